What follows belongs to an exercise in optimizing a design on an open flow for small area, a short achievable clock period and few clock cycles per item; a production flow would make more cautious choices.
In this exercise RTL edits were held to simulation tests only and were not proved equivalent to the original.
Runs are listed by start time; runs that overlapped did not see each other's results, and the first one shown may already differ from the original design.
The series may have gaps, and a smaller design here may also do less where the tests do not look.
No activity file was given, so power comes from the tool's default toggle rates.

### flow/config.mk
export PLATFORM = sky130hd
export DESIGN_NAME = rigid_body_drag_integrator
export DESIGN_NICKNAME = rigid_body_drag_integrator
export VERILOG_FILES = /design/flow/design.v
export SDC_FILE = /design/flow/constraint.sdc
export NUM_CORES = 4
export LEC_CHECK = 0
export CAP_MARGIN = 20
export CORE_MARGIN = 2
export CORE_UTILIZATION = 40
export SLEW_MARGIN = 20
### flow/constraint.sdc
create_clock -name core_clock -period 13.0 [get_ports {i_clk}]
set_input_delay 2.6000 -clock core_clock [delete_from_list [all_inputs] [get_ports {i_clk}]]
set_output_delay 2.6000 -clock core_clock [all_outputs]
set_load 0.01 [all_outputs]
### flow/design.v
package rbdi_pkg;
    typedef logic [1:0] t_axis;
    localparam t_axis AxisX = 2'd0;
    localparam t_axis AxisY = 2'd1;
    localparam t_axis AxisZ = 2'd2;
    localparam int unsigned DivSteps = 41;
    localparam logic [5:0]  DivLast  = 6'(DivSteps - 1);
    localparam logic [40:0] CapVal    = 41'h100_0000_0000;
    localparam logic [31:0] DeadZone  = 32'd655;
    localparam logic [30:0] MassReset = 31'd65536;
    localparam logic [30:0] DragReset = 31'd65536;
    localparam logic signed [42:0] SumMax = 43'sd2147483647;
    localparam logic signed [42:0] SumMin = -43'sd2147483648;
    typedef enum logic [0:0] {
        CFG_MASS = 1'b0,
        CFG_DRAG = 1'b1
    } t_cfg_idx;
    typedef struct packed {
        logic        [30:0] dt;
        logic signed [31:0] force_x;
        logic signed [31:0] force_y;
        logic signed [31:0] force_z;
    } t_in_req;
    typedef struct packed {
        logic signed [31:0] vel_x;
        logic signed [31:0] vel_y;
        logic signed [31:0] vel_z;
        logic signed [31:0] disp_x;
        logic signed [31:0] disp_y;
        logic signed [31:0] disp_z;
    } t_out_req;
    typedef enum logic [3:0] {
        DP_NOP      = 4'd0,
        DP_LOAD     = 4'd1,
        DP_SQ       = 4'd2,
        DP_SQ_CAP   = 4'd3,
        DP_ML_LO    = 4'd4,
        DP_ML_HI    = 4'd5,
        DP_ML_CAP   = 4'd6,
        DP_NET      = 4'd7,
        DP_DIV_INIT = 4'd8,
        DP_DIV_STEP = 4'd9,
        DP_DIV_END  = 4'd10,
        DP_VEL      = 4'd11,
        DP_DISP_MUL = 4'd12,
        DP_DISP     = 4'd13
    } t_dp_op;
    typedef struct packed {
        t_dp_op op;
        t_axis  axis;
        logic   use_dt;
        logic   capture;
        logic   publish;
    } t_dp_cmd;
endpackage
module rbdi_ctrl (
    input  logic              i_clk,
    input  logic              i_rst_n,
    input  logic              i_in_valid,
    output logic              o_in_stall,
    output logic              o_out_valid,
    input  logic              i_out_stall,
    output rbdi_pkg::t_dp_cmd o_cmd
);
    typedef enum logic [17:0] {
        S_IDLE     = 18'h00001,
        S_LOAD     = 18'h00002,
        S_SQ       = 18'h00004,
        S_SQ_CAP   = 18'h00008,
        S_DRG_LO   = 18'h00010,
        S_DRG_HI   = 18'h00020,
        S_DRG_CAP  = 18'h00040,
        S_NET      = 18'h00080,
        S_DIV_INIT = 18'h00100,
        S_DIV_STEP = 18'h00200,
        S_DIV_END  = 18'h00400,
        S_DV_LO    = 18'h00800,
        S_DV_HI    = 18'h01000,
        S_DV_CAP   = 18'h02000,
        S_VEL      = 18'h04000,
        S_DISP_MUL = 18'h08000,
        S_DISP     = 18'h10000,
        S_DONE     = 18'h20000
    } t_state;
    t_state          r_state, n_state;
    rbdi_pkg::t_axis r_axis, n_axis;
    logic [5:0]      r_cnt, n_cnt;
    logic            r_out_valid, n_out_valid;
    logic w_in_accept;
    logic w_publish;
    assign w_in_accept = i_in_valid && (r_state == S_IDLE);
    assign w_publish   = (r_state == S_DONE) && (!r_out_valid || !i_out_stall);
    assign o_in_stall  = (r_state != S_IDLE);
    assign o_out_valid = r_out_valid;
    always_comb begin
        n_state = r_state;
        n_axis  = r_axis;
        n_cnt   = r_cnt;
        case (r_state)
            S_IDLE: begin
                if (w_in_accept) begin
                    n_state = S_LOAD;
                    n_axis  = rbdi_pkg::AxisX;
                end
            end
            S_LOAD:     n_state = S_SQ;
            S_SQ:       n_state = S_SQ_CAP;
            S_SQ_CAP:   n_state = S_DRG_LO;
            S_DRG_LO:   n_state = S_DRG_HI;
            S_DRG_HI:   n_state = S_DRG_CAP;
            S_DRG_CAP:  n_state = S_NET;
            S_NET:      n_state = S_DIV_INIT;
            S_DIV_INIT: begin
                n_state = S_DIV_STEP;
                n_cnt   = '0;
            end
            S_DIV_STEP: begin
                if (r_cnt == rbdi_pkg::DivLast) begin
                    n_state = S_DIV_END;
                end else begin
                    n_cnt = r_cnt + 6'd1;
                end
            end
            S_DIV_END:  n_state = S_DV_LO;
            S_DV_LO:    n_state = S_DV_HI;
            S_DV_HI:    n_state = S_DV_CAP;
            S_DV_CAP:   n_state = S_VEL;
            S_VEL:      n_state = S_DISP_MUL;
            S_DISP_MUL: n_state = S_DISP;
            S_DISP: begin
                if (r_axis == rbdi_pkg::AxisZ) begin
                    n_state = S_DONE;
                end else begin
                    n_state = S_LOAD;
                    n_axis  = r_axis + 2'd1;
                end
            end
            S_DONE: begin
                if (w_publish) begin
                    n_state = S_IDLE;
                end
            end
            default:    n_state = S_IDLE;
        endcase
    end
    always_comb begin
        if (w_publish) begin
            n_out_valid = 1'b1;
        end else if (!i_out_stall) begin
            n_out_valid = 1'b0;
        end else begin
            n_out_valid = r_out_valid;
        end
    end
    always_comb begin
        o_cmd.op      = rbdi_pkg::DP_NOP;
        o_cmd.axis    = r_axis;
        o_cmd.use_dt  = (r_state == S_DV_LO) || (r_state == S_DV_HI) || (r_state == S_DV_CAP);
        o_cmd.capture = w_in_accept;
        o_cmd.publish = w_publish;
        case (r_state)
            S_LOAD:             o_cmd.op = rbdi_pkg::DP_LOAD;
            S_SQ:               o_cmd.op = rbdi_pkg::DP_SQ;
            S_SQ_CAP:           o_cmd.op = rbdi_pkg::DP_SQ_CAP;
            S_DRG_LO, S_DV_LO:  o_cmd.op = rbdi_pkg::DP_ML_LO;
            S_DRG_HI, S_DV_HI:  o_cmd.op = rbdi_pkg::DP_ML_HI;
            S_DRG_CAP, S_DV_CAP: o_cmd.op = rbdi_pkg::DP_ML_CAP;
            S_NET:              o_cmd.op = rbdi_pkg::DP_NET;
            S_DIV_INIT:         o_cmd.op = rbdi_pkg::DP_DIV_INIT;
            S_DIV_STEP:         o_cmd.op = rbdi_pkg::DP_DIV_STEP;
            S_DIV_END:          o_cmd.op = rbdi_pkg::DP_DIV_END;
            S_VEL:              o_cmd.op = rbdi_pkg::DP_VEL;
            S_DISP_MUL:         o_cmd.op = rbdi_pkg::DP_DISP_MUL;
            S_DISP:             o_cmd.op = rbdi_pkg::DP_DISP;
            default:            o_cmd.op = rbdi_pkg::DP_NOP;
        endcase
    end
    always_ff @(posedge i_clk) begin
        if (!i_rst_n) begin
            r_state     <= S_IDLE;
            r_axis      <= rbdi_pkg::AxisX;
            r_cnt       <= '0;
            r_out_valid <= 1'b0;
        end else begin
            r_state     <= n_state;
            r_axis      <= n_axis;
            r_cnt       <= n_cnt;
            r_out_valid <= n_out_valid;
        end
    end
endmodule
module rbdi_dp (
    input  logic               i_clk,
    input  logic               i_rst_n,
    input  rbdi_pkg::t_dp_cmd  i_cmd,
    input  rbdi_pkg::t_in_req  i_in_req,
    output rbdi_pkg::t_out_req o_out_req,
    input  logic               i_cfg_valid,
    input  rbdi_pkg::t_cfg_idx i_cfg_index,
    input  logic [31:0]        i_cfg_data
);
    logic [30:0]        r_mass, n_mass;
    logic [30:0]        r_drag, n_drag;
    logic signed [31:0] r_vel_x, n_vel_x;
    logic signed [31:0] r_vel_y, n_vel_y;
    logic signed [31:0] r_vel_z, n_vel_z;
    rbdi_pkg::t_in_req  r_in, n_in;
    logic signed [31:0] r_v, n_v;
    logic signed [31:0] r_f, n_f;
    logic signed [31:0] r_nv, n_nv;
    logic [63:0]        r_prod, n_prod;
    logic [47:0]        r_acc, n_acc;
    logic [40:0]        r_a, n_a;
    logic [40:0]        r_q, n_q;
    logic [30:0]        r_rem, n_rem;
    logic               r_neg, n_neg;
    logic               r_ovf, n_ovf;
    rbdi_pkg::t_out_req r_res, n_res;
    rbdi_pkg::t_out_req r_out, n_out;
    logic [30:0]        w_div;
    logic [30:0]        w_b;
    logic [31:0]        w_vm;
    logic [31:0]        w_nvm;
    logic [31:0]        w_mul_a;
    logic [31:0]        w_mul_b;
    logic [63:0]        w_prod;
    logic signed [31:0] w_vel_sel;
    logic signed [31:0] w_force_sel;
    logic [40:0]        w_sq_cap;
    logic [48:0]        w_ml_sum;
    logic [40:0]        w_ml_cap;
    logic [42:0]        w_dm;
    logic signed [42:0] w_drag;
    logic signed [42:0] w_net;
    logic [42:0]        w_nm;
    logic [40:0]        w_nm_cap;
    logic [15:0]        w_rem_init;
    logic [31:0]        w_t;
    logic [31:0]        w_sub;
    logic               w_ge;
    logic [40:0]        w_q_cap;
    logic signed [42:0] w_dv;
    logic signed [42:0] w_sum;
    logic signed [31:0] w_sat;
    logic [31:0]        w_sat_mag;
    logic signed [31:0] w_new_v;
    logic [46:0]        w_pm;
    logic signed [31:0] w_disp;
    assign o_out_req = r_out;
    assign w_div = (r_mass == '0) ? 31'd1 : r_mass;
    assign w_b   = i_cmd.use_dt ? r_in.dt : r_drag;
    assign w_vm  = r_v[31] ? (32'd0 - $unsigned(r_v)) : $unsigned(r_v);
    assign w_nvm = r_nv[31] ? (32'd0 - $unsigned(r_nv)) : $unsigned(r_nv);
    always_comb begin
        case (i_cmd.axis)
            rbdi_pkg::AxisY: begin
                w_vel_sel   = r_vel_y;
                w_force_sel = r_in.force_y;
            end
            rbdi_pkg::AxisZ: begin
                w_vel_sel   = r_vel_z;
                w_force_sel = r_in.force_z;
            end
            default: begin
                w_vel_sel   = r_vel_x;
                w_force_sel = r_in.force_x;
            end
        endcase
    end
    always_comb begin
        case (i_cmd.op)
            rbdi_pkg::DP_SQ: begin
                w_mul_a = w_vm;
                w_mul_b = w_vm;
            end
            rbdi_pkg::DP_ML_LO: begin
                w_mul_a = r_a[31:0];
                w_mul_b = {1'b0, w_b};
            end
            rbdi_pkg::DP_ML_HI: begin
                w_mul_a = {23'd0, r_a[40:32]};
                w_mul_b = {1'b0, w_b};
            end
            rbdi_pkg::DP_DISP_MUL: begin
                w_mul_a = w_nvm;
                w_mul_b = {1'b0, r_in.dt};
            end
            default: begin
                w_mul_a = '0;
                w_mul_b = '0;
            end
        endcase
    end
    assign w_prod = w_mul_a * w_mul_b;
    assign w_sq_cap = (r_prod[63:16] > {7'd0, rbdi_pkg::CapVal}) ? rbdi_pkg::CapVal
                                                                : r_prod[56:16];
    assign w_ml_sum = {8'd0, r_prod[24:0], 16'd0} + {1'b0, r_acc};
    assign w_ml_cap = ((r_prod[39:25] != '0) || (w_ml_sum > {8'd0, rbdi_pkg::CapVal}))
                      ? rbdi_pkg::CapVal : w_ml_sum[40:0];
    assign w_dm     = {2'b00, r_a};
    assign w_drag   = r_v[31] ? $signed(43'd0 - w_dm) : $signed(w_dm);
    assign w_net    = $signed({{11{r_f[31]}}, r_f}) - w_drag;
    assign w_nm     = w_net[42] ? (43'd0 - $unsigned(w_net)) : $unsigned(w_net);
    assign w_nm_cap = (w_nm > {2'd0, rbdi_pkg::CapVal}) ? rbdi_pkg::CapVal : w_nm[40:0];
    assign w_rem_init = r_a[40:25];
    assign w_t        = {r_rem, r_q[40]};
    assign w_ge       = (w_t >= {1'b0, w_div});
    assign w_sub      = w_t - {1'b0, w_div};
    assign w_q_cap    = (r_ovf || (r_q > rbdi_pkg::CapVal)) ? rbdi_pkg::CapVal : r_q;
    assign w_dv  = r_neg ? $signed(43'd0 - {2'b00, r_a}) : $signed({2'b00, r_a});
    assign w_sum = $signed({{11{r_v[31]}}, r_v}) + w_dv;
    always_comb begin
        if (w_sum > rbdi_pkg::SumMax) begin
            w_sat = 32'sh7FFF_FFFF;
        end else if (w_sum < rbdi_pkg::SumMin) begin
            w_sat = 32'sh8000_0000;
        end else begin
            w_sat = w_sum[31:0];
        end
    end
    assign w_sat_mag = w_sat[31] ? (32'd0 - $unsigned(w_sat)) : $unsigned(w_sat);
    assign w_new_v   = (w_sat_mag <= rbdi_pkg::DeadZone) ? 32'sd0 : w_sat;
    assign w_pm = r_prod[62:16];
    always_comb begin
        if (r_nv[31]) begin
            if (w_pm > 47'h0000_8000_0000) begin
                w_disp = 32'sh8000_0000;
            end else begin
                w_disp = $signed(32'd0 - w_pm[31:0]);
            end
        end else begin
            if (w_pm > 47'h0000_7FFF_FFFF) begin
                w_disp = 32'sh7FFF_FFFF;
            end else begin
                w_disp = $signed(w_pm[31:0]);
            end
        end
    end
    always_comb begin
        n_mass  = r_mass;
        n_drag  = r_drag;
        n_vel_x = r_vel_x;
        n_vel_y = r_vel_y;
        n_vel_z = r_vel_z;
        n_in    = r_in;
        n_v     = r_v;
        n_f     = r_f;
        n_nv    = r_nv;
        n_prod  = r_prod;
        n_acc   = r_acc;
        n_a     = r_a;
        n_q     = r_q;
        n_rem   = r_rem;
        n_neg   = r_neg;
        n_ovf   = r_ovf;
        n_res   = r_res;
        n_out   = r_out;
        if (i_cfg_valid) begin
            case (i_cfg_index)
                rbdi_pkg::CFG_MASS: n_mass = i_cfg_data[30:0];
                rbdi_pkg::CFG_DRAG: n_drag = i_cfg_data[30:0];
                default: ;
            endcase
        end
        if (i_cmd.capture) begin
            n_in = i_in_req;
        end
        if (i_cmd.publish) begin
            n_out = r_res;
        end
        case (i_cmd.op)
            rbdi_pkg::DP_LOAD: begin
                n_v = w_vel_sel;
                n_f = w_force_sel;
            end
            rbdi_pkg::DP_SQ, rbdi_pkg::DP_ML_LO, rbdi_pkg::DP_DISP_MUL: begin
                n_prod = w_prod;
            end
            rbdi_pkg::DP_SQ_CAP: begin
                n_a = w_sq_cap;
            end
            rbdi_pkg::DP_ML_HI: begin
                n_acc  = r_prod[63:16];
                n_prod = w_prod;
            end
            rbdi_pkg::DP_ML_CAP: begin
                n_a = w_ml_cap;
            end
            rbdi_pkg::DP_NET: begin
                n_a   = w_nm_cap;
                n_neg = w_net[42];
            end
            rbdi_pkg::DP_DIV_INIT: begin
                n_rem = {15'd0, w_rem_init};
                n_q   = {r_a[24:0], 16'd0};
                n_ovf = ({15'd0, w_rem_init} >= w_div);
            end
            rbdi_pkg::DP_DIV_STEP: begin
                n_rem = w_ge ? w_sub[30:0] : w_t[30:0];
                n_q   = {r_q[39:0], w_ge};
            end
            rbdi_pkg::DP_DIV_END: begin
                n_a = w_q_cap;
            end
            rbdi_pkg::DP_VEL: begin
                n_nv = w_new_v;
                case (i_cmd.axis)
                    rbdi_pkg::AxisX: begin
                        n_vel_x     = w_new_v;
                        n_res.vel_x = w_new_v;
                    end
                    rbdi_pkg::AxisY: begin
                        n_vel_y     = w_new_v;
                        n_res.vel_y = w_new_v;
                    end
                    rbdi_pkg::AxisZ: begin
                        n_vel_z     = w_new_v;
                        n_res.vel_z = w_new_v;
                    end
                    default: ;
                endcase
            end
            rbdi_pkg::DP_DISP: begin
                case (i_cmd.axis)
                    rbdi_pkg::AxisX: n_res.disp_x = w_disp;
                    rbdi_pkg::AxisY: n_res.disp_y = w_disp;
                    rbdi_pkg::AxisZ: n_res.disp_z = w_disp;
                    default: ;
                endcase
            end
            default: ;
        endcase
    end
    always_ff @(posedge i_clk) begin
        if (!i_rst_n) begin
            r_mass  <= rbdi_pkg::MassReset;
            r_drag  <= rbdi_pkg::DragReset;
            r_vel_x <= '0;
            r_vel_y <= '0;
            r_vel_z <= '0;
        end else begin
            r_mass  <= n_mass;
            r_drag  <= n_drag;
            r_vel_x <= n_vel_x;
            r_vel_y <= n_vel_y;
            r_vel_z <= n_vel_z;
        end
    end
    always_ff @(posedge i_clk) begin
        r_in   <= n_in;
        r_v    <= n_v;
        r_f    <= n_f;
        r_nv   <= n_nv;
        r_prod <= n_prod;
        r_acc  <= n_acc;
        r_a    <= n_a;
        r_q    <= n_q;
        r_rem  <= n_rem;
        r_neg  <= n_neg;
        r_ovf  <= n_ovf;
        r_res  <= n_res;
        r_out  <= n_out;
    end
endmodule
module rigid_body_drag_integrator (
    input  logic               i_clk,
    input  logic               i_rst_n,
    input  logic               i_in_valid,
    output logic               o_in_stall,
    input  logic [126:0]       i_in_req,
    output logic               o_out_valid,
    input  logic               i_out_stall,
    output logic [191:0]       o_out_req,
    input  logic               i_cfg_valid,
    output logic               o_cfg_ready,
    input  logic               i_cfg_index,
    input  logic [31:0]        i_cfg_data
);
    rbdi_pkg::t_dp_cmd w_cmd;
    assign o_cfg_ready = 1'b1;
    rbdi_ctrl u_ctrl (
        .i_clk       (i_clk),
        .i_rst_n     (i_rst_n),
        .i_in_valid  (i_in_valid),
        .o_in_stall  (o_in_stall),
        .o_out_valid (o_out_valid),
        .i_out_stall (i_out_stall),
        .o_cmd       (w_cmd)
    );
    rbdi_dp u_dp (
        .i_clk       (i_clk),
        .i_rst_n     (i_rst_n),
        .i_cmd       (w_cmd),
        .i_in_req    (i_in_req),
        .o_out_req   (o_out_req),
        .i_cfg_valid (i_cfg_valid),
        .i_cfg_index (rbdi_pkg::t_cfg_idx'(i_cfg_index)),
        .i_cfg_data  (i_cfg_data)
    );
endmodule
### flow/run.sh
#!/bin/bash
# synth_recipe.tcl (not shown) runs the flow's synth.tcl, then flattens the netlist and writes it again
# the make line also repeats each setting of config.mk as NAME=value (left out here)
make -C /OpenROAD-flow-scripts/flow DESIGN_CONFIG=/design/flow/config.mk WORK_HOME=/design/flow/orfs CLKGATE_MAP_FILE= SYNTH_SCRIPT=/design/flow/synth_recipe.tcl finish
==> reports/results.ini, run 1 <==
[status]
outcome = no timing/DRC/antenna violations

[sta]
worstMarginPinSlew_ns = 1.13
fin_ws_ns = 0.373
report.final.slew_viol_count = 0
max_freq_ghz = 0.0792
holdWs_ns = 0.373
final.period_utilization_pct = 97.1
rsz0062_at_grt = false
hold_viol = 0
clock_skew_ns = 0.0726
setup_viol = 0
relSlewSlack_pct = 24.7
final.min_clock_period_ns = 12.63
fin_setup_tns_ns = 0

[logic_synthesis]
synthArstFlopShare_pct = 0
syn_inst = 8484
synth-seq-cells = 1019
synth-edff-count = 834
synth_top_cell_area_share_pct = 29.9
syn_area_um2 = 83800
yosysSeqAreaShare_pct = 34.3
synth_cell_types = 93
synth_top_area_cell = edfxtp_1
synthTopCellsByArea = edfxtp_1 (30%), fa_1 (22%), ha_1 (6.4%)
syn_area_per_cell_um2 = 9.87
ys.warnings.count = 2
synthFlopType = edfxtp_1

[critical_path]
end_kind = register
cp.required_ns = 13.50
critPathArrivalTime_ns = 13.13
critPathLaunchType = register
crit_path_max_incr_delay_ns = 0.62
critical-path-top-delay-family = simple AND/OR/NAND/NOR gates
cp_slowest_cell = edfxtp_1
crit_top_cell = or3_4
path_buf_inv = 2
crit_fanout = 32
crit_type = register to register

[cts]
root_buffer = clkbuf_16
cts.clk_slew.worst_paths_ns = 0.06
clockBufferDepth = 3
cts_tree = built
cts.sink_count = 1019
clk_latency_ns = 0.82
ctsHoldBuffers = 0
h-tree-depth = 3
cts_buffers = 111

[finish]
final_common_cell = inv_1
post-route-util_pct = 46.1
layout_common_cells = inv_1 (1137), nand2_1 (1049), nor2_1 (929)
fillers = 19662
final_layout_size_suffix_gt1_share_pct = 6.97
syn_to_final_growth_pct = 14.3
nets = 10328

[floorplan]
start_util_pct = 40.3
die-width_um = 462
io_pins = 360
dieArea_um2 = 213000
design.core.area_um2 = 208000
std_cell_rows = 167
die_height_um = 462

[global_routing]
grt_pass1_vias = 66849
grt_pass1_wl_um = 461000
antenna_found_initial = 19
grtUsageTotal_pct = 30.0
grt_max_degree = 97
overflow = 0

[flow_run]
drv_cap = 0

[place]
dp_slack_ns = 0.502
portBuffers = 357
routabilityCongestion = 1.02
place_hpwl_um = 251000

[route]
vias = 66880
drt_first_pass_iters = 7
viasPerCell = 5.71
routed_wl_um = 319000
drcViolationCount = 0
wl_per_cell_um = 27.2
ant_nets = 0
drt_iter0_markers = 6591

[power]
p_leak_nw = 39.1
peakVddDrop_mv = 0.135
power_mw = 7.79
powerDensity_nw_per_um2 = 81.3

[hold_path]
holdCritPathClass = register to register

## timing repair
item	CTS	global route
hold endpoints to repair	0	0
setup buffers	0	3
resized for setup	0	5
endpoints found under the setup margin	0	12
## cells by family (layout without fill, tap and decap cells)
group	count (synthesis)	in the layout	share of synthesized area, %
buf+inv	1564	1992	7.08
simple gates	2700	2700	14.4
other cells	2	24	0.00897
flops	1019	1019	34.3
fa+ha+maj	1331	1331	27.9
compound gates	1478	1478	12.1
xor+xnor	345	345	3.61
mux	45	45	0.545
## synth_stat cells (63+ instances only)
library cell / number
fa_1: 900
ha_1: 431
nand2_1: 1051
nand3_1: 82
dfxtp_1: 185
nand2b_1: 63
nor4_1: 65
nor3_1: 104
a22oi_1: 105
xnor2_1: 185
inv_1: 1137
nor2_1: 933
edfxtp_1: 834
a21o_1: 117
a21oi_1: 357
o31ai_1: 136
a21boi_0: 80
clkbuf_1: 389
xor2_1: 160
o21ai_0: 194
## per-stage QoR
| step | instances | instance area [µm²] |
|---|---|---|
| floorplan | 8498 | 83800 |
| global placement | 11503 | 91900 |
| detailed placement | 11503 | 91900 |
| CTS | 11710 | 95600 |
| global route | 11715 | 95700 |
| finish | 11722 | 95700 |
## power by group
group          internal [mW]  leakage, nW  switching (mW)
Clock                   1.77         1.79            1.44
Sequential              3.60         9.19          0.0997
Combinational          0.293         28.1           0.581
## worst paths after layout
| kind | startpoint | to | slack (ns) | depth (start not counted) |
|---|---|---|---|---|
| worst min-delay path | u_dp.r_res[106] | u_dp.r_out[106] | 0.37 | 0 |
| worst min register to register | u_dp.r_res[106] | u_dp.r_out[106] | 0.37 | 0 |
| worst max-delay path | u_dp.r_a[0] | u_dp.r_nv[23] | 0.37 | 38 |
| worst max register to register | u_dp.r_a[0] | u_dp.r_nv[23] | 0.37 | 38 |
## cell type report
type	count	area, µm²	area share [%]
inverters	1138	4270	4.46
well taps	2788	3490	3.64
multi-input cells	5915	49600	51.9
clock buffers	124	2830	2.95
flip-flops and latches	1019	28700	30.0
clock inverters	83	866	0.904
repair buffers	647	5860	6.13
diodes	8	20.0	0.0209
## layer usage
| metal | wire length, µm | part of all wire [%] | track usage (%) |
|---|---|---|---|
| met4 | 20900 | 6.6 | 16.5 |
| met2 | 135000 | 42 | 44.5 |
| met1 | 129000 | 40 | 39.5 |
| met3 | 33500 | 10 | 8.36 |
| met5 | 27 | 0.0085 | 0 |
## worst register-to-register path: cells and delay by family, from the launching register on
family,cells,cell delay [ns]
AOI/OAI and AO/OA,11,3.08
xor gates and xnor gates,1,0.08
adders and majority gates,2,0.80
buffers and inverters,2,0.49
DFF,1,0.62
and+or+nand+nor,22,7.28
## flip-flops by register name (all words and copies together) (netlist names), 41 cells and up
signal,count
u_dp.r_q,41
u_dp.r_a,41
u_dp.r_in,127
u_dp.r_acc,48
u_dp.r_prod,64
u_dp.r_res,192
u_dp.r_out,192
Testbench counts, summed over its fixed seeds: cycles 408,024, items 2,400.
==> run 2: changes to the inputs <==
==> flow/design.v (replaced) <==
package rbdi_pkg;
    localparam logic [40:0] CapVal    = 41'h100_0000_0000;
    localparam logic [31:0] DeadZone  = 32'd655;
    localparam logic [30:0] MassReset = 31'd65536;
    localparam logic [30:0] DragReset = 31'd65536;
endpackage
module rbdi_dp #(
    parameter int DS = 2
) (
    input  logic               i_clk,
    input  logic               i_rst_n,
    input  logic               i_in_valid,
    output logic               o_in_stall,
    input  logic [126:0]       i_in_req,
    output logic               o_out_valid,
    input  logic               i_out_stall,
    output logic [191:0]       o_out_req,
    input  logic               i_cfg_valid,
    input  logic               i_cfg_index,
    input  logic [31:0]        i_cfg_data
);
    localparam int D = 42 / DS;
    localparam logic [6:0] S_NET = 7'd6;
    localparam logic [6:0] S_DIV = 7'd9;
    localparam logic [6:0] S_T   = 7'(9 + D);
    localparam logic [6:0] S_VEL = 7'(9 + D + 3);
    localparam logic [6:0] S_DSP = 7'(9 + D + 4);
    localparam logic [6:0] S_END = 7'(9 + D + 8);
    localparam logic [1:0] OP_SQ   = 2'd0;
    localparam logic [1:0] OP_K    = 2'd1;
    localparam logic [1:0] OP_DV   = 2'd2;
    localparam logic [1:0] OP_DISP = 2'd3;
    localparam logic [40:0] CAP = rbdi_pkg::CapVal;
    logic [2:0][31:0] r_vel;
    logic [2:0][31:0] r_disp;
    logic [30:0]      r_mass;        
    logic [30:0]      r_drag;
    logic             r_out_valid;
    logic [6:0]       r_step;
    logic [30:0]      r_dt;
    logic [2:0][41:0] r_q;
    logic [2:0][30:0] r_rem;
    logic [2:0]       r_ovf;
    logic [2:0]       r_neg;
    logic             r_v1, r_v2;
    logic [1:0]       r_op1, r_op2;
    logic [1:0]       r_ax1, r_ax2;
    logic             r_fl1, r_fl2;
    logic [40:0]      r_ma;
    logic [30:0]      r_mb;
    logic [56:0]      r_pl;
    logic [55:0]      r_ph;
    assign o_out_req   = {r_vel[0], r_vel[1], r_vel[2], r_disp[0], r_disp[1], r_disp[2]};
    assign o_out_valid = r_out_valid;
    assign o_in_stall  = (r_step != S_END);
    logic       w_abort;
    logic       w_hold;
    logic       w_commit;
    logic [6:0] n_step;
    assign w_abort  = (r_step != 7'd0) && (!i_in_valid || i_cfg_valid);
    assign w_hold   = (r_step == S_T) && r_out_valid;
    assign w_commit = (r_step == S_END) && i_in_valid;
    always_comb begin
        if (w_abort || r_step == S_END) begin
            n_step = 7'd0;
        end else if (r_step == 7'd0) begin
            n_step = (i_in_valid && !i_cfg_valid) ? 7'd1 : 7'd0;
        end else if (w_hold) begin
            n_step = r_step;
        end else begin
            n_step = r_step + 7'd1;
        end
    end
    logic       iss_v;
    logic [1:0] iss_op;
    logic [1:0] iss_ax;
    always_comb begin
        iss_v  = 1'b0;
        iss_op = OP_SQ;
        iss_ax = 2'd0;
        if (r_step <= 7'd2) begin
            iss_v  = (r_step != 7'd0) || i_in_valid;
            iss_op = OP_SQ;
            iss_ax = r_step[1:0];
        end else if (r_step <= 7'd5) begin
            iss_v  = 1'b1;
            iss_op = OP_K;
            iss_ax = 2'(r_step - 7'd3);
        end else if (r_step >= S_T && r_step <= S_T + 7'd2) begin
            iss_v  = !w_hold;
            iss_op = OP_DV;
            iss_ax = 2'(r_step - S_T);
        end else if (r_step >= S_DSP && r_step <= S_DSP + 7'd2) begin
            iss_v  = 1'b1;
            iss_op = OP_DISP;
            iss_ax = 2'(r_step - S_DSP);
        end
    end
    logic       net_v;
    logic [1:0] net_ax;
    logic       vel_v;
    logic [1:0] vel_ax;
    logic       div_en;
    assign net_v  = (r_step >= S_NET) && (r_step <= S_NET + 7'd2);
    assign net_ax = 2'(r_step - S_NET);
    assign vel_v  = (r_step >= S_VEL) && (r_step <= S_VEL + 7'd2);
    assign vel_ax = 2'(r_step - S_VEL);
    assign div_en = (r_step >= S_DIV) && (r_step < S_T);
    logic [31:0] w_x;
    logic [31:0] w_absx;
    logic [41:0] w_qs;
    logic [40:0] w_capq;
    logic [40:0] w_a;
    logic [30:0] w_b;
    logic        w_fl;
    assign w_x    = (iss_op == OP_SQ) ? r_vel[iss_ax] : r_q[iss_ax][31:0];
    assign w_absx = w_x[31] ? (32'd0 - w_x) : w_x;
    assign w_qs   = r_q[iss_ax];
    assign w_capq = (r_ovf[iss_ax] || w_qs[41] || (w_qs[40] && (w_qs[39:0] != '0))) ? CAP : w_qs[40:0];
    always_comb begin
        case (iss_op)
            OP_SQ: begin
                w_a  = {13'd0, w_absx[27:0]};
                w_b  = {3'd0, w_absx[27:0]};
                w_fl = (w_absx[31:28] != '0);
            end
            OP_K: begin
                w_a  = w_qs[40:0];
                w_b  = r_drag;
                w_fl = 1'b0;
            end
            OP_DV: begin
                w_a  = w_capq;
                w_b  = r_dt;
                w_fl = 1'b0;
            end
            default: begin
                w_a  = {9'd0, w_absx};
                w_b  = r_dt;
                w_fl = w_x[31];
            end
        endcase
    end
    logic [56:0] w_ph;
    logic [41:0] w_res;
    logic [31:0] w_disp;
    assign w_ph = {1'b0, r_ph} + {16'd0, r_pl[56:16]};
    always_comb begin
        case (r_op2)
            OP_SQ:   w_res = r_fl2 ? {1'b0, CAP} : {1'b0, w_ph[40:0]};
            OP_K:    w_res = ((w_ph[56:41] != '0) || (w_ph[40] && (w_ph[39:0] != '0)))
                             ? {1'b0, CAP} : {1'b0, w_ph[40:0]};
            default: w_res = (w_ph[56:32] != '0) ? {9'd0, 33'h1_0000_0000} : {9'd0, w_ph[32:0]};
        endcase
    end
    always_comb begin
        if (r_fl2) begin
            if ((w_ph[56:32] != '0) || (w_ph[31] && (w_ph[30:0] != '0))) begin
                w_disp = 32'h8000_0000;
            end else begin
                w_disp = 32'd0 - w_ph[31:0];
            end
        end else begin
            if (w_ph[56:31] != '0) begin
                w_disp = 32'h7FFF_FFFF;
            end else begin
                w_disp = w_ph[31:0];
            end
        end
    end
    logic [40:0]        w_d;
    logic signed [31:0] w_f;
    logic signed [42:0] w_net;
    logic [42:0]        w_nm;
    logic [40:0]        w_n;
    logic               w_ovf0;
    assign w_d = r_q[net_ax][40:0];
    always_comb begin
        case (net_ax)
            2'd1:    w_f = i_in_req[63:32];
            2'd2:    w_f = i_in_req[31:0];
            default: w_f = i_in_req[95:64];
        endcase
    end
    assign w_net  = r_vel[net_ax][31] ? ($signed({{11{w_f[31]}}, w_f}) + $signed({2'b00, w_d}))
                                      : ($signed({{11{w_f[31]}}, w_f}) - $signed({2'b00, w_d}));
    assign w_nm   = w_net[42] ? (43'd0 - $unsigned(w_net)) : $unsigned(w_net);
    assign w_n    = (w_nm > {2'd0, CAP}) ? CAP : w_nm[40:0];
    assign w_ovf0 = ({16'd0, w_n[40:26]} >= r_mass);
    logic [32:0]        w_dvc;
    logic signed [33:0] w_dv;
    logic signed [33:0] w_sum;
    logic [31:0]        w_sat;
    logic [31:0]        w_satm;
    logic [31:0]        w_nv;
    assign w_dvc = r_q[vel_ax][32:0];
    assign w_dv  = r_neg[vel_ax] ? $signed(34'd0 - {1'b0, w_dvc}) : $signed({1'b0, w_dvc});
    assign w_sum = $signed({{2{r_vel[vel_ax][31]}}, r_vel[vel_ax]}) + w_dv;
    always_comb begin
        if (w_sum > 34'sh0_7FFF_FFFF) begin
            w_sat = 32'h7FFF_FFFF;
        end else if (w_sum < -34'sh0_8000_0000) begin
            w_sat = 32'h8000_0000;
        end else begin
            w_sat = w_sum[31:0];
        end
    end
    assign w_satm = w_sat[31] ? (32'd0 - w_sat) : w_sat;
    assign w_nv   = (w_satm <= rbdi_pkg::DeadZone) ? 32'd0 : w_sat;
    logic [2:0][41:0] w_dq;
    logic [2:0][30:0] w_dr;
    always_comb begin
        for (int a = 0; a < 3; a++) begin
            logic [41:0] q;
            logic [30:0] r;
            logic [31:0] t;
            logic [32:0] s;
            q = r_q[a];
            r = r_rem[a];
            for (int k = 0; k < DS; k++) begin
                t = {r, q[41]};
                s = {1'b0, t} - {2'b00, r_mass};
                q = {q[40:0], !s[32]};
                r = s[32] ? t[30:0] : s[30:0];
            end
            w_dq[a] = q;
            w_dr[a] = r;
        end
    end
    always_ff @(posedge i_clk) begin
        if (!i_rst_n) begin
            r_mass      <= rbdi_pkg::MassReset;
            r_drag      <= rbdi_pkg::DragReset;
            r_vel       <= '0;
            r_out_valid <= 1'b0;
            r_step      <= 7'd0;
            r_v1        <= 1'b0;
            r_v2        <= 1'b0;
        end else begin
            if (i_cfg_valid) begin
                if (i_cfg_index) begin
                    r_drag <= i_cfg_data[30:0];
                end else begin
                    r_mass <= (i_cfg_data[30:0] == '0) ? 31'd1 : i_cfg_data[30:0];
                end
            end
            if (w_commit) begin
                for (int a = 0; a < 3; a++) r_vel[a] <= r_q[a][31:0];
            end
            r_out_valid <= w_commit || (r_out_valid && i_out_stall);
            r_step      <= n_step;
            r_v1        <= iss_v && !w_abort;
            r_v2        <= r_v1 && !w_abort;
        end
    end
    always_ff @(posedge i_clk) begin
        r_dt  <= i_in_req[126:96];
        r_op1 <= iss_op;
        r_ax1 <= iss_ax;
        r_fl1 <= w_fl;
        r_ma  <= w_a;
        r_mb  <= w_b;
        r_op2 <= r_op1;
        r_ax2 <= r_ax1;
        r_fl2 <= r_fl1;
        r_pl  <= r_ma * r_mb[15:0];
        r_ph  <= r_ma * r_mb[30:16];
        for (int a = 0; a < 3; a++) begin
            if (r_v2 && r_ax2 == 2'(a)) begin
                if (r_op2 == OP_DISP) begin
                    r_disp[a] <= w_disp;
                end else begin
                    r_q[a] <= w_res;
                end
            end
            if (net_v && net_ax == 2'(a)) begin
                r_rem[a] <= {16'd0, w_n[40:26]};
                r_q[a]   <= {w_n[25:0], 16'd0};
                r_ovf[a] <= w_ovf0;
                r_neg[a] <= w_net[42];
            end
            if (div_en) begin
                r_q[a]   <= w_dq[a];
                r_rem[a] <= w_dr[a];
            end
            if (vel_v && vel_ax == 2'(a)) begin
                r_q[a] <= {10'd0, w_nv};
            end
        end
    end
endmodule
module rigid_body_drag_integrator (
    input  logic               i_clk,
    input  logic               i_rst_n,
    input  logic               i_in_valid,
    output logic               o_in_stall,
    input  logic [126:0]       i_in_req,
    output logic               o_out_valid,
    input  logic               i_out_stall,
    output logic [191:0]       o_out_req,
    input  logic               i_cfg_valid,
    output logic               o_cfg_ready,
    input  logic               i_cfg_index,
    input  logic [31:0]        i_cfg_data
);
    assign o_cfg_ready = 1'b1;
    rbdi_dp u_dp (
        .i_clk       (i_clk),
        .i_rst_n     (i_rst_n),
        .i_in_valid  (i_in_valid),
        .o_in_stall  (o_in_stall),
        .i_in_req    (i_in_req),
        .o_out_valid (o_out_valid),
        .i_out_stall (i_out_stall),
        .o_out_req   (o_out_req),
        .i_cfg_valid (i_cfg_valid),
        .i_cfg_index (i_cfg_index),
        .i_cfg_data  (i_cfg_data)
    );
endmodule
==> reports/results.ini, run 2 <==
[status]
outcome = no timing/DRC/antenna violations

[logic_synthesis]
synthMuxAreaShare_pct = 2.46  ; +1.9 points
synthFlopType = dfxtp_1
synth_cell_types = 108  ; +16%
synth-seq-cells = 699  ; -31%
synth_top_area_cell = fa_1
synth_comb_area_leader = adder cells
syn_area_um2 = 91400  ; +9.1%
synth_fa_ha_area_share_pct = 31.0  ; +3.1 points
yosysSeqAreaShare_pct = 18.5  ; -16 points
synth_common_cells = nand2_1 (1757), fa_1 (1057), inv_1 (1004)
synth-simple-area-share_pct = 18.8  ; +4.4 points
synth.most_common_cell = nand2_1
synth-edff-count = 291  ; -65%
synth_top_cell_area_share_pct = 23.2  ; -6.7 points
synthArstFlopShare_pct = 0  ; unchanged
synthXorXnorAreaFrac_pct = 4.72  ; +1.1 points
synth_compound_area_share_pct = 17.7  ; +5.6 points
syn_area_per_cell_um2 = 8.41  ; -15%
synthTopCellsByArea = fa_1 (23%), edfxtp_1 (9.6%), dfxtp_1 (8.9%)
ys.warnings.count = 1  ; -1
syn_inst = 10867  ; +28%

[sta]
worstMarginPinSlew_ns = 1.26  ; +0.133 ns
clock_skew_ns = 0.0499  ; -0.0228 ns
rsz0062_at_grt = false
final.period_utilization_pct = 88.4  ; -8.7 points
relSlewSlack_pct = 15.0  ; -9.7 points
fin_setup_tns_ns = 0  ; unchanged
fin_ws_ns = 1.50  ; +1.13 ns
hold_viol = 0  ; unchanged
setup_viol = 0  ; unchanged
holdWs_ns = 0.327  ; -0.0461 ns
max_freq_ghz = 0.0870  ; +9.8%
report.final.slew_viol_count = 0  ; unchanged
final.min_clock_period_ns = 11.50  ; -1.13 ns

[floorplan]
die_height_um = 482  ; +4.4%
std_cell_rows = 175  ; +4.8%
dieArea_um2 = 232000  ; +9.0%
io_pins = 360  ; unchanged
design.core.area_um2 = 227000  ; +9.4%
start_util_pct = 40.2  ; -0.12 points
die-width_um = 482  ; +4.4%

[route]
wl_per_cell_um = 24.9  ; -8.3%
ant_nets = 0  ; unchanged
drt_iter0_markers = 8392  ; +27%
drt_first_pass_iters = 7  ; unchanged
drcViolationCount = 0  ; unchanged
routed_wl_um = 348000  ; +9.1%
viasPerCell = 5.94  ; +4.1%
vias = 82934  ; +24%

[finish]
post-route-util_pct = 44.4  ; -1.7 points
final_cells = 13957  ; +19%
layout_common_cells = nand2_1 (1753), fa_1 (1057), inv_1 (1003)
syn_to_final_growth_pct = 10.5
final_common_cell = nand2_1
regMostFlops = u_dp.r_q
reg.largest.list = u_dp.r_q x126, u_dp.r_disp x96, u_dp.r_vel x96
nets = 12670  ; +23%
final_area_um2 = 101000  ; +5.4%
multiInputGateArea_um2 = 68400  ; +38%
fillers = 22284  ; +13%
largest_register_ffs = 126
final_layout_size_suffix_gt1_share_pct = 4.60  ; -2.4 points
seqCellArea_um2 = 16900  ; -41%

[critical_path]
crit_fanout = 21  ; -34%
crit_path_max_incr_delay_ns = 0.57  ; -0.05 ns
cp.required_ns = 13.45  ; -0.05 ns
crit_top_cell = a21o_1
critPathLaunchType = register
crit_type = register to register
end_kind = register
rr_worst_depth = 44  ; +16%
critPathArrivalTime_ns = 11.94  ; -1.19 ns
cp_slowest_cell = o21ai_0

[cts]
cts.sink_count = 699  ; -31%
h-tree-depth = 3  ; unchanged
cts.clk_slew.worst_paths_ns = 0.07  ; about the same
cts_tree = built
root_buffer = clkbuf_16
ctsHoldBuffers = 0  ; unchanged
cts.repair.resized = 0  ; unchanged
clk_latency_ns = 0.74  ; -0.08 ns
cts_buffers = 84  ; -24%
cts_setup_buffers = 0  ; unchanged
clockBufferDepth = 3  ; unchanged

[place]
dpl.cell_count = 13795  ; +20%
portBuffers = 357  ; unchanged
place_area_um2 = 97900  ; +6.5%
dp_slack_ns = 1.21  ; +0.711 ns
place_hpwl_um = 264000  ; +5.4%
routabilityCongestion = 0.990  ; -2.4%

[global_routing]
grt_pass1_wl_um = 521000  ; +13%
antenna_found_initial = 19  ; unchanged
grt_pass1_vias = 82410  ; +23%
grtUsageTotal_pct = 29.5  ; -0.45 points
grt_max_degree = 100  ; +3.1%
overflow = 0  ; unchanged

[power]
p_leak_nw = 40.3  ; +3.3%
powerDensity_nw_per_um2 = 63.4  ; -22%
peakVddDrop_mv = 0.108  ; -20%
power_mw = 6.40  ; -18%

[hold_path]
holdCritPathClass = register to register
whs_path_depth = 0  ; unchanged

[flow_run]
drv_cap = 0  ; unchanged

==> run 2: cell count changes in the layout (fill, tap and decap cells not counted), moves of 214 or more <==
| cell | previous run | this run |
|---|---|---|
| nand2_1 | 1049 | 1753 |
| edfxtp_1 | 834 | 291 |
| and2_1 | 54 | 457 |
| nor2_1 | 929 | 574 |
| a21oi_1 | 353 | 678 |
| o21ai_0 | 188 | 425 |
| dfxtp_1 | 185 | 399 |
==> run 2: per-layer routing <==
metal	GRT usage (%)	share of wire, %
met4	15.8	6.4
met1	37.9	40
met3	7.46	9.9
met2	45.6	44
met5	0.266	0.035
==> run 2: logic make-up after synthesis <==
logic type / after synthesis
buffers and inverters: 1647
other: 1
XOR/XNOR: 492
AO/OA/AOI/OAI: 2468
adder cells (fa/ha/maj): 1631
flip-flops: 699
multiplexers: 221
AND/OR/NAND/NOR: 3708
==> run 2: final timing paths <==
kind             startpoint  slack (ns)             to
max          u_dp.r_step[1]        1.50  u_dp.r_ovf[2]
min           u_dp.r_ax1[0]        0.33  u_dp.r_ax2[0]
max reg2reg  u_dp.r_step[1]        1.50  u_dp.r_ovf[2]
min reg2reg   u_dp.r_ax1[0]        0.33  u_dp.r_ax2[0]
==> run 2: layout make-up <==
class                      instances  area share (%)
tap                             3009            3.73
clock buffer                     116            2.46
timing repair buffer             556            5.03
inverter                        1012            3.76
sequential                       699            16.8
clock inverter                    42           0.493
antenna                            2         0.00496
multi-input combinational       8521            67.8
==> run 2: critical path: cells and delay by family (launching register included) <==
family | cells | cell delay, ns
compound gates | 25 | 5.67
xor+xnor | 1 | 0.16
fa+ha+maj | 2 | 0.74
buf+inv | 1 | 0.47
flops | 1 | 0.50
mux | 3 | 1.05
simple gates | 12 | 2.62
==> run 2: report_power, final <==
part	internal, mW	switching, mW
registers	2.31	0.0335
logic	0.536	0.927
clock network	1.49	1.11
Testbench counts for the RTL of run 2, summed over its fixed seeds: cycles 93,624, items 2,400.
==> run 3: changes to the inputs <==
==> flow/design.v (replaced) <==
package rbdi_pkg;
    localparam logic [40:0] CapVal    = 41'h100_0000_0000;
    localparam logic [31:0] DeadZone  = 32'd655;
    localparam logic [30:0] MassReset = 31'd65536;
    localparam logic [30:0] DragReset = 31'd65536;
endpackage
module rbdi_dp #(
    parameter int DS = 2
) (
    input  logic               i_clk,
    input  logic               i_rst_n,
    input  logic               i_in_valid,
    output logic               o_in_stall,
    input  logic [126:0]       i_in_req,
    output logic               o_out_valid,
    input  logic               i_out_stall,
    output logic [191:0]       o_out_req,
    input  logic               i_cfg_valid,
    input  logic               i_cfg_index,
    input  logic [31:0]        i_cfg_data
);
    localparam int D = 42 / DS;
    localparam logic [6:0] S_ACC  = 7'd9;
    localparam logic [6:0] S_DIV  = 7'd6;
    localparam logic [6:0] S_DV   = 7'(6 + D);
    localparam logic [6:0] S_LAST = 7'(8 + D);
    localparam logic [3:0] T_DSP  = 4'd7;
    localparam logic [3:0] T_END  = 4'd11;
    localparam logic [1:0] OP_SQ   = 2'd0;
    localparam logic [1:0] OP_K    = 2'd1;
    localparam logic [1:0] OP_DV   = 2'd2;
    localparam logic [1:0] OP_DISP = 2'd3;
    localparam logic [40:0] CAP = rbdi_pkg::CapVal;
    logic [2:0][31:0] r_vel;
    logic [2:0][31:0] r_disp;
    logic [30:0]      r_mass;        
    logic [30:0]      r_drag;
    logic             r_out_valid;
    logic [6:0]       r_step;
    logic [3:0]       r_tail;
    logic [30:0]      r_dt;
    logic [2:0][41:0] r_q;
    logic [2:0][30:0] r_rem;
    logic [2:0]       r_ovf;
    logic [2:0]       r_neg;
    logic             r_v1, r_v2;
    logic [1:0]       r_op1, r_op2;
    logic [1:0]       r_ax1, r_ax2;
    logic             r_fl1, r_fl2;
    logic [40:0]      r_ma;
    logic [30:0]      r_mb;
    logic [56:0]      r_pl;
    logic [55:0]      r_ph;
    assign o_out_req   = {r_vel[0], r_vel[1], r_vel[2], r_disp[0], r_disp[1], r_disp[2]};
    assign o_out_valid = r_out_valid;
    assign o_in_stall  = (r_step != S_ACC);
    logic       t_iss;         
    logic [1:0] t_ax;
    logic       f_want;        
    logic       f_go;          
    logic       w_abort;
    logic [6:0] n_step;
    assign t_iss = (r_tail >= T_DSP) && (r_tail <= T_DSP + 4'd2);
    assign t_ax  = 2'(r_tail - T_DSP);
    assign f_want  = (r_step <= 7'd5) || (r_step >= S_DV);
    assign w_abort = (r_step != 7'd0) && (r_step < S_ACC) && (!i_in_valid || i_cfg_valid);
    always_comb begin
        if (r_step == 7'd0) begin
            f_go = i_in_valid && !i_cfg_valid && !t_iss;
        end else if (r_step == S_DV) begin
            f_go = !r_out_valid && (r_tail == 4'd0);
        end else begin
            f_go = !(f_want && t_iss);
        end
    end
    always_comb begin
        if (w_abort) begin
            n_step = 7'd0;
        end else if (!f_go) begin
            n_step = r_step;
        end else if (r_step == S_LAST) begin
            n_step = 7'd0;
        end else begin
            n_step = r_step + 7'd1;
        end
    end
    logic       iss_v;
    logic [1:0] iss_op;
    logic [1:0] iss_ax;
    always_comb begin
        iss_v  = 1'b0;
        iss_op = OP_SQ;
        iss_ax = 2'd0;
        if (t_iss) begin
            iss_v  = 1'b1;
            iss_op = OP_DISP;
            iss_ax = t_ax;
        end else if (r_step <= 7'd2) begin
            iss_v  = f_go && !w_abort;
            iss_op = OP_SQ;
            iss_ax = r_step[1:0];
        end else if (r_step <= 7'd5) begin
            iss_v  = f_go && !w_abort;
            iss_op = OP_K;
            iss_ax = 2'(r_step - 7'd3);
        end else if (r_step >= S_DV) begin
            iss_v  = f_go;
            iss_op = OP_DV;
            iss_ax = 2'(r_step - S_DV);
        end
    end
    logic [2:0] div_en;
    logic [2:0] div_first;
    always_comb begin
        for (int a = 0; a < 3; a++) begin
            div_en[a]    = f_go && (r_step >= S_DIV + 7'(a)) && (r_step < S_DV + 7'(a));
            div_first[a] = f_go && (r_step == S_DIV + 7'(a));
        end
    end
    logic [31:0] w_x;
    logic [31:0] w_absx;
    logic [41:0] w_qs;
    logic [40:0] w_capq;
    logic [40:0] w_a;
    logic [30:0] w_b;
    logic        w_fl;
    assign w_x    = r_vel[iss_ax];
    assign w_absx = w_x[31] ? (32'd0 - w_x) : w_x;
    assign w_qs   = r_q[iss_ax];
    assign w_capq = (r_ovf[iss_ax] || w_qs[41] || (w_qs[40] && (w_qs[39:0] != '0))) ? CAP : w_qs[40:0];
    always_comb begin
        case (iss_op)
            OP_SQ: begin
                w_a  = {13'd0, w_absx[27:0]};
                w_b  = {3'd0, w_absx[27:0]};
                w_fl = (w_absx[31:28] != '0);
            end
            OP_K: begin
                w_a  = w_qs[40:0];
                w_b  = r_drag;
                w_fl = 1'b0;
            end
            OP_DV: begin
                w_a  = w_capq;
                w_b  = r_dt;
                w_fl = 1'b0;
            end
            default: begin
                w_a  = {9'd0, w_absx};
                w_b  = r_dt;
                w_fl = w_x[31];
            end
        endcase
    end
    logic [56:0] w_ph;
    logic [40:0] w_s;
    logic [40:0] w_d;
    logic [32:0] w_dvc;
    logic [31:0] w_disp;
    assign w_ph  = {1'b0, r_ph} + {16'd0, r_pl[56:16]};
    assign w_s   = r_fl2 ? CAP : w_ph[40:0];
    assign w_d   = ((w_ph[56:41] != '0) || (w_ph[40] && (w_ph[39:0] != '0))) ? CAP : w_ph[40:0];
    assign w_dvc = (w_ph[56:32] != '0) ? 33'h1_0000_0000 : w_ph[32:0];
    always_comb begin
        if (r_fl2) begin
            if ((w_ph[56:32] != '0) || (w_ph[31] && (w_ph[30:0] != '0))) begin
                w_disp = 32'h8000_0000;
            end else begin
                w_disp = 32'd0 - w_ph[31:0];
            end
        end else begin
            if (w_ph[56:31] != '0) begin
                w_disp = 32'h7FFF_FFFF;
            end else begin
                w_disp = w_ph[31:0];
            end
        end
    end
    logic signed [31:0] w_f;
    logic signed [42:0] w_fx;
    logic signed [42:0] w_dx;
    logic signed [42:0] w_net;
    logic signed [42:0] w_ndn;
    logic [42:0]        w_nm;
    logic [40:0]        w_n;
    always_comb begin
        case (r_ax2)
            2'd1:    w_f = i_in_req[63:32];
            2'd2:    w_f = i_in_req[31:0];
            default: w_f = i_in_req[95:64];
        endcase
    end
    assign w_fx  = $signed({{11{w_f[31]}}, w_f});
    assign w_dx  = r_vel[r_ax2][31] ? $signed(43'd0 - {2'b00, w_d}) : $signed({2'b00, w_d});
    assign w_net = w_fx - w_dx;
    assign w_ndn = w_dx - w_fx;
    assign w_nm  = w_net[42] ? $unsigned(w_ndn) : $unsigned(w_net);
    assign w_n   = ((w_nm[42:41] != '0) || (w_nm[40] && (w_nm[39:0] != '0))) ? CAP : w_nm[40:0];
    logic signed [31:0] w_v;
    logic signed [33:0] w_dv;
    logic signed [33:0] w_sum;
    logic [31:0]        w_nv;
    assign w_v   = r_vel[r_ax2];
    assign w_dv  = r_neg[r_ax2] ? $signed(34'd0 - {1'b0, w_dvc}) : $signed({1'b0, w_dvc});
    assign w_sum = $signed({{2{w_v[31]}}, w_v}) + w_dv;
    always_comb begin
        if ((w_sum >= -34'sd655) && (w_sum <= 34'sd655)) begin
            w_nv = 32'd0;
        end else if (w_sum > 34'sh0_7FFF_FFFF) begin
            w_nv = 32'h7FFF_FFFF;
        end else if (w_sum < -34'sh0_8000_0000) begin
            w_nv = 32'h8000_0000;
        end else begin
            w_nv = w_sum[31:0];
        end
    end
    logic [2:0][41:0] w_dq;
    logic [2:0][30:0] w_dr;
    always_comb begin
        for (int a = 0; a < 3; a++) begin
            logic [41:0] q;
            logic [30:0] r;
            logic [31:0] t;
            logic [32:0] s;
            q = r_q[a];
            r = r_rem[a];
            for (int k = 0; k < DS; k++) begin
                t = {r, q[41]};
                s = {1'b0, t} - {2'b00, r_mass};
                q = {q[40:0], !s[32]};
                r = s[32] ? t[30:0] : s[30:0];
            end
            w_dq[a] = q;
            w_dr[a] = r;
        end
    end
    always_ff @(posedge i_clk) begin
        if (!i_rst_n) begin
            r_mass      <= rbdi_pkg::MassReset;
            r_drag      <= rbdi_pkg::DragReset;
            r_vel       <= '0;
            r_out_valid <= 1'b0;
            r_step      <= 7'd0;
            r_tail      <= 4'd0;
            r_v1        <= 1'b0;
            r_v2        <= 1'b0;
        end else begin
            if (i_cfg_valid) begin
                if (i_cfg_index) begin
                    r_drag <= i_cfg_data[30:0];
                end else begin
                    r_mass <= (i_cfg_data[30:0] == '0) ? 31'd1 : i_cfg_data[30:0];
                end
            end
            for (int a = 0; a < 3; a++) begin
                if (r_v2 && r_op2 == OP_DV && r_ax2 == 2'(a)) begin
                    r_vel[a] <= w_nv;
                end
            end
            r_out_valid <= (r_tail == T_END) || (r_out_valid && i_out_stall);
            r_step      <= n_step;
            if (r_step == S_LAST && f_go) begin
                r_tail <= 4'd1;
            end else if (r_tail == T_END) begin
                r_tail <= 4'd0;
            end else if (r_tail != 4'd0) begin
                r_tail <= r_tail + 4'd1;
            end
            r_v1        <= iss_v;
            r_v2        <= r_v1 && !(w_abort && r_op1 != OP_DISP);
        end
    end
    always_ff @(posedge i_clk) begin
        if (r_step == S_ACC) begin
            r_dt <= i_in_req[126:96];
        end
        r_op1 <= iss_op;
        r_ax1 <= iss_ax;
        r_fl1 <= w_fl;
        r_ma  <= w_a;
        r_mb  <= w_b;
        r_op2 <= r_op1;
        r_ax2 <= r_ax1;
        r_fl2 <= r_fl1;
        r_pl  <= r_ma * r_mb[15:0];
        r_ph  <= r_ma * r_mb[30:16];
        for (int a = 0; a < 3; a++) begin
            if (r_v2 && r_ax2 == 2'(a)) begin
                case (r_op2)
                    OP_SQ: r_q[a] <= {1'b0, w_s};
                    OP_K: begin
                        r_rem[a] <= {16'd0, w_n[40:26]};
                        r_q[a]   <= {w_n[25:0], 16'd0};
                        r_neg[a] <= w_net[42];
                    end
                    OP_DISP: r_disp[a] <= w_disp;
                    default: ;
                endcase
            end
            if (div_en[a]) begin
                r_q[a]   <= w_dq[a];
                r_rem[a] <= w_dr[a];
            end
            if (div_first[a]) begin
                r_ovf[a] <= ({16'd0, r_rem[a][14:0]} >= r_mass);
            end
        end
    end
endmodule
module rigid_body_drag_integrator (
    input  logic               i_clk,
    input  logic               i_rst_n,
    input  logic               i_in_valid,
    output logic               o_in_stall,
    input  logic [126:0]       i_in_req,
    output logic               o_out_valid,
    input  logic               i_out_stall,
    output logic [191:0]       o_out_req,
    input  logic               i_cfg_valid,
    output logic               o_cfg_ready,
    input  logic               i_cfg_index,
    input  logic [31:0]        i_cfg_data
);
    assign o_cfg_ready = 1'b1;
    rbdi_dp u_dp (
        .i_clk       (i_clk),
        .i_rst_n     (i_rst_n),
        .i_in_valid  (i_in_valid),
        .o_in_stall  (o_in_stall),
        .i_in_req    (i_in_req),
        .o_out_valid (o_out_valid),
        .i_out_stall (i_out_stall),
        .o_out_req   (o_out_req),
        .i_cfg_valid (i_cfg_valid),
        .i_cfg_index (i_cfg_index),
        .i_cfg_data  (i_cfg_data)
    );
endmodule
==> reports/results.ini, run 3 <==
[logic_synthesis]
synth_common_cells = nand2_1 (1719), inv_1 (1096), fa_1 (1058)
synth_cell_types = 103  ; -4.6%
synth-seq-cells = 703  ; +0.57%
synth_top_area_cell = fa_1
syn_inst = 10452  ; -3.8%
synthArstFlopShare_pct = 0  ; unchanged
syn_area_um2 = 88800  ; -2.8%
ys.warnings.count = 1  ; unchanged
yosysSeqAreaShare_pct = 19.8  ; +1.3 points
synthTopCellsByArea = fa_1 (24%), edfxtp_1 (12%), ha_1 (9.1%)
syn_area_per_cell_um2 = 8.50  ; +1.0%
synth.most_common_cell = nand2_1
synth-edff-count = 352  ; +21%
synth_top_cell_area_share_pct = 23.9  ; +0.70 points
synthFlopType = edfxtp_1

[critical_path]
critPathArrivalTime_ns = 12.86  ; +0.92 ns
crit_fanout = 29  ; +38%
cp.required_ns = 13.58  ; +0.13 ns
crit_path_max_incr_delay_ns = 0.64  ; +0.07 ns
critPathLaunchType = register
rr_worst_depth = 39  ; -11%
end_kind = register
crit_type = register to register
cp_slowest_cell = or4_1

[global_routing]
met1_usage_pct = 39.1  ; +1.2 points
antenna_found_initial = 19  ; unchanged
grt_pass1_wl_um = 497000  ; -4.7%
grt_max_degree = 102  ; +2.0%
overflow = 0  ; unchanged
grt_use_met3_pct = 5.28  ; -2.2 points
grt.busiest_layer = met2
grtUsageTotal_pct = 29.1  ; -0.43 points
grtUsageMet2_pct = 45.9  ; +0.34 points
grt_pass1_vias = 78160  ; -5.2%

[floorplan]
dieArea_um2 = 226000  ; -2.8%
std_cell_rows = 172  ; -1.7%
design.core.area_um2 = 220000  ; -3.1%
die-width_um = 475  ; -1.4%
io_pins = 360  ; unchanged
start_util_pct = 40.3  ; +0.13 points
die_height_um = 475  ; -1.4%

[finish]
layout_common_cells = nand2_1 (1714), inv_1 (1095), fa_1 (1058)
seqCellArea_um2 = 17600  ; +4.1%
regMostFlops = u_dp.r_q
nets = 12390  ; -2.2%
final_common_cell = nand2_1
post-route-util_pct = 44.8  ; +0.35 points
final_layout_size_suffix_gt1_share_pct = 4.71  ; +0.12 points
fillers = 21432  ; -3.8%
reg.largest.list = u_dp.r_q x126, u_dp.r_disp x96, u_dp.r_vel x96
multiInputGateArea_um2 = 65000  ; -4.9%
syn_to_final_growth_pct = 11.0
largest_register_ffs = 126  ; unchanged

[power]
powerDensity_nw_per_um2 = 95.2  ; +50%
power.switching_mw = 4.09  ; +98%
clkPwrFrac_pct = 27.9  ; -13 points
p_leak_nw = 41.2  ; +2.0%
p_int_mw = 5.29  ; +22%
seqPwrFrac_pct = 26.6  ; -10 points
combPwrFrac_pct = 45.6  ; +23 points
peakVddDrop_mv = 0.102  ; -5.8%
switching_share_pct = 43.6  ; +11 points
power_mw = 9.38  ; +47%

[cts]
root_buffer = clkbuf_16
clockBufferDepth = 3  ; unchanged
clk_latency_ns = 0.74  ; about the same
cts.sink_count = 703  ; +0.57%
cts_tree = built
cts.clk_slew.worst_paths_ns = 0.06  ; about the same
cts_buffers = 86  ; +2.4%
ctsHoldBuffers = 0  ; unchanged
h-tree-depth = 3  ; unchanged
cts_setup_buffers = 0  ; unchanged

[sta]
fin_setup_tns_ns = 0  ; unchanged
rsz0062_at_grt = false
hold_viol = 0  ; unchanged
final.min_clock_period_ns = 12.28  ; +0.785 ns
relSlewSlack_pct = 13.2  ; -1.8 points
max_freq_ghz = 0.0814  ; -6.4%
clock_skew_ns = 0.0409  ; -0.00899 ns
final.period_utilization_pct = 94.5  ; +6.0 points
report.final.slew_viol_count = 0  ; unchanged
setup_viol = 0  ; unchanged
worstMarginPinSlew_ns = 1.29  ; +0.0265 ns

[route]
vias = 77816  ; -6.2%
ant_nets = 0  ; unchanged
drcViolationCount = 0  ; unchanged
routed_wl_um = 331000  ; -4.9%
viasPerCell = 5.74  ; -3.4%
wl_per_cell_um = 24.4  ; -2.0%
drt_first_pass_iters = 6  ; -1
drt_iter0_markers = 7234  ; -14%

[flow_run]
drv_cap = 0  ; unchanged

[place]
place_hpwl_um = 257000  ; -2.7%
routabilityCongestion = 0.977  ; -1.4%
portBuffers = 357  ; unchanged

[hold_path]
holdCritPathClass = register to register
whs_path_depth = 0  ; unchanged

[status]
outcome = no timing/DRC/antenna violations

run 3: cell count changes after synthesis, sizes merged, moves of 68 or more:
cell and delta:
o21ai +158, a21o +106, a21boi -96, inv +87
a21oi +86, nand3 -85, ha +75, xnor2 -73
a221oi -68, mux2i -68
run 3: worst max-delay path: cells and delay by family (launching register included):
family	cells	cell delay (ns)
buf+inv	4	0.63
simple gates	16	4.77
compound gates	14	4.66
xor+xnor	1	0.42
flops	1	0.32
fa+ha+maj	4	1.32
run 3: repair_timing:
item | in CTS | in global routing
resized for setup | 0 | 1
hold endpoints to repair | 0 | 0
setup endpoints to repair | 0 | 2
run 3: cell families (layout without fill, tap and decap cells):
group	after synthesis	after routing	share of synthesized area, %
adder cells (fa/ha/maj)	1707	1707	33.0
multiplexers	166	166	1.93
AO/OA/AOI/OAI	2383	2383	16.6
flip-flops	703	703	19.8
buffers and inverters	1677	1817	7.16
other	1	6	0.00422
XOR/XNOR	394	394	3.89
AND/OR/NAND/NOR	3421	3421	17.6
run 3: per-layer routing:
layer	wire length (µm)	share of wire, %
met2	148000	45
met4	16200	4.9
met3	28000	8.5
met5	92	0.028
met1	139000	42
run 3: final cells by class:
cell class	count	area share [%]
flip-flops and latches	703	17.9
clock inverters	51	0.628
clock buffers	111	2.42
multi-input cells	8072	66.0
diodes	5	0.0127
inverters	1097	4.18
well taps	2958	3.76
repair buffers	558	5.16
run 3: final timing paths:
| path | slack [ns] | endpoint | from |
|---|---|---|---|
| max | 0.72 | u_dp.r_q[81] | u_dp.r_pl[16] |
| min | 0.33 | u_dp.r_ax2[1] | u_dp.r_ax1[1] |
| max reg2reg | 0.72 | u_dp.r_q[81] | u_dp.r_pl[16] |
| min reg2reg | 0.33 | u_dp.r_ax2[1] | u_dp.r_ax1[1] |
run 3: metrics by stage:
step	instance area, µm²	hold WS [ns]	setup slack (ns)	std cells
floorplan	88800	0.310	3.58	10452
global placement	95500	0.310	1.01	13386
detailed placement	95500	0.315	0.911	13386
CTS	98500	0.321	0.825	13548
global route	98500	0.330	0.0132	13551
finish	98600	0.327	0.716	13555
run 3: power by group through the flow:
stage | registers, mW | logic, mW | clock network, mW
final | 2.49 | 4.27 | 2.61
after global placement | 2.54 | 4.15 | 0
after detailed placement | 2.54 | 4.17 | 0
after CTS | 2.49 | 4.19 | 2.64
after global routing | 2.49 | 4.57 | 2.72
after floorplan | 2.51 | 2.71 | 0
Testbench counts for the RTL of run 3, summed over its fixed seeds: cycles 72,288, items 2,400.
==> run 4: changes to the inputs <==
--- a/flow/design.v
+++ b/flow/design.v
@@ -19,7 +19,7 @@
     input  logic               i_cfg_index,
     input  logic [31:0]        i_cfg_data
 );
-    localparam int D = 42 / DS;
+    localparam int D = 22 / DS;    
     localparam logic [6:0] S_ACC  = 7'd9;
     localparam logic [6:0] S_DIV  = 7'd6;
     localparam logic [6:0] S_DV   = 7'(6 + D);
@@ -34,12 +34,13 @@
     logic [2:0][31:0] r_vel;
     logic [2:0][31:0] r_disp;
     logic [30:0]      r_mass;        
+    logic [32:0]      r_mass3;       
     logic [30:0]      r_drag;
     logic             r_out_valid;
     logic [6:0]       r_step;
     logic [3:0]       r_tail;
     logic [30:0]      r_dt;
-    logic [2:0][41:0] r_q;
+    logic [2:0][43:0] r_q;
     logic [2:0][30:0] r_rem;
     logic [2:0]       r_ovf;
     logic [2:0]       r_neg;
@@ -49,8 +50,8 @@
     logic             r_fl1, r_fl2;
     logic [40:0]      r_ma;
     logic [30:0]      r_mb;
-    logic [56:0]      r_pl;
-    logic [55:0]      r_ph;
+    logic [71:0]      w_prod;
+    logic [55:0]      r_p;           
     assign o_out_req   = {r_vel[0], r_vel[1], r_vel[2], r_disp[0], r_disp[1], r_disp[2]};
     assign o_out_valid = r_out_valid;
     assign o_in_stall  = (r_step != S_ACC);
@@ -119,7 +120,7 @@
     end
     logic [31:0] w_x;
     logic [31:0] w_absx;
-    logic [41:0] w_qs;
+    logic [43:0] w_qs;
     logic [40:0] w_capq;
     logic [40:0] w_a;
     logic [30:0] w_b;
@@ -127,7 +128,7 @@
     assign w_x    = r_vel[iss_ax];
     assign w_absx = w_x[31] ? (32'd0 - w_x) : w_x;
     assign w_qs   = r_q[iss_ax];
-    assign w_capq = (r_ovf[iss_ax] || w_qs[41] || (w_qs[40] && (w_qs[39:0] != '0))) ? CAP : w_qs[40:0];
+    assign w_capq = (r_ovf[iss_ax] || (w_qs[43:41] != '0) || (w_qs[40] && (w_qs[39:0] != '0))) ? CAP : w_qs[40:0];
     always_comb begin
         case (iss_op)
             OP_SQ: begin
@@ -152,24 +153,25 @@
             end
         endcase
     end
-    logic [56:0] w_ph;
+    logic [55:0] w_ph;
     logic [40:0] w_s;
     logic [40:0] w_d;
     logic [32:0] w_dvc;
     logic [31:0] w_disp;
-    assign w_ph  = {1'b0, r_ph} + {16'd0, r_pl[56:16]};
+    assign w_prod = {31'd0, r_ma} * {41'd0, r_mb};
+    assign w_ph   = r_p;
     assign w_s   = r_fl2 ? CAP : w_ph[40:0];
-    assign w_d   = ((w_ph[56:41] != '0) || (w_ph[40] && (w_ph[39:0] != '0))) ? CAP : w_ph[40:0];
-    assign w_dvc = (w_ph[56:32] != '0) ? 33'h1_0000_0000 : w_ph[32:0];
+    assign w_d   = ((w_ph[55:41] != '0) || (w_ph[40] && (w_ph[39:0] != '0))) ? CAP : w_ph[40:0];
+    assign w_dvc = (w_ph[55:32] != '0) ? 33'h1_0000_0000 : w_ph[32:0];
     always_comb begin
         if (r_fl2) begin
-            if ((w_ph[56:32] != '0) || (w_ph[31] && (w_ph[30:0] != '0))) begin
+            if ((w_ph[55:32] != '0) || (w_ph[31] && (w_ph[30:0] != '0))) begin
                 w_disp = 32'h8000_0000;
             end else begin
                 w_disp = 32'd0 - w_ph[31:0];
             end
         end else begin
-            if (w_ph[56:31] != '0) begin
+            if (w_ph[55:31] != '0) begin
                 w_disp = 32'h7FFF_FFFF;
             end else begin
                 w_disp = w_ph[31:0];
@@ -214,29 +216,45 @@
             w_nv = w_sum[31:0];
         end
     end
-    logic [2:0][41:0] w_dq;
+    logic [2:0][43:0] w_dq;
     logic [2:0][30:0] w_dr;
     always_comb begin
         for (int a = 0; a < 3; a++) begin
-            logic [41:0] q;
+            logic [43:0] q;
             logic [30:0] r;
-            logic [31:0] t;
-            logic [32:0] s;
+            logic [32:0] t;
+            logic [33:0] s1, s2, s3;
             q = r_q[a];
             r = r_rem[a];
             for (int k = 0; k < DS; k++) begin
-                t = {r, q[41]};
-                s = {1'b0, t} - {2'b00, r_mass};
-                q = {q[40:0], !s[32]};
-                r = s[32] ? t[30:0] : s[30:0];
+                t  = {r, q[43:42]};
+                s1 = {1'b0, t} - {3'b000, r_mass};
+                s2 = {1'b0, t} - {2'b00, r_mass, 1'b0};
+                s3 = {1'b0, t} - {1'b0, r_mass3};
+                if (!s3[33]) begin
+                    q = {q[41:0], 2'd3};
+                    r = s3[30:0];
+                end else if (!s2[33]) begin
+                    q = {q[41:0], 2'd2};
+                    r = s2[30:0];
+                end else if (!s1[33]) begin
+                    q = {q[41:0], 2'd1};
+                    r = s1[30:0];
+                end else begin
+                    q = {q[41:0], 2'd0};
+                    r = t[30:0];
+                end
             end
             w_dq[a] = q;
             w_dr[a] = r;
         end
     end
+    logic [30:0] w_mass;
+    assign w_mass = (i_cfg_data[30:0] == '0) ? 31'd1 : i_cfg_data[30:0];
     always_ff @(posedge i_clk) begin
         if (!i_rst_n) begin
             r_mass      <= rbdi_pkg::MassReset;
+            r_mass3     <= 33'(rbdi_pkg::MassReset) * 33'd3;
             r_drag      <= rbdi_pkg::DragReset;
             r_vel       <= '0;
             r_out_valid <= 1'b0;
@@ -249,7 +267,8 @@
                 if (i_cfg_index) begin
                     r_drag <= i_cfg_data[30:0];
                 end else begin
-                    r_mass <= (i_cfg_data[30:0] == '0) ? 31'd1 : i_cfg_data[30:0];
+                    r_mass  <= w_mass;
+                    r_mass3 <= {2'b00, w_mass} + {1'b0, w_mass, 1'b0};
                 end
             end
             for (int a = 0; a < 3; a++) begin
@@ -282,15 +301,14 @@
         r_op2 <= r_op1;
         r_ax2 <= r_ax1;
         r_fl2 <= r_fl1;
-        r_pl  <= r_ma * r_mb[15:0];
-        r_ph  <= r_ma * r_mb[30:16];
+        r_p   <= w_prod[71:16];
         for (int a = 0; a < 3; a++) begin
             if (r_v2 && r_ax2 == 2'(a)) begin
                 case (r_op2)
-                    OP_SQ: r_q[a] <= {1'b0, w_s};
+                    OP_SQ: r_q[a] <= {3'b000, w_s};
                     OP_K: begin
-                        r_rem[a] <= {16'd0, w_n[40:26]};
-                        r_q[a]   <= {w_n[25:0], 16'd0};
+                        r_rem[a] <= {18'd0, w_n[40:28]};
+                        r_q[a]   <= {w_n[27:0], 16'd0};
                         r_neg[a] <= w_net[42];
                     end
                     OP_DISP: r_disp[a] <= w_disp;
@@ -302,7 +320,7 @@
                 r_rem[a] <= w_dr[a];
             end
             if (div_first[a]) begin
-                r_ovf[a] <= ({16'd0, r_rem[a][14:0]} >= r_mass);
+                r_ovf[a] <= ({18'd0, r_rem[a][12:0]} >= r_mass);
             end
         end
     end
==> reports/results.ini, run 4 <==
[logic_synthesis]
synthTopCellsByArea = fa_1 (21%), ha_1 (12%), edfxtp_1 (9.8%)
synth_top_area_cell = fa_1
synth-edff-count = 358  ; +1.7%
synth_common_cells = nand2_1 (2173), inv_1 (1543), fa_1 (1148)
synth_cell_types = 101  ; -1.9%
synthArstFlopShare_pct = 0  ; unchanged
syn_area_um2 = 110000  ; +24%
synth_top_cell_area_share_pct = 20.9  ; -2.9 points
ys.warnings.count = 1  ; unchanged
syn_area_per_cell_um2 = 8.15  ; -4.1%
synthFlopType = edfxtp_1
synth.most_common_cell = nand2_1
synth-seq-cells = 700  ; -0.43%
yosysSeqAreaShare_pct = 16.0  ; -3.8 points
syn_inst = 13479  ; +29%

[route]
wl_per_cell_um = 23.6  ; -3.4%
vias = 99088  ; +27%
viasPerCell = 5.77  ; +0.54%
routed_wl_um = 405000  ; +22%
drcViolationCount = 0  ; unchanged
drt_first_pass_iters = 8  ; +2
ant_nets = 0  ; unchanged
drt_iter0_markers = 10128  ; +40%

[cts]
cts_setup_buffers = 0  ; unchanged
cts.clk_slew.worst_paths_ns = 0.06  ; about the same
cts.sink_count = 700  ; -0.43%
ctsHoldBuffers = 0  ; unchanged
cts.repair.resized = 0  ; unchanged
clk_latency_ns = 0.78  ; +0.04 ns
cts_buffers = 87  ; +1.2%
h-tree-depth = 3  ; unchanged
cts_tree = built
clockBufferDepth = 3  ; unchanged
root_buffer = clkbuf_16

[sta]
holdWs_ns = 0.328  ; +0.000647 ns
relSlewSlack_pct = 14.9  ; +1.7 points
rsz0062_at_grt = false
final.period_utilization_pct = 91.0  ; -3.5 points
fin_setup_tns_ns = 0  ; unchanged
hold_viol = 0  ; unchanged
setup_viol = 0  ; unchanged
final.min_clock_period_ns = 11.83  ; -0.456 ns
clock_skew_ns = 0.0552  ; +0.0143 ns
max_freq_ghz = 0.0846  ; +3.9%
fin_ws_ns = 1.17  ; +0.456 ns
worstMarginPinSlew_ns = 1.27  ; -0.0143 ns
report.final.slew_viol_count = 0  ; unchanged

[power]
powerDensity_nw_per_um2 = 102  ; +6.8%
clkPwrFrac_pct = 21.2  ; -6.7 points
p_leak_nw = 51.8  ; +26%
switching_share_pct = 48.9  ; +5.3 points
p_int_mw = 6.25  ; +18%
peakVddDrop_mv = 0.353  ; +250%
power.switching_mw = 5.99  ; +46%
seqPwrFrac_pct = 20.7  ; -5.9 points
combPwrFrac_pct = 58.1  ; +12 points

[finish]
syn_to_final_growth_pct = 9.59
nets = 15832  ; +28%
regMostFlops = u_dp.r_q
reg.largest.list = u_dp.r_q x132, u_dp.r_disp x96, u_dp.r_vel x96
final_common_cell = nand2_1
largest_register_ffs = 132  ; +4.8%
final_layout_size_suffix_gt1_share_pct = 4.15  ; -0.56 points
fillers = 27484  ; +28%
layout_common_cells = nand2_1 (2167), inv_1 (1541), fa_1 (1148)

[critical_path]
critPathArrivalTime_ns = 12.41  ; -0.45 ns
critPathLaunchType = register
cp_slowest_cell = nor3_1
crit_type = register to register
crit_path_max_incr_delay_ns = 0.65  ; about the same
crit_fanout = 71  ; +140%
end_kind = register
cp.required_ns = 13.58  ; about the same
crit_top_cell = nand2_1

[flow_run]
drv_cap = 0  ; unchanged

[floorplan]
io_pins = 360  ; unchanged
dieArea_um2 = 279000  ; +23%
design.core.area_um2 = 273000  ; +24%
die_height_um = 528  ; +11%
die-width_um = 528  ; +11%
start_util_pct = 40.2  ; -0.16 points
std_cell_rows = 192  ; +12%

[global_routing]
grt_pass1_vias = 94506  ; +21%
grt_pass1_wl_um = 607000  ; +22%
grt_max_degree = 82  ; -20%
antenna_found_initial = 39  ; +20
grtUsageTotal_pct = 28.5  ; -0.59 points
overflow = 0  ; unchanged

[place]
portBuffers = 357  ; unchanged
place_hpwl_um = 320000  ; +24%
routabilityCongestion = 0.963  ; -1.4%
dp_slack_ns = 1.51  ; +0.595 ns

[status]
outcome = no timing/DRC/antenna violations

[hold_path]
holdCritPathClass = register to register

[run 4: layout make-up]
type	instances	area [µm²]	share of cell area, %
Multi-Input combinational cell	10570	84200	69.9
Sequential cell	700	17600	14.6
Inverter	1546	5810	4.82
Timing Repair Buffer	586	5290	4.39
Tap cell	3589	4490	3.73
Clock buffer	122	2430	2.02
Clock inverter	42	534	0.444
Antenna cell	13	32.5	0.0270
[run 4: worst paths after layout]
path / start / endpoint / slack (ns) / cells after the start
setup reg to reg: u_dp.r_p[3] / u_dp.r_q[17] / 1.17 / 31
hold reg to reg: u_dp.r_ax1[0] / u_dp.r_ax2[0] / 0.33 / 0
hold / removal: u_dp.r_ax1[0] / u_dp.r_ax2[0] / 0.33 / 0
setup / recovery: u_dp.r_p[3] / u_dp.r_q[17] / 1.17 / 31
[run 4: kinds of logic after synthesis]
group / count (synthesis) / synth area share (%)
AOI/OAI and AO/OA: 3386 / 19.6
and+or+nand+nor: 4143 / 17.0
DFF: 700 / 16.0
xor gates and xnor gates: 652 / 5.21
adders and majority gates: 2176 / 32.6
muxes: 212 / 1.97
buffers and inverters: 2209 / 7.63
other: 1 / 0.00341
[run 4: per-layer routing]
metal  wire, µm  vias to the layer above  GRT usage (%)
met4      19200                       24           11.9
met2     168000                     4368           41.7
met1     179000                    48256           40.5
met5        124                        -              0
met3      39400                      653           6.01
li1           -                    45787              -
[run 4: power groups by stage]
stage	logic, mW	registers, mW	clock network (mW)
detailed placement	6.95	2.58	0
floorplan	4.80	2.53	0
finish	7.10	2.54	2.59
CTS	6.98	2.53	2.62
global route	7.63	2.54	2.70
global placement	6.93	2.58	0
[run 4: per-stage QoR]
| stage | util (%) | instance area, µm² | cells | power (mW) |
|---|---|---|---|---|
| 5_1_grt | 44.0 | 120000 | 17158 | 12.9 |
| 3_3_place_gp | 42.9 | 117000 | 16990 | 9.51 |
| 4_1_cts | 44.0 | 120000 | 17154 | 12.1 |
| 3_5_place_dp | 42.9 | 117000 | 16990 | 9.53 |
| 6_report | 44.0 | 120000 | 17168 | 12.2 |
| 2_1_floorplan | - | 110000 | 13479 | 7.33 |
[run 4: worst max-delay path: cells and delay by family (launching register included)]
kind	cells	cell delay (ns)
adders and majority gates	2	0.89
buffers and inverters	3	1.33
AOI/OAI and AO/OA	10	3.28
DFF	1	0.48
xor gates and xnor gates	1	0.31
and+or+nand+nor	15	5.29
Testbench counts for the RTL of run 4, summed over its fixed seeds: cycles 48,288, items 2,400.
==> run 5: changes to the inputs <==
--- a/flow/design.v
+++ b/flow/design.v
@@ -52,6 +52,8 @@
     logic [30:0]      r_mb;
     logic [71:0]      w_prod;
     logic [55:0]      r_p;           
+    logic signed [32:0] r_h;         
+    logic             r_hv;          
     assign o_out_req   = {r_vel[0], r_vel[1], r_vel[2], r_disp[0], r_disp[1], r_disp[2]};
     assign o_out_valid = r_out_valid;
     assign o_in_stall  = (r_step != S_ACC);
@@ -155,14 +157,10 @@
     end
     logic [55:0] w_ph;
     logic [40:0] w_s;
-    logic [40:0] w_d;
-    logic [32:0] w_dvc;
     logic [31:0] w_disp;
     assign w_prod = {31'd0, r_ma} * {41'd0, r_mb};
     assign w_ph   = r_p;
     assign w_s   = r_fl2 ? CAP : w_ph[40:0];
-    assign w_d   = ((w_ph[55:41] != '0) || (w_ph[40] && (w_ph[39:0] != '0))) ? CAP : w_ph[40:0];
-    assign w_dvc = (w_ph[55:32] != '0) ? 33'h1_0000_0000 : w_ph[32:0];
     always_comb begin
         if (r_fl2) begin
             if ((w_ph[55:32] != '0) || (w_ph[31] && (w_ph[30:0] != '0))) begin
@@ -178,35 +176,52 @@
             end
         end
     end
-    logic signed [31:0] w_f;
-    logic signed [42:0] w_fx;
-    logic signed [42:0] w_dx;
-    logic signed [42:0] w_net;
-    logic signed [42:0] w_ndn;
-    logic [42:0]        w_nm;
+    logic signed [31:0] w_f1;
+    logic signed [32:0] w_h1;
+    logic               w_dcap;
+    logic signed [43:0] w_y;
+    logic signed [43:0] w_yn;
+    logic [43:0]        w_ym;
     logic [40:0]        w_n;
+    logic               w_neg;
     always_comb begin
-        case (r_ax2)
-            2'd1:    w_f = i_in_req[63:32];
-            2'd2:    w_f = i_in_req[31:0];
-            default: w_f = i_in_req[95:64];
+        case (r_ax1)
+            2'd1:    w_f1 = i_in_req[63:32];
+            2'd2:    w_f1 = i_in_req[31:0];
+            default: w_f1 = i_in_req[95:64];
         endcase
     end
-    assign w_fx  = $signed({{11{w_f[31]}}, w_f});
-    assign w_dx  = r_vel[r_ax2][31] ? $signed(43'd0 - {2'b00, w_d}) : $signed({2'b00, w_d});
-    assign w_net = w_fx - w_dx;
-    assign w_ndn = w_dx - w_fx;
-    assign w_nm  = w_net[42] ? $unsigned(w_ndn) : $unsigned(w_net);
-    assign w_n   = ((w_nm[42:41] != '0) || (w_nm[40] && (w_nm[39:0] != '0))) ? CAP : w_nm[40:0];
+    assign w_h1 = r_vel[r_ax1][31] ? -$signed({w_f1[31], w_f1}) : $signed({w_f1[31], w_f1});
+    assign w_dcap = (w_ph[55:41] != '0) || (w_ph[40] && (w_ph[39:0] != '0));
+    assign w_y    = $signed({{11{r_h[32]}}, r_h}) - $signed({3'b000, w_ph[40:0]});
+    assign w_yn   = $signed({3'b000, w_ph[40:0]}) - $signed({{11{r_h[32]}}, r_h});
+    assign w_ym   = w_y[43] ? $unsigned(w_yn) : $unsigned(w_y);
+    always_comb begin
+        if (w_dcap) begin
+            w_n   = r_h[32] ? CAP : (CAP - {8'd0, r_h});
+            w_neg = !r_hv;
+        end else begin
+            w_n   = ((w_ym[43:41] != '0) || (w_ym[40] && (w_ym[39:0] != '0))) ? CAP : w_ym[40:0];
+            w_neg = r_hv ? (!w_y[43] && (w_y != '0)) : w_y[43];
+        end
+    end
     logic signed [31:0] w_v;
-    logic signed [33:0] w_dv;
+    logic               w_dneg;
+    logic               w_dbig;
+    logic [33:0]        w_dvx;
+    logic [34:0]        w_sum1;
     logic signed [33:0] w_sum;
     logic [31:0]        w_nv;
-    assign w_v   = r_vel[r_ax2];
-    assign w_dv  = r_neg[r_ax2] ? $signed(34'd0 - {1'b0, w_dvc}) : $signed({1'b0, w_dvc});
-    assign w_sum = $signed({{2{w_v[31]}}, w_v}) + w_dv;
+    assign w_v    = r_vel[r_ax2];
+    assign w_dneg = r_neg[r_ax2];
+    assign w_dbig = (w_ph[55:32] != '0);
+    assign w_dvx  = {2'b00, w_ph[31:0]} ^ {34{w_dneg}};
+    assign w_sum1 = {w_v[31], w_v[31], w_v, 1'b1} + {w_dvx, w_dneg};
+    assign w_sum  = $signed(w_sum1[34:1]);
     always_comb begin
-        if ((w_sum >= -34'sd655) && (w_sum <= 34'sd655)) begin
+        if (w_dbig) begin
+            w_nv = w_dneg ? 32'h8000_0000 : 32'h7FFF_FFFF;
+        end else if ((w_sum >= -34'sd655) && (w_sum <= 34'sd655)) begin
             w_nv = 32'd0;
         end else if (w_sum > 34'sh0_7FFF_FFFF) begin
             w_nv = 32'h7FFF_FFFF;
@@ -302,6 +317,8 @@
         r_ax2 <= r_ax1;
         r_fl2 <= r_fl1;
         r_p   <= w_prod[71:16];
+        r_h   <= w_h1;
+        r_hv  <= r_vel[r_ax1][31];
         for (int a = 0; a < 3; a++) begin
             if (r_v2 && r_ax2 == 2'(a)) begin
                 case (r_op2)
@@ -309,7 +326,7 @@
                     OP_K: begin
                         r_rem[a] <= {18'd0, w_n[40:28]};
                         r_q[a]   <= {w_n[27:0], 16'd0};
-                        r_neg[a] <= w_net[42];
+                        r_neg[a] <= w_neg;
                     end
                     OP_DISP: r_disp[a] <= w_disp;
                     default: ;
--- a/flow/config.mk
+++ b/flow/config.mk
@@ -8,4 +8,5 @@
 export CAP_MARGIN = 20
 export CORE_MARGIN = 2
 export CORE_UTILIZATION = 40
+export SETUP_SLACK_MARGIN = 5
 export SLEW_MARGIN = 20
==> reports/results.ini, run 5 <==
[critical_path]
crit_type = register to register
crit_path_max_incr_delay_ns = 0.60  ; -0.05 ns
crit_top_cell = fa_1
critPathLaunchType = register
worstReg2RegStart = u_dp.r_ma[11]
rr_worst_depth = 31  ; unchanged
end_kind = register
rrSetupSlack_ns = 4.72  ; +3.55 ns
cp_slowest_cell = fa_1
r2r_end = u_dp.r_p[52]
critPathArrivalTime_ns = 8.89  ; -3.52 ns
cp.required_ns = 13.62  ; +0.04 ns
crit_fanout = 5  ; -93%

[power]
p_int_mw = 6.58  ; +5.3%
clkPwrFrac_pct = 21.3  ; about the same
switching_share_pct = 47.7  ; -1.2 points
peakVddDrop_mv = 0.123  ; -65%
seqPwrFrac_pct = 22.7  ; +2.0 points
powerDensity_nw_per_um2 = 97.0  ; -4.5%
combPwrFrac_pct = 56.0  ; -2.1 points
p_leak_nw = 54.7  ; +5.6%
power_mw = 12.6  ; +2.9%
power.switching_mw = 6.01  ; +0.39%

[sta]
setup_viol = 0  ; unchanged
report.final.slew_viol_count = 0  ; unchanged
clock_skew_ns = 0.0974  ; +0.0422 ns
worstMarginPinSlew_ns = 1.19  ; -0.0837 ns
max_freq_ghz = 0.121  ; +43%
holdWs_ns = 0.341  ; +0.0131 ns
rsz0062_at_grt = true
fin_setup_tns_ns = 0  ; unchanged
final.min_clock_period_ns = 8.28  ; -3.55 ns
hold_viol = 0  ; unchanged
fin_ws_ns = 4.72  ; +3.55 ns
final.period_utilization_pct = 63.7  ; -27 points
relSlewSlack_pct = 20.0  ; +5.1 points

[logic_synthesis]
synth-seq-cells = 734  ; +4.9%
synthArstFlopShare_pct = 0  ; unchanged
synth_common_cells = nand2_1 (1865), inv_1 (1527), fa_1 (1147)
ys.warnings.count = 1  ; unchanged
synth_cell_types = 109  ; +7.9%
syn_area_um2 = 112000  ; +1.8%
synthTopCellsByArea = fa_1 (21%), ha_1 (11%), edfxtp_1 (9.6%)
synth.most_common_cell = nand2_1
synth_top_cell_area_share_pct = 20.5  ; -0.38 points
synth-edff-count = 358  ; unchanged
syn_area_per_cell_um2 = 8.17  ; +0.28%
synthFlopType = dfxtp_1
synth_top_area_cell = fa_1
syn_inst = 13677  ; +1.5%
yosysSeqAreaShare_pct = 16.4  ; +0.33 points

[finish]
nets = 16362  ; +3.3%
final_common_cell = nand2_1
post-route-util_pct = 46.6  ; +2.5 points
reg.largest.list = u_dp.r_q x132, u_dp.r_disp x96, u_dp.r_vel x96
syn_to_final_growth_pct = 16.1
regMostFlops = u_dp.r_q
largest_register_ffs = 132  ; unchanged
seqCellArea_um2 = 18500  ; +4.9%
final_layout_size_suffix_gt1_share_pct = 8.81  ; +4.7 points
layout_common_cells = nand2_1 (1838), inv_1 (1485), fa_1 (1121)
fillers = 27262  ; -0.81%
multiInputGateArea_um2 = 87200  ; +3.6%

[route]
drcViolationCount = 0  ; unchanged
drt_iter0_markers = 10891  ; +7.5%
met2_length_um = 195000  ; +16%
routed.top_layer = met5
wl_met1_um = 189000  ; +5.7%
vias = 105737  ; +6.7%
routed_wl_um = 461000  ; +14%
dr_wl_met3_um = 49100  ; +25%
viasPerCell = 5.92  ; +2.7%
drt_first_pass_iters = 8  ; unchanged
wl_per_cell_um = 25.8  ; +9.4%
ant_nets = 0  ; unchanged

[floorplan]
die_height_um = 533  ; +0.87%
std_cell_rows = 194  ; +1.0%
dieArea_um2 = 284000  ; +1.7%
io_pins = 360  ; unchanged
design.core.area_um2 = 279000  ; +1.9%
start_util_pct = 40.1  ; -0.068 points
die-width_um = 533  ; +0.87%

[cts]
h-tree-depth = 3  ; unchanged
clk_latency_ns = 0.83  ; +0.05 ns
root_buffer = clkbuf_16
cts_buffers = 91  ; +4.6%
clockBufferDepth = 3  ; unchanged
cts_tree = built
cts.sink_count = 734  ; +4.9%
cts.clk_slew.worst_paths_ns = 0.06  ; about the same

[place]
routabilityCongestion = 0.988  ; +2.6%
dp_slack_ns = 2.29  ; +0.783 ns
portBuffers = 357  ; unchanged
place_hpwl_um = 342000  ; +6.8%

[global_routing]
grt_pass1_vias = 100254  ; +6.1%
grtUsageTotal_pct = 31.2  ; +2.7 points
overflow = 0  ; unchanged
grt_max_degree = 90  ; +9.8%
grt_pass1_wl_um = 667000  ; +9.8%
antenna_found_initial = 38  ; -2.6%

[status]
outcome = no timing/DRC/antenna violations

[hold_path]
whs_path_depth = 0  ; unchanged
hold_start = u_dp.r_fl1
holdCritPathClass = register to register
hold-path-endpoint = u_dp.r_fl2

[flow_run]
drv_cap = 0  ; unchanged

## run 5: cell count changes in the layout (fill, tap and decap cells not counted), sizes merged, moves of 59 or more
cell,delta
o21ai,-92
a21o,-80
nor3,+59
a21boi,-64
a21oi,+193
a31oi,+75
xnor2,+82
nor2,+80
and2,+132
nand2,-308
buf,+309
## run 5: kinds of logic (layout without fill, tap and decap cells)
group | count (synthesis) | count (layout) | synth area share [%]
DFF | 734 | 734 | 16.4
muxes | 144 | 144 | 1.31
AOI/OAI and AO/OA | 3515 | 3518 | 19.8
adders and majority gates | 2174 | 2174 | 32.0
xor gates and xnor gates | 713 | 713 | 5.59
other | 1 | 23 | 0.00335
and+or+nand+nor | 4178 | 4178 | 17.3
buffers and inverters | 2218 | 2639 | 7.53
## run 5: layout make-up
cell class / count / area share [%]
inverters: 1529 / 4.45
clock inverters: 53 / 0.466
repair buffers: 939 / 8.05
clock buffers: 118 / 1.93
flip-flops and latches: 734 / 14.2
diodes: 22 / 0.0424
multi-input cells: 10728 / 67.2
well taps: 3724 / 3.59
## run 5: worst max-delay path by stage
stage	from	to	slack (ns)	depth (start not counted)
6_report	u_dp.r_ma[11]	u_dp.r_p[52]	4.72	31
5_1_grt	u_dp.r_mb[7]	u_dp.r_p[52]	4.59	30
4_1_cts	u_dp.r_mb[11]	u_dp.r_p[52]	4.77	30
3_5_place_dp	u_dp.r_mass[1]	u_dp.r_rem[37]	2.29	27
3_3_place_gp	u_dp.r_mass[1]	u_dp.r_rem[33]	2.40	27
2_1_floorplan	u_dp.r_mb[7]	u_dp.r_p[52]	5.06	30
## run 5: worst max-delay path, delay by kind of cell (launching register included)
kind                       cells  cell delay [ns]
xor gates and xnor gates       1             0.11
buffers and inverters          8             0.74
adders and majority gates      9             4.21
AOI/OAI and AO/OA             11             2.35
and+or+nand+nor                2             0.24
DFF                            1             0.46
## run 5: timing repair
action | in CTS | in global routing
gates cloned | 42 | 11
hold buffers | 0 | 0
gates resized for setup | 453 | 272
setup endpoints to repair | 145 | 163
setup buffers | 195 | 81
pin swaps | 90 | 111
endpoints found under the hold margin | 0 | 0
## run 5: metal layers
layer  vias to the layer above  GRT usage (%)
met2                      5235           46.3
met5                         -              0
met3                      1012           7.83
met4                        30           15.8
li1                      47580              -
met1                     51880           41.8
## run 5: power groups by stage
stage	Clock, mW	Sequential, mW	Combinational (mW)
3_3_place_gp	0	2.89	6.36
5_1_grt	2.79	2.85	7.48
4_1_cts	2.71	2.84	6.70
6_report	2.68	2.86	7.05
2_1_floorplan	0	2.74	4.37
3_5_place_dp	0	2.89	6.35
## run 5: stage by stage
stage	std cells	instance area, µm²
2_1_floorplan	13677	112000
3_3_place_gp	17324	120000
3_5_place_dp	17324	120000
4_1_cts	17732	128000
5_1_grt	17828	130000
6_report	17847	130000
Testbench counts for the RTL of run 5, summed over its fixed seeds: cycles 48,288, items 2,400.
## Run 6: large edit since run 5, in outline
flow/design.v: 373 -> 4091 lines; modules unchanged: 1
  rbdi_mul: new, 3681 lines, shown in part
  rbdi_dp: edited, 338 -> 375 lines
==> module rbdi_mul as of run 6, first 59 of 3681 lines <==
module rbdi_mul (
    input  logic [40:0] a,
    input  logic [30:0] b,
    input  logic [30:0] c,
    output logic [71:0] row0,
    output logic [71:0] row1
);
    wire pp0_0 = a[0] & b[0];
    wire pp0_1 = a[1] & b[0];
    wire pp0_2 = a[2] & b[0];
    wire pp0_3 = a[3] & b[0];
    wire pp0_4 = a[4] & b[0];
    wire pp0_5 = a[5] & b[0];
    wire pp0_6 = a[6] & b[0];
    wire pp0_7 = a[7] & b[0];
    wire pp0_8 = a[8] & b[0];
    wire pp0_9 = a[9] & b[0];
    wire pp0_10 = a[10] & b[0];
    wire pp0_11 = a[11] & b[0];
    wire pp0_12 = a[12] & b[0];
    wire pp0_13 = a[13] & b[0];
    wire pp0_14 = a[14] & b[0];
    wire pp0_15 = a[15] & b[0];
    wire pp0_16 = a[16] & b[0];
    wire pp0_17 = a[17] & b[0];
    wire pp0_18 = a[18] & b[0];
    wire pp0_19 = a[19] & b[0];
    wire pp0_20 = a[20] & b[0];
    wire pp0_21 = a[21] & b[0];
    wire pp0_22 = a[22] & b[0];
    wire pp0_23 = a[23] & b[0];
    wire pp0_24 = a[24] & b[0];
    wire pp0_25 = a[25] & b[0];
    wire pp0_26 = a[26] & b[0];
    wire pp0_27 = a[27] & b[0];
    wire pp0_28 = a[28] & b[0];
    wire pp0_29 = a[29] & b[0];
    wire pp0_30 = a[30] & b[0];
    wire pp0_31 = a[31] & b[0];
    wire pp0_32 = a[32] & b[0];
    wire pp0_33 = a[33] & b[0];
    wire pp0_34 = a[34] & b[0];
    wire pp0_35 = a[35] & b[0];
    wire pp0_36 = a[36] & b[0];
    wire pp0_37 = a[37] & b[0];
    wire pp0_38 = a[38] & b[0];
    wire pp0_39 = a[39] & b[0];
    wire pp0_40 = a[40] & b[0];
    wire pp1_0 = a[0] & b[1];
    wire pp1_1 = a[1] & b[1];
    wire pp1_2 = a[2] & b[1];
    wire pp1_3 = a[3] & b[1];
    wire pp1_4 = a[4] & b[1];
    wire pp1_5 = a[5] & b[1];
    wire pp1_6 = a[6] & b[1];
    wire pp1_7 = a[7] & b[1];
    wire pp1_8 = a[8] & b[1];
    wire pp1_9 = a[9] & b[1];
    wire pp1_10 = a[10] & b[1];
==> module rbdi_dp as of run 6 <==
module rbdi_dp #(
    parameter int DS = 2
) (
    input  logic               i_clk,
    input  logic               i_rst_n,
    input  logic               i_in_valid,
    output logic               o_in_stall,
    input  logic [126:0]       i_in_req,
    output logic               o_out_valid,
    input  logic               i_out_stall,
    output logic [191:0]       o_out_req,
    input  logic               i_cfg_valid,
    input  logic               i_cfg_index,
    input  logic [31:0]        i_cfg_data
);
    localparam int D = 22 / DS;    
    localparam logic [6:0] S_ACC  = 7'd8;
    localparam logic [6:0] S_DIV  = 7'd5;
    localparam logic [6:0] S_DV   = 7'(5 + D);
    localparam logic [6:0] S_LAST = 7'(7 + D);
    localparam logic [3:0] T_DSP  = 4'd7;
    localparam logic [3:0] T_END  = 4'd10;
    localparam logic [1:0] OP_SQ   = 2'd0;
    localparam logic [1:0] OP_K    = 2'd1;
    localparam logic [1:0] OP_DV   = 2'd2;
    localparam logic [1:0] OP_DISP = 2'd3;
    localparam logic [40:0] CAP = rbdi_pkg::CapVal;
    logic [2:0][31:0] r_vel;
    logic [2:0][31:0] r_disp;
    logic [30:0]      r_mn;          
    logic [32:0]      r_mn3;         
    logic [30:0]      r_drag;
    logic             r_out_valid;
    logic [6:0]       r_step;
    logic [3:0]       r_tail;
    logic [30:0]      r_dt;
    logic [2:0][43:0] r_q;
    logic [2:0][30:0] r_rem;
    logic [2:0]       r_ovf;
    logic [2:0]       r_neg;
    logic             r_v1;
    logic [1:0]       r_op1;
    logic [1:0]       r_ax1;
    logic             r_fl1;
    logic [71:0]      w_row0, w_row1;
    logic [15:0]      w_lo;
    logic             w_c16;
    logic [55:0]      r_r0, r_r1;    
    logic             r_c16;         
    logic signed [32:0] r_h;         
    logic             r_hv;          
    assign o_out_req   = {r_vel[0], r_vel[1], r_vel[2], r_disp[0], r_disp[1], r_disp[2]};
    assign o_out_valid = r_out_valid;
    assign o_in_stall  = (r_step != S_ACC);
    logic       t_iss;         
    logic [1:0] t_ax;
    logic       f_want;        
    logic       f_go;          
    logic       w_abort;
    logic [6:0] n_step;
    assign t_iss = (r_tail >= T_DSP) && (r_tail <= T_DSP + 4'd2);
    assign t_ax  = 2'(r_tail - T_DSP);
    assign f_want  = (r_step <= 7'd5) || (r_step >= S_DV);
    assign w_abort = (r_step != 7'd0) && (r_step < S_ACC) && (!i_in_valid || i_cfg_valid);
    always_comb begin
        if (r_step == 7'd0) begin
            f_go = i_in_valid && !i_cfg_valid && !t_iss;
        end else if (r_step == S_DV) begin
            f_go = !r_out_valid && (r_tail == 4'd0);
        end else begin
            f_go = !(f_want && t_iss);
        end
    end
    always_comb begin
        if (w_abort) begin
            n_step = 7'd0;
        end else if (!f_go) begin
            n_step = r_step;
        end else if (r_step == S_LAST) begin
            n_step = 7'd0;
        end else begin
            n_step = r_step + 7'd1;
        end
    end
    logic [3:0] n_tail;
    always_comb begin
        if (r_step == S_LAST && f_go) begin
            n_tail = 4'd1;
        end else if (r_tail == T_END) begin
            n_tail = 4'd0;
        end else if (r_tail != 4'd0) begin
            n_tail = r_tail + 4'd1;
        end else begin
            n_tail = 4'd0;
        end
    end
    logic [1:0] n_iop;
    logic [1:0] n_iax;
    logic [6:0] n_dstep;
    assign n_dstep = n_step - S_DV;
    always_comb begin
        if (n_tail >= T_DSP && n_tail <= T_DSP + 4'd2) begin
            n_iop = OP_DISP;
            n_iax = n_tail[1:0] - T_DSP[1:0];
        end else if (n_step <= 7'd2) begin
            n_iop = OP_SQ;
            n_iax = n_step[1:0];
        end else if (n_step <= 7'd5) begin
            n_iop = OP_K;
            n_iax = n_step[1:0] - 2'd3;
        end else if (n_step >= S_DV) begin
            n_iop = OP_DV;
            n_iax = n_dstep[1:0];
        end else begin
            n_iop = OP_SQ;
            n_iax = 2'd0;
        end
    end
    logic       iss_v;
    logic [1:0] r_iop;
    logic [1:0] r_iax;
    always_comb begin
        if (t_iss) begin
            iss_v = 1'b1;
        end else if (r_step <= 7'd5) begin
            iss_v = f_go && !w_abort;
        end else if (r_step >= S_DV) begin
            iss_v = f_go;
        end else begin
            iss_v = 1'b0;
        end
    end
    logic [2:0] div_en;
    logic [2:0] div_first;
    always_comb begin
        for (int a = 0; a < 3; a++) begin
            div_en[a]    = f_go && (r_step >= S_DIV + 7'(a)) && (r_step < S_DV + 7'(a));
            div_first[a] = f_go && (r_step == S_DIV + 7'(a));
        end
    end
    logic [31:0] w_x;
    logic        w_xn;
    logic [31:0] w_w;
    logic [43:0] w_qs;
    logic [40:0] w_capq;
    logic [40:0] w_a;
    logic [30:0] w_b;
    logic [30:0] w_c;
    logic        w_fl;
    assign w_x    = r_vel[r_iax];
    assign w_xn   = w_x[31];
    assign w_w    = w_x ^ {32{w_xn}};
    assign w_qs   = r_q[r_iax];
    assign w_capq = (r_ovf[r_iax] || (w_qs[43:41] != '0) || (w_qs[40] && (w_qs[39:0] != '0))) ? CAP : w_qs[40:0];
    always_comb begin
        case (r_iop)
            OP_SQ: begin
                w_a  = {13'd0, w_w[27:0]};
                w_b  = {3'd0, w_w[27:0]};
                w_c  = w_xn ? {2'd0, w_w[27:0], 1'b1} : 31'd0;
                w_fl = (w_w[31:28] != '0) || (w_xn && (w_w[27:0] == '1));
            end
            OP_K: begin
                w_a  = w_qs[40:0];
                w_b  = r_drag;
                w_c  = 31'd0;
                w_fl = 1'b0;
            end
            OP_DV: begin
                w_a  = w_capq;
                w_b  = r_dt;
                w_c  = 31'd0;
                w_fl = 1'b0;
            end
            default: begin
                w_a  = {9'd0, w_w};
                w_b  = r_dt;
                w_c  = w_xn ? r_dt : 31'd0;
                w_fl = w_xn;
            end
        endcase
    end
    logic [55:0] w_ph;
    logic [40:0] w_s;
    logic [31:0] w_disp;
    rbdi_mul u_mul (
        .a    (w_a),
        .b    (w_b),
        .c    (w_c),
        .row0 (w_row0),
        .row1 (w_row1)
    );
    assign {w_c16, w_lo} = {1'b0, w_row0[15:0]} + {1'b0, w_row1[15:0]};
    assign w_ph          = r_r0 + r_r1 + {55'd0, r_c16};
    assign w_s   = r_fl1 ? CAP : w_ph[40:0];
    always_comb begin
        if (r_fl1) begin
            if ((w_ph[55:32] != '0) || (w_ph[31] && (w_ph[30:0] != '0))) begin
                w_disp = 32'h8000_0000;
            end else begin
                w_disp = 32'd0 - w_ph[31:0];
            end
        end else begin
            if (w_ph[55:31] != '0) begin
                w_disp = 32'h7FFF_FFFF;
            end else begin
                w_disp = w_ph[31:0];
            end
        end
    end
    logic signed [31:0] w_f1;
    logic signed [32:0] w_h1;
    logic               w_dcap;
    logic signed [43:0] w_y;
    logic signed [43:0] w_yn;
    logic [43:0]        w_ym;
    logic [40:0]        w_n;
    logic               w_neg;
    always_comb begin
        case (r_iax)
            2'd1:    w_f1 = i_in_req[63:32];
            2'd2:    w_f1 = i_in_req[31:0];
            default: w_f1 = i_in_req[95:64];
        endcase
    end
    assign w_h1 = r_vel[r_iax][31] ? -$signed({w_f1[31], w_f1}) : $signed({w_f1[31], w_f1});
    assign w_dcap = (w_ph[55:41] != '0) || (w_ph[40] && (w_ph[39:0] != '0));
    assign w_y    = $signed({{11{r_h[32]}}, r_h}) - $signed({3'b000, w_ph[40:0]});
    assign w_yn   = $signed({3'b000, w_ph[40:0]}) - $signed({{11{r_h[32]}}, r_h});
    assign w_ym   = w_y[43] ? $unsigned(w_yn) : $unsigned(w_y);
    always_comb begin
        if (w_dcap) begin
            w_n   = r_h[32] ? CAP : (CAP - {8'd0, r_h});
            w_neg = !r_hv;
        end else begin
            w_n   = ((w_ym[43:41] != '0) || (w_ym[40] && (w_ym[39:0] != '0))) ? CAP : w_ym[40:0];
            w_neg = r_hv ? (!w_y[43] && (w_y != '0)) : w_y[43];
        end
    end
    logic signed [31:0] w_v;
    logic               w_dneg;
    logic               w_dbig;
    logic [33:0]        w_dvx;
    logic [34:0]        w_sum1;
    logic signed [33:0] w_sum;
    logic [31:0]        w_nv;
    assign w_v    = r_vel[r_ax1];
    assign w_dneg = r_neg[r_ax1];
    assign w_dbig = (w_ph[55:32] != '0);
    assign w_dvx  = {2'b00, w_ph[31:0]} ^ {34{w_dneg}};
    assign w_sum1 = {w_v[31], w_v[31], w_v, 1'b1} + {w_dvx, w_dneg};
    assign w_sum  = $signed(w_sum1[34:1]);
    always_comb begin
        if (w_dbig) begin
            w_nv = w_dneg ? 32'h8000_0000 : 32'h7FFF_FFFF;
        end else if ((w_sum >= -34'sd655) && (w_sum <= 34'sd655)) begin
            w_nv = 32'd0;
        end else if (w_sum > 34'sh0_7FFF_FFFF) begin
            w_nv = 32'h7FFF_FFFF;
        end else if (w_sum < -34'sh0_8000_0000) begin
            w_nv = 32'h8000_0000;
        end else begin
            w_nv = w_sum[31:0];
        end
    end
    logic [2:0][32:0] w_ovd;         
    logic [2:0][43:0] w_dq;
    logic [2:0][30:0] w_dr;
    always_comb begin
        for (int a = 0; a < 3; a++) begin
            logic [43:0] q;
            logic [30:0] r;
            logic [32:0] t;
            logic [33:0] s1, s2, s3;
            logic [34:0] x1, x2, x3;
            q = r_q[a];
            r = r_rem[a];
            for (int k = 0; k < DS; k++) begin
                t  = {r, q[43:42]};
                x1 = {1'b0, t, 1'b1} + {3'b111, r_mn, 1'b1};
                x2 = {1'b0, t, 1'b1} + {2'b11, r_mn, 2'b11};
                x3 = {1'b0, t, 1'b1} + {1'b1, r_mn3, 1'b1};
                s1 = x1[34:1];
                s2 = x2[34:1];
                s3 = x3[34:1];
                if (!s3[33]) begin
                    q = {q[41:0], 2'd3};
                    r = s3[30:0];
                end else if (!s2[33]) begin
                    q = {q[41:0], 2'd2};
                    r = s2[30:0];
                end else if (!s1[33]) begin
                    q = {q[41:0], 2'd1};
                    r = s1[30:0];
                end else begin
                    q = {q[41:0], 2'd0};
                    r = t[30:0];
                end
            end
            w_dq[a] = q;
            w_dr[a] = r;
            w_ovd[a] = {1'b0, 18'd0, r_rem[a][12:0], 1'b1} + {2'b11, r_mn, 1'b1};
        end
    end
    logic [30:0] w_mass;
    assign w_mass = (i_cfg_data[30:0] == '0) ? 31'd1 : i_cfg_data[30:0];
    always_ff @(posedge i_clk) begin
        if (!i_rst_n) begin
            r_mn        <= ~rbdi_pkg::MassReset;
            r_mn3       <= ~(33'(rbdi_pkg::MassReset) * 33'd3);
            r_drag      <= rbdi_pkg::DragReset;
            r_vel       <= '0;
            r_out_valid <= 1'b0;
            r_step      <= 7'd0;
            r_tail      <= 4'd0;
            r_iop       <= OP_SQ;
            r_iax       <= 2'd0;
            r_v1        <= 1'b0;
        end else begin
            if (i_cfg_valid) begin
                if (i_cfg_index) begin
                    r_drag <= i_cfg_data[30:0];
                end else begin
                    r_mn    <= ~w_mass;
                    r_mn3   <= ~({2'b00, w_mass} + {1'b0, w_mass, 1'b0});
                end
            end
            for (int a = 0; a < 3; a++) begin
                if (r_v1 && r_op1 == OP_DV && r_ax1 == 2'(a)) begin
                    r_vel[a] <= w_nv;
                end
            end
            r_out_valid <= (r_tail == T_END) || (r_out_valid && i_out_stall);
            r_step      <= n_step;
            r_tail      <= n_tail;
            r_iop       <= n_iop;
            r_iax       <= n_iax;
            r_v1        <= iss_v;
        end
    end
    always_ff @(posedge i_clk) begin
        if (r_step == S_ACC) begin
            r_dt <= i_in_req[126:96];
        end
        r_op1 <= r_iop;
        r_ax1 <= r_iax;
        r_fl1 <= w_fl;
        r_r0  <= w_row0[71:16];
        r_r1  <= w_row1[71:16];
        r_c16 <= w_c16;
        r_h   <= w_h1;
        r_hv  <= r_vel[r_iax][31];
        for (int a = 0; a < 3; a++) begin
            if (r_v1 && r_ax1 == 2'(a)) begin
                case (r_op1)
                    OP_SQ: r_q[a] <= {3'b000, w_s};
                    OP_K: begin
                        r_rem[a] <= {18'd0, w_n[40:28]};
                        r_q[a]   <= {w_n[27:0], 16'd0};
                        r_neg[a] <= w_neg;
                    end
                    OP_DISP: r_disp[a] <= w_disp;
                    default: ;
                endcase
            end
            if (div_en[a]) begin
                r_q[a]   <= w_dq[a];
                r_rem[a] <= w_dr[a];
            end
            if (div_first[a]) begin
                r_ovf[a] <= !w_ovd[a][32];
            end
        end
    end
endmodule
--- a/flow/config.mk
+++ b/flow/config.mk
@@ -7,6 +7,6 @@
 export LEC_CHECK = 0
 export CAP_MARGIN = 20
 export CORE_MARGIN = 2
-export CORE_UTILIZATION = 40
+export CORE_UTILIZATION = 50
 export SETUP_SLACK_MARGIN = 5
 export SLEW_MARGIN = 20
==> reports/results.ini, run 6 <==
[critical_path]
crit_fanout = 12  ; +7
critPathArrivalTime_ns = 8.50  ; -0.39 ns
end_kind = register
crit_path_max_incr_delay_ns = 0.70  ; +0.10 ns
path_buf_inv = 3  ; -5
cp_slowest_cell = o22ai_1
cp.required_ns = 13.46  ; -0.16 ns
critical-path-top-delay-family = compound AO/OA/AOI/OAI gates
crit_type = register to register
critPathLaunchType = register

[route]
drt_first_pass_iters = 8  ; unchanged
ant_nets = 0  ; unchanged
drt_iter0_markers = 10920  ; +0.27%
wl_per_cell_um = 29.4  ; +14%
drcViolationCount = 0  ; unchanged
viasPerCell = 6.42  ; +8.3%
routed_wl_um = 481000  ; +4.3%
vias = 104813  ; -0.87%

[global_routing]
grt_max_degree = 84  ; -6.7%
overflow = 0  ; unchanged
grt_pass1_vias = 103087  ; +2.8%
antenna_found_initial = 30  ; -21%
grtUsageTotal_pct = 42.1  ; +11 points
grt_pass1_wl_um = 688000  ; +3.2%

[logic_synthesis]
syn_inst = 13047  ; -4.6%
syn_area_um2 = 109000  ; -2.8%
ys.warnings.count = 1  ; unchanged
yosysSeqAreaShare_pct = 16.5  ; +0.12 points
syn_area_per_cell_um2 = 8.33  ; +1.9%
synthTopCellsByArea = fa_1 (22%), ha_1 (10%), edfxtp_1 (9.9%)
synth-edff-count = 358  ; unchanged
synth.most_common_cell = nand2_1
synth_top_cell_area_share_pct = 21.8  ; +1.3 points
synthArstFlopShare_pct = 0  ; unchanged
synth_common_cells = nand2_1 (1504), nor2_1 (1345), inv_1 (1286)
synth_top_area_cell = fa_1
synthFlopType = edfxtp_1
synth-seq-cells = 715  ; -2.6%
synth_cell_types = 107  ; -1.8%

[finish]
regMostFlops = u_dp.r_q
final_cells = 16335  ; -8.5%
nets = 15629  ; -4.5%
post-route-util_pct = 57.5  ; +11 points
largest_register_ffs = 132  ; unchanged
syn_to_final_growth_pct = 14.7
layout_common_cells = nand2_1 (1493), nor2_1 (1322), inv_1 (1275)
reg.largest.list = u_dp.r_q x132, u_dp.r_disp x96, u_dp.r_vel x96
final_common_cell = nand2_1
final_area_um2 = 125000  ; -4.0%
final_layout_size_suffix_gt1_share_pct = 10.2  ; +1.4 points

[place]
dpl.cell_count = 15905  ; -8.2%
routabilityCongestion = 1.01  ; +2.6%
place_hpwl_um = 358000  ; +4.6%
portBuffers = 357  ; unchanged
place_area_um2 = 116000  ; -2.9%
dp_slack_ns = 2.46  ; +0.173 ns

[sta]
relSlewSlack_pct = 16.9  ; -3.1 points
final.period_utilization_pct = 61.9  ; -1.8 points
fin_ws_ns = 4.96  ; +0.232 ns
rsz0062_at_grt = true
worstMarginPinSlew_ns = 1.25  ; +0.0557 ns
hold_viol = 0  ; unchanged
clock_skew_ns = 0.110  ; +0.0131 ns
final.min_clock_period_ns = 8.04  ; -0.232 ns
max_freq_ghz = 0.124  ; +2.9%
report.final.slew_viol_count = 0  ; unchanged
setup_viol = 0  ; unchanged
fin_setup_tns_ns = 0  ; unchanged
holdWs_ns = 0.451  ; +0.110 ns

[floorplan]
die-width_um = 470  ; -12%
dieArea_um2 = 221000  ; -22%
std_cell_rows = 171  ; -12%
die_height_um = 470  ; -12%
io_pins = 360  ; unchanged
design.core.area_um2 = 217000  ; -22%
start_util_pct = 50.2  ; +10 points

[cts]
cts_buffers = 90  ; -1.1%
clk_latency_ns = 0.84  ; about the same
cts.clk_slew.worst_paths_ns = 0.06  ; about the same
root_buffer = clkbuf_16
cts_tree = built
h-tree-depth = 3  ; unchanged
cts.sink_count = 715  ; -2.6%
clockBufferDepth = 3  ; unchanged

[power]
peakVddDrop_mv = 0.115  ; -6.5%
power_mw = 13.7  ; +8.8%
powerDensity_nw_per_um2 = 110  ; +13%
p_leak_nw = 48.1  ; -12%

[flow_run]
drv_cap = 0  ; unchanged

[status]
outcome = no timing/DRC/antenna violations

[hold_path]
holdCritPathClass = register to register

==> run 6: cell type report <==
type / count / area [µm²]
Clock buffer: 124 / 2580
Timing Repair Buffer: 889 / 8610
Inverter: 1294 / 4890
Tap cell: 2854 / 3570
Sequential cell: 715 / 17900
Multi-Input combinational cell: 10394 / 86400
Antenna cell: 20 / 50.0
Fill cell: 19762 / 91900
Clock inverter: 45 / 568
==> run 6: worst reg2reg max path, cell delays in order, from the launching register on <==
cell	delay, ns
dfxtp_1	0.42
ha_1	0.50
nand2_1	0.32
or3_1	0.49
o22ai_1	0.70
or3_4	0.33
and2_1	0.19
xnor2_1	0.15
buf_4	0.26
clkinv_1	0.12
ha_2	0.38
a21o_1	0.22
a21o_1	0.25
nand2_1	0.16
nand2_1	0.10
or3_1	0.31
o22ai_1	0.31
a21oi_1	0.21
a211o_1	0.37
a21oi_2	0.25
o31ai_1	0.15
a31oi_4	0.35
nor3_4	0.13
buf_4	0.20
or2_4	0.34
nor2b_4	0.34
o22ai_1	0.15
==> run 6: logic make-up after synthesis <==
logic type | count (synthesis) | synth area share [%]
flops | 715 | 16.5
compound gates | 3297 | 20.0
simple gates | 4056 | 16.6
fa+ha+maj | 2080 | 32.1
xor+xnor | 689 | 5.56
mux | 266 | 2.51
buf+inv | 1943 | 6.75
other cells | 1 | 0.00345
==> run 6: what timing repair did <==
item                       CTS  global route
cloned                       9            11
setup buffers              101           117
gates resized for setup    358           296
setup endpoints to repair  375           330
hold buffers                 0             0
pin swaps                   54            77
==> run 6: path summary, 6_finish.rpt <==
kind	cells after the start	to	from	slack, ns
setup / recovery	26	u_dp.r_rem[68]	u_dp.r_r1[23]	4.96
hold / removal	0	u_dp.r_op1[1]	u_dp.r_iop[1]	0.45
setup reg to reg	26	u_dp.r_rem[68]	u_dp.r_r1[23]	4.96
hold reg to reg	0	u_dp.r_op1[1]	u_dp.r_iop[1]	0.45
==> run 6: metal layers <==
metal  up-vias  routed length (µm)  track usage (%)
li1      45675                   -                -
met1     51285              171000             49.2
met2      6040              209000             64.7
met3      1801               53200             12.0
met4        12               46800             33.6
met5         -                 143            0.260
==> run 6: report_power, final <==
group	switching [mW]	total (mW)	leakage (nW)	internal (mW)
logic	5.21	8.19	40.4	2.98
clock network	1.20	2.73	1.54	1.53
registers	0.224	2.77	6.19	2.55
total	6.64	13.7	48.1	7.06
Testbench counts for the RTL of run 6, summed over its fixed seeds: cycles 45,864, items 2,400.
==> run 7: changes to the inputs <==
--- a/flow/config.mk
+++ b/flow/config.mk
@@ -7,6 +7,6 @@
 export LEC_CHECK = 0
 export CAP_MARGIN = 20
 export CORE_MARGIN = 2
-export CORE_UTILIZATION = 50
+export CORE_UTILIZATION = 40
 export SETUP_SLACK_MARGIN = 5
 export SLEW_MARGIN = 20
==> reports/results.ini, run 7 <==
[route]
wl_per_cell_um = 27.0  ; -8.1%
vias = 102819  ; -1.9%
drt_first_pass_iters = 7  ; -1
routed_wl_um = 459000  ; -4.4%
drt_iter0_markers = 11892  ; +8.9%
viasPerCell = 6.05  ; -5.7%
ant_nets = 0  ; unchanged
drcViolationCount = 0  ; unchanged

[critical_path]
rr_worst_depth = 22  ; -15%
crit_top_cell = fa_1
crit_start = u_dp.r_iax[0]
crit_path_max_incr_delay_ns = 0.74  ; +0.04 ns
critical-path-top-delay-family = adder cells
crit_type = register to register
cp_slowest_cell = a21oi_1
r2r_end = u_dp.r_r0[31]
worstReg2RegStart = u_dp.r_iax[0]
rrSetupSlack_ns = 5.04  ; +0.08 ns
end_kind = register
crit_fanout = 37  ; +25
cp.required_ns = 13.58  ; +0.12 ns
critPathLaunchType = register
path_cells = nor2b_4 > buf_6 > nand2_1 > o21a_1 > bufinv_8 > buf_4 > ha_1 > inv_1 > mux2i_1 > nor2_1 > a21oi_1 > buf_4 > nor2_1 > fa_1 > inv_1 > fa_1 > fa_1 > fa_1 > fa_1 > fa_1 > inv_1 > fa_1
path_buf_inv = 7  ; +4
critPathArrivalTime_ns = 8.55  ; +0.05 ns

[sta]
fin_setup_tns_ns = 0  ; unchanged
max_freq_ghz = 0.126  ; +1.0%
clock_skew_ns = 0.111  ; +0.000908 ns
hold_viol = 0  ; unchanged
report.final.slew_viol_count = 0  ; unchanged
setup_viol = 0  ; unchanged
final.min_clock_period_ns = 7.96  ; -0.0795 ns
relSlewSlack_pct = 14.0  ; -2.9 points
rsz0062_at_grt = true
final.period_utilization_pct = 61.3  ; -0.61 points
worstMarginPinSlew_ns = 1.29  ; +0.0432 ns

[global_routing]
grtUsageTotal_pct = 32.1  ; -10 points
grt_pass1_vias = 98107  ; -4.8%
grt_pass1_wl_um = 659000  ; -4.1%
grt_max_degree = 96  ; +14%
antenna_found_initial = 38  ; +27%
overflow = 0  ; unchanged

[floorplan]
die_height_um = 525  ; +12%
design.core.area_um2 = 271000  ; +25%
die-width_um = 525  ; +12%
std_cell_rows = 191  ; +12%
io_pins = 360  ; unchanged
start_util_pct = 40.2  ; -10 points
dieArea_um2 = 276000  ; +25%

[finish]
final_layout_size_suffix_gt1_share_pct = 9.65  ; -0.57 points
reg.largest.list = u_dp.r_q x132, u_dp.r_disp x96, u_dp.r_vel x96
final_cells = 16987  ; +4.0%
final_common_cell = nand2_1
nets = 15561  ; -0.44%
syn_to_final_growth_pct = 14.5
layout_common_cells = nand2_1 (1495), nor2_1 (1329), inv_1 (1272)
regMostFlops = u_dp.r_q
largest_register_ffs = 132  ; unchanged

[cts]
cts.clk_slew.worst_paths_ns = 0.06  ; about the same
clockBufferDepth = 3  ; unchanged
cts.sink_count = 715  ; unchanged
h-tree-depth = 3  ; unchanged
cts_buffers = 88  ; -2.2%
cts_tree = built
clk_latency_ns = 0.79  ; -0.05 ns
root_buffer = clkbuf_16

[hold_path]
hold-path-endpoint = u_dp.r_mn3[25]
holdCritPathClass = register to register
whs_path_depth = 2  ; +2
hold_start = u_dp.r_mn3[25]

[place]
dpl.cell_count = 16595  ; +4.3%
portBuffers = 357  ; unchanged
routabilityCongestion = 1.03  ; +1.3%
place_hpwl_um = 350000  ; -2.3%

[logic_synthesis]
synth_top_cell_area_share_pct = 21.8  ; unchanged
synthFlopType = edfxtp_1
syn_area_um2 = 109000  ; unchanged
synthTopCellsByArea = fa_1 (22%), ha_1 (10%), edfxtp_1 (9.9%)
yosysSeqAreaShare_pct = 16.5  ; unchanged
syn_inst = 13047  ; unchanged
synthArstFlopShare_pct = 0  ; unchanged
synth-seq-cells = 715  ; unchanged
synth-edff-count = 358  ; unchanged
synth_cell_types = 107  ; unchanged
synth_common_cells = nand2_1 (1504), nor2_1 (1345), inv_1 (1286)
synth_top_area_cell = fa_1
synth.most_common_cell = nand2_1
syn_area_per_cell_um2 = 8.33  ; unchanged
ys.warnings.count = 1  ; unchanged

[status]
outcome = no timing/DRC/antenna violations

[power]
powerDensity_nw_per_um2 = 108  ; -1.9%
peakVddDrop_mv = 0.122  ; +6.2%
p_leak_nw = 47.7  ; -0.95%

[flow_run]
drv_cap = 0  ; unchanged

==> run 7: cell counts after synthesis <==
No cell type changed its count.
==> run 7: per-stage QoR <==
step / hold slack (ns) / worst slack (ns) / utilization (%) / total power, mW / cell area [µm²]
detailed placement: 0.459 / 2.37 / 43.2 / 9.78 / 117000
global route: 0.491 / 4.94 / 46.0 / 14.0 / 124000
finish: 0.483 / 5.04 / 46.0 / 13.4 / 124000
CTS: 0.486 / 5.00 / 45.2 / 12.8 / 122000
global placement: 0.464 / 2.27 / 43.2 / 9.78 / 117000
floorplan: 0.329 / 5.01 / - / 7.58 / 109000
==> run 7: layout make-up <==
type	instances	area [µm²]
clock buffers	121	2520
multi-input cells	10396	86200
well taps	3570	4470
inverters	1294	4890
fillers	26507	146000
diodes	25	62.6
repair buffers	821	7730
clock inverters	45	544
flip-flops and latches	715	17900
==> run 7: metal layers <==
layer	up-vias	wire length (µm)	track usage, %	share of wire, %
li1	45574	-	-	-
met1	50116	177000	40.7	38
met2	5719	196000	49.0	43
met3	1396	51500	8.52	11
met4	14	34900	18.9	7.6
met5	-	190	0.277	0.041
==> run 7: where the power goes <==
group | internal (mW) | total, mW | leakage [nW] | switching (mW)
clock | 1.47 | 2.66 | 1.50 | 1.19
sequential | 2.55 | 2.76 | 6.19 | 0.206
combinational | 2.90 | 8.01 | 40.0 | 5.11
total | 6.92 | 13.4 | 47.7 | 6.50
==> run 7: worst max path at each step <==
stage	end	slack, ns	depth (start not counted)
2_1_floorplan	u_dp.r_rem[71]	5.01	35
3_3_place_gp	u_dp.r_rem[6]	2.27	34
3_5_place_dp	u_dp.r_rem[6]	2.37	33
4_1_cts	u_dp.r_r0[13]	5.00	23
6_report	u_dp.r_r0[31]	5.04	22
5_1_grt	u_dp.r_rem[65]	4.94	36
==> run 7: kinds of logic (layout without fill, tap and decap cells) <==
kind of cell	Yosys count	after routing	share of synthesized area, %
other cells	1	26	0.00345
mux	266	266	2.51
simple gates	4056	4057	16.6
xor+xnor	689	689	5.56
flops	715	715	16.5
fa+ha+maj	2080	2080	32.1
buf+inv	1943	2281	6.75
compound gates	3297	3303	20.0
==> run 7: timing repair <==
action	4_1_cts	5_1_grt
pin swaps	55	82
hold buffers	0	0
setup endpoints to repair	466	292
gates resized for setup	316	288
gates cloned	11	11
setup buffers	81	95
==> run 7: worst reg2reg max path, stage by stage (launching register included) <==
cell and delay [ns]:
dfxtp_4 0.52, nor2b_4 0.26, buf_6 0.32, nand2_1 0.10, o21a_1 0.13, bufinv_8 0.39
buf_4 0.40, ha_1 0.35, inv_1 0.07, mux2i_1 0.14, nor2_1 0.09, a21oi_1 0.74
buf_4 0.36, nor2_1 0.10, fa_1 0.55, inv_1 0.05, fa_1 0.53, fa_1 0.62
fa_1 0.47, fa_1 0.53, fa_1 0.58, inv_1 0.07, fa_1 0.48
==> run 8: changes to the inputs <==
--- a/flow/design.v
+++ b/flow/design.v
@@ -3701,12 +3701,11 @@
     input  logic [31:0]        i_cfg_data
 );
     localparam int D = 22 / DS;    
-    localparam logic [6:0] S_ACC  = 7'd8;
-    localparam logic [6:0] S_DIV  = 7'd5;
-    localparam logic [6:0] S_DV   = 7'(5 + D);
-    localparam logic [6:0] S_LAST = 7'(7 + D);
-    localparam logic [3:0] T_DSP  = 4'd7;
-    localparam logic [3:0] T_END  = 4'd10;
+    localparam logic [4:0] S_LAST = 5'd16;
+    localparam logic [4:0] S_IDLE = 5'd31;
+    localparam logic [4:0] S_ACC  = 5'd10;
+    localparam logic [4:0] S_HOLD = 5'd15;
+    localparam logic [4:0] S_OUT  = 5'd11;
     localparam logic [1:0] OP_SQ   = 2'd0;
     localparam logic [1:0] OP_K    = 2'd1;
     localparam logic [1:0] OP_DV   = 2'd2;
@@ -3718,8 +3717,9 @@
     logic [32:0]      r_mn3;         
     logic [30:0]      r_drag;
     logic             r_out_valid;
-    logic [6:0]       r_step;
-    logic [3:0]       r_tail;
+    logic [4:0]       r_slot;
+    logic             r_cur;         
+    logic             r_prev;        
     logic [30:0]      r_dt;
     logic [2:0][43:0] r_q;
     logic [2:0][30:0] r_rem;
@@ -3738,93 +3738,79 @@
     logic             r_hv;          
     assign o_out_req   = {r_vel[0], r_vel[1], r_vel[2], r_disp[0], r_disp[1], r_disp[2]};
     assign o_out_valid = r_out_valid;
-    assign o_in_stall  = (r_step != S_ACC);
-    logic       t_iss;         
-    logic [1:0] t_ax;
-    logic       f_want;        
-    logic       f_go;          
-    logic       w_abort;
-    logic [6:0] n_step;
-    assign t_iss = (r_tail >= T_DSP) && (r_tail <= T_DSP + 4'd2);
-    assign t_ax  = 2'(r_tail - T_DSP);
-    assign f_want  = (r_step <= 7'd5) || (r_step >= S_DV);
-    assign w_abort = (r_step != 7'd0) && (r_step < S_ACC) && (!i_in_valid || i_cfg_valid);
-    always_comb begin
-        if (r_step == 7'd0) begin
-            f_go = i_in_valid && !i_cfg_valid && !t_iss;
-        end else if (r_step == S_DV) begin
-            f_go = !r_out_valid && (r_tail == 4'd0);
-        end else begin
-            f_go = !(f_want && t_iss);
-        end
-    end
-    always_comb begin
-        if (w_abort) begin
-            n_step = 7'd0;
-        end else if (!f_go) begin
-            n_step = r_step;
-        end else if (r_step == S_LAST) begin
-            n_step = 7'd0;
-        end else begin
-            n_step = r_step + 7'd1;
-        end
-    end
-    logic [3:0] n_tail;
-    always_comb begin
-        if (r_step == S_LAST && f_go) begin
-            n_tail = 4'd1;
-        end else if (r_tail == T_END) begin
-            n_tail = 4'd0;
-        end else if (r_tail != 4'd0) begin
-            n_tail = r_tail + 4'd1;
+    assign o_in_stall  = !(r_slot == S_ACC && r_cur);
+    logic       w_req;         
+    logic       w_abort;       
+    logic       w_hold;
+    logic [4:0] n_slot;
+    logic       n_cur;
+    logic       n_prev;
+    assign w_req   = i_in_valid && !i_cfg_valid;
+    assign w_abort = r_cur && (r_slot < S_ACC) && (!i_in_valid || i_cfg_valid);
+    assign w_hold  = r_cur && (r_slot == S_HOLD) && r_out_valid;
+    always_comb begin
+        n_slot = r_slot;
+        n_cur  = r_cur;
+        n_prev = r_prev;
+        if (r_slot == S_IDLE) begin
+            if (w_req) begin
+                n_slot = 5'd0;
+                n_cur  = 1'b1;
+                n_prev = 1'b0;
+            end
+        end else if (w_hold) begin
+            n_slot = r_slot;
+        end else if (w_abort) begin
+            n_cur  = 1'b0;
+            n_slot = r_prev ? r_slot + 5'd1 : S_IDLE;
+        end else if (r_slot == S_LAST) begin
+            n_prev = r_cur;
+            n_cur  = w_req;
+            n_slot = (r_cur || w_req) ? 5'd0 : S_IDLE;
         end else begin
-            n_tail = 4'd0;
+            n_slot = r_slot + 5'd1;
         end
     end
     logic [1:0] n_iop;
     logic [1:0] n_iax;
-    logic [6:0] n_dstep;
-    assign n_dstep = n_step - S_DV;
+    logic       n_iuse;
+    logic       n_iprev;
     always_comb begin
-        if (n_tail >= T_DSP && n_tail <= T_DSP + 4'd2) begin
-            n_iop = OP_DISP;
-            n_iax = n_tail[1:0] - T_DSP[1:0];
-        end else if (n_step <= 7'd2) begin
-            n_iop = OP_SQ;
-            n_iax = n_step[1:0];
-        end else if (n_step <= 7'd5) begin
-            n_iop = OP_K;
-            n_iax = n_step[1:0] - 2'd3;
-        end else if (n_step >= S_DV) begin
-            n_iop = OP_DV;
-            n_iax = n_dstep[1:0];
-        end else begin
-            n_iop = OP_SQ;
-            n_iax = 2'd0;
-        end
+        n_iuse  = 1'b1;
+        n_iprev = 1'b0;
+        n_iop   = OP_SQ;
+        n_iax   = 2'd0;
+        case (n_slot)
+            5'd0:  begin n_iop = OP_SQ;   n_iax = 2'd0; end
+            5'd1:  begin n_iop = OP_SQ;   n_iax = 2'd1; end
+            5'd2:  begin n_iop = OP_K;    n_iax = 2'd0; end
+            5'd3:  begin n_iop = OP_K;    n_iax = 2'd1; end
+            5'd4:  begin n_iop = OP_DV;   n_iax = 2'd2; n_iprev = 1'b1; end
+            5'd6:  begin n_iop = OP_SQ;   n_iax = 2'd2; end
+            5'd7:  begin n_iop = OP_DISP; n_iax = 2'd0; n_iprev = 1'b1; end
+            5'd8:  begin n_iop = OP_K;    n_iax = 2'd2; end
+            5'd9:  begin n_iop = OP_DISP; n_iax = 2'd1; n_iprev = 1'b1; end
+            5'd10: begin n_iop = OP_DISP; n_iax = 2'd2; n_iprev = 1'b1; end
+            5'd15: begin n_iop = OP_DV;   n_iax = 2'd0; end
+            5'd16: begin n_iop = OP_DV;   n_iax = 2'd1; end
+            default: n_iuse = 1'b0;
+        endcase
     end
+    logic       r_iuse;
+    logic       r_iprev;
     logic       iss_v;
     logic [1:0] r_iop;
     logic [1:0] r_iax;
-    always_comb begin
-        if (t_iss) begin
-            iss_v = 1'b1;
-        end else if (r_step <= 7'd5) begin
-            iss_v = f_go && !w_abort;
-        end else if (r_step >= S_DV) begin
-            iss_v = f_go;
-        end else begin
-            iss_v = 1'b0;
-        end
-    end
+    assign iss_v = r_iuse && (r_iprev ? r_prev : (r_cur && !w_abort && !w_hold));
     logic [2:0] div_en;
     logic [2:0] div_first;
-    always_comb begin
-        for (int a = 0; a < 3; a++) begin
-            div_en[a]    = f_go && (r_step >= S_DIV + 7'(a)) && (r_step < S_DV + 7'(a));
-            div_first[a] = f_go && (r_step == S_DIV + 7'(a));
-        end
-    end
+    assign div_en[0]    = r_cur && (r_slot >= 5'd4) && (r_slot <= 5'd14) && !w_abort;
+    assign div_en[1]    = r_cur && (r_slot >= 5'd5) && (r_slot <= 5'd15) && !w_abort && !w_hold;
+    assign div_en[2]    = (r_cur && (r_slot >= 5'd10) && (r_slot <= 5'd16) && !w_hold)
+                       || (r_prev && (r_slot <= 5'd3));
+    assign div_first[0] = r_cur && (r_slot == 5'd4);
+    assign div_first[1] = r_cur && (r_slot == 5'd5);
+    assign div_first[2] = r_cur && (r_slot == 5'd10);
     logic [31:0] w_x;
     logic        w_xn;
     logic [31:0] w_w;
@@ -3998,10 +3984,13 @@
             r_drag      <= rbdi_pkg::DragReset;
             r_vel       <= '0;
             r_out_valid <= 1'b0;
-            r_step      <= 7'd0;
-            r_tail      <= 4'd0;
+            r_slot      <= S_IDLE;
+            r_cur       <= 1'b0;
+            r_prev      <= 1'b0;
             r_iop       <= OP_SQ;
             r_iax       <= 2'd0;
+            r_iuse      <= 1'b0;
+            r_iprev     <= 1'b0;
             r_v1        <= 1'b0;
         end else begin
             if (i_cfg_valid) begin
@@ -4017,16 +4006,19 @@
                     r_vel[a] <= w_nv;
                 end
             end
-            r_out_valid <= (r_tail == T_END) || (r_out_valid && i_out_stall);
-            r_step      <= n_step;
-            r_tail      <= n_tail;
+            r_out_valid <= (r_prev && r_slot == S_OUT) || (r_out_valid && i_out_stall);
+            r_slot      <= n_slot;
+            r_cur       <= n_cur;
+            r_prev      <= n_prev;
             r_iop       <= n_iop;
             r_iax       <= n_iax;
+            r_iuse      <= n_iuse;
+            r_iprev     <= n_iprev;
             r_v1        <= iss_v;
         end
     end
     always_ff @(posedge i_clk) begin
-        if (r_step == S_ACC) begin
+        if (r_slot == S_ACC && r_cur) begin
             r_dt <= i_in_req[126:96];
         end
         r_op1 <= r_iop;
--- a/flow/config.mk
+++ b/flow/config.mk
@@ -7,6 +7,6 @@
 export LEC_CHECK = 0
 export CAP_MARGIN = 20
 export CORE_MARGIN = 2
-export CORE_UTILIZATION = 40
+export CORE_UTILIZATION = 50
 export SETUP_SLACK_MARGIN = 5
 export SLEW_MARGIN = 20
==> reports/results.ini, run 8 <==
[logic_synthesis]
synthMuxAreaShare_pct = 2.20  ; -0.30 points
synth-edff-count = 358  ; unchanged
syn_area_um2 = 107000  ; -1.3%
synth_comb_area_leader = adder cells
synth.most_common_cell = nand2_1
syn_inst = 12936  ; -0.85%
synth-seq-cells = 713  ; -0.28%
synthArstFlopShare_pct = 0  ; unchanged
synth_fa_ha_area_share_pct = 32.5  ; +0.36 points
synth_cell_types = 98  ; -8.4%
synth_top_cell_area_share_pct = 22.1  ; +0.28 points
syn_area_per_cell_um2 = 8.29  ; -0.40%
synthXorXnorAreaFrac_pct = 5.52  ; -0.044 points
yosysSeqAreaShare_pct = 16.6  ; +0.17 points
synth_compound_area_share_pct = 19.9  ; -0.060 points
synth_top_area_cell = fa_1
synth_common_cells = nand2_1 (1476), nor2_1 (1403), inv_1 (1296)
synth-simple-area-share_pct = 16.3  ; -0.24 points
synthTopCellsByArea = fa_1 (22%), ha_1 (10%), edfxtp_1 (10%)
ys.warnings.count = 1  ; unchanged
synthFlopType = edfxtp_1

[floorplan]
dieArea_um2 = 218000  ; -21%
die_height_um = 467  ; -11%
die-width_um = 467  ; -11%
io_pins = 360  ; unchanged
std_cell_rows = 170  ; -11%
design.core.area_um2 = 214000  ; -21%
start_util_pct = 50.1  ; +10 points

[sta]
hold_viol = 0  ; unchanged
relSlewSlack_pct = 22.2  ; +8.2 points
fin_setup_tns_ns = 0  ; unchanged
clock_skew_ns = 0.102  ; -0.00938 ns
worstMarginPinSlew_ns = 1.17  ; -0.123 ns
rsz0062_at_grt = true
max_freq_ghz = 0.124  ; -1.1%
final.period_utilization_pct = 61.9  ; +0.68 points
report.final.slew_viol_count = 0  ; unchanged
final.min_clock_period_ns = 8.05  ; +0.0878 ns
setup_viol = 0  ; unchanged

[route]
ant_nets = 0  ; unchanged
drt_first_pass_iters = 9  ; +2
routed_wl_um = 489000  ; +6.5%
vias = 104696  ; +1.8%
drcViolationCount = 0  ; unchanged
wl_per_cell_um = 30.1  ; +11%
viasPerCell = 6.44  ; +6.4%
drt_iter0_markers = 11080  ; -6.8%

[finish]
largest_register_ffs = 132  ; unchanged
nets = 15570  ; +0.058%
seqCellArea_um2 = 17900  ; about the same
syn_to_final_growth_pct = 16.1
regMostFlops = u_dp.r_q
layout_common_cells = nand2_1 (1454), nor2_1 (1369), inv_1 (1282)
final_layout_size_suffix_gt1_share_pct = 10.4  ; +0.78 points
fillers = 19567  ; -26%
final_cells = 16258  ; -4.3%
final_common_cell = nand2_1
reg.largest.list = u_dp.r_q x132, u_dp.r_disp x96, u_dp.r_vel x96
final_area_um2 = 125000  ; +0.10%
multiInputGateArea_um2 = 85600  ; -0.68%

[cts]
clockBufferDepth = 3  ; unchanged
cts.clk_slew.worst_paths_ns = 0.08  ; +0.02 ns
clk_latency_ns = 0.79  ; about the same
cts.sink_count = 713  ; -0.28%
cts_tree = built
cts_buffers = 90  ; +2.3%
h-tree-depth = 3  ; unchanged
root_buffer = clkbuf_16

[critical_path]
crit_type = register to register
critPathLaunchType = register
critPathArrivalTime_ns = 8.65  ; +0.10 ns
crit_top_cell = fa_1
crit_path_max_incr_delay_ns = 0.60  ; -0.14 ns
cp_slowest_cell = a31oi_1
crit_fanout = 75  ; +100%
path_cells = buf_12 > nor2_1 > a31oi_1 > nand4_1 > nor3_2 > o21ai_2 > o21ai_4 > buf_4 > buf_4 > nand2_1 > o21a_1 > buf_4 > nor2_1 > fa_1 > inv_1 > fa_1 > fa_1 > fa_1 > fa_1 > fa_1 > fa_1 > inv_1 > fa_1
cp.required_ns = 13.60  ; +0.02 ns
end_kind = register
path_buf_inv = 6  ; -1
critical-path-top-delay-family = adder cells

[flow_run]
drv_cap = 0  ; unchanged

[power]
clkPwrFrac_pct = 15.3  ; -4.5 points
combPwrFrac_pct = 68.1  ; +8.4 points
p_int_mw = 8.68  ; +25%
switching_share_pct = 52.7  ; +4.2 points
power.switching_mw = 9.65  ; +48%
powerDensity_nw_per_um2 = 147  ; +36%
p_leak_nw = 48.3  ; +1.4%
peakVddDrop_mv = 0.146  ; +19%
seqPwrFrac_pct = 16.6  ; -3.9 points

[hold_path]
holdCritPathClass = register to register

[status]
outcome = no timing/DRC/antenna violations

[place]
routabilityCongestion = 1.01  ; -1.2%
portBuffers = 357  ; unchanged
dpl.cell_count = 15784  ; -4.9%
place_area_um2 = 115000  ; -1.7%
place_hpwl_um = 360000  ; +2.8%

[global_routing]
grt_pass1_wl_um = 691000  ; +4.8%
overflow = 0  ; unchanged
grtUsageTotal_pct = 43.2  ; +11 points
met1_usage_pct = 52.0  ; +11 points
grt.busiest_layer = met2
grt_use_met3_pct = 13.1  ; +4.6 points
grt_pass1_vias = 102051  ; +4.0%
grt_max_degree = 78  ; -19%
antenna_found_initial = 30  ; -21%
grtUsageMet2_pct = 64.6  ; +16 points

==> run 8: cell types whose count changed after synthesis, sizes merged, moves of 28 or more <==
| cell | before | now |
|---|---|---|
| a31oi | 137 | 96 |
| nand3 | 212 | 174 |
| nor2 | 1346 | 1403 |
| o211ai | 163 | 135 |
| o22ai | 68 | 178 |
| o221a | 98 | 7 |
| a21oi | 841 | 901 |
| a221o | 8 | 100 |
==> run 8: power groups by stage <==
stage / Sequential (mW) / Combinational, mW / Clock [mW]
after floorplan: 2.95 / 7.28 / 0
after global placement: 3.08 / 10.9 / 0
after detailed placement: 3.08 / 11.0 / 0
after CTS: 3.03 / 11.6 / 2.82
after global routing: 3.05 / 13.2 / 2.91
final: 3.05 / 12.5 / 2.80
==> run 8: cells by family (layout without fill, tap and decap cells) <==
group	after synthesis	after routing
xor gates and xnor gates	675	675
AOI/OAI and AO/OA	3305	3310
other	1	15
adders and majority gates	2076	2076
DFF	713	713
buffers and inverters	1942	2395
and+or+nand+nor	3991	4003
muxes	233	233
==> run 8: final cells by class <==
type                    instances  area share (%)
multi-input cells           10298            68.8
flip-flops and latches        713            14.4
repair buffers                929            7.39
inverters                    1297            3.94
well taps                    2838            2.85
clock buffers                 111            2.01
clock inverters                58           0.612
diodes                         14          0.0281
==> run 8: path summary, 6_finish.rpt <==
kind	slack [ns]	cells after the start	from	endpoint
setup / recovery	4.95	23	u_dp.r_iax[0]	u_dp.r_r1[16]
hold reg to reg	0.54	2	u_dp.r_q[55]	u_dp.r_q[59]
setup reg to reg	4.95	23	u_dp.r_iax[0]	u_dp.r_r1[16]
hold / removal	0.54	2	u_dp.r_q[55]	u_dp.r_q[59]
==> run 8: stage by stage <==
| step | hold slack, ns | power (mW) | utilization [%] | setup WS [ns] |
|---|---|---|---|---|
| after global routing | 0.560 | 19.1 | 58.2 | 4.83 |
| final | 0.538 | 18.3 | 58.2 | 4.95 |
| after global placement | 0.520 | 14.0 | 53.7 | 2.12 |
| after detailed placement | 0.524 | 14.1 | 53.7 | 2.03 |
| after CTS | 0.515 | 17.4 | 56.7 | 4.99 |
| after floorplan | 0.329 | 10.2 | - | 5.01 |
==> run 8: routing by layer <==
| layer | part of all wire (%) | vias to the layer above | wire length [µm] |
|---|---|---|---|
| li1 | - | 45312 | - |
| met1 | 36 | 51132 | 178000 |
| met2 | 42 | 6421 | 207000 |
| met3 | 12 | 1807 | 56600 |
| met4 | 9.6 | 24 | 47200 |
| met5 | 0.053 | - | 261 |
==> run 8: tightest hold or removal path: stages (launching register included) <==
cell      delay (ns)
edfxtp_1        0.36
nand2_1         0.05
o21ai_0         0.06
==> run 8: timing repair <==
| action | in CTS | in global routing |
|---|---|---|
| resized for setup | 466 | 370 |
| pin swaps | 77 | 104 |
| hold buffers | 0 | 0 |
| gates cloned | 16 | 18 |
| hold endpoints to repair | 0 | 0 |
| setup buffers | 136 | 117 |
| setup endpoints to repair | 370 | 351 |
Testbench counts for the RTL of run 8, summed over its fixed seeds: cycles 41,136, items 2,400.
==> run 9: changes to the inputs <==
--- a/flow/design.v
+++ b/flow/design.v
@@ -3700,11 +3700,11 @@
     input  logic               i_cfg_index,
     input  logic [31:0]        i_cfg_data
 );
-    localparam int D = 22 / DS;    
-    localparam logic [4:0] S_LAST = 5'd16;
+    localparam int D = 20 / DS;    
+    localparam logic [4:0] S_LAST = 5'd15;
     localparam logic [4:0] S_IDLE = 5'd31;
     localparam logic [4:0] S_ACC  = 5'd10;
-    localparam logic [4:0] S_HOLD = 5'd15;
+    localparam logic [4:0] S_HOLD = 5'd14;
     localparam logic [4:0] S_OUT  = 5'd11;
     localparam logic [1:0] OP_SQ   = 2'd0;
     localparam logic [1:0] OP_K    = 2'd1;
@@ -3721,7 +3721,7 @@
     logic             r_cur;         
     logic             r_prev;        
     logic [30:0]      r_dt;
-    logic [2:0][43:0] r_q;
+    logic [2:0][40:0] r_q;
     logic [2:0][30:0] r_rem;
     logic [2:0]       r_ovf;
     logic [2:0]       r_neg;
@@ -3791,8 +3791,8 @@
             5'd8:  begin n_iop = OP_K;    n_iax = 2'd2; end
             5'd9:  begin n_iop = OP_DISP; n_iax = 2'd1; n_iprev = 1'b1; end
             5'd10: begin n_iop = OP_DISP; n_iax = 2'd2; n_iprev = 1'b1; end
-            5'd15: begin n_iop = OP_DV;   n_iax = 2'd0; end
-            5'd16: begin n_iop = OP_DV;   n_iax = 2'd1; end
+            5'd14: begin n_iop = OP_DV;   n_iax = 2'd0; end
+            5'd15: begin n_iop = OP_DV;   n_iax = 2'd1; end
             default: n_iuse = 1'b0;
         endcase
     end
@@ -3804,9 +3804,9 @@
     assign iss_v = r_iuse && (r_iprev ? r_prev : (r_cur && !w_abort && !w_hold));
     logic [2:0] div_en;
     logic [2:0] div_first;
-    assign div_en[0]    = r_cur && (r_slot >= 5'd4) && (r_slot <= 5'd14) && !w_abort;
-    assign div_en[1]    = r_cur && (r_slot >= 5'd5) && (r_slot <= 5'd15) && !w_abort && !w_hold;
-    assign div_en[2]    = (r_cur && (r_slot >= 5'd10) && (r_slot <= 5'd16) && !w_hold)
+    assign div_en[0]    = r_cur && (r_slot >= 5'd4) && (r_slot <= 5'd13) && !w_abort;
+    assign div_en[1]    = r_cur && (r_slot >= 5'd5) && (r_slot <= 5'd14) && !w_abort && !w_hold;
+    assign div_en[2]    = (r_cur && (r_slot >= 5'd10) && (r_slot <= 5'd15) && !w_hold)
                        || (r_prev && (r_slot <= 5'd3));
     assign div_first[0] = r_cur && (r_slot == 5'd4);
     assign div_first[1] = r_cur && (r_slot == 5'd5);
@@ -3814,8 +3814,8 @@
     logic [31:0] w_x;
     logic        w_xn;
     logic [31:0] w_w;
-    logic [43:0] w_qs;
-    logic [40:0] w_capq;
+    logic [40:0] w_qs;
+    logic        w_qbig;
     logic [40:0] w_a;
     logic [30:0] w_b;
     logic [30:0] w_c;
@@ -3824,7 +3824,7 @@
     assign w_xn   = w_x[31];
     assign w_w    = w_x ^ {32{w_xn}};
     assign w_qs   = r_q[r_iax];
-    assign w_capq = (r_ovf[r_iax] || (w_qs[43:41] != '0) || (w_qs[40] && (w_qs[39:0] != '0))) ? CAP : w_qs[40:0];
+    assign w_qbig = r_ovf[r_iax];
     always_comb begin
         case (r_iop)
             OP_SQ: begin
@@ -3840,10 +3840,10 @@
                 w_fl = 1'b0;
             end
             OP_DV: begin
-                w_a  = w_capq;
+                w_a  = {1'b0, w_qs[39:0]};
                 w_b  = r_dt;
                 w_c  = 31'd0;
-                w_fl = 1'b0;
+                w_fl = w_qbig;
             end
             default: begin
                 w_a  = {9'd0, w_w};
@@ -3919,8 +3919,8 @@
     logic [31:0]        w_nv;
     assign w_v    = r_vel[r_ax1];
     assign w_dneg = r_neg[r_ax1];
-    assign w_dbig = (w_ph[55:32] != '0);
-    assign w_dvx  = {2'b00, w_ph[31:0]} ^ {34{w_dneg}};
+    assign w_dbig = r_fl1 ? (r_dt[30:8] != '0) : (w_ph[55:32] != '0);
+    assign w_dvx  = (r_fl1 ? {2'b00, r_dt[7:0], 24'd0} : {2'b00, w_ph[31:0]}) ^ {34{w_dneg}};
     assign w_sum1 = {w_v[31], w_v[31], w_v, 1'b1} + {w_dvx, w_dneg};
     assign w_sum  = $signed(w_sum1[34:1]);
     always_comb begin
@@ -3937,19 +3937,19 @@
         end
     end
     logic [2:0][32:0] w_ovd;         
-    logic [2:0][43:0] w_dq;
+    logic [2:0][39:0] w_dq;
     logic [2:0][30:0] w_dr;
     always_comb begin
         for (int a = 0; a < 3; a++) begin
-            logic [43:0] q;
+            logic [39:0] q;
             logic [30:0] r;
             logic [32:0] t;
             logic [33:0] s1, s2, s3;
             logic [34:0] x1, x2, x3;
-            q = r_q[a];
+            q = r_q[a][39:0];
             r = r_rem[a];
             for (int k = 0; k < DS; k++) begin
-                t  = {r, q[43:42]};
+                t  = {r, q[39:38]};
                 x1 = {1'b0, t, 1'b1} + {3'b111, r_mn, 1'b1};
                 x2 = {1'b0, t, 1'b1} + {2'b11, r_mn, 2'b11};
                 x3 = {1'b0, t, 1'b1} + {1'b1, r_mn3, 1'b1};
@@ -3957,22 +3957,22 @@
                 s2 = x2[34:1];
                 s3 = x3[34:1];
                 if (!s3[33]) begin
-                    q = {q[41:0], 2'd3};
+                    q = {q[37:0], 2'd3};
                     r = s3[30:0];
                 end else if (!s2[33]) begin
-                    q = {q[41:0], 2'd2};
+                    q = {q[37:0], 2'd2};
                     r = s2[30:0];
                 end else if (!s1[33]) begin
-                    q = {q[41:0], 2'd1};
+                    q = {q[37:0], 2'd1};
                     r = s1[30:0];
                 end else begin
-                    q = {q[41:0], 2'd0};
+                    q = {q[37:0], 2'd0};
                     r = t[30:0];
                 end
             end
             w_dq[a] = q;
             w_dr[a] = r;
-            w_ovd[a] = {1'b0, 18'd0, r_rem[a][12:0], 1'b1} + {2'b11, r_mn, 1'b1};
+            w_ovd[a] = {1'b0, 14'd0, r_rem[a][16:0], 1'b1} + {2'b11, r_mn, 1'b1};
         end
     end
     logic [30:0] w_mass;
@@ -4032,10 +4032,10 @@
         for (int a = 0; a < 3; a++) begin
             if (r_v1 && r_ax1 == 2'(a)) begin
                 case (r_op1)
-                    OP_SQ: r_q[a] <= {3'b000, w_s};
+                    OP_SQ: r_q[a] <= w_s;
                     OP_K: begin
-                        r_rem[a] <= {18'd0, w_n[40:28]};
-                        r_q[a]   <= {w_n[27:0], 16'd0};
+                        r_rem[a] <= {14'd0, w_n[40:24]};
+                        r_q[a]   <= {1'b0, w_n[23:0], 16'd0};
                         r_neg[a] <= w_neg;
                     end
                     OP_DISP: r_disp[a] <= w_disp;
@@ -4043,7 +4043,7 @@
                 endcase
             end
             if (div_en[a]) begin
-                r_q[a]   <= w_dq[a];
+                r_q[a]   <= {1'b0, w_dq[a]};
                 r_rem[a] <= w_dr[a];
             end
             if (div_first[a]) begin
--- a/flow/config.mk
+++ b/flow/config.mk
@@ -7,6 +7,6 @@
 export LEC_CHECK = 0
 export CAP_MARGIN = 20
 export CORE_MARGIN = 2
-export CORE_UTILIZATION = 50
+export CORE_UTILIZATION = 40
 export SETUP_SLACK_MARGIN = 5
 export SLEW_MARGIN = 20
==> reports/results.ini, run 9 <==
[status]
outcome = no timing/DRC/antenna violations

[global_routing]
grt_pass1_vias = 98976  ; -3.0%
grtUsageTotal_pct = 31.2  ; -12 points
antenna_found_initial = 40  ; +33%
grt_max_degree = 79  ; +1.3%
overflow = 0  ; unchanged
grt_pass1_wl_um = 656000  ; -5.1%

[sta]
final.min_clock_period_ns = 7.90  ; -0.151 ns
worstMarginPinSlew_ns = 1.23  ; +0.0623 ns
relSlewSlack_pct = 18.1  ; -4.2 points
final.period_utilization_pct = 60.8  ; -1.2 points
report.final.slew_viol_count = 0  ; unchanged
holdWs_ns = 0.486  ; -0.0529 ns
fin_setup_tns_ns = 0  ; unchanged
clock_skew_ns = 0.116  ; +0.0142 ns
rsz0062_at_grt = false
setup_viol = 0  ; unchanged
hold_viol = 0  ; unchanged
max_freq_ghz = 0.127  ; +1.9%

[cts]
cts_tree = built
cts.clk_slew.worst_paths_ns = 0.06  ; -0.02 ns
cts.sink_count = 704  ; -1.3%
h-tree-depth = 3  ; unchanged
clk_latency_ns = 0.87  ; +0.08 ns
cts_buffers = 96  ; +6.7%
clockBufferDepth = 4  ; +1
ctsHoldBuffers = 0  ; unchanged
root_buffer = clkbuf_16

[floorplan]
std_cell_rows = 193  ; +14%
dieArea_um2 = 282000  ; +29%
die_height_um = 531  ; +14%
design.core.area_um2 = 276000  ; +29%
die-width_um = 531  ; +14%
start_util_pct = 40.2  ; -9.9 points
io_pins = 360  ; unchanged

[logic_synthesis]
synth_top_cell_area_share_pct = 21.3  ; -0.77 points
synth_top_area_cell = fa_1
syn_inst = 13344  ; +3.2%
synth-edff-count = 346  ; -3.4%
synthFlopType = dfxtp_1
synthTopCellsByArea = fa_1 (21%), ha_1 (10%), edfxtp_1 (9.3%)
syn_area_um2 = 111000  ; +3.6%
synthArstFlopShare_pct = 0  ; unchanged
synth.most_common_cell = nor2_1
yosysSeqAreaShare_pct = 15.8  ; -0.85 points
synth_common_cells = nor2_1 (1722), inv_1 (1324), fa_1 (1183)
synth-seq-cells = 704  ; -1.3%
syn_area_per_cell_um2 = 8.33  ; +0.44%
synth_cell_types = 117  ; +19%
ys.warnings.count = 1  ; unchanged

[finish]
regMostFlops = u_dp.r_q
seqCellArea_um2 = 17600  ; -1.8%
layout_common_cells = nor2_1 (1698), inv_1 (1315), fa_1 (1181)
final_common_cell = nor2_1
final_layout_size_suffix_gt1_share_pct = 9.22  ; -1.2 points
syn_to_final_growth_pct = 12.5
nets = 15747  ; +1.1%
largest_register_ffs = 123  ; -6.8%
reg.largest.list = u_dp.r_q x123, u_dp.r_disp x96, u_dp.r_vel x96
fillers = 27410  ; +40%
multiInputGateArea_um2 = 87900  ; +2.6%

[critical_path]
path_cells = buf_6 > buf_6 > mux2i_1 > nor2_1 > a21oi_1 > xnor2_1 > mux2_2 > a22oi_2 > buf_4 > nor2_1 > fa_1 > inv_1 > fa_1 > inv_1 > fa_1 > inv_1 > fa_1 > fa_1 > fa_1 > fa_1 > inv_1 > fa_1
crit_path_max_incr_delay_ns = 0.57  ; -0.03 ns
rrSetupSlack_ns = 5.10  ; +0.15 ns
crit_top_cell = fa_1
crit_type = register to register
end_kind = register
critPathArrivalTime_ns = 8.56  ; -0.09 ns
r2r_end = u_dp.r_r0[12]
endpoint = u_dp.r_r0[12]
worstReg2RegStart = u_dp.r_iax[1]
crit_start = u_dp.r_iax[1]
crit_fanout = 31  ; -59%
critPathLaunchType = register
cp_slowest_cell = fa_1
cp.required_ns = 13.66  ; +0.06 ns
rr_worst_depth = 22  ; -4.3%

[place]
routabilityCongestion = 1.01  ; -0.56%
portBuffers = 357  ; unchanged
place_hpwl_um = 343000  ; -4.6%

[hold_path]
holdCritPathClass = register to register

[flow_run]
drv_cap = 0  ; unchanged

[route]
wl_per_cell_um = 26.1  ; -13%
drt_first_pass_iters = 7  ; -2
viasPerCell = 5.94  ; -7.7%
vias = 102668  ; -1.9%
drt_iter0_markers = 10083  ; -9.0%
drcViolationCount = 0  ; unchanged
ant_nets = 0  ; unchanged
routed_wl_um = 451000  ; -7.9%

[power]
powerDensity_nw_per_um2 = 158  ; +7.4%
peakVddDrop_mv = 0.179  ; +22%
p_leak_nw = 48.3  ; -0.17%

-- run 9: changes by cell type after synthesis, sizes merged, moves of 36 or more --
cell | previous run | this run
nand2 | 1477 | 890
nor2 | 1403 | 1725
o21ai | 675 | 827
o22ai | 178 | 33
or2 | 40 | 141
a21oi | 901 | 980
mux2 | 26 | 98
o21a | 168 | 221
nand2b | 154 | 201
a31oi | 96 | 142
clkbuf | 565 | 607
o211ai | 135 | 175
nand4 | 62 | 98
-- run 9: power by group --
part	internal, mW	leakage (nW)	switching [mW]	total, mW
clock network	1.57	1.50	1.14	2.71
logic	4.95	40.7	9.04	14.0
registers	2.80	6.06	0.263	3.07
-- run 9: repair_timing --
item	CTS	global route
pin swaps	13	35
cloned	7	3
resized for setup	204	156
setup buffers	38	63
setup endpoints to repair	291	283
-- run 9: layer usage --
metal  routed length [µm]  GRT usage (%)  up-vias
met1               177000           39.4    49859
met2               196000           48.5     5032
met5                  122          0.291        -
li1                     -              -    46481
met4                35300           20.0       18
met3                42500           6.34     1278
-- run 9: how the worst min path moves through the flow --
stage,slack (ns),from,endpoint,depth (start not counted)
2_1_floorplan,0.33,u_dp.r_iop[0],u_dp.r_op1[0],0
4_1_cts,0.48,u_dp.r_q[122],u_dp.r_q[122],2
6_report,0.49,u_dp.r_q[122],u_dp.r_q[122],2
3_5_place_dp,0.47,u_dp.r_q[122],u_dp.r_q[122],2
5_1_grt,0.51,u_dp.r_q[122],u_dp.r_q[122],2
3_3_place_gp,0.46,u_dp.r_q[122],u_dp.r_q[122],2
-- run 9: final cells by class --
| cell class | count | area share (%) |
|---|---|---|
| repair inverters | 1 | 0.00600 |
| clock inverters | 37 | 0.295 |
| clock buffers | 136 | 2.17 |
| flip-flops and latches | 704 | 14.1 |
| inverters | 1327 | 4.00 |
| repair buffers | 736 | 5.49 |
| multi-input cells | 10624 | 70.2 |
| diodes | 12 | 0.0240 |
| well taps | 3705 | 3.71 |
-- run 9: stage by stage --
stage | total power [mW] | worst slack [ns] | util (%) | instance area, µm² | std cells
after detailed placement | 16.1 | 2.75 | 43.2 | 120000 | 16985
after CTS | 19.1 | 4.99 | 44.8 | 124000 | 17203
after global routing | 20.8 | 4.95 | 45.2 | 125000 | 17274
after floorplan | 12.1 | 5.04 | - | 111000 | 13344
final | 19.8 | 5.10 | 45.2 | 125000 | 17282
after global placement | 16.1 | 2.80 | 43.2 | 120000 | 16983
-- run 9: critical path: cells and delay by family, from the launching register on --
family                   cells  cell delay (ns)
AND/OR/NAND/NOR              2             0.24
flip-flops                   1             0.41
AO/OA/AOI/OAI                2             0.50
multiplexers                 2             0.56
adder cells (fa/ha/maj)      8             4.23
buffers and inverters        7             1.41
XOR/XNOR                     1             0.28
-- run 9: cells by family (layout without fill, tap and decap cells) --
family / Yosys count / after routing / share of synthesized area [%]
compound gates: 3587 / 3590 / 21.3
xor+xnor: 687 / 687 / 5.41
fa+ha+maj: 2092 / 2092 / 31.5
buf+inv: 2022 / 2237 / 6.93
flops: 704 / 704 / 15.8
mux: 295 / 295 / 2.77
other cells: 1 / 13 / 0.00337
simple gates: 3956 / 3959 / 16.3
Testbench counts for the RTL of run 9, summed over its fixed seeds: cycles 38,736, items 2,400.
==> run 10: changes to the inputs <==
--- a/flow/design.v
+++ b/flow/design.v
@@ -3804,6 +3804,7 @@
     assign iss_v = r_iuse && (r_iprev ? r_prev : (r_cur && !w_abort && !w_hold));
     logic [2:0] div_en;
     logic [2:0] div_first;
+    logic [1:0] w_fax;             
     assign div_en[0]    = r_cur && (r_slot >= 5'd4) && (r_slot <= 5'd13) && !w_abort;
     assign div_en[1]    = r_cur && (r_slot >= 5'd5) && (r_slot <= 5'd14) && !w_abort && !w_hold;
     assign div_en[2]    = (r_cur && (r_slot >= 5'd10) && (r_slot <= 5'd15) && !w_hold)
@@ -3811,6 +3812,7 @@
     assign div_first[0] = r_cur && (r_slot == 5'd4);
     assign div_first[1] = r_cur && (r_slot == 5'd5);
     assign div_first[2] = r_cur && (r_slot == 5'd10);
+    assign w_fax        = div_first[0] ? 2'd0 : (div_first[1] ? 2'd1 : 2'd2);
     logic [31:0] w_x;
     logic        w_xn;
     logic [31:0] w_w;
@@ -3936,7 +3938,6 @@
             w_nv = w_sum[31:0];
         end
     end
-    logic [2:0][32:0] w_ovd;         
     logic [2:0][39:0] w_dq;
     logic [2:0][30:0] w_dr;
     always_comb begin
@@ -3972,9 +3973,14 @@
             end
             w_dq[a] = q;
             w_dr[a] = r;
-            w_ovd[a] = {1'b0, 14'd0, r_rem[a][16:0], 1'b1} + {2'b11, r_mn, 1'b1};
         end
     end
+    logic [16:0] w_r0;
+    logic [18:0] w_ovc;
+    logic        w_ovf;
+    assign w_r0  = r_rem[w_fax][16:0];
+    assign w_ovc = {1'b0, w_r0, 1'b1} + {1'b0, r_mn[16:0], 1'b1};
+    assign w_ovf = (r_mn[30:17] == '1) && w_ovc[18];
     logic [30:0] w_mass;
     assign w_mass = (i_cfg_data[30:0] == '0) ? 31'd1 : i_cfg_data[30:0];
     always_ff @(posedge i_clk) begin
@@ -4047,7 +4053,7 @@
                 r_rem[a] <= w_dr[a];
             end
             if (div_first[a]) begin
-                r_ovf[a] <= !w_ovd[a][32];
+                r_ovf[a] <= w_ovf;
             end
         end
     end
==> reports/results.ini, run 10 <==
[status]
outcome = no timing/DRC/antenna violations

[critical_path]
end_kind = register
crit_fanout = 16  ; -48%
cp.required_ns = 13.62  ; -0.04 ns
crit_path_max_incr_delay_ns = 0.51  ; -0.06 ns
critPathLaunchType = register
critPathArrivalTime_ns = 8.53  ; -0.03 ns
rr_worst_depth = 28  ; +27%
crit_top_cell = buf_4
cp_slowest_cell = nor4_2
crit_type = register to register

[global_routing]
antenna_found_initial = 20  ; -50%
overflow = 0  ; unchanged
grt_pass1_vias = 99620  ; +0.65%
grt_max_degree = 80  ; +1.3%
grt_pass1_wl_um = 672000  ; +2.5%
grtUsageTotal_pct = 32.5  ; +1.3 points

[cts]
h-tree-depth = 3  ; unchanged
root_buffer = clkbuf_16
cts_buffers = 91  ; -5.2%
clk_latency_ns = 0.78  ; -0.09 ns
ctsHoldBuffers = 0  ; unchanged
cts_tree = built
clockBufferDepth = 3  ; -1
cts.clk_slew.worst_paths_ns = 0.07  ; about the same
cts.sink_count = 704  ; unchanged

[sta]
clock_skew_ns = 0.0898  ; -0.0265 ns
setup_viol = 0  ; unchanged
report.final.slew_viol_count = 0  ; unchanged
max_freq_ghz = 0.126  ; -0.14%
relSlewSlack_pct = 13.5  ; -4.5 points
final.min_clock_period_ns = 7.91  ; +0.0107 ns
rsz0062_at_grt = false
worstMarginPinSlew_ns = 1.30  ; +0.0679 ns
fin_setup_tns_ns = 0  ; unchanged
hold_viol = 0  ; unchanged
final.period_utilization_pct = 60.9  ; +0.083 points
holdWs_ns = 0.480  ; -0.00597 ns
fin_ws_ns = 5.09  ; -0.0107 ns

[logic_synthesis]
synth_top_cell_area_share_pct = 21.6  ; +0.28 points
yosysSeqAreaShare_pct = 16.0  ; +0.21 points
synth-edff-count = 346  ; unchanged
syn_area_per_cell_um2 = 8.24  ; -1.1%
synth.most_common_cell = nor2_1
ys.warnings.count = 1  ; unchanged
synth_cell_types = 114  ; -2.6%
synth-seq-cells = 704  ; unchanged
synthTopCellsByArea = fa_1 (22%), ha_1 (10%), edfxtp_1 (9.5%)
synth_top_area_cell = fa_1
synthFlopType = dfxtp_1
synthArstFlopShare_pct = 0  ; unchanged
syn_inst = 13320  ; -0.18%
synth_common_cells = nor2_1 (1927), inv_1 (1310), fa_1 (1183)
syn_area_um2 = 110000  ; -1.3%

[power]
power_mw = 19.4  ; -1.7%
combPwrFrac_pct = 70.0  ; -0.8 points
powerDensity_nw_per_um2 = 156  ; -1.0%
p_leak_nw = 48.1  ; -0.41%
p_int_mw = 9.03  ; -3.1%
clkPwrFrac_pct = 14.4  ; +0.7 points
power.switching_mw = 10.4  ; -0.40%
peakVddDrop_mv = 0.135  ; -25%
switching_share_pct = 53.5  ; +0.68 points
seqPwrFrac_pct = 15.6  ; about the same

[route]
drcViolationCount = 0  ; unchanged
drt_first_pass_iters = 6  ; -1
dr_wl_met3_um = 47800  ; +13%
viasPerCell = 6.02  ; +1.3%
vias = 103450  ; +0.76%
met2_length_um = 201000  ; +2.3%
wl_per_cell_um = 27.0  ; +3.6%
routed.top_layer = met5
ant_nets = 0  ; unchanged
drt_iter0_markers = 10867  ; +7.8%
wl_met1_um = 180000  ; +1.8%
routed_wl_um = 465000  ; +3.1%

[floorplan]
std_cell_rows = 192  ; -0.52%
die-width_um = 528  ; -0.65%
design.core.area_um2 = 273000  ; -1.2%
io_pins = 360  ; unchanged
dieArea_um2 = 278000  ; -1.3%
die_height_um = 528  ; -0.65%
start_util_pct = 40.2  ; about the same

[place]
dp_slack_ns = 2.52  ; -0.226 ns
routabilityCongestion = 1.03  ; +1.7%
place_hpwl_um = 351000  ; +2.1%
portBuffers = 357  ; unchanged

[hold_path]
whs_path_depth = 2  ; unchanged
holdCritPathClass = register to register

[finish]
regMostFlops = u_dp.r_q
syn_to_final_growth_pct = 13.3
reg.largest.list = u_dp.r_q x123, u_dp.r_disp x96, u_dp.r_vel x96
fillers = 26866  ; -2.0%
final_common_cell = nor2_1
nets = 15734  ; -0.083%
largest_register_ffs = 123  ; unchanged
final_layout_size_suffix_gt1_share_pct = 8.69  ; -0.53 points
post-route-util_pct = 45.5  ; +0.26 points
layout_common_cells = nor2_1 (1906), inv_1 (1303), fa_1 (1182)

[flow_run]
drv_cap = 0  ; unchanged

-- run 10: metal layers --
metal  track usage [%]  vias up
met4              20.6       16
met1              41.1    50579
met5             0.156        -
met2              49.9     5334
met3              7.33     1306
li1                  -    46215
-- run 10: area by class of cell --
cell class	instances	area (µm²)	share of cell area (%)
antenna	11	27.5	0.0222
multi-input combinational	10645	86800	69.9
tap	3589	4490	3.61
clock buffer	123	2590	2.08
sequential	704	17600	14.2
timing repair buffer	754	7100	5.71
inverter	1313	4950	3.98
clock inverter	47	673	0.542
-- run 10: cells by family (layout without fill, tap and decap cells) --
group	Yosys count	in the layout	synth area share (%)
other cells	1	12	0.00342
mux	282	282	2.65
fa+ha+maj	2060	2060	31.6
simple gates	4186	4186	17.1
compound gates	3407	3414	20.2
buf+inv	1978	2237	6.87
flops	704	704	16.0
xor+xnor	702	702	5.63
-- run 10: timing repair --
item / in CTS / in global routing
setup buffers: 71 / 50
setup endpoints to repair: 348 / 321
resized for setup: 197 / 194
pin swaps: 29 / 32
cloned: 7 / 5
-- run 10: power by group through the flow --
stage / logic, mW / clock network [mW] / registers, mW
global placement: 12.6 / 0 / 3.07
global route: 14.5 / 2.91 / 3.04
CTS: 13.0 / 2.83 / 3.02
detailed placement: 12.6 / 0 / 3.06
floorplan: 8.58 / 0 / 2.93
finish: 13.6 / 2.80 / 3.04
-- run 10: metrics by stage --
| stage | instance area, µm² | cells |
|---|---|---|
| final | 124000 | 17186 |
| after global placement | 118000 | 16869 |
| after detailed placement | 118000 | 16872 |
| after floorplan | 110000 | 13320 |
| after global routing | 124000 | 17177 |
| after CTS | 123000 | 17120 |
-- run 10: final timing paths --
kind | start | end | slack [ns]
max | u_dp.r_c16 | u_dp.r_q[76] | 5.09
min | u_dp.r_q[40] | u_dp.r_q[40] | 0.48
max reg2reg | u_dp.r_c16 | u_dp.r_q[76] | 5.09
min reg2reg | u_dp.r_q[40] | u_dp.r_q[40] | 0.48
-- run 10: worst max-delay path, delay by kind of cell, from the launching register on --
family,cells,cell delay [ns]
adders and majority gates,3,1.46
muxes,1,0.22
xor gates and xnor gates,1,0.15
and+or+nand+nor,9,2.48
AOI/OAI and AO/OA,9,2.08
DFF,1,0.31
buffers and inverters,5,0.99
Testbench counts for the RTL of run 10, summed over its fixed seeds: cycles 38,736, items 2,400.
## Run 11: large edit since run 10, in outline
flow/design.v: 4089 -> 4136 lines; modules unchanged: 1
  rbdi_mul: edited, 3681 -> 3682 lines, shown in part
  rbdi_dp: edited, 373 -> 419 lines
==> module rbdi_mul as of run 11, first 55 of 3682 lines <==
module rbdi_mul (
    input  logic [40:0] a,
    input  logic [30:0] b,
    input  logic [30:0] c,
    output logic [71:0] row0,
    output logic [71:0] row1
);
    wire [30:0] nc = ~c;
    wire pp0_0 = ~(a[0] & b[0]);
    wire pp0_1 = ~(a[1] & b[0]);
    wire pp0_2 = ~(a[2] & b[0]);
    wire pp0_3 = ~(a[3] & b[0]);
    wire pp0_4 = ~(a[4] & b[0]);
    wire pp0_5 = ~(a[5] & b[0]);
    wire pp0_6 = ~(a[6] & b[0]);
    wire pp0_7 = ~(a[7] & b[0]);
    wire pp0_8 = ~(a[8] & b[0]);
    wire pp0_9 = ~(a[9] & b[0]);
    wire pp0_10 = ~(a[10] & b[0]);
    wire pp0_11 = ~(a[11] & b[0]);
    wire pp0_12 = ~(a[12] & b[0]);
    wire pp0_13 = ~(a[13] & b[0]);
    wire pp0_14 = ~(a[14] & b[0]);
    wire pp0_15 = ~(a[15] & b[0]);
    wire pp0_16 = ~(a[16] & b[0]);
    wire pp0_17 = ~(a[17] & b[0]);
    wire pp0_18 = ~(a[18] & b[0]);
    wire pp0_19 = ~(a[19] & b[0]);
    wire pp0_20 = ~(a[20] & b[0]);
    wire pp0_21 = ~(a[21] & b[0]);
    wire pp0_22 = ~(a[22] & b[0]);
    wire pp0_23 = ~(a[23] & b[0]);
    wire pp0_24 = ~(a[24] & b[0]);
    wire pp0_25 = ~(a[25] & b[0]);
    wire pp0_26 = ~(a[26] & b[0]);
    wire pp0_27 = ~(a[27] & b[0]);
    wire pp0_28 = ~(a[28] & b[0]);
    wire pp0_29 = ~(a[29] & b[0]);
    wire pp0_30 = ~(a[30] & b[0]);
    wire pp0_31 = ~(a[31] & b[0]);
    wire pp0_32 = ~(a[32] & b[0]);
    wire pp0_33 = ~(a[33] & b[0]);
    wire pp0_34 = ~(a[34] & b[0]);
    wire pp0_35 = ~(a[35] & b[0]);
    wire pp0_36 = ~(a[36] & b[0]);
    wire pp0_37 = ~(a[37] & b[0]);
    wire pp0_38 = ~(a[38] & b[0]);
    wire pp0_39 = ~(a[39] & b[0]);
    wire pp0_40 = ~(a[40] & b[0]);
    wire pp1_0 = ~(a[0] & b[1]);
    wire pp1_1 = ~(a[1] & b[1]);
    wire pp1_2 = ~(a[2] & b[1]);
    wire pp1_3 = ~(a[3] & b[1]);
    wire pp1_4 = ~(a[4] & b[1]);
    wire pp1_5 = ~(a[5] & b[1]);
==> module rbdi_dp, changes in run 11 <==
@@ -24,6 +24,31 @@
     localparam logic [1:0] OP_DV   = 2'd2;
     localparam logic [1:0] OP_DISP = 2'd3;
     localparam logic [40:0] CAP = rbdi_pkg::CapVal;
+    function automatic logic [64:0] f_bk64(input logic [63:0] x, input logic [63:0] y, input logic cin);
+        logic [63:0] g, p, gg, pp;
+        logic [64:0] c;
+        g  = x & y;
+        p  = x ^ y;
+        gg = g;
+        pp = p;
+        for (int k = 1; k < 64; k = k * 2) begin
+            for (int i = 2 * k - 1; i < 64; i = i + 2 * k) begin
+                gg[i] = gg[i] | (pp[i] & gg[i - k]);
+                pp[i] = pp[i] & pp[i - k];
+            end
+        end
+        for (int k = 32; k >= 1; k = k / 2) begin
+            for (int i = 3 * k - 1; i < 64; i = i + 2 * k) begin
+                gg[i] = gg[i] | (pp[i] & gg[i - k]);
+                pp[i] = pp[i] & pp[i - k];
+            end
+        end
+        c[0] = cin;
+        for (int i = 0; i < 64; i++) begin
+            c[i + 1] = gg[i] | (pp[i] & cin);
+        end
+        f_bk64 = {c[64], p ^ c[63:0]};
+    endfunction
     logic [2:0][31:0] r_vel;
     logic [2:0][31:0] r_disp;
     logic [30:0]      r_mn;          
@@ -178,8 +203,8 @@
         .row0 (w_row0),
         .row1 (w_row1)
     );
-    assign {w_c16, w_lo} = {1'b0, w_row0[15:0]} + {1'b0, w_row1[15:0]};
-    assign w_ph          = r_r0 + r_r1 + {55'd0, r_c16};
+    assign {w_c16, w_lo} = 17'(f_bk64({48'd0, w_row0[15:0]}, {48'd0, w_row1[15:0]}, 1'b0));
+    assign w_ph          = 56'(f_bk64({8'd0, r_r0}, {8'd0, r_r1}, r_c16));
     assign w_s   = r_fl1 ? CAP : w_ph[40:0];
     always_comb begin
         if (r_fl1) begin
@@ -213,8 +238,8 @@
     end
     assign w_h1 = r_vel[r_iax][31] ? -$signed({w_f1[31], w_f1}) : $signed({w_f1[31], w_f1});
     assign w_dcap = (w_ph[55:41] != '0) || (w_ph[40] && (w_ph[39:0] != '0));
-    assign w_y    = $signed({{11{r_h[32]}}, r_h}) - $signed({3'b000, w_ph[40:0]});
-    assign w_yn   = $signed({3'b000, w_ph[40:0]}) - $signed({{11{r_h[32]}}, r_h});
+    assign w_y    = $signed(44'(f_bk64({{31{r_h[32]}}, r_h}, ~{23'd0, w_ph[40:0]}, 1'b1)));
+    assign w_yn   = $signed(44'(f_bk64({23'd0, w_ph[40:0]}, ~{{31{r_h[32]}}, r_h}, 1'b1)));
     assign w_ym   = w_y[43] ? $unsigned(w_yn) : $unsigned(w_y);
     always_comb begin
         if (w_dcap) begin
@@ -236,8 +261,8 @@
     assign w_dneg = r_neg[r_ax1];
     assign w_dbig = r_fl1 ? (r_dt[30:8] != '0) : (w_ph[55:32] != '0);
     assign w_dvx  = (r_fl1 ? {2'b00, r_dt[7:0], 24'd0} : {2'b00, w_ph[31:0]}) ^ {34{w_dneg}};
-    assign w_sum1 = {w_v[31], w_v[31], w_v, 1'b1} + {w_dvx, w_dneg};
-    assign w_sum  = $signed(w_sum1[34:1]);
+    assign w_sum1 = 35'(f_bk64({{32{w_v[31]}}, w_v}, {{30{w_dvx[33]}}, w_dvx}, w_dneg));
+    assign w_sum  = $signed(w_sum1[33:0]);
     always_comb begin
         if (w_dbig) begin
             w_nv = w_dneg ? 32'h8000_0000 : 32'h7FFF_FFFF;
@@ -251,6 +276,31 @@
             w_nv = w_sum[31:0];
         end
     end
+    function automatic logic [34:0] f_bkadd(input logic [33:0] x, input logic [33:0] y, input logic cin);
+        logic [33:0] g, p, gg, pp;
+        logic [34:0] c;
+        g  = x & y;
+        p  = x ^ y;
+        gg = g;
+        pp = p;
+        for (int k = 1; k < 34; k = k * 2) begin
+            for (int i = 2 * k - 1; i < 34; i = i + 2 * k) begin
+                gg[i] = gg[i] | (pp[i] & gg[i - k]);
+                pp[i] = pp[i] & pp[i - k];
+            end
+        end
+        for (int k = 16; k >= 1; k = k / 2) begin
+            for (int i = 3 * k - 1; i < 34; i = i + 2 * k) begin
+                gg[i] = gg[i] | (pp[i] & gg[i - k]);
+                pp[i] = pp[i] & pp[i - k];
+            end
+        end
+        c[0] = cin;
+        for (int i = 0; i < 34; i++) begin
+            c[i + 1] = gg[i] | (pp[i] & cin);
+        end
+        f_bkadd = {c[34], p ^ c[33:0]};
+    endfunction
     logic [2:0][39:0] w_dq;
     logic [2:0][30:0] w_dr;
     always_comb begin
@@ -259,17 +309,13 @@
             logic [30:0] r;
             logic [32:0] t;
             logic [33:0] s1, s2, s3;
-            logic [34:0] x1, x2, x3;
             q = r_q[a][39:0];
             r = r_rem[a];
             for (int k = 0; k < DS; k++) begin
                 t  = {r, q[39:38]};
-                x1 = {1'b0, t, 1'b1} + {3'b111, r_mn, 1'b1};
-                x2 = {1'b0, t, 1'b1} + {2'b11, r_mn, 2'b11};
-                x3 = {1'b0, t, 1'b1} + {1'b1, r_mn3, 1'b1};
-                s1 = x1[34:1];
-                s2 = x2[34:1];
-                s3 = x3[34:1];
+                s1 = 34'(f_bkadd({1'b0, t}, {3'b111, r_mn}, 1'b1));
+                s2 = 34'(f_bkadd({1'b0, t}, {2'b11, r_mn, 1'b1}, 1'b1));
+                s3 = 34'(f_bkadd({1'b0, t}, {1'b1, r_mn3}, 1'b1));
                 if (!s3[33]) begin
                     q = {q[37:0], 2'd3};
                     r = s3[30:0];
==> reports/results.ini, run 11 <==
[cts]
cts.clk_slew.worst_paths_ns = 0.06  ; about the same
cts.sink_count = 704  ; unchanged
cts_tree = built
root_buffer = clkbuf_16
h-tree-depth = 3  ; unchanged
clockBufferDepth = 3  ; unchanged
cts_buffers = 90  ; -1.1%
clk_latency_ns = 0.83  ; +0.05 ns

[logic_synthesis]
synthMuxAreaShare_pct = 3.41  ; +0.76 points
synth_cell_types = 95  ; -17%
synth-edff-count = 346  ; unchanged
syn_area_per_cell_um2 = 8.84  ; +7.3%
synth.most_common_cell = nor2_1
synthTopCellsByArea = fa_1 (24%), ha_1 (11%), edfxtp_1 (11%)
yosysSeqAreaShare_pct = 17.9  ; +1.9 points
synthArstFlopShare_pct = 0  ; unchanged
ys.warnings.count = 1  ; unchanged
synth_common_cells = nor2_1 (1926), fa_1 (1164), ha_1 (888)
synth_comb_area_leader = adder cells
synth_fa_ha_area_share_pct = 35.0  ; +3.4 points
synthFlopType = dfxtp_1
synth_compound_area_share_pct = 17.7  ; -2.5 points
syn_inst = 11121  ; -17%
syn_area_um2 = 98300  ; -10%
synth-simple-area-share_pct = 16.4  ; -0.63 points
synth_top_area_cell = fa_1
synth_top_cell_area_share_pct = 23.7  ; +2.1 points
synth-seq-cells = 704  ; unchanged
synthXorXnorAreaFrac_pct = 5.36  ; -0.26 points

[critical_path]
worstReg2RegStart = u_dp.r_iax[1]
critical-path-top-delay-family = adder cells
path_cells = nor2_4 > buf_6 > nand2_1 > o21a_2 > inv_2 > buf_6 > ha_1 > inv_1 > o21ai_4 > buf_4 > nor2_1 > ha_1 > inv_1 > fa_1 > inv_1 > fa_1 > fa_1 > fa_1 > fa_1 > fa_1 > fa_1
crit_type = register to register
crit_top_cell = fa_1
rrSetupSlack_ns = 4.98  ; -0.11 ns
critPathLaunchType = register
rr_worst_depth = 21  ; -25%
r2r_end = u_dp.r_r0[21]
cp.required_ns = 13.68  ; +0.06 ns
crit_path_max_incr_delay_ns = 0.70  ; +0.19 ns
path_buf_inv = 7  ; +2
end_kind = register
crit_fanout = 28  ; +12
critPathArrivalTime_ns = 8.70  ; +0.17 ns
cp_slowest_cell = dfxtp_4

[sta]
holdWs_ns = 0.449  ; -0.0308 ns
relSlewSlack_pct = 12.1  ; -1.4 points
final.period_utilization_pct = 61.7  ; +0.86 points
final.min_clock_period_ns = 8.02  ; +0.112 ns
setup_viol = 0  ; unchanged
fin_setup_tns_ns = 0  ; unchanged
hold_viol = 0  ; unchanged
max_freq_ghz = 0.125  ; -1.4%
report.final.slew_viol_count = 0  ; unchanged
clock_skew_ns = 0.0960  ; +0.00620 ns
worstMarginPinSlew_ns = 1.32  ; +0.0207 ns
rsz0062_at_grt = true

[place]
routabilityCongestion = 1.01  ; -1.0%
place_hpwl_um = 322000  ; -8.1%
dpl.cell_count = 14300  ; -15%
portBuffers = 357  ; unchanged

[finish]
regMostFlops = u_dp.r_q
post-route-util_pct = 47.8  ; +2.3 points
layout_common_cells = nor2_1 (1895), fa_1 (1164), ha_1 (824)
final_cells = 14837  ; -14%
largest_register_ffs = 123  ; unchanged
reg.largest.list = u_dp.r_q x123, u_dp.r_disp x96, u_dp.r_vel x96
nets = 13763  ; -13%
final_layout_size_suffix_gt1_share_pct = 13.7  ; +5.0 points
syn_to_final_growth_pct = 18.5
fillers = 22750  ; -15%
final_common_cell = nor2_1

[global_routing]
grtUsageTotal_pct = 34.6  ; +2.1 points
grt_pass1_wl_um = 633000  ; -5.9%
grt_max_degree = 89  ; +11%
overflow = 0  ; unchanged
grt_pass1_vias = 93238  ; -6.4%
antenna_found_initial = 22  ; +10%

[route]
wl_per_cell_um = 30.0  ; +11%
ant_nets = 0  ; unchanged
viasPerCell = 6.24  ; +3.6%
drt_iter0_markers = 9523  ; -12%
vias = 92531  ; -11%
drcViolationCount = 0  ; unchanged
drt_first_pass_iters = 6  ; unchanged
routed_wl_um = 445000  ; -4.2%

[power]
p_leak_nw = 49.8  ; +3.6%
peakVddDrop_mv = 0.287  ; +110%
power_mw = 20.2  ; +3.8%
powerDensity_nw_per_um2 = 173  ; +11%

[floorplan]
io_pins = 360  ; unchanged
std_cell_rows = 181  ; -5.7%
design.core.area_um2 = 244000  ; -11%
dieArea_um2 = 250000  ; -10%
die_height_um = 500  ; -5.3%
die-width_um = 500  ; -5.3%
start_util_pct = 40.3  ; +0.17 points

[hold_path]
hold_start = u_dp.r_iuse
holdCritPathClass = register to register
whs_path_depth = 2  ; unchanged
hold-path-endpoint = u_dp.r_v1

[status]
outcome = no timing/DRC/antenna violations

[flow_run]
drv_cap = 0  ; unchanged

## run 11: where the power goes
group | leakage [nW] | switching [mW] | internal [mW]
combinational | 42.2 | 9.30 | 5.14
sequential | 6.06 | 0.244 | 2.80
clock | 1.48 | 1.22 | 1.46
total | 49.8 | 10.8 | 9.40
## run 11: layout make-up
cell class	count	area (µm²)	area share [%]
Antenna cell	11	27.5	0.0236
Inverter	448	1730	1.48
Timing Repair Buffer	963	8960	7.69
Clock buffer	118	2480	2.13
Sequential cell	704	17600	15.1
Clock inverter	52	588	0.505
Tap cell	3202	4010	3.44
Multi-Input combinational cell	9339	81000	69.6
## run 11: logic make-up after synthesis
group / Yosys count
AND/OR/NAND/NOR: 3670
AO/OA/AOI/OAI: 2688
adder cells (fa/ha/maj): 2052
buffers and inverters: 1082
flip-flops: 704
XOR/XNOR: 602
multiplexers: 322
other: 1
## run 11: per-layer routing
metal	wire [µm]	part of all wire, %	vias to the layer above	global-route usage [%]
met5	263	0.059	-	0.405
met4	36300	8.2	16	23.3
met3	47900	11	1477	10.7
met2	197000	44	5304	54.1
met1	164000	37	45959	40.6
li1	-	-	39775	-
## run 11: repair_timing
item                                   in CTS  in global routing
pin swaps                                 135                187
endpoints found under the hold margin       0                  0
setup buffers                             177                161
setup endpoints to repair                 312                295
gates cloned                                9                  6
resized for setup                         465                329
hold buffers                                0                  0
## run 11: metrics by stage
step	worst slack [ns]	instance area [µm²]
CTS	4.97	113000
detailed placement	1.99	106000
global placement	2.05	106000
global route	4.78	116000
finish	4.98	116000
floorplan	4.99	98400
## run 11: worst max-delay path by stage
stage / slack (ns) / from / endpoint / cells past startpoint
2_1_floorplan: 4.99 / u_dp.r_mn[0] / u_dp.r_rem[44] / 34
3_3_place_gp: 2.05 / u_dp.r_mn[0] / u_dp.r_rem[47] / 31
3_5_place_dp: 1.99 / u_dp.r_mn[0] / u_dp.r_rem[31] / 31
4_1_cts: 4.97 / u_dp.r_mn[0] / u_dp.r_rem[67] / 36
5_1_grt: 4.78 / u_dp.r_q[120] / u_dp.r_rem[72] / 34
6_report: 4.98 / u_dp.r_iax[1] / u_dp.r_r0[21] / 21
## run 11: worst reg2reg max path: cells and delay by family (launching register included)
family	cells	cell delay, ns
and+or+nand+nor	3	0.33
adders and majority gates	9	4.52
buffers and inverters	7	1.37
DFF	1	0.70
AOI/OAI and AO/OA	2	1.01
Testbench counts for the RTL of run 11, summed over its fixed seeds: cycles 38,736, items 2,400.
## Run 12: large edit since run 11, in outline
flow/design.v: 4136 -> 3962 lines; modules unchanged: 1
  rbdi_mul: edited, 3682 -> 3502 lines, shown in part
  rbdi_dp: edited, 419 -> 425 lines
==> module rbdi_mul as of run 12, first 55 of 3502 lines <==
module rbdi_mul (
    input  logic [40:0] a,
    input  logic [30:0] b,
    input  logic [30:0] c,
    output logic [56:0] row0,
    output logic [56:0] row1,
    output logic        big
);
    wire [30:0] nc = ~c;
    wire pp0_0 = ~(a[0] & b[0]);
    wire pp0_1 = ~(a[1] & b[0]);
    wire pp0_2 = ~(a[2] & b[0]);
    wire pp0_3 = ~(a[3] & b[0]);
    wire pp0_4 = ~(a[4] & b[0]);
    wire pp0_5 = ~(a[5] & b[0]);
    wire pp0_6 = ~(a[6] & b[0]);
    wire pp0_7 = ~(a[7] & b[0]);
    wire pp0_8 = ~(a[8] & b[0]);
    wire pp0_9 = ~(a[9] & b[0]);
    wire pp0_10 = ~(a[10] & b[0]);
    wire pp0_11 = ~(a[11] & b[0]);
    wire pp0_12 = ~(a[12] & b[0]);
    wire pp0_13 = ~(a[13] & b[0]);
    wire pp0_14 = ~(a[14] & b[0]);
    wire pp0_15 = ~(a[15] & b[0]);
    wire pp0_16 = ~(a[16] & b[0]);
    wire pp0_17 = ~(a[17] & b[0]);
    wire pp0_18 = ~(a[18] & b[0]);
    wire pp0_19 = ~(a[19] & b[0]);
    wire pp0_20 = ~(a[20] & b[0]);
    wire pp0_21 = ~(a[21] & b[0]);
    wire pp0_22 = ~(a[22] & b[0]);
    wire pp0_23 = ~(a[23] & b[0]);
    wire pp0_24 = ~(a[24] & b[0]);
    wire pp0_25 = ~(a[25] & b[0]);
    wire pp0_26 = ~(a[26] & b[0]);
    wire pp0_27 = ~(a[27] & b[0]);
    wire pp0_28 = ~(a[28] & b[0]);
    wire pp0_29 = ~(a[29] & b[0]);
    wire pp0_30 = ~(a[30] & b[0]);
    wire pp0_31 = ~(a[31] & b[0]);
    wire pp0_32 = ~(a[32] & b[0]);
    wire pp0_33 = ~(a[33] & b[0]);
    wire pp0_34 = ~(a[34] & b[0]);
    wire pp0_35 = ~(a[35] & b[0]);
    wire pp0_36 = ~(a[36] & b[0]);
    wire pp0_37 = ~(a[37] & b[0]);
    wire pp0_38 = ~(a[38] & b[0]);
    wire pp0_39 = ~(a[39] & b[0]);
    wire pp0_40 = ~(a[40] & b[0]);
    wire pp1_0 = ~(a[0] & b[1]);
    wire pp1_1 = ~(a[1] & b[1]);
    wire pp1_2 = ~(a[2] & b[1]);
    wire pp1_3 = ~(a[3] & b[1]);
    wire pp1_4 = ~(a[4] & b[1]);
==> module rbdi_dp, changes in run 12 <==
@@ -67,11 +67,13 @@
     logic [1:0]       r_op1;
     logic [1:0]       r_ax1;
     logic             r_fl1;
-    logic [71:0]      w_row0, w_row1;
+    logic [56:0]      w_row0, w_row1;
+    logic             w_big;
     logic [15:0]      w_lo;
     logic             w_c16;
-    logic [55:0]      r_r0, r_r1;    
+    logic [40:0]      r_r0, r_r1;    
     logic             r_c16;         
+    logic             r_big;         
     logic signed [32:0] r_h;         
     logic             r_hv;          
     assign o_out_req   = {r_vel[0], r_vel[1], r_vel[2], r_disp[0], r_disp[1], r_disp[2]};
@@ -201,10 +203,13 @@
         .b    (w_b),
         .c    (w_c),
         .row0 (w_row0),
-        .row1 (w_row1)
+        .row1 (w_row1),
+        .big  (w_big)
     );
     assign {w_c16, w_lo} = 17'(f_bk64({48'd0, w_row0[15:0]}, {48'd0, w_row1[15:0]}, 1'b0));
-    assign w_ph          = 56'(f_bk64({8'd0, r_r0}, {8'd0, r_r1}, r_c16));
+    logic [41:0] w_phs;
+    assign w_phs = 42'(f_bk64({23'd0, r_r0}, {23'd0, r_r1}, r_c16));
+    assign w_ph  = {14'd0, r_big || w_phs[41], w_phs[40:0]};
     assign w_s   = r_fl1 ? CAP : w_ph[40:0];
     always_comb begin
         if (r_fl1) begin
@@ -389,9 +394,10 @@
         r_op1 <= r_iop;
         r_ax1 <= r_iax;
         r_fl1 <= w_fl;
-        r_r0  <= w_row0[71:16];
-        r_r1  <= w_row1[71:16];
+        r_r0  <= w_row0[56:16];
+        r_r1  <= w_row1[56:16];
         r_c16 <= w_c16;
+        r_big <= w_big;
         r_h   <= w_h1;
         r_hv  <= r_vel[r_iax][31];
         for (int a = 0; a < 3; a++) begin
==> reports/results.ini, run 12 <==
[route]
ant_nets = 0  ; unchanged
wl_per_cell_um = 28.4  ; -5.3%
routed_wl_um = 414000  ; -6.9%
drcViolationCount = 0  ; unchanged
viasPerCell = 6.23  ; about the same
drt_first_pass_iters = 7  ; +1
drt_iter0_markers = 9208  ; -3.3%
vias = 90871  ; -1.8%

[finish]
final_layout_size_suffix_gt1_share_pct = 15.0  ; +1.3 points
layout_common_cells = nor2_1 (1672), fa_1 (1073), ha_1 (817)
regMostFlops = u_dp.r_q
fillers = 22285  ; -2.0%
nets = 13442  ; -2.3%
largest_register_ffs = 123  ; unchanged
final_common_cell = nor2_1
final_cells = 14585  ; -1.7%
reg.largest.list = u_dp.r_q x123, u_dp.r_disp x96, u_dp.r_vel x96
final_area_um2 = 114000  ; -1.8%
syn_to_final_growth_pct = 19.5

[logic_synthesis]
synth_cell_types = 103  ; +8.4%
synth.most_common_cell = nor2_1
synthArstFlopShare_pct = 0  ; unchanged
syn_inst = 10865  ; -2.3%
syn_area_um2 = 95600  ; -2.7%
synthTopCellsByArea = fa_1 (22%), ha_1 (11%), edfxtp_1 (11%)
yosysSeqAreaShare_pct = 17.8  ; -0.073 points
synth_top_area_cell = fa_1
synth-edff-count = 346  ; unchanged
synthFlopType = edfxtp_1
synth-seq-cells = 677  ; -3.8%
syn_area_per_cell_um2 = 8.80  ; -0.39%
synth_top_cell_area_share_pct = 22.5  ; -1.3 points
ys.warnings.count = 1  ; unchanged
synth_common_cells = nor2_1 (1711), fa_1 (1073), ha_1 (870)

[cts]
cts.clk_slew.worst_paths_ns = 0.06  ; about the same
clk_latency_ns = 0.80  ; -0.03 ns
h-tree-depth = 3  ; unchanged
clockBufferDepth = 3  ; unchanged
ctsHoldBuffers = 0  ; unchanged
root_buffer = clkbuf_16
cts_tree = built
cts_buffers = 88  ; -2.2%
cts.sink_count = 677  ; -3.8%

[floorplan]
design.core.area_um2 = 238000  ; -2.4%
die_height_um = 493  ; -1.3%
start_util_pct = 40.2  ; -0.12 points
dieArea_um2 = 243000  ; -2.7%
std_cell_rows = 179  ; -1.1%
die-width_um = 493  ; -1.3%
io_pins = 360  ; unchanged

[sta]
setup_viol = 0  ; unchanged
worstMarginPinSlew_ns = 1.12  ; -0.198 ns
rsz0062_at_grt = true
final.period_utilization_pct = 63.8  ; +2.1 points
holdWs_ns = 0.483  ; +0.0343 ns
clock_skew_ns = 0.0847  ; -0.0112 ns
max_freq_ghz = 0.121  ; -3.3%
final.min_clock_period_ns = 8.29  ; +0.271 ns
fin_setup_tns_ns = 0  ; unchanged
hold_viol = 0  ; unchanged
report.final.slew_viol_count = 0  ; unchanged
relSlewSlack_pct = 25.3  ; +13 points

[place]
dpl.cell_count = 14022  ; -1.9%
routabilityCongestion = 0.959  ; -5.5%
place_area_um2 = 104000  ; -2.5%
portBuffers = 357  ; unchanged
place_hpwl_um = 298000  ; -7.6%

[power]
switching_share_pct = 52.6  ; -0.77 points
seqPwrFrac_pct = 15.2  ; about the same
p_leak_nw = 48.2  ; -3.1%
peakVddDrop_mv = 0.190  ; -34%
power_mw = 19.0  ; -5.7%
combPwrFrac_pct = 70.7  ; -0.9 points
power.switching_mw = 10.0  ; -7.0%
p_int_mw = 9.01  ; -4.1%
powerDensity_nw_per_um2 = 166  ; -4.0%
clkPwrFrac_pct = 14.1  ; +0.8 points

[critical_path]
cp.required_ns = 13.44  ; -0.24 ns
critPathArrivalTime_ns = 8.74  ; +0.04 ns
crit_type = register to register
crit_path_max_incr_delay_ns = 0.57  ; -0.13 ns
critical-path-top-delay-family = compound AO/OA/AOI/OAI gates
critPathLaunchType = register
path_buf_inv = 6  ; -1
cp_slowest_cell = or4b_4
end_kind = register
crit_fanout = 7  ; -75%

[global_routing]
grt_pass1_vias = 91412  ; -2.0%
overflow = 0  ; unchanged
antenna_found_initial = 28  ; +27%
grt_max_degree = 67  ; -25%
grt_pass1_wl_um = 596000  ; -5.8%
grtUsageTotal_pct = 32.8  ; -1.8 points

[hold_path]
holdCritPathClass = register to register

[status]
outcome = no timing/DRC/antenna violations

[flow_run]
drv_cap = 0  ; unchanged

[run 12: cells by family after synthesis]
logic type | synth area share, %
other cells | 0.00392
buf+inv | 4.40
xor+xnor | 5.71
fa+ha+maj | 33.8
mux | 2.71
compound gates | 18.7
simple gates | 16.8
flops | 17.8
[run 12: worst paths after layout]
check / startpoint / endpoint / slack [ns] / depth (start not counted)
setup / recovery: u_dp.r_mn[0] / u_dp.r_rem[7] / 4.71 / 35
hold / removal: u_dp.r_drag[28] / u_dp.r_drag[28] / 0.48 / 2
setup reg to reg: u_dp.r_mn[0] / u_dp.r_rem[7] / 4.71 / 35
hold reg to reg: u_dp.r_drag[28] / u_dp.r_drag[28] / 0.48 / 2
[run 12: worst min-delay path: stages, from the launching register on]
cell	delay, ns
dfxtp_1	0.31
nand2_1	0.05
a21boi_0	0.07
[run 12: cell type report]
class / count / area, µm² / area share [%]
Multi-Input combinational cell: 9088 / 78700 / 68.8
Tap cell: 3167 / 3960 / 3.47
Clock buffer: 105 / 2330 / 2.03
Antenna cell: 11 / 27.5 / 0.0241
Sequential cell: 677 / 17100 / 14.9
Timing Repair Buffer: 997 / 9690 / 8.47
Inverter: 482 / 1830 / 1.60
Clock inverter: 58 / 767 / 0.671
[run 12: metrics by stage]
stage / utilization [%] / worst slack (ns)
5_1_grt: 48.1 / 4.51
3_5_place_dp: 43.6 / 1.97
4_1_cts: 46.7 / 4.84
6_report: 48.1 / 4.71
2_1_floorplan: - / 5.00
3_3_place_gp: 43.6 / 2.09
[run 12: power groups by stage]
stage | Clock, mW | Combinational [mW] | Sequential, mW
after floorplan | 0 | 7.68 | 2.80
after global placement | 0 | 11.3 | 2.96
after detailed placement | 0 | 11.5 | 2.96
after CTS | 2.69 | 12.3 | 2.88
after global routing | 2.77 | 14.2 | 2.91
final | 2.68 | 13.4 | 2.89
[run 12: timing repair]
action | CTS | global route
pin swaps | 188 | 155
endpoints found under the setup margin | 334 | 299
setup buffers | 215 | 139
gates cloned | 17 | 17
resized for setup | 514 | 374
[run 12: per-layer routing]
layer | up-vias | GRT usage [%] | part of all wire, %
li1 | 39180 | - | -
met1 | 45165 | 39.6 | 37
met2 | 5129 | 52.3 | 45
met3 | 1383 | 7.50 | 9.7
met4 | 14 | 21.5 | 8.2
met5 | - | 0.0978 | 0.021
Testbench counts for the RTL of run 12, summed over its fixed seeds: cycles 38,736, items 2,400.
==> run 13: changes to the inputs <==
--- a/flow/design.v
+++ b/flow/design.v
@@ -3594,7 +3594,8 @@
     logic       n_cur;
     logic       n_prev;
     assign w_req   = i_in_valid && !i_cfg_valid;
-    assign w_abort = r_cur && (r_slot < S_ACC) && (!i_in_valid || i_cfg_valid);
+    assign w_abort = r_cur && (((r_slot < S_ACC) && (!i_in_valid || i_cfg_valid))
+                            || ((r_slot == S_ACC) && !i_in_valid));
     assign w_hold  = r_cur && (r_slot == S_HOLD) && r_out_valid;
     always_comb begin
         n_slot = r_slot;
@@ -3655,7 +3656,7 @@
     logic [1:0] w_fax;             
     assign div_en[0]    = r_cur && (r_slot >= 5'd4) && (r_slot <= 5'd13) && !w_abort;
     assign div_en[1]    = r_cur && (r_slot >= 5'd5) && (r_slot <= 5'd14) && !w_abort && !w_hold;
-    assign div_en[2]    = (r_cur && (r_slot >= 5'd10) && (r_slot <= 5'd15) && !w_hold)
+    assign div_en[2]    = (r_cur && (r_slot >= 5'd10) && (r_slot <= 5'd15) && !w_hold && !w_abort)
                        || (r_prev && (r_slot <= 5'd3));
     assign div_first[0] = r_cur && (r_slot == 5'd4);
     assign div_first[1] = r_cur && (r_slot == 5'd5);
@@ -3896,7 +3897,7 @@
         end
     end
     always_ff @(posedge i_clk) begin
-        if (r_slot == S_ACC && r_cur) begin
+        if (r_slot == S_ACC && r_cur && i_in_valid) begin
             r_dt <= i_in_req[126:96];
         end
         r_op1 <= r_iop;
==> reports/results.ini, run 13 <==
[global_routing]
grt_max_degree = 72  ; +7.5%
grtUsageTotal_pct = 33.3  ; +0.55 points
grtUsageMet2_pct = 53.1  ; +0.79 points
grt_pass1_vias = 90874  ; -0.59%
antenna_found_initial = 16  ; -43%
met1_usage_pct = 40.1  ; +0.45 points
grt_use_met3_pct = 7.39  ; -0.11 points
overflow = 0  ; unchanged
grt.busiest_layer = met2
grt_pass1_wl_um = 602000  ; +0.92%

[logic_synthesis]
syn_area_per_cell_um2 = 8.86  ; +0.62%
synth_top_area_cell = fa_1
syn_inst = 10796  ; -0.64%
synth_cell_types = 107  ; +3.9%
synth.most_common_cell = nor2_1
syn_area_um2 = 95600  ; about the same
yosysSeqAreaShare_pct = 17.8  ; about the same
synth-edff-count = 346  ; unchanged
synth-seq-cells = 677  ; unchanged
synthTopCellsByArea = fa_1 (22%), ha_1 (11%), edfxtp_1 (11%)
ys.warnings.count = 1  ; unchanged
synthFlopType = edfxtp_1
synth_common_cells = nor2_1 (1693), fa_1 (1073), ha_1 (870)
synth_top_cell_area_share_pct = 22.5  ; about the same
synthArstFlopShare_pct = 0  ; unchanged

[finish]
syn_to_final_growth_pct = 20.1
fillers = 22126  ; -0.71%
post-route-util_pct = 48.3  ; +0.21 points
regMostFlops = u_dp.r_q
layout_common_cells = nor2_1 (1653), fa_1 (1073), ha_1 (802)
nets = 13399  ; -0.32%
reg.largest.list = u_dp.r_q x123, u_dp.r_disp x96, u_dp.r_vel x96
largest_register_ffs = 123  ; unchanged
final_layout_size_suffix_gt1_share_pct = 16.0  ; +1.0 points
final_common_cell = nor2_1

[critical_path]
critPathLaunchType = register
crit_type = register to register
crit_path_max_incr_delay_ns = 0.40  ; -0.17 ns
end_kind = register
rrSetupSlack_ns = 4.93  ; +0.22 ns
critPathArrivalTime_ns = 8.64  ; -0.10 ns
crit_fanout = 15  ; +8
cp.required_ns = 13.57  ; +0.13 ns
cp_slowest_cell = a311o_1

[cts]
root_buffer = clkbuf_16
clk_latency_ns = 0.77  ; -0.03 ns
clockBufferDepth = 3  ; unchanged
cts_tree = built
h-tree-depth = 3  ; unchanged
cts.sink_count = 677  ; unchanged
cts.clk_slew.worst_paths_ns = 0.07  ; about the same
cts_buffers = 88  ; unchanged

[sta]
rsz0062_at_grt = true
final.period_utilization_pct = 62.1  ; -1.7 points
worstMarginPinSlew_ns = 1.23  ; +0.112 ns
relSlewSlack_pct = 17.6  ; -7.8 points
clock_skew_ns = 0.0528  ; -0.0319 ns
hold_viol = 0  ; unchanged
fin_setup_tns_ns = 0  ; unchanged
holdWs_ns = 0.469  ; -0.0138 ns
report.final.slew_viol_count = 0  ; unchanged
max_freq_ghz = 0.124  ; +2.8%
final.min_clock_period_ns = 8.07  ; -0.225 ns
setup_viol = 0  ; unchanged

[power]
peakVddDrop_mv = 0.143  ; -25%
p_leak_nw = 48.3  ; +0.21%
powerDensity_nw_per_um2 = 180  ; +8.0%
seqPwrFrac_pct = 14.6  ; -0.6 points
power.switching_mw = 10.8  ; +7.5%
power_mw = 20.6  ; +8.5%
combPwrFrac_pct = 72.8  ; +2.1 points
p_int_mw = 9.88  ; +9.6%
switching_share_pct = 52.1  ; -0.47 points
clkPwrFrac_pct = 12.6  ; -1.5 points

[place]
place_hpwl_um = 303000  ; +1.6%
portBuffers = 357  ; unchanged
routabilityCongestion = 0.994  ; +3.6%

[route]
viasPerCell = 6.19  ; -0.66%
wl_per_cell_um = 29.0  ; +1.9%
routed_wl_um = 421000  ; +1.6%
drt_first_pass_iters = 6  ; -1
vias = 89981  ; -0.98%
drcViolationCount = 0  ; unchanged
ant_nets = 0  ; unchanged
drt_iter0_markers = 8589  ; -6.7%

[floorplan]
die_height_um = 493  ; about the same
start_util_pct = 40.2  ; about the same
std_cell_rows = 179  ; unchanged
dieArea_um2 = 243000  ; about the same
io_pins = 360  ; unchanged
die-width_um = 493  ; about the same
design.core.area_um2 = 238000  ; unchanged

[status]
outcome = no timing/DRC/antenna violations

[flow_run]
drv_cap = 0  ; unchanged

[hold_path]
holdCritPathClass = register to register

-- run 13: cell types whose count changed in the layout (fill, tap and decap cells not counted), sizes merged, moves of 23 or more --
cell	delta
a21boi	-31
a21oi	+51
a31oi	-32
mux2	+67
mux2i	+23
o21ai	-41
xnor2	+38
-- run 13: power by group through the flow --
stage	sequential [mW]	combinational [mW]	clock, mW
after floorplan	2.89	8.42	0
after global placement	3.04	12.2	0
after detailed placement	3.04	12.4	0
after CTS	2.99	13.6	2.63
after global routing	3.02	15.9	2.70
final	3.01	15.0	2.61
-- run 13: layout make-up --
class | instances | area, µm² | area share, %
diodes | 7 | 17.5 | 0.0153
clock buffers | 113 | 2390 | 2.08
clock inverters | 50 | 644 | 0.561
inverters | 480 | 1840 | 1.60
multi-input cells | 9026 | 79000 | 68.8
flip-flops and latches | 677 | 17100 | 14.9
well taps | 3167 | 3960 | 3.45
repair buffers | 1018 | 9890 | 8.61
-- run 13: kinds of logic after synthesis --
logic type	Yosys count	synth area share [%]
and+or+nand+nor	3502	16.5
AOI/OAI and AO/OA	2585	17.8
adders and majority gates	1943	33.8
buffers and inverters	1095	4.34
DFF	677	17.8
xor gates and xnor gates	652	5.98
muxes	341	3.77
other	1	0.00392
-- run 13: worst max-delay path, delay by kind of cell, from the launching register on --
kind,cells,cell delay (ns)
adder cells (fa/ha/maj),2,0.40
buffers and inverters,5,0.79
flip-flops,1,0.38
AND/OR/NAND/NOR,1,0.07
AO/OA/AOI/OAI,26,5.70
multiplexers,2,0.51
-- run 13: final timing paths --
| check | from | cells past startpoint | to |
|---|---|---|---|
| worst min-delay path | u_dp.r_drag[30] | 2 | u_dp.r_drag[30] |
| worst min register to register | u_dp.r_drag[30] | 2 | u_dp.r_drag[30] |
| worst max-delay path | u_dp.r_q[121] | 36 | u_dp.r_rem[62] |
| worst max register to register | u_dp.r_q[121] | 36 | u_dp.r_rem[62] |
-- run 13: repair_timing --
item / 4_1_cts / 5_1_grt
cloned: 16 / 12
gates resized for setup: 491 / 454
endpoints found under the setup margin: 330 / 303
setup buffers: 223 / 176
endpoints found under the hold margin: 0 / 0
hold buffers: 0 / 0
pin swaps: 143 / 228
-- run 13: routing by layer --
| metal | share of wire [%] | up-vias |
|---|---|---|
| met5 | 0.020 | - |
| met1 | 37 | 44731 |
| met2 | 45 | 4909 |
| met3 | 9.5 | 1459 |
| met4 | 8.7 | 12 |
| li1 | - | 38870 |
-- run 13: metrics by stage --
step	cell area (µm²)	worst slack, ns	std cells
after floorplan	95700	5.01	10796
after global placement	103000	2.40	13940
after detailed placement	103000	2.37	13940
after CTS	111000	4.97	14342
after global routing	115000	4.68	14536
final	115000	4.93	14538
Testbench counts for the RTL of run 13, summed over its fixed seeds: cycles 38,736, items 2,400.
==> run 14: changes to the inputs <==
--- a/flow/config.mk
+++ b/flow/config.mk
@@ -5,8 +5,8 @@
 export SDC_FILE = /design/flow/constraint.sdc
 export NUM_CORES = 4
 export LEC_CHECK = 0
-export CAP_MARGIN = 20
+export CAP_MARGIN = 10
 export CORE_MARGIN = 2
 export CORE_UTILIZATION = 40
 export SETUP_SLACK_MARGIN = 5
-export SLEW_MARGIN = 20
+export SLEW_MARGIN = 10
==> reports/results.ini, run 14 <==
[sta]
rsz0062_at_grt = true
worstMarginPinSlew_ns = 1.33  ; +0.0952 ns
final.min_clock_period_ns = 8.08  ; +0.00527 ns
fin_setup_tns_ns = 0  ; unchanged
max_freq_ghz = 0.124  ; about the same
clock_skew_ns = 0.0499  ; -0.00293 ns
relSlewSlack_pct = 8.98  ; -8.6 points
setup_viol = 0  ; unchanged
report.final.slew_viol_count = 0  ; unchanged
final.period_utilization_pct = 62.1  ; about the same
hold_viol = 0  ; unchanged

[logic_synthesis]
synthArstFlopShare_pct = 0  ; unchanged
syn_inst = 10796  ; unchanged
synth-edff-count = 346  ; unchanged
syn_area_per_cell_um2 = 8.86  ; unchanged
syn_area_um2 = 95600  ; unchanged
synth_common_cells = nor2_1 (1693), fa_1 (1073), ha_1 (870)
ys.warnings.count = 1  ; unchanged
synth_top_cell_area_share_pct = 22.5  ; unchanged
yosysSeqAreaShare_pct = 17.8  ; unchanged
synth_cell_types = 107  ; unchanged
synth-seq-cells = 677  ; unchanged
synth.most_common_cell = nor2_1
synth_top_area_cell = fa_1
synthFlopType = edfxtp_1
synthTopCellsByArea = fa_1 (22%), ha_1 (11%), edfxtp_1 (11%)

[route]
drt_first_pass_iters = 6  ; unchanged
wl_per_cell_um = 29.0  ; +0.18%
vias = 89896  ; -0.094%
routed_wl_um = 420000  ; -0.11%
ant_nets = 0  ; unchanged
drcViolationCount = 0  ; unchanged
viasPerCell = 6.20  ; +0.19%
drt_iter0_markers = 8854  ; +3.1%

[global_routing]
overflow = 0  ; unchanged
grt_pass1_wl_um = 601000  ; about the same
antenna_found_initial = 24  ; +8
grtUsageTotal_pct = 33.3  ; -0.039 points
grt_max_degree = 72  ; unchanged
grt_pass1_vias = 90795  ; -0.087%

[cts]
h-tree-depth = 3  ; unchanged
ctsHoldBuffers = 0  ; unchanged
cts.clk_slew.worst_paths_ns = 0.07  ; about the same
root_buffer = clkbuf_16
clk_latency_ns = 0.78  ; about the same
cts.sink_count = 677  ; unchanged
cts_tree = built
cts_buffers = 88  ; unchanged
clockBufferDepth = 3  ; unchanged

[floorplan]
std_cell_rows = 179  ; unchanged
io_pins = 360  ; unchanged
design.core.area_um2 = 238000  ; unchanged
dieArea_um2 = 243000  ; unchanged
start_util_pct = 40.2  ; unchanged
die_height_um = 493  ; unchanged
die-width_um = 493  ; unchanged

[finish]
post-route-util_pct = 48.1  ; -0.22 points
reg.largest.list = u_dp.r_q x123, u_dp.r_disp x96, u_dp.r_vel x96
final_layout_size_suffix_gt1_share_pct = 15.6  ; -0.46 points
fillers = 22214  ; +0.40%
regMostFlops = u_dp.r_q
seqCellArea_um2 = 17100  ; about the same
final_cells = 14496  ; -0.29%
layout_common_cells = nor2_1 (1649), fa_1 (1073), ha_1 (799)
syn_to_final_growth_pct = 19.5
multiInputGateArea_um2 = 78900  ; -0.19%
largest_register_ffs = 123  ; unchanged
nets = 13354  ; -0.34%
final_common_cell = nor2_1

[critical_path]
critPathLaunchType = register
crit_path_max_incr_delay_ns = 0.51  ; +0.11 ns
crit_start = u_dp.r_rem[2]
crit_type = register to register
cp_slowest_cell = or4_4
critPathArrivalTime_ns = 8.56  ; -0.08 ns
worstReg2RegStart = u_dp.r_rem[2]
end_kind = register
cp.required_ns = 13.49  ; -0.08 ns
crit_fanout = 7  ; -8
rr_worst_depth = 34  ; -5.6%

[status]
outcome = no timing/DRC/antenna violations

[power]
p_leak_nw = 48.1  ; -0.60%
powerDensity_nw_per_um2 = 179  ; -0.14%
peakVddDrop_mv = 0.160  ; +12%
power_mw = 20.5  ; -0.60%

[flow_run]
drv_cap = 0  ; unchanged

[place]
portBuffers = 357  ; unchanged
dpl.cell_count = 13940  ; unchanged
routabilityCongestion = 0.994  ; unchanged
place_hpwl_um = 303000  ; about the same

[hold_path]
hold_start = u_dp.r_drag[30]
holdCritPathClass = register to register
whs_path_depth = 2  ; unchanged

## run 14: path summary, 6_finish.rpt
check                    endpoint  slack (ns)
hold reg to reg   u_dp.r_drag[30]        0.47
setup reg to reg    u_dp.r_rem[6]        4.92
setup / recovery    u_dp.r_rem[6]        4.92
hold / removal    u_dp.r_drag[30]        0.47
## run 14: worst max-delay path, delay by kind of cell, from the launching register on
family	cells	cell delay (ns)
AOI/OAI and AO/OA	19	4.01
muxes	2	0.53
buffers and inverters	6	1.02
DFF	1	0.46
and+or+nand+nor	5	1.35
adders and majority gates	2	0.38
## run 14: kinds of logic after synthesis
| kind of cell | synth area share (%) |
|---|---|
| DFF | 17.8 |
| xor gates and xnor gates | 5.98 |
| muxes | 3.77 |
| adders and majority gates | 33.8 |
| and+or+nand+nor | 16.5 |
| buffers and inverters | 4.34 |
| other | 0.00392 |
| AOI/OAI and AO/OA | 17.8 |
## run 14: timing repair
item	4_1_cts	5_1_grt
setup buffers	185	167
setup endpoints to repair	345	316
pin swaps	134	202
cloned	17	14
resized for setup	493	389
## run 14: power breakdown
group          internal, mW  total, mW  switching, mW
logic                  5.58       14.9           9.28
clock network          1.54       2.65           1.11
registers              2.71       3.01          0.294
total                  9.83       20.5           10.7
## run 14: area by class of cell
cell class | count | area share, %
antenna | 11 | 0.0241
clock buffer | 111 | 2.09
clock inverter | 51 | 0.609
inverter | 480 | 1.62
multi-input combinational | 9029 | 69.0
sequential | 677 | 14.9
tap | 3167 | 3.47
timing repair buffer | 970 | 8.26
## run 14: through the flow
stage / hold WS (ns) / cell area [µm²] / setup slack, ns
global route: 0.478 / 114000 / 4.79
finish: 0.467 / 114000 / 4.92
global placement: 0.450 / 103000 / 2.40
floorplan: 0.329 / 95700 / 5.01
detailed placement: 0.450 / 103000 / 2.36
CTS: 0.462 / 111000 / 4.93
## run 14: routing by layer
metal  global-route usage (%)  part of all wire, %  vias to the layer above
li1                         -                    -                    38840
met1                     40.3                   37                    44687
met2                     53.1                   45                     4948
met3                     7.13                  9.3                     1419
met4                     22.5                  8.5                        2
met5                        0               0.0019                        -

-- separate check: timing with driven ports --
No port has a modelled driver above. Below, the same layouts with a new extraction and two added sets of constraints.
Step 1: set_driving_cell puts a clkbuf_16 on i_clk and a buf_2 on each other input, an assumption about the parent block.
Step 2, shift: input delay + t, output delay - t, t = (earliest + latest rising clock arrival at the registers) / 2. This alone moves slack from input paths to output paths.
a / b / c = ideal / step 1 / step 2; a / b = the first two.
run | shift t [ns] | setup WS [ns] | hold slack, ns | pins driven straight from the clock port
run 1 | 0.871 | 0.373 / 0.373 / 0.373 | 0.373 / 0.373 / 0.373 | 1
run 2 | 0.805 | 1.502 / 1.502 / 1.098 | 0.327 / 0.327 / 0.327 | 1
run 3 | 0.808 | 0.716 / 0.716 / 0.716 | 0.327 / 0.327 / 0.327 | 1
run 4 | 0.838 | 1.173 / 1.173 / 1.173 | 0.328 / 0.328 / 0.328 | 1
run 5 | 0.869 | 4.724 / 4.724 / 4.497 | 0.341 / 0.341 / 0.341 | 1
run 6 | 0.890 | 4.956 / 4.956 / 4.469 | 0.451 / 0.451 / 0.451 | 1
run 7 | 0.837 | 5.036 / 5.036 / 4.304 | 0.483 / 0.483 / 0.483 | 1
run 8 | 0.838 | 4.948 / 4.948 / 4.528 | 0.538 / 0.538 / 0.538 | 1
run 9 | 0.919 | 5.098 / 5.099 / 4.211 | 0.486 / 0.486 / 0.486 | 1
run 10 | 0.844 | 5.088 / 5.088 / 4.354 | 0.480 / 0.480 / 0.480 | 1
run 11 | 0.881 | 4.976 / 4.976 / 4.372 | 0.449 / 0.449 / 0.449 | 1
run 12 | 0.848 | 4.705 / 4.705 / 4.314 | 0.483 / 0.483 / 0.483 | 1
run 13 | 0.833 | 4.930 / 4.930 / 4.618 | 0.469 / 0.469 / 0.469 | 1
run 14 | 0.848 | 4.925 / 4.925 / 4.587 | 0.467 / 0.467 / 0.467 | 1
After both steps setup and hold are still met in every run listed. The setup slack of run 9, which loses most, moves by +0.001 ns with the drivers and by -0.887 ns with both steps.
